Background: an optimization exercise with open tools, aiming at small area and a short achievable clock period. Do not read the settings as production practice.
At most, simulation tests tie the RTL to the original design; equivalence was not proved.
Runs are listed by start time; runs that overlapped did not see each other's results, and the first one shown may already differ from the original design.
Not every run is shown, and edits may drop behaviour that the tests do not exercise.
Only the layout flow was run in runs 1 to 4 and 11 to 13; the RTL was not checked for function there.
Power and IR drop assume default switching activity.

<file path="config.mk">
export PLATFORM = sky130hd
export DESIGN_NAME = stitch_top
export DESIGN_NICKNAME = stitch_top
export VERILOG_FILES = /design/flow/design.v
export SDC_FILE = /design/flow/constraint.sdc
export NUM_CORES = 4
export LEC_CHECK = 0
export CAP_MARGIN = 20
export CORE_MARGIN = 2
export CORE_UTILIZATION = 40
export SLEW_MARGIN = 20
</file>
<file path="constraint.sdc">
create_clock -name core_clock -period 4.0 [get_ports {hdmi_tx_pix_clk}]
set_input_delay 0.8000 -clock core_clock [delete_from_list [all_inputs] [get_ports {hdmi_tx_pix_clk}]]
set_output_delay 0.8000 -clock core_clock [all_outputs]
set_load 0.01 [all_outputs]
</file>
<file path="design.v">
package stitch_pkg;
    localparam int PIX_W = 24;   
    localparam int CAM_W = 16;   
    localparam int CH_W  = 8;    
    typedef enum logic [1:0]
    {
        PH_SYNC   = 2'd0,   
        PH_BACK   = 2'd1,   
        PH_ACTIVE = 2'd2,   
        PH_FRONT  = 2'd3    
    } raster_phase_t;
    typedef enum logic [1:0]
    {
        Q_CAM_L  = 2'd0,   
        Q_CAM_R  = 2'd1,   
        Q_HDMI_L = 2'd2,   
        Q_HDMI_R = 2'd3    
    } quad_t;
endpackage
module cam_capture
(
    input  logic        hdmi_tx_pix_clk,
    input  logic        reset,
    input  logic        cam_href,
    input  logic [7:0]  cam_data,
    output logic        cam_we,
    output logic [15:0] cam_word
);
    logic       lo_phase;
    logic [7:0] b1;   
    logic [7:0] b2;   
    always_ff @(posedge hdmi_tx_pix_clk)
    begin
        if (reset)
        begin
            lo_phase <= 1'b0;
            cam_we   <= 1'b0;
        end
        else
        begin
            cam_we   <= cam_href && lo_phase;
            lo_phase <= cam_href ? ~lo_phase : 1'b0;
        end
    end
    always_ff @(posedge hdmi_tx_pix_clk)
    begin
        b1 <= cam_data;
        b2 <= b1;
    end
    assign cam_word = {b2, b1};
endmodule
module tile_buffer
#(
    parameter int W = 24
)(
    input  logic          hdmi_tx_pix_clk,
    input  logic          reset,
    input  logic          frame_sync,
    input  logic          we,
    input  logic [W-1:0]  wr_pix,
    input  logic [4:0]    rd_addr,
    output logic [W-1:0]  rd_pix
);
    logic [W-1:0] mem [32];
    logic         sync_d;
    logic         sync_rise;
    logic [5:0]   wr_cnt;   
    logic         wr_en;
    assign sync_rise = frame_sync && !sync_d;
    assign wr_en     = we && !wr_cnt[5] && !sync_rise;
    always_ff @(posedge hdmi_tx_pix_clk)
    begin
        if (reset)
        begin
            sync_d <= 1'b0;
            wr_cnt <= '0;
        end
        else
        begin
            sync_d <= frame_sync;
            if (sync_rise)
                wr_cnt <= '0;
            else if (wr_en)
                wr_cnt <= wr_cnt + 1'b1;
        end
    end
    always_ff @(posedge hdmi_tx_pix_clk)
    begin
        if (wr_en)
            mem[wr_cnt[4:0]] <= wr_pix;
    end
    assign rd_pix = mem[rd_addr];
endmodule
module video_timing
(
    input  logic       hdmi_tx_pix_clk,
    input  logic       reset,
    output logic       hs,
    output logic       vs,
    output logic       de,
    output logic       top,
    output logic [4:0] rd_addr
);
    logic [4:0] hc;
    logic [4:0] vc;
    always_ff @(posedge hdmi_tx_pix_clk)
    begin
        if (reset)
        begin
            hc <= 5'd3;
            vc <= 5'd3;
        end
        else if (hc == 5'd25)
        begin
            hc <= 5'd3;
            vc <= (vc == 5'd16) ? 5'd3 : vc + 1'b1;
        end
        else
            hc <= hc + 1'b1;
    end
    assign hs      = (hc < 5'd5);
    assign vs      = (vc == 5'd3);
    assign de      = (hc >= 5'd8) && (hc < 5'd24) && (vc[4:3] == 2'b01);
    assign top     = !vc[2];
    assign rd_addr = {vc[1:0], hc[2:0]};
endmodule
module quad_reader
(
    input  logic        hdmi_tx_pix_clk,
    input  logic        reset,
    input  logic        hs,
    input  logic        vs,
    input  logic        de,
    input  logic        top,
    input  logic [15:0] cam_rd_word,
    input  logic [23:0] hdmi_rd_pix,
    output logic        hdmi_tx_hs,
    output logic        hdmi_tx_vs,
    output logic        hdmi_tx_de,
    output logic [23:0] hdmi_tx_data
);
    logic        hs_d1;
    logic        vs_d1;
    logic        de_d1;
    logic [23:0] pix_d1;
    logic [23:0] cam_pix;
    logic [15:0] w;
    assign w       = cam_rd_word;
    assign cam_pix = {w[15:11], w[15:13], w[10:5], w[10:9], w[4:0], w[4:2]};
    always_ff @(posedge hdmi_tx_pix_clk)
    begin
        if (reset)
        begin
            hs_d1        <= 1'b0;
            vs_d1        <= 1'b0;
            de_d1        <= 1'b0;
            pix_d1       <= '0;
            hdmi_tx_hs   <= 1'b0;
            hdmi_tx_vs   <= 1'b0;
            hdmi_tx_de   <= 1'b0;
            hdmi_tx_data <= '0;
        end
        else
        begin
            hs_d1        <= hs;
            vs_d1        <= vs;
            de_d1        <= de;
            pix_d1       <= !de ? '0 : top ? cam_pix : hdmi_rd_pix;
            hdmi_tx_hs   <= hs_d1;
            hdmi_tx_vs   <= vs_d1;
            hdmi_tx_de   <= de_d1;
            hdmi_tx_data <= pix_d1;
        end
    end
endmodule
module stitch_top
#(
    parameter int TILE_H  = 8,
    parameter int TILE_V  = 4,
    parameter int H_SYNC  = 2,
    parameter int H_BACK  = 3,
    parameter int H_FRONT = 2,
    parameter int V_SYNC  = 1,
    parameter int V_BACK  = 4,
    parameter int V_FRONT = 1
)(
    input  logic               hdmi_tx_pix_clk,
    input  logic               reset,
    input  logic               cam_vsync,
    input  logic               cam_href,
    input  logic [stitch_pkg::CAM_W/2-1:0] cam_data,
    input  logic               hdmi_rx_vs,
    input  logic               hdmi_rx_de,
    input  logic [stitch_pkg::PIX_W-1:0]   hdmi_rx_data,
    output logic               hdmi_tx_vs,
    output logic               hdmi_tx_hs,
    output logic               hdmi_tx_de,
    output logic [stitch_pkg::PIX_W-1:0]   hdmi_tx_data
);
    logic        cam_we;
    logic [15:0] cam_word;
    logic [4:0]  rd_addr;
    logic [15:0] cam_rd_word;
    logic [23:0] hdmi_rd_pix;
    logic        hs;
    logic        vs;
    logic        de;
    logic        top;
    cam_capture i_cam_capture (
        .hdmi_tx_pix_clk (hdmi_tx_pix_clk),
        .reset           (reset),
        .cam_href        (cam_href),
        .cam_data        (cam_data),
        .cam_we          (cam_we),
        .cam_word        (cam_word)
    );
    tile_buffer #(.W(16)) i_cam_buf (
        .hdmi_tx_pix_clk (hdmi_tx_pix_clk),
        .reset           (reset),
        .frame_sync      (cam_vsync),
        .we              (cam_we),
        .wr_pix          (cam_word),
        .rd_addr         (rd_addr),
        .rd_pix          (cam_rd_word)
    );
    tile_buffer #(.W(24)) i_hdmi_buf (
        .hdmi_tx_pix_clk (hdmi_tx_pix_clk),
        .reset           (reset),
        .frame_sync      (hdmi_rx_vs),
        .we              (hdmi_rx_de),
        .wr_pix          (hdmi_rx_data),
        .rd_addr         (rd_addr),
        .rd_pix          (hdmi_rd_pix)
    );
    video_timing i_video_timing (
        .hdmi_tx_pix_clk (hdmi_tx_pix_clk),
        .reset           (reset),
        .hs              (hs),
        .vs              (vs),
        .de              (de),
        .top             (top),
        .rd_addr         (rd_addr)
    );
    quad_reader i_quad_reader (
        .hdmi_tx_pix_clk (hdmi_tx_pix_clk),
        .reset           (reset),
        .hs              (hs),
        .vs              (vs),
        .de              (de),
        .top             (top),
        .cam_rd_word     (cam_rd_word),
        .hdmi_rd_pix     (hdmi_rd_pix),
        .hdmi_tx_hs      (hdmi_tx_hs),
        .hdmi_tx_vs      (hdmi_tx_vs),
        .hdmi_tx_de      (hdmi_tx_de),
        .hdmi_tx_data    (hdmi_tx_data)
    );
endmodule
</file>
<file path="run.sh">
#!/bin/bash
# synth_recipe.tcl (not shown) runs the flow's synth.tcl, then flattens the netlist and writes it again
# the make line also repeats each setting of config.mk as NAME=value (left out here)
make -C /OpenROAD-flow-scripts/flow DESIGN_CONFIG=/design/flow/config.mk WORK_HOME=/design/flow/orfs CLKGATE_MAP_FILE= SYNTH_SCRIPT=/design/flow/synth_recipe.tcl finish
</file>
==> results list, run 1 <==
- Outcome: complete, no violations
- Routability-driven placement finished with a final weighted congestion of 0.797.
- The final critical path takes up 91.4% of the cycle.
- Max-cap viol count: 0
- In this run the worst path has a maximum fanout of 75.
- GRT Overall Usage: 19.0%
- The final layout contains 2825 nets.
* Total length of routed wires: 125000 um
- Most used standard cells in the synthesized netlist: sky130_fd_sc_hd__edfxtp_1, sky130_fd_sc_hd__mux4_2, sky130_fd_sc_hd__nand2_1, sky130_fd_sc_hd__mux2i_1, sky130_fd_sc_hd__nor2_1
- Dividing the detail-routed wire length by the instance count gives 27.0 um.
* Initial antenna violation count: 10
- In this run, distinct cell masters in the synthesized netlist total 52.
* Antenna viol nets, final: 0
- After clock tree synthesis, the repair step resized 0 gates.
- For the pin with the worst max-slew slack, the measured transition is 1.05 ns.
* Synthesized area per cell: 20.4 um2
- The smallest clock period supported by the final layout is computed as 3.66 ns.
- Across the VDD grid, the largest voltage drop is 0.494 mV.
- After global routing the overflow that remains totals 0.
- Most common cell in the netlist: sky130_fd_sc_hd__edfxtp_1
- Yosys attributes the largest share of cell area to sky130_fd_sc_hd__edfxtp_1, sky130_fd_sc_hd__mux4_2, sky130_fd_sc_hd__dfxtp_1.
* Port Buffer Count: 64
- Setup repair after global routing left no endpoint under its margin.
* Flops & latches, synth: 1376
- Across all layers, the routed design uses 25800 vias.
- In this run the power density over the cells is 507 nW/um2.
- Cell leakage power: 19.5 nW
- Number of buffers inserted by post-CTS setup repair: 0
* Worst relative slew slack: 30.1%
* Number of slew-limit violations in the final report: 0
- Starting density of the core: 40.3%
* I/O pin count: 65
- CP startpoint kind: register
- The die is 366 um tall.
* Post-synth top flop: sky130_fd_sc_hd__edfxtp_1
- Sequential cell area fraction in the yosys report: 77.2%
* Classification of the worst setup path: reg2reg
- Counting flops with a built-in enable in the synthesized netlist gives 1280.
- Number of DRC markers after the initial detailed-route iteration: 2702
- Relative to the synthesized area, the layout overhead comes to 15.4%.
- STA puts the critical path data required time at 4.62 ns.
- Via density per instance: 5.56
- Fillcell total: 10800
- TritonCTS built the clock tree.
* Class of the tightest hold or removal check: reg2reg
- The synthesized design spends more area on one cell type than any other, namely sky130_fd_sc_hd__edfxtp_1.
- After detailed routing, the number of remaining DRC violations is 0.
* Share of cells above drive strength 1: 24.2%
- Setup violations, final: 0
* Sum Neg Setup Slack: 0 ns
- Area taken by flip-flops and latches: 40400 um2
- The die is 366 um wide.
- The first global-routing pass estimated 182000 um of wire.
- OpenSTA, run right after detailed placement, puts the worst setup slack at 0.326 ns.
- Area enclosed by the die boundary: 134000 um2
- The worst setup path is captured at a register.
* Final Hold Violating Endpoints: 0
- Endpoint arrival time on the critical path: 4.28 ns
* Clock latency of the later-clocked register in the worst-skew pair: 0.79 ns
- Setup clock skew after layout: 0.0293 ns
- CTS Hold Buffers Added: 0
- Maximum buffer depth of the clock tree: 3
- Number of CTS-inserted buffers: 141
* Area fraction of the dominant cell type after synthesis: 73.5%
- Placeable core region: 130000 um2
* Minimum setup slack in the final design: 0.345 ns
- For this run, the number of Yosys warnings is 5.
- Counting every net in the synthesized netlist gives 2611.
- Final HPWL DP: 76600 um
* Clock-pin transition on the worst setup and hold timing paths: 0.06 ns
- Highest Clock Rate: 274 MHz
* Synth Cell Area: 52300 um2
- Summing all multi-input logic gate instances after layout gives 11100 um2.
- Root buffer cell: sky130_fd_sc_hd__clkbuf_16
- Fraction of synthesis flops using an asynchronous set or reset pin: 0%
- The floorplan has 132 rows.
- Counting every sink on the clock net gives 1376.
- Count of H-tree levels built during CTS: 4
- Pin count of the biggest net entering global routing: 76
* Cell count after synthesis: 2560
- Number of global-route vias before repair: 26200
- 1st-pass router iterations: 5
[final cells by class]
class                      count  area share (%)
timing repair buffer         219            3.38
sequential                  1376            66.9
clock inverter                73            1.16
inverter                      10          0.0664
tap                         1742            3.61
clock buffer                 187            6.36
antenna                        3          0.0124
multi-input combinational   1026            18.5
[cells in the final DEF (no fill, tap or decap), types with 17 or more instances in the layout]
master                            count
sky130_fd_sc_hd__mux4_2             264
sky130_fd_sc_hd__edfxtp_1          1280
sky130_fd_sc_hd__dfxtp_1             83
sky130_fd_sc_hd__a21oi_1             57
sky130_fd_sc_hd__buf_4              134
sky130_fd_sc_hd__nor2_1              71
sky130_fd_sc_hd__clkbuf_1            36
sky130_fd_sc_hd__clkinv_2            23
sky130_fd_sc_hd__nor3_1              27
sky130_fd_sc_hd__a31oi_1             26
sky130_fd_sc_hd__mux2_1              17
sky130_fd_sc_hd__mux2i_1            106
sky130_fd_sc_hd__o22ai_1             56
sky130_fd_sc_hd__nand3_1             20
sky130_fd_sc_hd__nor2b_1             48
sky130_fd_sc_hd__nand2_1            111
sky130_fd_sc_hd__clkbuf_16          144
sky130_fd_sc_hd__clkdlybuf4s50_1     60
sky130_fd_sc_hd__clkinv_1            23
sky130_fd_sc_hd__buf_12              20
[worst max-delay path: stages (launching register included)]
cell,delay (ns)
sky130_fd_sc_hd__dfxtp_4,0.88
sky130_fd_sc_hd__buf_12,0.53
sky130_fd_sc_hd__mux4_2,0.59
sky130_fd_sc_hd__o22ai_1,0.27
sky130_fd_sc_hd__nor3_1,0.17
sky130_fd_sc_hd__nor4_1,0.81
sky130_fd_sc_hd__nor3_1,0.12
[state kept, by name, summed over array words and instances, names as in the netlist]
signal and flops:
i_cam_buf.sync_d 1, i_cam_buf.wr_cnt 6, i_cam_capture.lo_phase 1, i_quad_reader.vs_d1 1, i_video_timing.hc 5, i_quad_reader.de_d1 1
i_quad_reader.hdmi_tx_hs 1, i_quad_reader.pix_d1 24, i_quad_reader.hdmi_tx_data 24, i_cam_capture.b1 8, i_quad_reader.hdmi_tx_de 1, i_cam_capture.cam_we 1
i_quad_reader.hdmi_tx_vs 1, i_hdmi_buf.sync_d 1, i_video_timing.vc 5, i_cam_capture.b2 8, i_hdmi_buf.wr_cnt 6, i_cam_buf.mem 512
i_quad_reader.hs_d1 1, i_hdmi_buf.mem 768
[power by group]
part	internal, mW	leakage [nW]	switching, mW
Sequential	15.8	12.3	0.131
Combinational	0.769	5.03	1.10
Clock	7.38	2.21	5.46
[logic make-up (layout without fill, tap and decap cells)]
logic type      Yosys count  after routing  share of synthesized area, %
flops                  1376           1376                          77.2
mux                     402            402                          14.1
simple gates            358            358                          3.22
compound gates          237            237                          3.09
buf+inv                 158            489                          1.81
xor+xnor                 16             16                         0.268
fa+ha+maj                13             13                         0.311
other cells               0              3                             0
[per-layer routing]
| metal | share of wire [%] | global-route usage (%) |
|---|---|---|
| met3 | 7.5 | 3.74 |
| met4 | 3.2 | 7.17 |
| met1 | 41 | 25.8 |
| met2 | 48 | 30.3 |
| met5 | 0 | 0 |
[stage by stage]
stage                     power (mW)  hold WS, ns  cell area (um2)  instances  utilization (%)
final                           30.6        0.425            60300       4636             46.5
after global routing            31.5        0.447            60300       4633             46.5
after CTS                       30.9        0.418            60300       4632             46.5
after detailed placement        18.1        0.410            55800       4372             43.0
after global placement          18.1        0.398            55800       4372             43.0
after floorplan                 17.4        0.389            52300       2560                -
[final timing paths]
path / startpoint / end / slack, ns / cells after the start
setup / recovery: i_video_timing.hc[0] / i_quad_reader.pix_d1[19] / 0.34 / 6
hold / removal: i_cam_capture.lo_phase / i_cam_capture.lo_phase / 0.43 / 1
setup reg to reg: i_video_timing.hc[0] / i_quad_reader.pix_d1[19] / 0.34 / 6
hold reg to reg: i_cam_capture.lo_phase / i_cam_capture.lo_phase / 0.43 / 1
==> run 2: changes to the inputs <==
--- a/design.v
+++ b/design.v
@@ -51,23 +51,26 @@
 endmodule
 module tile_buffer
 #(
-    parameter int W = 24
+    parameter int W   = 24,
+    parameter int OFS = 0
 )(
     input  logic          hdmi_tx_pix_clk,
     input  logic          reset,
     input  logic          frame_sync,
     input  logic          we,
     input  logic [W-1:0]  wr_pix,
-    input  logic [4:0]    rd_addr,
-    output logic [W-1:0]  rd_pix
-);
-    logic [W-1:0] mem [32];
+    input  logic [2:0]    ph,
+    output logic [16*W-1:0] taps   
+);
+    logic [W-1:0] ring [4][8];
     logic         sync_d;
     logic         sync_rise;
     logic [5:0]   wr_cnt;   
     logic         wr_en;
+    logic [2:0]   wr_word;  
     assign sync_rise = frame_sync && !sync_d;
     assign wr_en     = we && !wr_cnt[5] && !sync_rise;
+    assign wr_word   = wr_cnt[2:0] - {1'b0, wr_cnt[4:3]} - ph - 3'd1 + 3'(OFS);
     always_ff @(posedge hdmi_tx_pix_clk)
     begin
         if (reset)
@@ -86,10 +89,19 @@
     end
     always_ff @(posedge hdmi_tx_pix_clk)
     begin
-        if (wr_en)
-            mem[wr_cnt[4:0]] <= wr_pix;
-    end
-    assign rd_pix = mem[rd_addr];
+        for (int r = 0; r < 4; r++)
+            for (int i = 0; i < 8; i++)
+                if (wr_en && wr_cnt[4:3] == 2'(r) && wr_word == 3'(i))
+                    ring[r][i] <= wr_pix;
+                else
+                    ring[r][i] <= ring[r][(i + 1) % 8];
+    end
+    always_comb
+    begin
+        for (int r = 0; r < 4; r++)
+            for (int t = 0; t < 4; t++)
+                taps[(4 * r + t) * W +: W] = ring[r][2 * t];
+    end
 endmodule
 module video_timing
 (
@@ -99,7 +111,9 @@
     output logic       vs,
     output logic       de,
     output logic       top,
-    output logic [4:0] rd_addr
+    output logic [1:0] row,
+    output logic [2:0] ph,
+    output logic [1:0] tap
 );
     logic [4:0] hc;
     logic [4:0] vc;
@@ -107,22 +121,34 @@
     begin
         if (reset)
         begin
-            hc <= 5'd3;
-            vc <= 5'd3;
-        end
-        else if (hc == 5'd25)
-        begin
-            hc <= 5'd3;
-            vc <= (vc == 5'd16) ? 5'd3 : vc + 1'b1;
-        end
-        else
-            hc <= hc + 1'b1;
-    end
-    assign hs      = (hc < 5'd5);
-    assign vs      = (vc == 5'd3);
-    assign de      = (hc >= 5'd8) && (hc < 5'd24) && (vc[4:3] == 2'b01);
-    assign top     = !vc[2];
-    assign rd_addr = {vc[1:0], hc[2:0]};
+            hc  <= 5'd3;
+            vc  <= 5'd3;
+            ph  <= 3'd0;
+            tap <= 2'd0;
+        end
+        else
+        begin
+            ph <= ph + 1'b1;
+            if (hc == 5'd25)
+            begin
+                hc <= 5'd3;
+                if (vc == 5'd16)
+                begin
+                    vc  <= 5'd3;
+                    tap <= tap - 1'b1;
+                end
+                else
+                    vc <= vc + 1'b1;
+            end
+            else
+                hc <= hc + 1'b1;
+        end
+    end
+    assign hs  = (hc < 5'd5);
+    assign vs  = (vc == 5'd3);
+    assign de  = (hc >= 5'd8) && (hc < 5'd24) && (vc[4:3] == 2'b01);
+    assign top = !vc[2];
+    assign row = vc[1:0];
 endmodule
 module quad_reader
 (
@@ -132,8 +158,10 @@
     input  logic        vs,
     input  logic        de,
     input  logic        top,
-    input  logic [15:0] cam_rd_word,
-    input  logic [23:0] hdmi_rd_pix,
+    input  logic [1:0]  row,
+    input  logic [1:0]  tap,
+    input  logic [255:0] cam_taps,    
+    input  logic [383:0] hdmi_taps,   
     output logic        hdmi_tx_hs,
     output logic        hdmi_tx_vs,
     output logic        hdmi_tx_de,
@@ -145,7 +173,7 @@
     logic [23:0] pix_d1;
     logic [23:0] cam_pix;
     logic [15:0] w;
-    assign w       = cam_rd_word;
+    assign w       = cam_taps[{row, tap} * 16 +: 16];
     assign cam_pix = {w[15:11], w[15:13], w[10:5], w[10:9], w[4:0], w[4:2]};
     always_ff @(posedge hdmi_tx_pix_clk)
     begin
@@ -165,7 +193,7 @@
             hs_d1        <= hs;
             vs_d1        <= vs;
             de_d1        <= de;
-            pix_d1       <= !de ? '0 : top ? cam_pix : hdmi_rd_pix;
+            pix_d1       <= !de ? '0 : top ? cam_pix : hdmi_taps[{row, tap} * 24 +: 24];
             hdmi_tx_hs   <= hs_d1;
             hdmi_tx_vs   <= vs_d1;
             hdmi_tx_de   <= de_d1;
@@ -199,9 +227,11 @@
 );
     logic        cam_we;
     logic [15:0] cam_word;
-    logic [4:0]  rd_addr;
-    logic [15:0] cam_rd_word;
-    logic [23:0] hdmi_rd_pix;
+    logic [255:0] cam_taps;
+    logic [383:0] hdmi_taps;
+    logic [1:0]  row;
+    logic [2:0]  ph;
+    logic [1:0]  tap;
     logic        hs;
     logic        vs;
     logic        de;
@@ -214,23 +244,23 @@
         .cam_we          (cam_we),
         .cam_word        (cam_word)
     );
-    tile_buffer #(.W(16)) i_cam_buf (
+    tile_buffer #(.W(16), .OFS(0)) i_cam_buf (
         .hdmi_tx_pix_clk (hdmi_tx_pix_clk),
         .reset           (reset),
         .frame_sync      (cam_vsync),
         .we              (cam_we),
         .wr_pix          (cam_word),
-        .rd_addr         (rd_addr),
-        .rd_pix          (cam_rd_word)
-    );
-    tile_buffer #(.W(24)) i_hdmi_buf (
+        .ph              (ph),
+        .taps            (cam_taps)
+    );
+    tile_buffer #(.W(24), .OFS(4)) i_hdmi_buf (
         .hdmi_tx_pix_clk (hdmi_tx_pix_clk),
         .reset           (reset),
         .frame_sync      (hdmi_rx_vs),
         .we              (hdmi_rx_de),
         .wr_pix          (hdmi_rx_data),
-        .rd_addr         (rd_addr),
-        .rd_pix          (hdmi_rd_pix)
+        .ph              (ph),
+        .taps            (hdmi_taps)
     );
     video_timing i_video_timing (
         .hdmi_tx_pix_clk (hdmi_tx_pix_clk),
@@ -239,7 +269,9 @@
         .vs              (vs),
         .de              (de),
         .top             (top),
-        .rd_addr         (rd_addr)
+        .row             (row),
+        .ph              (ph),
+        .tap             (tap)
     );
     quad_reader i_quad_reader (
         .hdmi_tx_pix_clk (hdmi_tx_pix_clk),
@@ -248,8 +280,10 @@
         .vs              (vs),
         .de              (de),
         .top             (top),
-        .cam_rd_word     (cam_rd_word),
-        .hdmi_rd_pix     (hdmi_rd_pix),
+        .row             (row),
+        .tap             (tap),
+        .cam_taps        (cam_taps),
+        .hdmi_taps       (hdmi_taps),
         .hdmi_tx_hs      (hdmi_tx_hs),
         .hdmi_tx_vs      (hdmi_tx_vs),
         .hdmi_tx_de      (hdmi_tx_de),
==> results list, run 2 <==
- The flow ran to the end and the layout has no timing, DRC or antenna violations.
- Port Buffer Count: 64 (unchanged)
- For this design, the slowest cell found on the critical path is sky130_fd_sc_hd__nand3_2.
- The worst register-to-register path ends at i_cam_buf.ring[0][7].
- The placement row count was 130 (-1.5%).
- The fill cell instance count of the final layout is 11100 (+3.6%).
* Total instance count after detailed placement: 5169 (+18%)
- TritonCTS built the clock tree.
- Clock-pin transition on the worst setup and hold timing paths: 0.06 ns (about the same)
- Most used standard cells in the synthesized netlist: sky130_fd_sc_hd__dfxtp_1, sky130_fd_sc_hd__mux2_2, sky130_fd_sc_hd__clkbuf_1, sky130_fd_sc_hd__mux4_2, sky130_fd_sc_hd__buf_2
- Setup repair after global routing missed its margin: no
- CTS Hold Buffers Added: 0 (unchanged)
- Share of cells above drive strength 1: 46.7% (+23 points)
* Root buffer cell: sky130_fd_sc_hd__clkbuf_16
- Minimum setup slack in the final design: 0.276 ns (-0.0687 ns)
- Die outline height: 358 um (-2.0%)
- Launch point of the worst hold path: i_cam_capture.lo_phase
- The post-synthesis cell count was 3618 (+41%).
- Crit-path cells: inv_1 -> fa_1 -> inv_1 -> fa_1 -> xor2_2 -> xnor2_4 -> nand3_2 -> mux2_2
* Class of the tightest hold or removal check: reg2reg
* Setup violations, final: 0 (unchanged)
- Worst relative slew slack: 27.4% (-2.7 points)
- CP required: 4.63 ns (about the same)
* Pin count of the biggest net entering global routing: 68 (-11%)
* Max-cap viol count: 0 (unchanged)
* Synth Cell Area: 50200 um2 (-3.9%)
- STA classifies the critical path endpoint as a register.
- Highest Clock Rate: 269 MHz (-1.8%)
- The via count of the first global-routing pass was 28800 (+9.9%).
- Endpoint arrival time on the critical path: 4.35 ns (+0.07 ns)
- The average vias per placed instance was 5.18 (-6.8%).
- Worst reg2reg path depth: 8 (+2)
- The final non-filler cell total is 5427 (+17%).
* Post-synth cell types: 62 (+19%)
- By area the synthesized netlist is led by sky130_fd_sc_hd__dfxtp_1, sky130_fd_sc_hd__mux2_2, sky130_fd_sc_hd__mux4_2.
* Crit-path max cell delay: 0.69 ns (-0.19 ns)
* Post-route DRC: 0 (unchanged)
* Num Clock Sinks: 1381 (+0.36%)
- Starting density of the core: 40.2% (-0.17 points)
* Most common cell after layout, fill and taps aside: sky130_fd_sc_hd__dfxtp_1
- Synth warnings: 7 (+2)
* Layout Area Growth over Synthesis: 14.9%
* Flops & latches, synth: 1381 (+0.36%)
* Launching point of the worst reg2reg path: i_cam_buf.wr_cnt[4]
- The detailed router's first-iteration violation count is 1625 (-40%).
* Final Hold Violating Endpoints: 0 (unchanged)
- Transition time at the pin with the least slew margin: 1.09 ns (+0.0390 ns)
* Floorplan die width: 358 um (-2.0%)
- The register-to-register setup slack came to 0.28 ns (-0.07 ns).
* Nets: 3723 (+32%)
- Synthesized Nets: 3674 (+41%)
- The post-CTS setup-driven buffer insertion count came to 0 (unchanged).
* Maximum buffer depth of the clock tree: 3 (unchanged)
- Count of flip-flops with a built-in enable after synthesis: 0 (-100%)
- The minimum period implied by the final worst setup slack is 3.72 ns (+0.0687 ns).
- The post-cts resize count came to 0 (unchanged).
- The number of stages on the worst hold path was 1 (unchanged).
- Number of slew-limit violations in the final report: 0 (unchanged)
- Sequential cell area fraction in the yosys report: 55.0% (-22 points)
- The biggest area contributor in the post-synthesis netlist is sky130_fd_sc_hd__dfxtp_1.
- The async set-reset flop share out of synthesis was 0% (unchanged).
* Classification of the worst setup path: reg2reg
* Routability congestion estimate from global placement: 0.785 (-1.5%)
- Post-DR wirelength/cell: 23.6 um (-13%)
- The clock skew after layout was 0.0267 ns (-0.00256 ns).
* Count of H-tree levels built during CTS: 4 (unchanged)
- CP startpoint kind: register
* 1st-pass router iterations: 5 (unchanged)
- Antenna viol nets, final: 0 (unchanged)
* Final HPWL DP: 78600 um (+2.7%)
* Sum Neg Setup Slack: 0 ns (unchanged)
- Wire length of the first global-routing pass: 192000 um (+5.4%)
* Cell leakage power: 23.5 nW (+20%)
- Most frequent cells in the layout: sky130_fd_sc_hd__dfxtp_1, sky130_fd_sc_hd__mux2_2, sky130_fd_sc_hd__clkbuf_16, sky130_fd_sc_hd__buf_4, sky130_fd_sc_hd__mux4_2
- Placeable core region: 125000 um2 (-3.5%)
- The average instance area after synthesis was 13.9 um2 (-32%).
- The share of the synthesized area in the top cell type is 55.0% (-18 points).
* Post-synth top flop: sky130_fd_sc_hd__dfxtp_1
* Total length of routed wires: 128000 um (+2.3%)
- Dpl cell area: 53000 um2 (-4.9%)
- Max reg flops: 768 (unchanged)
* Number of CTS-inserted buffers: 145 (+2.8%)
- Most common cell in the netlist: sky130_fd_sc_hd__dfxtp_1
* Pre-CTS setup slack: 0.243 ns (-0.0832 ns)
* I/O pin count: 65 (unchanged)
- The routed via count was 28100 (+9.1%).
- Finished Cell Area: 57700 um2 (-4.3%)
- The fraction of the cycle the final worst path needs is 93.1% (+1.7 points).
* Max FO, Critical Path: 16 (-79%)
- Area enclosed by the die boundary: 128000 um2 (-3.9%)
- Pwr per Cell Area: 531 nW/um2 (+4.6%)
- Initial antenna violation count: 3 (-7)
- Largest voltage drop on the vdd net: 0.437 mV (-12%)
- Hold worst-path end: i_cam_capture.lo_phase
- Total congestion overflow: 0 (unchanged)
* Clock latency of the later-clocked register in the worst-skew pair: 0.77 ns (-0.02 ns)
- The combined global-route utilization of all metal layers was 20.1% (+1.1 points).
## run 2: changes by cell type in the layout (fill, tap and decap cells not counted), sizes merged, moves of 68 or more
| cell | delta |
|---|---|
| dfxtp | +1285 |
| edfxtp | -1280 |
| mux2 | +1249 |
| mux4 | -152 |
| nand2 | -68 |
| nor2 | -73 |
## run 2: how the worst max path moves through the flow
| stage | end | depth (start not counted) | startpoint | slack, ns |
|---|---|---|---|---|
| 6_report | i_cam_buf.ring[0][7] | 8 | i_cam_buf.wr_cnt[4] | 0.28 |
| 5_1_grt | i_cam_buf.ring[24][8] | 8 | i_cam_buf.wr_cnt[4] | 0.04 |
| 4_1_cts | i_cam_buf.ring[24][8] | 8 | i_cam_buf.wr_cnt[4] | 0.22 |
| 3_5_place_dp | i_cam_buf.ring[24][13] | 8 | i_cam_buf.wr_cnt[4] | 0.24 |
| 3_3_place_gp | i_cam_buf.ring[24][4] | 8 | i_cam_buf.wr_cnt[4] | -0.21 |
| 2_1_floorplan | i_hdmi_buf.ring[24][10] | 11 | i_hdmi_buf.wr_cnt[4] | 0.46 |
## run 2: routing by layer
layer | GRT usage, % | vias to the layer above | wire length (um)
met5 | 0 | - | 11
met4 | 5.39 | 2 | 2480
met3 | 3.13 | 167 | 4610
met2 | 33.6 | 408 | 61700
met1 | 26.9 | 14400 | 59400
li1 | - | 13200 | -
## run 2: final cells by class
class | count | area [um2] | share of cell area, %
diodes | 2 | 5.00 | 0.00867
clock buffers | 221 | 4410 | 7.64
clock inverters | 34 | 350 | 0.607
inverters | 18 | 67.6 | 0.117
multi-input cells | 1916 | 21300 | 36.9
flip-flops and latches | 1381 | 27700 | 47.9
well taps | 1650 | 2060 | 3.58
repair buffers | 205 | 1840 | 3.18
## run 2: power breakdown
group	internal (mW)	switching (mW)	leakage, nW
registers	15.0	0.487	11.2
logic	1.02	0.786	9.97
clock network	7.81	5.53	2.34
## run 2: through the flow
stage	total power, mW	hold slack, ns	utilization (%)
floorplan	17.0	0.378	-
global placement	17.6	0.398	42.4
detailed placement	17.6	0.404	42.4
CTS	31.0	0.412	46.2
global route	31.8	0.425	46.1
finish	30.6	0.408	46.1
## run 2: logic make-up (layout without fill, tap and decap cells)
kind of cell | after synthesis | count (layout) | synth area share [%]
other cells | 0 | 2 | 0
fa+ha+maj | 18 | 18 | 0.493
simple gates | 223 | 223 | 3.05
mux | 1488 | 1488 | 35.6
flops | 1381 | 1381 | 55.0
buf+inv | 321 | 478 | 2.79
xor+xnor | 24 | 24 | 0.600
compound gates | 163 | 163 | 2.39
## run 2: critical path, delay by kind of cell (launching register included)
kind          cells  cell delay [ns]
fa+ha+maj         2             0.95
buf+inv           2             0.22
flops             1             0.39
xor+xnor          2             0.85
mux               1             0.49
simple gates      1             0.69
==> run 3: changes to the inputs <==
--- a/config.mk
+++ b/config.mk
@@ -5,7 +5,9 @@
 export SDC_FILE = /design/flow/constraint.sdc
 export NUM_CORES = 4
 export LEC_CHECK = 0
+export ABC_CLOCK_PERIOD_IN_PS = 2000
 export CAP_MARGIN = 20
 export CORE_MARGIN = 2
 export CORE_UTILIZATION = 40
+export SETUP_SLACK_MARGIN = 1.9
 export SLEW_MARGIN = 20
==> results list, run 3 <==
* Sum Neg Setup Slack: 0 ns (unchanged)
* Synth warnings: 7 (unchanged)
- The final hold violation count came to 0 (unchanged).
- Layout Area Growth over Synthesis: 32.4%
- The routed wirelength normalized by instance count was 27.0 um (+14%).
- Post-synth top flop: sky130_fd_sc_hd__dfxtp_1
- Clock-pin transition on the worst setup and hold timing paths: 0.07 ns (about the same)
- Endpoint arrival time on the critical path: 3.74 ns (-0.61 ns)
- Count of H-tree levels built during CTS: 4 (unchanged)
* Transition time at the pin with the least slew margin: 1.12 ns (+0.0325 ns)
- Synthesized area per cell: 13.9 um2 (unchanged)
- The highest clock rate was 324 MHz (+21%).
* Cell seen most often among critical-path stages: sky130_fd_sc_hd__buf_12
* Capturing instance or port of the critical path: i_hdmi_buf.ring[0][13]
- Total length of routed wires: 154000 um (+20%)
* Kind of cell with the highest combined delay on the critical path: adder cells
- Setup clock skew after layout: 0.0331 ns (+0.00641 ns)
* Num Clock Sinks: 1381 (unchanged)
* Total congestion overflow: 0 (unchanged)
- The total CTS buffers was 146 (+0.69%).
* Share of the clock period used by the worst path: 77.1% (-16 points)
- Max-cap viol count: 0 (unchanged)
- Setup repair after global routing could not meet its margin everywhere.
- The largest net degree at the start of global routing is 47 (-31%).
- Number of DRC markers after the initial detailed-route iteration: 1844 (+13%)
- Post-synth top area cell: sky130_fd_sc_hd__dfxtp_1
* M1 wire length: 67100 um (+13%)
- GRT Overall Usage: 23.4% (+3.3 points)
* Worst reg2reg path depth: 12 (+4)
- Post-synth cell types: 62 (unchanged)
- Cell leakage power: 27.5 nW (+17%)
- Setup violations, final: 0 (unchanged)
- Nets: 4014 (+7.8%)
* Crit-path max cell delay: 0.58 ns (-0.11 ns)
- The async set-reset flop share out of synthesis was 0% (unchanged).
- TritonCTS built the clock tree.
- Post-route DRC: 0 (unchanged)
- STA classifies the critical path startpoint as a register.
* Setup slack on the worst flop-to-flop path: 0.92 ns (+0.64 ns)
* Die outline height: 358 um (unchanged)
- Worst r2r dst: i_hdmi_buf.ring[0][13]
- The worst path buffer plus inverter count is 5 (+3).
- Critical Path Source: i_hdmi_buf.wr_cnt[4]
- The floorplan core area is 125000 um2 (unchanged).
- Leaving out fill and tap cells, the most frequent cell in the layout is sky130_fd_sc_hd__dfxtp_1.
- The synthesized netlist net count is 3674 (unchanged).
- The number of flip-flops in the largest register is 768 (unchanged).
- Crit-path cells: inv_4 -> fa_1 -> ha_4 -> ha_4 -> xnor2_4 -> xnor2_4 -> buf_12 -> buf_12 -> buf_12 -> nand3_4 -> buf_12 -> mux2_2
- Area enclosed by the die boundary: 128000 um2 (unchanged)
- The post-synth design cell area was 50200 um2 (unchanged).
* Worst hold slack after final layout: 0.401 ns (-0.00705 ns)
- Routability congestion estimate from global placement: 0.760 (-3.2%)
* Class of the tightest hold or removal check: in2reg
* 1st-pass router iterations: 5 (unchanged)
* Routed met3 length: 6710 um (+46%)
- Most common cell in the netlist: sky130_fd_sc_hd__dfxtp_1
- The number of flops mapped to enable cells by yosys came to 0 (unchanged).
- The share of synthesized area occupied by flip-flops and latches was 55.0% (unchanged).
- FP Rows: 130 (unchanged)
- The wire length of the first global-routing pass is 219000 um (+14%).
* I/O pin count: 65 (unchanged)
- Fillcell total: 10100 (-9.1%)
* CP required: 4.65 ns (+0.02 ns)
- Classification of the worst setup path: reg2reg
- The tree is rooted in a sky130_fd_sc_hd__clkbuf_16.
* Final HPWL DP: 78400 um (-0.29%)
- Via density per instance: 5.30 (+2.4%)
- Most used standard cells in the synthesized netlist: sky130_fd_sc_hd__dfxtp_1, sky130_fd_sc_hd__mux2_2, sky130_fd_sc_hd__clkbuf_1, sky130_fd_sc_hd__mux4_2, sky130_fd_sc_hd__buf_2
* Number of global-route vias before repair: 31000 (+7.5%)
* Endpoint class of the critical path: register
* Port Buffer Count: 64 (unchanged)
- Main area contributors after synthesis: sky130_fd_sc_hd__dfxtp_1, sky130_fd_sc_hd__mux2_2, sky130_fd_sc_hd__mux4_2
- Pwr per Cell Area: 493 nW/um2 (-7.1%)
* Library cell contributing the largest single delay on the critical path: sky130_fd_sc_hd__fa_1
* Maximum buffer depth of the clock tree: 3 (unchanged)
- Launching point of the worst reg2reg path: i_hdmi_buf.wr_cnt[4]
- Outcome: complete, no violations
- Worst relative slew slack: 25.0% (-2.4 points)
* Initial antenna violation count: 6 (+3)
- The number of pins exceeding their max-slew limit in the final report is 0 (unchanged).
- Floorplan die width: 358 um (unchanged)
* Cell count after synthesis: 3618 (unchanged)
- After detailed routing, no signal wire sits above met4.
- The share of the synthesized area in the top cell type was 55.0% (unchanged).
- Max FO, Critical Path: 7 (-9)
- Antenna viol nets, final: 0 (unchanged)
- Power, Total: 32.8 mW (+7.1%)
- Clock period minus worst slack: 3.08 ns (-0.640 ns)
- The share of cells above drive strength 1 is 55.8% (+9.1 points).
* Largest voltage drop on the vdd net: 0.485 mV (+11%)
* Cell depth of the worst setup path: 12 (+4)
- The initial standard-cell utilization of the core is 40.2% (unchanged).
- The wire length on met2 was 74200 um (+20%).
- Vias after detailed routing: 30400 (+8.0%)
* Flops & latches, synth: 1381 (unchanged)
- In the layout the commonest cells are sky130_fd_sc_hd__dfxtp_1, sky130_fd_sc_hd__mux2_2, sky130_fd_sc_hd__mux2_4, sky130_fd_sc_hd__clkbuf_16, sky130_fd_sc_hd__buf_4.
- Clock latency of the later-clocked register in the worst-skew pair: 0.80 ns (+0.03 ns)
run 3: kinds of logic after synthesis:
logic type	Yosys count	share of synthesized area, %
buf+inv	321	2.79
xor+xnor	24	0.600
flops	1381	55.0
fa+ha+maj	18	0.493
simple gates	223	3.05
compound gates	163	2.39
mux	1488	35.6
run 3: layout make-up:
type / instances / area (um2) / share of cell area, %
diodes: 1 / 2.50 / 0.00376
clock buffers: 219 / 4410 / 6.64
clock inverters: 45 / 614 / 0.924
inverters: 18 / 82.6 / 0.124
multi-input cells: 1938 / 25100 / 37.8
flip-flops and latches: 1381 / 27700 / 41.6
well taps: 1650 / 2060 / 3.10
repair buffers: 473 / 6530 / 9.82
run 3: repair_timing:
action,CTS,global route
hold buffers,0,0
resized for setup,489,182
pin swaps,67,62
setup buffers,171,48
endpoints found under the setup margin,1338,1304
gates cloned,60,15
run 3: per-layer routing:
layer / up-vias / track usage [%]
met3: 285 / 3.72
met1: 15600 / 30.1
met2: 714 / 39.2
met5: - / 0
li1: 13800 / -
met4: 0 / 9.23
run 3: power by group:
group	total, mW	internal, mW	leakage (nW)	switching (mW)
clock	14.1	8.37	2.47	5.74
sequential	15.5	15.0	11.2	0.523
combinational	3.17	1.86	13.8	1.31
total	32.8	25.2	27.5	7.58
run 3: worst min-delay path by stage:
stage                            from                endpoint  slack [ns]  cells after the start
3_3_place_gp   i_cam_capture.lo_phase  i_cam_capture.lo_phase        0.40                      1
3_5_place_dp   i_cam_capture.lo_phase  i_cam_capture.lo_phase        0.40                      1
4_1_cts                         reset     i_quad_reader.de_d1        0.33                      3
5_1_grt                         reset     i_quad_reader.de_d1        0.40                      3
2_1_floorplan     i_cam_capture.b1[0]     i_cam_capture.b2[0]        0.38                      0
6_report                        reset     i_quad_reader.de_d1        0.40                      3
run 3: through the flow:
step,instances,area (um2),setup WS [ns],util [%]
final,5725,66500,0.916,53.2
after global routing,5725,66500,0.889,53.2
after CTS,5661,64900,1.01,51.9
after detailed placement,5166,55000,0.0360,44.0
after global placement,5164,55000,0.102,43.9
after floorplan,3618,53100,0.988,-
run 3: worst reg2reg max path: stages (launching register included):
cell and delay, ns:
sky130_fd_sc_hd__dfxtp_4 0.37, sky130_fd_sc_hd__inv_4 0.05, sky130_fd_sc_hd__fa_1 0.58, sky130_fd_sc_hd__ha_4 0.22, sky130_fd_sc_hd__ha_4 0.17, sky130_fd_sc_hd__xnor2_4 0.25, sky130_fd_sc_hd__xnor2_4 0.16, sky130_fd_sc_hd__buf_12 0.15
sky130_fd_sc_hd__buf_12 0.12, sky130_fd_sc_hd__buf_12 0.13, sky130_fd_sc_hd__nand3_4 0.22, sky130_fd_sc_hd__buf_12 0.24, sky130_fd_sc_hd__mux2_2 0.29
==> run 4: changes to the inputs <==
--- a/design.v
+++ b/design.v
@@ -54,47 +54,79 @@
     parameter int W   = 24,
     parameter int OFS = 0
 )(
-    input  logic          hdmi_tx_pix_clk,
-    input  logic          reset,
-    input  logic          frame_sync,
-    input  logic          we,
-    input  logic [W-1:0]  wr_pix,
-    input  logic [2:0]    ph,
+    input  logic            hdmi_tx_pix_clk,
+    input  logic            reset,
+    input  logic            frame_sync,
+    input  logic            we,
+    input  logic [W-1:0]    wr_pix,
+    input  logic [2:0]      ph,
     output logic [16*W-1:0] taps   
 );
     logic [W-1:0] ring [4][8];
     logic         sync_d;
     logic         sync_rise;
-    logic [5:0]   wr_cnt;   
+    logic [5:0]   wr_cnt;    
     logic         wr_en;
-    logic [2:0]   wr_word;  
+    logic [5:0]   cnt_nx;
+    logic [7:0]   word_nx;
+    logic [3:0]   row_nx;
+    logic [7:0]   word_q;
+    logic [7:0]   word_qn;
+    logic [3:0]   row_q;
+    logic [3:0]   row_qn;
+    logic [W-1:0] ld [4][8];
+    logic [W-1:0] ldn [4][8];
     assign sync_rise = frame_sync && !sync_d;
     assign wr_en     = we && !wr_cnt[5] && !sync_rise;
-    assign wr_word   = wr_cnt[2:0] - {1'b0, wr_cnt[4:3]} - ph - 3'd1 + 3'(OFS);
-    always_ff @(posedge hdmi_tx_pix_clk)
+    always_comb
     begin
         if (reset)
         begin
-            sync_d <= 1'b0;
-            wr_cnt <= '0;
+            cnt_nx  = '0;
+            word_nx = 8'(1) << 3'(OFS - 1);
+        end
+        else if (sync_rise)
+        begin
+            cnt_nx  = '0;
+            word_nx = 8'(1) << (3'(OFS - 2) - ph);
+        end
+        else if (wr_en)
+        begin
+            cnt_nx  = wr_cnt + 1'b1;
+            word_nx = (wr_cnt[2:0] == 3'd7) ? {word_q[0], word_q[7:1]} : word_q;
         end
         else
         begin
-            sync_d <= frame_sync;
-            if (sync_rise)
-                wr_cnt <= '0;
-            else if (wr_en)
-                wr_cnt <= wr_cnt + 1'b1;
+            cnt_nx  = wr_cnt;
+            word_nx = {word_q[0], word_q[7:1]};
         end
+        for (int r = 0; r < 4; r++)
+            row_nx[r] = !cnt_nx[5] && (cnt_nx[4:3] == 2'(r));
+    end
+    always_ff @(posedge hdmi_tx_pix_clk)
+    begin
+        sync_d  <= !reset && frame_sync;
+        wr_cnt  <= cnt_nx;
+        word_q  <= word_nx;
+        word_qn <= ~word_nx;
+        row_q   <= row_nx;
+        row_qn  <= ~row_nx;
+    end
+    always_comb
+    begin
+        for (int r = 0; r < 4; r++)
+            for (int i = 0; i < 8; i++)
+            begin
+                ld[r][i]  = {W{we && !sync_rise && row_q[r] && word_q[i]}};
+                ldn[r][i] = {W{!we || sync_rise || row_qn[r] || word_qn[i]}};
+            end
     end
     always_ff @(posedge hdmi_tx_pix_clk)
     begin
         for (int r = 0; r < 4; r++)
             for (int i = 0; i < 8; i++)
-                if (wr_en && wr_cnt[4:3] == 2'(r) && wr_word == 3'(i))
-                    ring[r][i] <= wr_pix;
-                else
-                    ring[r][i] <= ring[r][(i + 1) % 8];
+                ring[r][i] <= ~((ring[r][(i + 1) % 8] | ld[r][i]) &
+                                (((i % 2 == 1) ? wr_pix : ~wr_pix) | ldn[r][i]));
     end
     always_comb
     begin
@@ -110,71 +142,89 @@
     output logic       hs,
     output logic       vs,
     output logic       de,
-    output logic       top,
-    output logic [1:0] row,
     output logic [2:0] ph,
-    output logic [1:0] tap
+    output logic [7:0] rsel,
+    output logic [3:0] tsel
 );
     logic [4:0] hc;
     logic [4:0] vc;
-    always_ff @(posedge hdmi_tx_pix_clk)
+    logic [1:0] tap;
+    logic [4:0] hc_nx;
+    logic [4:0] vc_nx;
+    logic [1:0] tap_nx;
+    logic       de_nx;
+    always_comb
     begin
+        hc_nx  = hc + 1'b1;
+        vc_nx  = vc;
+        tap_nx = tap;
         if (reset)
         begin
-            hc  <= 5'd3;
-            vc  <= 5'd3;
-            ph  <= 3'd0;
-            tap <= 2'd0;
+            hc_nx  = 5'd3;
+            vc_nx  = 5'd3;
+            tap_nx = 2'd0;
         end
-        else
+        else if (hc == 5'd25)
         begin
-            ph <= ph + 1'b1;
-            if (hc == 5'd25)
+            hc_nx = 5'd3;
+            if (vc == 5'd16)
             begin
-                hc <= 5'd3;
-                if (vc == 5'd16)
-                begin
-                    vc  <= 5'd3;
-                    tap <= tap - 1'b1;
-                end
-                else
-                    vc <= vc + 1'b1;
+                vc_nx  = 5'd3;
+                tap_nx = tap - 1'b1;
             end
             else
-                hc <= hc + 1'b1;
+                vc_nx = vc + 1'b1;
         end
     end
-    assign hs  = (hc < 5'd5);
-    assign vs  = (vc == 5'd3);
-    assign de  = (hc >= 5'd8) && (hc < 5'd24) && (vc[4:3] == 2'b01);
-    assign top = !vc[2];
-    assign row = vc[1:0];
+    assign de_nx = (hc_nx >= 5'd8) && (hc_nx < 5'd24) && (vc_nx[4:3] == 2'b01);
+    always_ff @(posedge hdmi_tx_pix_clk)
+    begin
+        hc  <= hc_nx;
+        vc  <= vc_nx;
+        tap <= tap_nx;
+        ph  <= reset ? 3'd0 : ph + 1'b1;
+        for (int k = 0; k < 8; k++)
+            rsel[k] <= de_nx && ({vc_nx[2], vc_nx[1:0]} == 3'(k));
+        for (int t = 0; t < 4; t++)
+            tsel[t] <= (tap_nx == 2'(t));
+    end
+    assign hs = (hc < 5'd5);
+    assign vs = (vc == 5'd3);
+    assign de = (hc >= 5'd8) && (hc < 5'd24) && (vc[4:3] == 2'b01);
 endmodule
 module quad_reader
 (
-    input  logic        hdmi_tx_pix_clk,
-    input  logic        reset,
-    input  logic        hs,
-    input  logic        vs,
-    input  logic        de,
-    input  logic        top,
-    input  logic [1:0]  row,
-    input  logic [1:0]  tap,
+    input  logic         hdmi_tx_pix_clk,
+    input  logic         reset,
+    input  logic         hs,
+    input  logic         vs,
+    input  logic         de,
+    input  logic [7:0]   rsel,        
+    input  logic [3:0]   tsel,
     input  logic [255:0] cam_taps,    
     input  logic [383:0] hdmi_taps,   
-    output logic        hdmi_tx_hs,
-    output logic        hdmi_tx_vs,
-    output logic        hdmi_tx_de,
-    output logic [23:0] hdmi_tx_data
+    output logic         hdmi_tx_hs,
+    output logic         hdmi_tx_vs,
+    output logic         hdmi_tx_de,
+    output logic [23:0]  hdmi_tx_data
 );
     logic        hs_d1;
     logic        vs_d1;
     logic        de_d1;
     logic [23:0] pix_d1;
-    logic [23:0] cam_pix;
     logic [15:0] w;
-    assign w       = cam_taps[{row, tap} * 16 +: 16];
-    assign cam_pix = {w[15:11], w[15:13], w[10:5], w[10:9], w[4:0], w[4:2]};
+    logic [23:0] hdmi_pix;
+    always_comb
+    begin
+        w        = '0;
+        hdmi_pix = '0;
+        for (int r = 0; r < 4; r++)
+            for (int t = 0; t < 4; t++)
+            begin
+                w        = w | ({16{rsel[r] && tsel[t]}} & cam_taps[(4 * r + t) * 16 +: 16]);
+                hdmi_pix = hdmi_pix | ({24{rsel[4 + r] && tsel[t]}} & hdmi_taps[(4 * r + t) * 24 +: 24]);
+            end
+    end
     always_ff @(posedge hdmi_tx_pix_clk)
     begin
         if (reset)
@@ -193,7 +243,7 @@
             hs_d1        <= hs;
             vs_d1        <= vs;
             de_d1        <= de;
-            pix_d1       <= !de ? '0 : top ? cam_pix : hdmi_taps[{row, tap} * 24 +: 24];
+            pix_d1       <= {w[15:11], w[15:13], w[10:5], w[10:9], w[4:0], w[4:2]} | hdmi_pix;
             hdmi_tx_hs   <= hs_d1;
             hdmi_tx_vs   <= vs_d1;
             hdmi_tx_de   <= de_d1;
@@ -229,13 +279,12 @@
     logic [15:0] cam_word;
     logic [255:0] cam_taps;
     logic [383:0] hdmi_taps;
-    logic [1:0]  row;
     logic [2:0]  ph;
-    logic [1:0]  tap;
+    logic [7:0]  rsel;
+    logic [3:0]  tsel;
     logic        hs;
     logic        vs;
     logic        de;
-    logic        top;
     cam_capture i_cam_capture (
         .hdmi_tx_pix_clk (hdmi_tx_pix_clk),
         .reset           (reset),
@@ -268,10 +317,9 @@
         .hs              (hs),
         .vs              (vs),
         .de              (de),
-        .top             (top),
-        .row             (row),
         .ph              (ph),
-        .tap             (tap)
+        .rsel            (rsel),
+        .tsel            (tsel)
     );
     quad_reader i_quad_reader (
         .hdmi_tx_pix_clk (hdmi_tx_pix_clk),
@@ -279,9 +327,8 @@
         .hs              (hs),
         .vs              (vs),
         .de              (de),
-        .top             (top),
-        .row             (row),
-        .tap             (tap),
+        .rsel            (rsel),
+        .tsel            (tsel),
         .cam_taps        (cam_taps),
         .hdmi_taps       (hdmi_taps),
         .hdmi_tx_hs      (hdmi_tx_hs),
--- a/config.mk
+++ b/config.mk
@@ -5,7 +5,6 @@
 export SDC_FILE = /design/flow/constraint.sdc
 export NUM_CORES = 4
 export LEC_CHECK = 0
-export ABC_CLOCK_PERIOD_IN_PS = 2000
 export CAP_MARGIN = 20
 export CORE_MARGIN = 2
 export CORE_UTILIZATION = 40
==> results list, run 4 <==
- The run finished with no timing, DRC or antenna violations.
- Largest voltage drop on the vdd net: 0.405 mV (-16%)
- The power density over the cells is 552 nW/um2 (+12%).
- Endpoint class of the critical path: register
- The required time of the critical path is 4.59 ns (-0.06 ns).
- The overall die height was 354 um (-1.3%).
- The total setup violations reported at the end of the flow is 0 (unchanged).
- Kind of cell with the highest combined delay on the critical path: compound AO/OA/AOI/OAI gates
- The number of pins exceeding their max-slew limit in the final report is 0 (unchanged).
- Synthesized Nets: 4861 (+32%)
* Pin count of the biggest net entering global routing: 58 (+23%)
* Area enclosed by the die boundary: 125000 um2 (-2.6%)
- Number of global-route vias before repair: 37000 (+19%)
- Met1 demand-to-capacity share in global routing: 39.8% (+9.7 points)
- The average vias per placed instance is 6.20 (+17%).
- Share of the clock period used by the worst path: 56.9% (-20 points)
- Met3 Track Usage GR: 8.90% (+5.2 points)
- Area taken by flip-flops and latches: 28900 um2 (+4.5%)
- Among all cell types in the netlist, the one instantiated most often is sky130_fd_sc_hd__dfxtp_1.
- The design area is 56700 um2 (-15%).
- Maximum buffer depth of the clock tree: 3 (unchanged)
- The total number of clock tree sinks is 1441 (+4.3%).
* Setup clock skew after layout: 0.0232 ns (-0.00995 ns)
* Main area contributors after synthesis: sky130_fd_sc_hd__dfxtp_1, sky130_fd_sc_hd__o21ai_1, sky130_fd_sc_hd__o22ai_2
- The weighted congestion reported at the end of routability-driven placement is 0.874 (+15%).
- TritonCTS built the clock tree.
- Vias after detailed routing: 40000 (+32%)
* Footprint of the multi-input gates: 18000 um2 (-28%)
* Root buffer cell: sky130_fd_sc_hd__clkbuf_16
* Count of H-tree levels built during CTS: 4 (unchanged)
- Most used routing layer in global routing: met2
- The highest clock rate came to 440 MHz (+36%).
- Post-synthesis share of cell area spent on and, or, nand and nor gates: 9.60% (+6.6 points)
* Fillcell total: 11100 (+10%)
* Most used standard cells in the synthesized netlist: sky130_fd_sc_hd__dfxtp_1, sky130_fd_sc_hd__nand2_1, sky130_fd_sc_hd__o21ai_1, sky130_fd_sc_hd__o22ai_1, sky130_fd_sc_hd__clkbuf_1
* Total length of routed wires: 191000 um (+24%)
- CTS Hold Buffers Added: 0 (unchanged)
- The register bit count reported by yosys was 1441 (+4.3%).
- Transition time at the pin with the least slew margin: 1.15 ns (+0.0297 ns)
- Total instance count after detailed placement: 6171 (+19%)
* Antenna viol nets, final: 0 (unchanged)
- Classification of the worst setup path: reg2reg
- Max FO, Critical Path: 41 (+34)
- Clock latency of the later-clocked register in the worst-skew pair: 0.78 ns (-0.02 ns)
- The signal on the critical path passes through buf_12 -> a222oi_1 -> o22ai_1 -> a21oi_1 -> a31oi_4.
- The post-synthesis share of cell area spent on full adders, half adders and majority gates came to 0.384% (-0.11 points).
- Cell leakage power: 20.4 nW (-26%)
- The floorplan core area was 122000 um2 (-2.8%).
* Main combinational cell family by area after synthesis: compound AO/OA/AOI/OAI gates
- The remaining global-route overflow is 0 (unchanged).
- Cell count after synthesis: 4808 (+33%)
- The compound-gate portion of the synthesized area was 25.2% (+23 points).
- Wire length of the first global-routing pass: 266000 um (+21%)
- The minimum period implied by the final worst setup slack is 2.27 ns (-0.810 ns).
- Setup repair after global routing could not meet its margin everywhere.
- CP startpoint kind: register
* FP Rows: 128 (-1.5%)
* I/O pin count: 65 (unchanged)
* Post-synth cell types: 73 (+18%)
- Sum Neg Setup Slack: 0 ns (unchanged)
- Share of cell area taken by muxes after synthesis: 0.409% (-35 points)
- Post-synth top flop: sky130_fd_sc_hd__dfxtp_1
- Number of CTS-inserted buffers: 144 (-1.4%)
* GRT Overall Usage: 29.0% (+5.7 points)
- The routed wirelength normalized by instance count is 29.5 um (+9.6%).
* Count of flip-flops with a built-in enable after synthesis: 0 (unchanged)
- Initial antenna violation count: 5 (-1)
- Endpoint arrival time on the critical path: 2.86 ns (-0.88 ns)
* Buf/Inv on CP: 1 (-4)
- Worst relative slew slack: 23.4% (-1.7 points)
- Most common cell after layout, fill and taps aside: sky130_fd_sc_hd__dfxtp_1
- Starting density of the core: 40.2% (+0.088 points)
* Final core utilization: 46.7% (-6.5 points)
- Nets: 4775 (+19%)
- The final hold violation count is 0 (unchanged).
* Synth Cell Area: 48900 um2 (-2.6%)
- 1st-pass router iterations: 8 (+3)
- The clock-pin slew on the worst setup and hold paths was 0.07 ns (about the same).
* Sequential cell area fraction in the yosys report: 59.0% (+3.9 points)
* Max reg flops: 768 (unchanged)
* Met2 Track Usage GR: 42.1% (+3.0 points)
- The fraction of synthesized cell area in xor and xnor cells is 0.233% (-0.37 points).
- The area growth from synthesis to layout is 15.9%.
- The detailed router's first-iteration violation count was 6166 (+230%).
* Area fraction of the dominant cell type after synthesis: 59.0% (+3.9 points)
* Post-synth top area cell: sky130_fd_sc_hd__dfxtp_1
- Crit-path max cell delay: 0.62 ns (+0.04 ns)
* Share of cells above drive strength 1: 18.2% (-38 points)
- Dpl cell area: 50900 um2 (-7.4%)
- The reported max-cap violation count is 0 (unchanged).
- The slowest stage of the critical path belongs to the cell sky130_fd_sc_hd__a222oi_1.
- Non-filler instance count after layout: 6455 (+13%)
- The post-detailed-route DRC marker count is 0 (unchanged).
- Final HPWL DP: 110000 um (+40%)
- Class of the tightest hold or removal check: reg2reg
- The library cells used most frequently in the layout, excluding fill and tap cells, are sky130_fd_sc_hd__dfxtp_1, sky130_fd_sc_hd__nand2_1, sky130_fd_sc_hd__o21ai_1, sky130_fd_sc_hd__o22ai_1, sky130_fd_sc_hd__o22ai_2.
- Synthesized area per cell: 10.2 um2 (-27%)
- Power, Total: 31.3 mW (-4.6%)
* Floorplan die width: 354 um (-1.3%)
* Synth warnings: 11 (+4)
- Fraction of synthesis flops using an asynchronous set or reset pin: 0% (unchanged)
* Port Buffer Count: 64 (unchanged)
## run 4: cell types whose count changed after synthesis, moves of 60 or more
cell | previous run | this run
sky130_fd_sc_hd__a222oi_1 | 0 | 61
sky130_fd_sc_hd__a22oi_1 | 40 | 169
sky130_fd_sc_hd__dfxtp_1 | 1381 | 1441
sky130_fd_sc_hd__and3_1 | 1 | 71
sky130_fd_sc_hd__o22ai_2 | 0 | 240
sky130_fd_sc_hd__mux4_2 | 112 | 0
sky130_fd_sc_hd__nand2_1 | 38 | 674
sky130_fd_sc_hd__mux2i_1 | 95 | 20
sky130_fd_sc_hd__mux2_1 | 104 | 0
sky130_fd_sc_hd__o22ai_1 | 8 | 418
sky130_fd_sc_hd__clkbuf_1 | 166 | 257
sky130_fd_sc_hd__mux2_2 | 1177 | 0
sky130_fd_sc_hd__o21ai_1 | 0 | 630
## run 4: final timing paths
check / startpoint / endpoint / slack (ns) / depth (start not counted)
worst max-delay path: i_video_timing.tsel[3] / i_quad_reader.pix_d1[2] / 1.73 / 5
worst min-delay path: i_hdmi_buf.ring[9][11] / i_hdmi_buf.ring[8][11] / 0.40 / 1
worst max register to register: i_video_timing.tsel[3] / i_quad_reader.pix_d1[2] / 1.73 / 5
worst min register to register: i_hdmi_buf.ring[9][11] / i_hdmi_buf.ring[8][11] / 0.40 / 1
## run 4: cells by family (layout without fill, tap and decap cells)
kind of cell             Yosys count  after routing
AO/OA/AOI/OAI                   1751           1751
XOR/XNOR                          13             13
flip-flops                      1441           1441
AND/OR/NAND/NOR                 1027           1032
buffers and inverters            541            556
other                              0              2
multiplexers                      20             20
adder cells (fa/ha/maj)           15             15
## run 4: what timing repair did
item / 4_1_cts / 5_1_grt
pin swaps: 4 / 7
gates resized for setup: 213 / 68
endpoints found under the setup margin: 825 / 661
cloned: 1 / 7
setup buffers: 13 / 9
## run 4: metrics by stage
stage	hold WS [ns]	setup slack [ns]
global placement	0.393	0.789
CTS	0.394	1.72
detailed placement	0.398	0.781
global route	0.409	1.79
floorplan	0.384	1.92
finish	0.395	1.73
## run 4: layout make-up
type                       instances  area share [%]
sequential                      1441            51.0
multi-input combinational       2831            31.8
clock buffer                     199            7.23
timing repair buffer             269            4.71
tap                             1625            3.58
clock inverter                    53            1.48
inverter                          35           0.247
antenna                            2         0.00882
## run 4: worst reg2reg max path, delay by kind of cell (launching register included)
family,cells,cell delay [ns]
buffers and inverters,1,0.27
AOI/OAI and AO/OA,4,1.36
DFF,1,0.47
## run 4: where the power goes
| group | internal (mW) | switching (mW) | total [mW] |
|---|---|---|---|
| clock network | 8.22 | 5.98 | 14.2 |
| logic | 0.520 | 0.646 | 1.17 |
| registers | 15.3 | 0.636 | 15.9 |
## run 4: routing by layer
metal | up-vias | share of wire (%)
met2 | 2765 | 42
met3 | 510 | 13
li1 | 17200 | -
met5 | - | 0.014
met4 | 4 | 4.7
met1 | 19500 | 40
==> run 5: changes to the inputs <==
--- a/design.v
+++ b/design.v
@@ -143,8 +143,7 @@
     output logic       vs,
     output logic       de,
     output logic [2:0] ph,
-    output logic [7:0] rsel,
-    output logic [3:0] tsel
+    output logic [31:0] sel
 );
     logic [4:0] hc;
     logic [4:0] vc;
@@ -183,10 +182,8 @@
         vc  <= vc_nx;
         tap <= tap_nx;
         ph  <= reset ? 3'd0 : ph + 1'b1;
-        for (int k = 0; k < 8; k++)
-            rsel[k] <= de_nx && ({vc_nx[2], vc_nx[1:0]} == 3'(k));
-        for (int t = 0; t < 4; t++)
-            tsel[t] <= (tap_nx == 2'(t));
+        for (int k = 0; k < 32; k++)
+            sel[k] <= de_nx && ({vc_nx[2], vc_nx[1:0], tap_nx} == 5'(k));
     end
     assign hs = (hc < 5'd5);
     assign vs = (vc == 5'd3);
@@ -199,8 +196,7 @@
     input  logic         hs,
     input  logic         vs,
     input  logic         de,
-    input  logic [7:0]   rsel,        
-    input  logic [3:0]   tsel,
+    input  logic [31:0]  sel,         
     input  logic [255:0] cam_taps,    
     input  logic [383:0] hdmi_taps,   
     output logic         hdmi_tx_hs,
@@ -221,8 +217,8 @@
         for (int r = 0; r < 4; r++)
             for (int t = 0; t < 4; t++)
             begin
-                w        = w | ({16{rsel[r] && tsel[t]}} & cam_taps[(4 * r + t) * 16 +: 16]);
-                hdmi_pix = hdmi_pix | ({24{rsel[4 + r] && tsel[t]}} & hdmi_taps[(4 * r + t) * 24 +: 24]);
+                w        = w | ({16{sel[4 * r + t]}} & cam_taps[(4 * r + t) * 16 +: 16]);
+                hdmi_pix = hdmi_pix | ({24{sel[16 + 4 * r + t]}} & hdmi_taps[(4 * r + t) * 24 +: 24]);
             end
     end
     always_ff @(posedge hdmi_tx_pix_clk)
@@ -280,8 +276,7 @@
     logic [255:0] cam_taps;
     logic [383:0] hdmi_taps;
     logic [2:0]  ph;
-    logic [7:0]  rsel;
-    logic [3:0]  tsel;
+    logic [31:0] sel;
     logic        hs;
     logic        vs;
     logic        de;
@@ -318,8 +313,7 @@
         .vs              (vs),
         .de              (de),
         .ph              (ph),
-        .rsel            (rsel),
-        .tsel            (tsel)
+        .sel             (sel)
     );
     quad_reader i_quad_reader (
         .hdmi_tx_pix_clk (hdmi_tx_pix_clk),
@@ -327,8 +321,7 @@
         .hs              (hs),
         .vs              (vs),
         .de              (de),
-        .rsel            (rsel),
-        .tsel            (tsel),
+        .sel             (sel),
         .cam_taps        (cam_taps),
         .hdmi_taps       (hdmi_taps),
         .hdmi_tx_hs      (hdmi_tx_hs),
--- a/config.mk
+++ b/config.mk
@@ -7,6 +7,8 @@
 export LEC_CHECK = 0
 export CAP_MARGIN = 20
 export CORE_MARGIN = 2
-export CORE_UTILIZATION = 40
-export SETUP_SLACK_MARGIN = 1.9
+export CORE_UTILIZATION = 55
+export CTS_CLUSTER_DIAMETER = 100
+export CTS_CLUSTER_SIZE = 30
+export SETUP_SLACK_MARGIN = 2.0
 export SLEW_MARGIN = 20
==> results list, run 5 <==
- The number of flops mapped to enable cells by yosys was 0 (unchanged).
- The post-synthesis cell count came to 4114 (-14%).
* CP startpoint kind: register
* Number of DRC markers after the initial detailed-route iteration: 4392 (-29%)
- GRT Overall Usage: 42.5% (+13 points)
- Final core utilization: 60.3% (+14 points)
* Total length of routed wires: 194000 um (+1.8%)
* Area enclosed by the die boundary: 88300 um2 (-29%)
- CTS placed an instance of sky130_fd_sc_hd__clkbuf_16 at the clock tree root.
* Worst relative slew slack: 25.2% (+1.8 points)
- The switching power total came to 5.84 mW (-20%).
- Synth warnings: 11 (unchanged)
- Number of global-route vias before repair: 36300 (-1.9%)
- The clock skew after layout is 0.0370 ns (+0.0138 ns).
- The initial antenna violation count is 11 (+6).
* Placeable core region: 85100 um2 (-30%)
- Reg power frac: 66.9% (+16 points)
- The number of pins exceeding their max-slew limit in the final report is 0 (unchanged).
- The switching fraction of total power was 24.1% (+0.86 points).
* Maximum buffer depth of the clock tree: 3 (unchanged)
* Clk pwr share: 28.6% (-17 points)
* Nets: 3939 (-18%)
- CP required: 4.55 ns (-0.04 ns)
- TritonCTS clock tree: done
- The first-pass iteration count of the detailed router is 6 (-2).
* Layout Area Growth over Synthesis: 8.57%
- The run finished with no timing, DRC or antenna violations.
- Total congestion overflow: 0 (unchanged)
- Final Hold Violating Endpoints: 0 (unchanged)
- The minimum period implied by the final worst setup slack is 2.10 ns (-0.178 ns).
- The number of buffers inserted for hold repair after clock tree synthesis came to 0 (unchanged).
* Pin count of the biggest net entering global routing: 41 (-29%)
- Area fraction of the dominant cell type after synthesis: 61.8% (+2.9 points)
* Post-route DRC: 0 (unchanged)
- The internal power component came to 18.4 mW (-23%).
- The synthesized netlist net count was 4167 (-14%).
- Final HPWL DP: 117000 um (+6.7%)
* Share of the clock period used by the worst path: 52.4% (-4.4 points)
- For this run, the leading register cell type out of synthesis is sky130_fd_sc_hd__dfxtp_1.
- Max-cap viol count: 0 (unchanged)
- Launching point of the worst reg2reg path: i_video_timing.sel[23]
* Kind of cell with the highest combined delay on the critical path: flip-flops
- Largest voltage drop on the vdd net: 0.393 mV (-3.0%)
- The synthesized design spends more area on one cell type than any other, namely sky130_fd_sc_hd__dfxtp_1.
- On the critical path, the stage with the largest delay is an instance of sky130_fd_sc_hd__dfxtp_2.
- The library cells used most frequently in the layout, excluding fill and tap cells, are sky130_fd_sc_hd__dfxtp_1, sky130_fd_sc_hd__o22ai_1, sky130_fd_sc_hd__o2bb2ai_1, sky130_fd_sc_hd__a22oi_1, sky130_fd_sc_hd__buf_4.
- The async set-reset flop share out of synthesis came to 0% (unchanged).
- Buf/Inv on CP: 1 (unchanged)
- Flops & latches, synth: 1461 (+1.4%)
- The longest individual stage delay on the worst path is 0.71 ns (+0.09 ns).
- Class of the tightest hold or removal check: reg2reg
- The biggest fanout along the worst timing path is 14 (-66%).
- The maximum level of the CTS H-tree is 2 (-2).
* I/O pin count: 65 (unchanged)
* Critical Path Source: i_video_timing.sel[23]
- Endpoint arrival time on the critical path: 2.65 ns (-0.21 ns)
- The number of nets with antenna violations after routing was 0 (unchanged).
- Synthesized area per cell: 11.5 um2 (+13%)
* Cell leakage power: 18.3 nW (-10%)
- The wire length of the first global-routing pass is 270000 um (+1.4%).
* Vias after detailed routing: 37400 (-6.5%)
* Clock latency of the later-clocked register in the worst-skew pair: 0.70 ns (-0.08 ns)
* Setup repair after global routing missed its margin: yes
- FP Rows: 107 (-16%)
- Share of cells above drive strength 1: 12.7% (-5.5 points)
- Most common cell in the netlist: sky130_fd_sc_hd__dfxtp_1
- The share of synthesized area occupied by flip-flops and latches is 61.8% (+2.9 points).
- Post-synth cell types: 61 (-16%)
- The multi-input gate area in the final layout came to 16900 um2 (-6.1%).
- STA classifies the critical path endpoint as a register.
- The number of I/O port buffers came to 64 (unchanged).
- Fillcell total: 6915 (-38%)
- The highest clock rate came to 477 MHz (+8.5%).
* Classification of the worst setup path: reg2reg
* Num Clock Sinks: 1461 (+1.4%)
- Floorplan die width: 297 um (-16%)
- The total CTS buffers is 54 (-63%).
- Sum Neg Setup Slack: 0 ns (unchanged)
* Die outline height: 297 um (-16%)
- Clock-pin transition on the worst setup and hold timing paths: 0.12 ns (+0.05 ns)
- Walking the worst path, the cells encountered are buf_4 -> a22o_1 -> a221oi_1 -> and3_1 -> a41oi_1.
* Launch point of the worst hold path: i_hdmi_buf.ring[5][6]
* Main area contributors after synthesis: sky130_fd_sc_hd__dfxtp_1, sky130_fd_sc_hd__o2bb2ai_1, sky130_fd_sc_hd__o22ai_1
* Logic pwr share: 4.5% (+0.8 points)
- Transition time at the pin with the least slew margin: 1.12 ns (-0.0296 ns)
- Most used standard cells in the synthesized netlist: sky130_fd_sc_hd__dfxtp_1, sky130_fd_sc_hd__o22ai_1, sky130_fd_sc_hd__o2bb2ai_1, sky130_fd_sc_hd__clkbuf_1, sky130_fd_sc_hd__a22oi_1
- The total setup violations reported at the end of the flow was 0 (unchanged).
* Area taken by flip-flops and latches: 29300 um2 (+1.4%)
* Most common cell after layout, fill and taps aside: sky130_fd_sc_hd__dfxtp_1
- The weighted congestion reported at the end of routability-driven placement is 1.00 (+15%).
* Pwr per Cell Area: 472 nW/um2 (-14%)
- The routed wirelength normalized by instance count was 38.5 um (+30%).
* Via density per instance: 7.43 (+20%)
- Starting density of the core: 55.5% (+15 points)
- Max reg flops: 768 (unchanged)
- Synth Cell Area: 47300 um2 (-3.3%)
==> run 5: metal layers <==
layer  global-route usage [%]  up-vias  wire (um)
met2                     64.7     2508      85000
li1                         -    15400          -
met5                        0        -         76
met1                     49.7    18500      68600
met3                     11.4      937      20500
met4                     36.6       12      20000
==> run 5: layout make-up <==
class                   instances  area share, %
flip-flops and latches       1461           57.1
multi-input cells            2124           32.9
repair buffers                232           4.31
well taps                    1144           2.79
clock buffers                  54           2.63
clock inverters                 5          0.139
inverters                      13         0.0999
diodes                          7         0.0341
==> run 5: what timing repair did <==
action	4_1_cts	5_1_grt
pin swaps	25	16
cloned	2	3
endpoints found under the setup margin	1391	1099
resized for setup	317	118
setup buffers	26	12
==> run 5: path summary, 6_finish.rpt <==
check / end / slack (ns) / cells past startpoint
hold / removal: i_hdmi_buf.ring[4][6] / 0.38 / 1
setup reg to reg: i_quad_reader.pix_d1[6] / 1.90 / 5
setup / recovery: i_quad_reader.pix_d1[6] / 1.90 / 5
hold reg to reg: i_hdmi_buf.ring[4][6] / 0.38 / 1
==> run 5: kinds of logic (layout without fill, tap and decap cells) <==
kind of cell	count (synthesis)	count (layout)	synth area share, %
and+or+nand+nor	382	383	5.07
DFF	1461	1461	61.8
muxes	25	25	0.534
xor gates and xnor gates	14	14	0.259
buffers and inverters	530	304	4.69
adders and majority gates	15	15	0.397
AOI/OAI and AO/OA	1687	1687	27.2
other	0	7	0
==> run 5: power by group through the flow <==
stage | Combinational, mW | Sequential [mW] | Clock (mW)
finish | 1.09 | 16.2 | 6.94
global route | 1.18 | 16.3 | 7.41
CTS | 1.06 | 16.2 | 6.89
detailed placement | 1.01 | 16.5 | 0
global placement | 0.955 | 16.5 | 0
floorplan | 0.730 | 16.1 | 0
==> run 5: worst register-to-register path: cells and delay by family, from the launching register on <==
| kind | cells | cell delay, ns |
|---|---|---|
| DFF | 1 | 0.71 |
| AOI/OAI and AO/OA | 3 | 0.58 |
| and+or+nand+nor | 1 | 0.17 |
| buffers and inverters | 1 | 0.50 |
==> run 5: metrics by stage <==
step           hold WS (ns)  setup slack (ns)  power, mW  instances  area (um2)
2_1_floorplan         0.382              1.90       16.8       4114       48000
3_3_place_gp          0.382             0.833       17.4       4931       48400
3_5_place_dp          0.388             0.830       17.5       4931       48400
4_1_cts               0.389              1.89       24.1       5018       50800
5_1_grt               0.411              1.89       24.9       5035       51300
6_report              0.385              1.90       24.3       5040       51300
==> run 6: changes to the inputs <==
--- a/config.mk
+++ b/config.mk
@@ -7,7 +7,7 @@
 export LEC_CHECK = 0
 export CAP_MARGIN = 20
 export CORE_MARGIN = 2
-export CORE_UTILIZATION = 55
+export CORE_UTILIZATION = 40
 export CTS_CLUSTER_DIAMETER = 100
 export CTS_CLUSTER_SIZE = 30
 export SETUP_SLACK_MARGIN = 2.0
==> results list, run 6 <==
- Outcome: complete, no violations
- The minimum period implied by the final worst setup slack came to 2.05 ns (-0.0453 ns).
- The routed wirelength normalized by instance count came to 34.5 um (-11%).
- Endpoint arrival time on the critical path: 2.63 ns (-0.02 ns)
* Share of cell area taken by muxes after synthesis: 0.534% (unchanged)
* Starting density of the core: 40.2% (-15 points)
- The clock latency on the worst-skew pair is 0.75 ns (+0.05 ns).
- Share of the synthesized area in compound gates (AO/OA/AOI/OAI): 27.2% (unchanged)
- Synth Cell Area: 47300 um2 (unchanged)
* Cell leakage power: 18.5 nW (+1.4%)
- In the layout the commonest cells are sky130_fd_sc_hd__dfxtp_1, sky130_fd_sc_hd__o22ai_1, sky130_fd_sc_hd__o2bb2ai_1, sky130_fd_sc_hd__a22oi_1, sky130_fd_sc_hd__buf_4.
- Max FO, Critical Path: 9 (-5)
* Maximum buffer depth of the clock tree: 3 (unchanged)
- CP required: 4.58 ns (+0.03 ns)
* Root buffer cell: sky130_fd_sc_hd__clkbuf_16
* Most used standard cells in the synthesized netlist: sky130_fd_sc_hd__dfxtp_1, sky130_fd_sc_hd__o22ai_1, sky130_fd_sc_hd__o2bb2ai_1, sky130_fd_sc_hd__clkbuf_1, sky130_fd_sc_hd__a22oi_1
- The post-synthesis cell count is 4114 (unchanged).
- The fraction of synthesized cell area in xor and xnor cells is 0.259% (unchanged).
* Area fraction of the dominant cell type after synthesis: 61.8% (unchanged)
- Main area contributors after synthesis: sky130_fd_sc_hd__dfxtp_1, sky130_fd_sc_hd__o2bb2ai_1, sky130_fd_sc_hd__o22ai_1
- The global routing met3 resource utilization is 6.35% (-5.0 points).
* 1st-pass router iterations: 6 (unchanged)
* Wire length of the first global-routing pass: 261000 um (-3.2%)
* Antenna viol nets, final: 0 (unchanged)
- The biggest area contributor in the post-synthesis netlist is sky130_fd_sc_hd__dfxtp_1.
- The layer flagged by global routing as most heavily used is met2.
* Share of cells above drive strength 1: 13.8% (+1.1 points)
* Layout Area Growth over Synthesis: 10.6%
- The total CTS buffers was 57 (+5.6%).
* Port Buffer Count: 64 (unchanged)
- The detailed router's first-iteration violation count is 4564 (+3.9%).
- FP Rows: 126 (+18%)
- Setup repair after global routing missed its margin: yes
- The reported max-cap violation count is 0 (unchanged).
* Class of the tightest hold or removal check: reg2reg
* Pin count of the biggest net entering global routing: 58 (+41%)
* I/O pin count: 65 (unchanged)
* Transition time at the pin with the least slew margin: 1.15 ns (+0.0335 ns)
* Floorplan die width: 348 um (+17%)
* Pre-CTS setup slack: 0.787 ns (-0.0439 ns)
- The highest clock rate came to 487 MHz (+2.2%).
* Footprint of the multi-input gates: 16800 um2 (-0.60%)
- Minimum setup slack in the final design: 1.95 ns (+0.0453 ns)
* Sum Neg Setup Slack: 0 ns (unchanged)
* Vias after detailed routing: 36700 (-1.9%)
- Post-route DRC: 0 (unchanged)
- Fraction of synthesis flops using an asynchronous set or reset pin: 0% (unchanged)
* Total congestion overflow: 0 (unchanged)
- Pwr per Cell Area: 472 nW/um2 (-0.12%)
- The area of the die came to 121000 um2 (+37%).
* Share of the clock period used by the worst path: 51.3% (-1.1 points)
- The number of pins exceeding their max-slew limit in the final report was 0 (unchanged).
- Synthesized Nets: 4167 (unchanged)
- Placeable core region: 118000 um2 (+38%)
* Synthesized area per cell: 11.5 um2 (unchanged)
- Final Hold Violating Endpoints: 0 (unchanged)
- The maximum level of the CTS H-tree was 2 (unchanged).
- STA classifies the critical path startpoint as a register.
* CTS Hold Buffers Added: 0 (unchanged)
- GRT Overall Usage: 30.0% (-12 points)
- The total number of clock tree sinks came to 1461 (unchanged).
* Area taken by flip-flops and latches: 29300 um2 (about the same)
* Sequential cell area fraction in the yosys report: 61.8% (unchanged)
* Synth warnings: 11 (unchanged)
- The clock-pin slew on the worst setup and hold paths is 0.12 ns (about the same).
- The register bit count reported by yosys is 1461 (unchanged).
- The final wirelength is 189000 um (-2.9%).
* Worst relative slew slack: 23.0% (-2.2 points)
- Met2 Track Usage GR: 46.8% (-18 points)
- TritonCTS clock tree: done
- The via count of the first global-routing pass was 34700 (-4.3%).
- Largest voltage drop on the vdd net: 0.377 mV (-4.1%)
- The count of different cell masters after synthesis is 61 (unchanged).
- The post-synthesis share of cell area spent on full adders, half adders and majority gates came to 0.397% (unchanged).
* Final HPWL DP: 118000 um (+0.51%)
- The weighted congestion reported at the end of routability-driven placement came to 0.964 (-4.1%).
- Endpoint class of the critical path: register
- After synthesis, the largest family of logic cells by area is compound AO/OA/AOI/OAI gates.
- Die outline height: 348 um (+17%)
- Setup clock skew after layout: 0.0494 ns (+0.0124 ns)
- The average vias per placed instance was 6.71 (-9.6%).
- Post-synthesis share of cell area spent on and, or, nand and nor gates: 5.07% (unchanged)
* Nets: 3977 (+0.96%)
* Setup violations, final: 0 (unchanged)
- The routing usage on met1 is 36.7% (-13 points).
* Fillcell total: 10900 (+58%)
- Among all cell types in the netlist, the one instantiated most often is sky130_fd_sc_hd__dfxtp_1.
- The number of flops mapped to enable cells by yosys came to 0 (unchanged).
- Most common cell after layout, fill and taps aside: sky130_fd_sc_hd__dfxtp_1
- The number of flip-flops in the largest register came to 768 (unchanged).
* Post-synth top flop: sky130_fd_sc_hd__dfxtp_1
- The initial antenna violation count is 10 (-1).
- Classification of the worst setup path: reg2reg
## run 6: power by group
group	switching [mW]	internal, mW
logic	0.681	0.421
clock network	4.70	2.70
registers	0.694	15.5
total	6.07	18.6
## run 6: final cells by class
class	instances	area share (%)
clock inverters	10	0.289
diodes	3	0.0144
repair buffers	267	4.93
well taps	1536	3.67
flip-flops and latches	1461	56.1
multi-input cells	2124	32.1
clock buffers	60	2.79
inverters	13	0.100
## run 6: critical path, stage by stage (launching register included)
cell	delay [ns]
sky130_fd_sc_hd__dfxtp_2	0.46
sky130_fd_sc_hd__a22o_1	0.26
sky130_fd_sc_hd__a221oi_2	0.45
sky130_fd_sc_hd__and4_4	0.47
sky130_fd_sc_hd__a41oi_1	0.22
## run 6: worst paths after layout
kind | startpoint | end | slack [ns] | cells after the start
max | i_video_timing.sel[14] | i_quad_reader.pix_d1[8] | 1.95 | 4
min | i_hdmi_buf.ring[23][19] | i_hdmi_buf.ring[22][19] | 0.38 | 1
max reg2reg | i_video_timing.sel[14] | i_quad_reader.pix_d1[8] | 1.95 | 4
min reg2reg | i_hdmi_buf.ring[23][19] | i_hdmi_buf.ring[22][19] | 0.38 | 1
## run 6: logic make-up (layout without fill, tap and decap cells)
group / after synthesis / after routing
mux: 25 / 25
buf+inv: 530 / 350
fa+ha+maj: 15 / 15
compound gates: 1687 / 1687
flops: 1461 / 1461
xor+xnor: 14 / 14
simple gates: 382 / 383
other cells: 0 / 3
## run 6: repair_timing
item,CTS,global route
gates resized for setup,310,113
pin swaps,17,13
setup buffers,21,20
cloned,3,4
endpoints found under the setup margin,1372,1007
## run 6: per-layer routing
layer	share of wire (%)	routed length [um]
met4	9.0	17000
met1	38	71100
met3	9.3	17600
met5	0.032	60
met2	44	82900
## run 6: through the flow
stage	hold slack, ns	area [um2]	util, %	total power [mW]	cells
3_5_place_dp	0.388	49200	41.8	17.5	5353
5_1_grt	0.389	52300	44.5	25.4	5471
2_1_floorplan	0.382	48000	-	16.8	4114
6_report	0.375	52300	44.5	24.7	5474
3_3_place_gp	0.382	49200	41.8	17.5	5353
4_1_cts	0.372	51700	43.9	24.7	5447
==> run 7: changes to the inputs <==
--- a/config.mk
+++ b/config.mk
@@ -5,10 +5,10 @@
 export SDC_FILE = /design/flow/constraint.sdc
 export NUM_CORES = 4
 export LEC_CHECK = 0
-export CAP_MARGIN = 20
+export CAP_MARGIN = 10
 export CORE_MARGIN = 2
 export CORE_UTILIZATION = 40
 export CTS_CLUSTER_DIAMETER = 100
-export CTS_CLUSTER_SIZE = 30
+export CTS_CLUSTER_SIZE = 25
 export SETUP_SLACK_MARGIN = 2.0
-export SLEW_MARGIN = 20
+export SLEW_MARGIN = 10
==> results list, run 7 <==
- The flow ran to the end and the layout has no timing, DRC or antenna violations.
- The combinational power share was 4.4% (about the same).
- Die outline height: 348 um (unchanged)
- Root buffer cell: sky130_fd_sc_hd__clkbuf_16
- The post-route total power was 25.3 mW (+2.6%).
* Flops & latches, synth: 1461 (unchanged)
* Clock period minus worst slack: 2.09 ns (+0.0381 ns)
- Highest Clock Rate: 479 MHz (-1.8%)
* Final HPWL DP: 118000 um (about the same)
- The register-to-register setup slack was 1.91 ns (-0.04 ns).
- For hold timing, the worst endpoint is i_hdmi_buf.ring[22][6].
* Max FO, Critical Path: 9 (unchanged)
* Nets: 3999 (+0.55%)
- Class of the tightest hold or removal check: reg2reg
- The area of the die is 121000 um2 (unchanged).
- The number of nets with antenna violations after routing is 0 (unchanged).
- Synth warnings: 11 (unchanged)
- The clock latency on the worst-skew pair is 0.70 ns (-0.05 ns).
- The initial antenna violation count was 8 (-2).
- Net switching share of the total power: 24.2% (-0.42 points)
* Most used standard cells in the synthesized netlist: sky130_fd_sc_hd__dfxtp_1, sky130_fd_sc_hd__o22ai_1, sky130_fd_sc_hd__o2bb2ai_1, sky130_fd_sc_hd__clkbuf_1, sky130_fd_sc_hd__a22oi_1
- Share of the clock period used by the worst path: 52.2% (+0.95 points)
* CTS Hold Buffers Added: 0 (unchanged)
- Sorting the synthesized cells by area gives the leading types as sky130_fd_sc_hd__dfxtp_1, sky130_fd_sc_hd__o2bb2ai_1, sky130_fd_sc_hd__o22ai_1.
- The number of flip-flops in the largest register was 768 (unchanged).
- Most common cell in the netlist: sky130_fd_sc_hd__dfxtp_1
* Total instance count after detailed placement: 5353 (unchanged)
- Final Hold Violating Endpoints: 0 (unchanged)
- The average instance area after synthesis came to 11.5 um2 (unchanged).
* Net load switching power: 6.12 mW (+0.83%)
- The routed wirelength normalized by instance count was 34.4 um (-0.17%).
* Most common cell after layout, fill and taps aside: sky130_fd_sc_hd__dfxtp_1
- Number of global-route vias before repair: 34800 (+0.37%)
* Total congestion overflow: 0 (unchanged)
* Setup violations, final: 0 (unchanged)
- The maximum level of the CTS H-tree came to 3 (+1).
* Clk pwr share: 31.8% (+1.8 points)
* Crit-path max cell delay: 0.50 ns (+0.03 ns)
* Placeable core region: 118000 um2 (unchanged)
* Maximum buffer depth of the clock tree: 3 (unchanged)
- The minimum setup slack after placement was 0.786 ns (-0.000135 ns).
- Classification of the worst setup path: reg2reg
- Port Buffer Count: 64 (unchanged)
- Tracing the worst setup path back leads to its startpoint at i_video_timing.sel[4].
* Num Clock Sinks: 1461 (unchanged)
* Layout Area Growth over Synthesis: 11.4%
- In the synthesized netlist the dominant register cell turns out to be sky130_fd_sc_hd__dfxtp_1.
* Setup clock skew after layout: 0.0367 ns (-0.0126 ns)
- The internal power component was 19.2 mW (+3.1%).
- Launch point of the worst hold path: i_hdmi_buf.ring[23][6]
* Max-cap viol count: 0 (unchanged)
* Number of slew-limit violations in the final report: 0 (unchanged)
- The share of cells above drive strength 1 was 13.9% (+0.12 points).
- The maximum vdd drop was 0.341 mV (-9.5%).
- Final core utilization: 44.8% (+0.31 points)
* Count of flip-flops with a built-in enable after synthesis: 0 (unchanged)
- Transition time at the pin with the least slew margin: 1.33 ns (+0.176 ns)
* Starting density of the core: 40.2% (unchanged)
- The post-synthesis cell count is 4114 (unchanged).
* Via density per instance: 6.72 (+0.15%)
- Most frequent cells in the layout: sky130_fd_sc_hd__dfxtp_1, sky130_fd_sc_hd__o22ai_1, sky130_fd_sc_hd__o2bb2ai_1, sky130_fd_sc_hd__buf_4, sky130_fd_sc_hd__a22oi_1
- Vias after detailed routing: 36900 (+0.57%)
* Worst r2r dst: i_quad_reader.pix_d1[21]
- Synthesized Nets: 4167 (unchanged)
- Post-synth top area cell: sky130_fd_sc_hd__dfxtp_1
- TritonCTS clock tree: done
- The required time of the critical path was 4.51 ns (-0.07 ns).
- GRT Overall Usage: 30.3% (+0.25 points)
- The worst hold slack is 0.383 ns (+0.00715 ns).
- The total CTS buffers is 69 (+21%).
- The placement row count came to 126 (unchanged).
- Pin count of the biggest net entering global routing: 58 (unchanged)
- The power density over the cells came to 481 nW/um2 (+1.9%).
* Fraction of synthesis flops using an asynchronous set or reset pin: 0% (unchanged)
- Post-route DRC: 0 (unchanged)
- Minimum setup slack in the final design: 1.91 ns (-0.0381 ns)
* Launching point of the worst reg2reg path: i_video_timing.sel[4]
- The final total negative setup slack is 0 ns (unchanged).
- Synth Cell Area: 47300 um2 (unchanged)
- Routability congestion estimate from global placement: 0.964 (unchanged)
- Cell leakage power: 18.7 nW (+0.85%)
- Count of cells along the worst hold path: 1 (unchanged)
- The count of different cell masters after synthesis is 61 (unchanged).
* Dpl cell area: 49200 um2 (about the same)
* Endpoint arrival time on the critical path: 2.60 ns (-0.03 ns)
* Reg power frac: 63.9% (-1.6 points)
- Wire length of the first global-routing pass: 263000 um (+0.62%)
- The share of synthesized area occupied by flip-flops and latches is 61.8% (unchanged).
* Total length of routed wires: 189000 um (+0.24%)
- For this design, the slowest cell found on the critical path is sky130_fd_sc_hd__a221oi_2.
- The number of top-level design ports is 65 (unchanged).
* Number of DRC markers after the initial detailed-route iteration: 4189 (-8.2%)
- Traced cell by cell, the critical path runs through buf_12 -> buf_4 -> a221oi_2 -> and4_4 -> a41oi_2.
- Finished Cell Area: 52700 um2 (+0.70%)
- The share of the synthesized area in the top cell type was 61.8% (unchanged).
- CP startpoint kind: register
- Setup repair after global routing missed its margin: yes
- The worst relative slew slack came to 11.2% (-12 points).
- Endpoint class of the critical path: register
* Floorplan die width: 348 um (unchanged)
* Clock-pin transition on the worst setup and hold timing paths: 0.10 ns (-0.02 ns)
* 1st-pass router iterations: 6 (unchanged)
- The worst reg2reg path depth was 5 (+1).
- Non-filler instance count after layout: 5497 (+0.42%)
==> run 7: cell counts after synthesis <==
No cell type changed its count.
==> run 7: final cells by class <==
type	count	area [um2]
diodes	3	7.51
clock buffers	73	1810
clock inverters	10	93.8
fillers	11000	64900
inverters	13	56.3
multi-input cells	2124	16900
flip-flops and latches	1461	29300
well taps	1536	1920
repair buffers	277	2550
==> run 7: power by group through the flow <==
| stage | clock, mW | combinational, mW | sequential (mW) |
|---|---|---|---|
| floorplan | 0 | 0.730 | 16.1 |
| global placement | 0 | 0.991 | 16.5 |
| detailed placement | 0 | 1.02 | 16.5 |
| CTS | 8.07 | 1.08 | 16.2 |
| global route | 8.57 | 1.20 | 16.2 |
| finish | 8.04 | 1.10 | 16.2 |
==> run 7: cell families (layout without fill, tap and decap cells) <==
kind of cell               count (synthesis)  count (layout)  synth area share [%]
AOI/OAI and AO/OA                       1687            1687                  27.2
DFF                                     1461            1461                  61.8
buffers and inverters                    530             373                  4.69
and+or+nand+nor                          382             383                  5.07
muxes                                     25              25                 0.534
adders and majority gates                 15              15                 0.397
xor gates and xnor gates                  14              14                 0.259
other                                      0               3                     0
==> run 7: worst max path at each step <==
stage                                to  cells after the start
2_1_floorplan       i_cam_buf.row_qn[1]                      4
3_3_place_gp    i_hdmi_buf.ring[24][22]                      6
3_5_place_dp     i_hdmi_buf.ring[24][1]                      6
4_1_cts         i_quad_reader.pix_d1[9]                      5
5_1_grt           i_cam_buf.ring[23][9]                      5
6_report       i_quad_reader.pix_d1[21]                      5
==> run 7: layer usage <==
metal / wire length [um] / track usage [%] / up-vias / part of all wire, %
met5: 34 / 0 / - / 0.018
met4: 16800 / 22.9 / 6 / 8.9
met1: 72000 / 37.1 / 18400 / 38
met3: 17500 / 6.56 / 724 / 9.3
met2: 82800 / 46.6 / 2259 / 44
li1: - / - / 15500 / -
==> run 7: what timing repair did <==
action / CTS / global route
pin swaps: 21 / 14
setup buffers: 29 / 23
setup endpoints to repair: 1389 / 381
resized for setup: 315 / 82
cloned: 6 / 0
==> run 7: critical path: cells and delay by family (launching register included) <==
kind,cells,cell delay [ns]
AO/OA/AOI/OAI,2,0.74
AND/OR/NAND/NOR,1,0.46
buffers and inverters,2,0.29
flip-flops,1,0.40
==> run 8: changes to the inputs <==
--- a/design.v
+++ b/design.v
@@ -24,11 +24,14 @@
     input  logic        cam_href,
     input  logic [7:0]  cam_data,
     output logic        cam_we,
-    output logic [15:0] cam_word
+    output logic [15:0] cam_word,
+    output logic [15:0] cam_word_n   
 );
     logic       lo_phase;
     logic [7:0] b1;   
     logic [7:0] b2;   
+    logic [7:0] b1n;
+    logic [7:0] b2n;
     always_ff @(posedge hdmi_tx_pix_clk)
     begin
         if (reset)
@@ -44,10 +47,13 @@
     end
     always_ff @(posedge hdmi_tx_pix_clk)
     begin
-        b1 <= cam_data;
-        b2 <= b1;
+        b1  <= cam_data;
+        b2  <= b1;
+        b1n <= ~cam_data;
+        b2n <= b1n;
     end
-    assign cam_word = {b2, b1};
+    assign cam_word   = {b2, b1};
+    assign cam_word_n = {b2n, b1n};
 endmodule
 module tile_buffer
 #(
@@ -59,6 +65,7 @@
     input  logic            frame_sync,
     input  logic            we,
     input  logic [W-1:0]    wr_pix,
+    input  logic [W-1:0]    wr_pix_n,   
     input  logic [2:0]      ph,
     output logic [16*W-1:0] taps   
 );
@@ -126,7 +133,7 @@
         for (int r = 0; r < 4; r++)
             for (int i = 0; i < 8; i++)
                 ring[r][i] <= ~((ring[r][(i + 1) % 8] | ld[r][i]) &
-                                (((i % 2 == 1) ? wr_pix : ~wr_pix) | ldn[r][i]));
+                                (((i % 2 == 1) ? wr_pix : wr_pix_n) | ldn[r][i]));
     end
     always_comb
     begin
@@ -273,6 +280,7 @@
 );
     logic        cam_we;
     logic [15:0] cam_word;
+    logic [15:0] cam_word_n;
     logic [255:0] cam_taps;
     logic [383:0] hdmi_taps;
     logic [2:0]  ph;
@@ -286,7 +294,8 @@
         .cam_href        (cam_href),
         .cam_data        (cam_data),
         .cam_we          (cam_we),
-        .cam_word        (cam_word)
+        .cam_word        (cam_word),
+        .cam_word_n      (cam_word_n)
     );
     tile_buffer #(.W(16), .OFS(0)) i_cam_buf (
         .hdmi_tx_pix_clk (hdmi_tx_pix_clk),
@@ -294,6 +303,7 @@
         .frame_sync      (cam_vsync),
         .we              (cam_we),
         .wr_pix          (cam_word),
+        .wr_pix_n        (cam_word_n),
         .ph              (ph),
         .taps            (cam_taps)
     );
@@ -303,6 +313,7 @@
         .frame_sync      (hdmi_rx_vs),
         .we              (hdmi_rx_de),
         .wr_pix          (hdmi_rx_data),
+        .wr_pix_n        (~hdmi_rx_data),
         .ph              (ph),
         .taps            (hdmi_taps)
     );
--- a/config.mk
+++ b/config.mk
@@ -5,10 +5,10 @@
 export SDC_FILE = /design/flow/constraint.sdc
 export NUM_CORES = 4
 export LEC_CHECK = 0
-export CAP_MARGIN = 10
+export CAP_MARGIN = 20
 export CORE_MARGIN = 2
 export CORE_UTILIZATION = 40
 export CTS_CLUSTER_DIAMETER = 100
-export CTS_CLUSTER_SIZE = 25
+export CTS_CLUSTER_SIZE = 30
 export SETUP_SLACK_MARGIN = 2.0
-export SLEW_MARGIN = 10
+export SLEW_MARGIN = 20
==> results list, run 8 <==
- CP required: 4.56 ns (+0.05 ns)
* Count of flip-flops with a built-in enable after synthesis: 0 (unchanged)
- Hold worst-path end: i_cam_buf.ring[4][6]
- The minimum setup slack after placement is 0.643 ns (-0.143 ns).
* Final Hold Violating Endpoints: 0 (unchanged)
- Clock period minus worst slack: 2.15 ns (+0.0626 ns)
- The worst relative slew slack was 24.7% (+14 points).
- In the synthesized netlist the dominant register cell turns out to be sky130_fd_sc_hd__dfxtp_1.
- Wire length of the first global-routing pass: 261000 um (-0.71%)
- Floorplan die width: 347 um (-0.37%)
* Post-synth cell types: 59 (-3.3%)
- The library cell used most frequently in the layout, excluding fill and tap cells, is sky130_fd_sc_hd__dfxtp_1.
- Synthesized area per cell: 10.3 um2 (-10%)
* I/O pin count: 65 (unchanged)
* Flops & latches, synth: 1477 (+1.1%)
- Number of CTS-inserted buffers: 57 (-17%)
* Maximum buffer depth of the clock tree: 3 (unchanged)
- The area of the die came to 120000 um2 (-0.73%).
- Among all cell types in the netlist, the one instantiated most often is sky130_fd_sc_hd__dfxtp_1.
* Sequential cell area fraction in the yosys report: 63.0% (+1.1 points)
- Cell leakage power: 18.8 nW (+0.39%)
- The cell sitting at the root of the clock tree is a sky130_fd_sc_hd__clkbuf_16.
- Largest voltage drop on the vdd net: 0.485 mV (+42%)
- Post-route DRC: 0 (unchanged)
- Most frequent cells in the layout: sky130_fd_sc_hd__dfxtp_1, sky130_fd_sc_hd__o22ai_1, sky130_fd_sc_hd__nand2_1, sky130_fd_sc_hd__o21ai_0, sky130_fd_sc_hd__a22oi_1
- The run finished with no timing, DRC or antenna violations.
- Classification of the worst setup path: reg2reg
- The fraction of the cycle the final worst path needs is 53.8% (+1.6 points).
- The data arrival time of the critical path was 2.71 ns (+0.11 ns).
* GRT Overall Usage: 29.9% (-0.37 points)
* Most used standard cells in the synthesized netlist: sky130_fd_sc_hd__dfxtp_1, sky130_fd_sc_hd__o22ai_1, sky130_fd_sc_hd__nand2_1, sky130_fd_sc_hd__clkbuf_1, sky130_fd_sc_hd__o21ai_0
- Pin count of the biggest net entering global routing: 54 (-6.9%)
- The highest clock rate was 465 MHz (-2.9%).
- The kind of cell with the highest combined delay along the critical path is compound AO/OA/AOI/OAI gates.
- The post-detailed-placement half-perimeter wirelength was 116000 um (-1.6%).
- The initial standard-cell utilization of the core came to 40.3% (+0.13 points).
- Max reg flops: 768 (unchanged)
* Setup violations, final: 0 (unchanged)
- Launch point of the worst hold path: i_cam_buf.ring[5][6]
- The biggest fanout along the worst timing path was 15 (+6).
- The routed wirelength normalized by instance count is 31.8 um (-7.7%).
* Transition time at the pin with the least slew margin: 1.13 ns (-0.198 ns)
- The number of pins exceeding their max-slew limit in the final report is 0 (unchanged).
- Synth Cell Area: 46900 um2 (-0.74%)
- Main area contributors after synthesis: sky130_fd_sc_hd__dfxtp_1, sky130_fd_sc_hd__o22ai_1, sky130_fd_sc_hd__o21ai_0
* Setup clock skew after layout: 0.0451 ns (+0.00841 ns)
- Synth warnings: 11 (unchanged)
* Fillcell total: 11100 (+1.7%)
- The average vias per placed instance came to 6.50 (-3.2%).
- The remaining global-route overflow is 0 (unchanged).
* Clock-pin transition on the worst setup and hold timing paths: 0.11 ns (about the same)
- Sum Neg Setup Slack: 0 ns (unchanged)
- Layout Area Growth over Synthesis: 9.86%
- The number of nets in the layout was 4424 (+11%).
- Buf/Inv on CP: 1 (-1)
- Num Clock Sinks: 1477 (+1.1%)
- The reported max-cap violation count is 0 (unchanged).
- Of all cell types, the one taking the most synthesized area is sky130_fd_sc_hd__dfxtp_1.
- Count of H-tree levels built during CTS: 2 (-1)
- The longest individual stage delay on the worst path came to 0.62 ns (+0.12 ns).
* Placeable core region: 116000 um2 (-1.1%)
- The clock latency on the worst-skew pair was 0.73 ns (+0.03 ns).
- Setup repair after global routing could not meet its margin everywhere.
* Number of global-route vias before repair: 35600 (+2.1%)
- The register-to-register setup slack came to 1.85 ns (-0.06 ns).
- The number of stages on the worst hold path is 1 (unchanged).
- The post-synthesis cell count came to 4549 (+11%).
- The number of nets with antenna violations after routing is 0 (unchanged).
- Die outline height: 347 um (-0.37%)
- Minimum setup slack in the final design: 1.85 ns (-0.0626 ns)
* Port Buffer Count: 64 (unchanged)
- Final core utilization: 44.3% (-0.46 points)
* Fraction of synthesis flops using an asynchronous set or reset pin: 0% (unchanged)
- Area fraction of the dominant cell type after synthesis: 63.0% (+1.1 points)
* Library cell contributing the largest single delay on the critical path: sky130_fd_sc_hd__dfxtp_2
* Worst r2r dst: i_quad_reader.pix_d1[14]
- TritonCTS built the clock tree.
- Total length of routed wires: 188000 um (-0.80%)
- The weighted congestion reported at the end of routability-driven placement was 0.927 (-3.9%).
- Pwr per Cell Area: 478 nW/um2 (-0.63%)
- Power, Total: 24.6 mW (-2.7%)
- In this run the worst hold path is classified as reg2reg.
* Crit-path cells: buf_4 -> a22o_1 -> a221oi_1 -> and3_1 -> a41oi_1
- FP Rows: 125 (-0.79%)
- Synthesized Nets: 4602 (+10%)
- The worst setup path is launched from a register.
- Vias after detailed routing: 38400 (+4.0%)
- The worst register-to-register path begins at i_video_timing.sel[24].
* Share of cells above drive strength 1: 11.8% (-2.1 points)
- Endpoint class of the critical path: register
- Worst hold slack after final layout: 0.401 ns (+0.0185 ns)
- Initial antenna violation count: 8 (unchanged)
- 1st-pass router iterations: 6 (unchanged)
- The detailed router's first-iteration violation count came to 4922 (+17%).
* Worst reg2reg path depth: 5 (unchanged)
==> run 8: cell types whose count changed after synthesis, moves of 17 or more <==
| cell | change |
|---|---|
| sky130_fd_sc_hd__a22oi_1 | +32 |
| sky130_fd_sc_hd__buf_1 | +36 |
| sky130_fd_sc_hd__nand2_1 | +384 |
| sky130_fd_sc_hd__nand3_1 | +25 |
| sky130_fd_sc_hd__nor3_1 | -27 |
| sky130_fd_sc_hd__o21ai_0 | +327 |
| sky130_fd_sc_hd__o21ai_1 | +57 |
| sky130_fd_sc_hd__o22ai_1 | +254 |
| sky130_fd_sc_hd__o2bb2ai_1 | -640 |
| sky130_fd_sc_hd__or3_1 | +17 |
==> run 8: final cells by class <==
cell class,instances,area [um2],share of cell area [%]
clock buffer,59,1440,2.80
timing repair buffer,290,2460,4.76
clock inverter,9,139,0.269
tap,1524,1910,3.70
sequential,1477,29700,57.5
inverter,22,86.3,0.167
antenna,3,7.51,0.0146
multi-input combinational,2523,15900,30.8
==> run 8: cell families (layout without fill, tap and decap cells) <==
logic type,Yosys count,in the layout,synth area share (%)
compound gates,1682,1682,22.8
xor+xnor,14,14,0.261
fa+ha+maj,15,15,0.400
buf+inv,554,380,4.85
flops,1477,1477,63.0
mux,21,21,0.450
other cells,0,3,0
simple gates,786,791,8.27
==> run 8: worst reg2reg max path, stage by stage, from the launching register on <==
cell	delay [ns]
sky130_fd_sc_hd__dfxtp_2	0.62
sky130_fd_sc_hd__buf_4	0.45
sky130_fd_sc_hd__a22o_1	0.21
sky130_fd_sc_hd__a221oi_1	0.05
sky130_fd_sc_hd__and3_1	0.17
sky130_fd_sc_hd__a41oi_1	0.52
==> run 8: metrics by stage <==
step                cell area [um2]  instances
finish                        51600       5907
global route                  51600       5906
CTS                           50900       5874
detailed placement            48900       5795
global placement              48900       5795
floorplan                     47100       4549
==> run 8: worst max-delay path by stage <==
stage	startpoint	endpoint	slack (ns)	cells after the start
finish	i_video_timing.sel[24]	i_quad_reader.pix_d1[14]	1.85	5
global route	i_video_timing.vc[0]	i_video_timing.sel[5]	1.88	8
global placement	hdmi_rx_vs	i_hdmi_buf.ring[24][1]	0.69	6
CTS	i_video_timing.sel[12]	i_quad_reader.pix_d1[8]	1.87	5
detailed placement	hdmi_rx_vs	i_hdmi_buf.ring[24][2]	0.64	6
floorplan	cam_vsync	i_cam_buf.word_qn[0]	1.95	7
==> run 8: timing repair <==
item | in CTS | in global routing
gates resized for setup | 249 | 92
setup buffers | 9 | 27
pin swaps | 9 | 13
setup endpoints to repair | 1393 | 376
cloned | 2 | 3
hold buffers | 0 | 0
==> run 8: per-layer routing <==
layer  vias to the layer above  track usage, %  wire length (um)
li1                      16400               -                 -
met1                     18800            36.9             70200
met2                      2421            46.6             83200
met3                       774            7.05             19600
met4                         6            19.6             14500
met5                         -               0                42
==> run 8: power breakdown <==
| part | switching [mW] | internal [mW] | total [mW] | leakage [nW] |
|---|---|---|---|---|
| Sequential | 0.626 | 15.7 | 16.3 | 13.2 |
| Clock | 4.68 | 2.67 | 7.35 | 0.768 |
| Combinational | 0.597 | 0.403 | 1.00 | 4.82 |
| Total | 5.91 | 18.7 | 24.6 | 18.8 |
==> run 9: changes to the inputs <==
==> config.mk (replaced) <==
export PLATFORM = sky130hd
export DESIGN_NAME = stitch_top
export DESIGN_NICKNAME = stitch_top
export VERILOG_FILES = /design/flow/design.v
export SDC_FILE = /design/flow/constraint.sdc
export NUM_CORES = 4
export LEC_CHECK = 0
export CAP_MARGIN = 10
export CORE_MARGIN = 2
export CORE_UTILIZATION = 40
export CTS_CLUSTER_DIAMETER = 100
export CTS_CLUSTER_SIZE = 30
export SETUP_SLACK_MARGIN = 2.1
export SLEW_MARGIN = 10
==> results list, run 9 <==
* Number of slew-limit violations in the final report: 0 (unchanged)
- The total number of yosys warnings came to 11 (unchanged).
- The combined global-route utilization of all metal layers was 30.2% (+0.29 points).
- Synth Cell Area: 46900 um2 (unchanged)
- Setup slack on the worst flop-to-flop path: 2.03 ns (+0.18 ns)
- The worst path buffer plus inverter count is 1 (unchanged).
- The final total negative setup slack was 0 ns (unchanged).
- Max FO, Critical Path: 1 (-14)
- The worst reg2reg path depth was 7 (+2).
- Setup violations, final: 0 (unchanged)
- Sorting the synthesized cells by how often they occur yields sky130_fd_sc_hd__dfxtp_1, sky130_fd_sc_hd__o22ai_1, sky130_fd_sc_hd__nand2_1, sky130_fd_sc_hd__clkbuf_1, sky130_fd_sc_hd__o21ai_0.
- The post-route total power is 24.5 mW (-0.45%).
* Area enclosed by the die boundary: 120000 um2 (unchanged)
- The tree is rooted in a sky130_fd_sc_hd__clkbuf_16.
- The tightest min-delay check is of the reg2reg type.
* Routability congestion estimate from global placement: 0.937 (+1.1%)
* Total length of routed wires: 190000 um (+1.5%)
* Pin count of the biggest net entering global routing: 102 (+89%)
- Starting density of the core: 40.3% (unchanged)
- The startpoint identified for the worst hold timing path is i_cam_buf.ring[29][15].
- The synthesized netlist net count came to 4602 (unchanged).
- The share of synthesized area occupied by flip-flops and latches came to 63.0% (unchanged).
- Worst hold slack after final layout: 0.396 ns (-0.00483 ns)
* Crit-path max cell delay: 0.41 ns (-0.21 ns)
- Cell count after synthesis: 4549 (unchanged)
- Post-synth top flop: sky130_fd_sc_hd__dfxtp_1
- The total CTS buffers came to 56 (-1.8%).
- Endpoint class of the critical path: output pin
- The number of flip-flops in the largest register was 768 (unchanged).
- The wire length of the first global-routing pass was 264000 um (+1.2%).
- The maximum number of buffers from clock root to sink was 3 (unchanged).
- Final HPWL DP: 112000 um (-3.5%)
- TritonCTS built the clock tree.
* Count of H-tree levels built during CTS: 2 (unchanged)
- Clock-pin transition on the worst setup and hold timing paths: 0.12 ns (about the same)
- The highest clock rate is 488 MHz (+5.0%).
* Count of flip-flops with a built-in enable after synthesis: 0 (unchanged)
- The final non-filler cell total is 5903 (-0.068%).
- The async set-reset flop share out of synthesis came to 0% (unchanged).
- The reported max-cap violation count came to 0 (unchanged).
* CP required: 3.20 ns (-1.36 ns)
- Post-synth top area cell: sky130_fd_sc_hd__dfxtp_1
* Nets: 4422 (-0.045%)
- CP startpoint kind: register
- FP Rows: 125 (unchanged)
- The number of stages on the worst hold path was 1 (unchanged).
- The average vias per placed instance came to 6.57 (+1.0%).
- Kind of cell with the highest combined delay on the critical path: flip-flops
- Die outline height: 347 um (unchanged)
- The setup path with the least slack is of type reg2out.
- Pwr per Cell Area: 471 nW/um2 (-1.4%)
- Launching point of the worst reg2reg path: i_video_timing.hc[0]
- The minimum period implied by the final worst setup slack is 2.05 ns (-0.103 ns).
- Setup repair after global routing missed its margin: yes
* Post-route DRC: 0 (unchanged)
- Number of DRC markers after the initial detailed-route iteration: 5495 (+12%)
* Antenna viol nets, final: 0 (unchanged)
* Final Hold Violating Endpoints: 0 (unchanged)
* Initial antenna violation count: 9 (+1)
- Endpoint arrival time on the critical path: 1.25 ns (-1.46 ns)
- Area fraction of the dominant cell type after synthesis: 63.0% (unchanged)
- Walking the worst path, the cells encountered are buf_6.
* Post-DR wirelength/cell: 32.3 um (+1.6%)
* Worst relative slew slack: 17.1% (-7.6 points)
- Largest voltage drop on the vdd net: 0.441 mV (-9.1%)
* I/O pin count: 65 (unchanged)
- Most common cell in the netlist: sky130_fd_sc_hd__dfxtp_1
- Total congestion overflow: 0 (unchanged)
- The post-placement cell count came to 5778 (-0.29%).
* Layout Area Growth over Synthesis: 11.0%
- The library cell used most frequently in the layout, excluding fill and tap cells, is sky130_fd_sc_hd__dfxtp_1.
- Synthesized area per cell: 10.3 um2 (unchanged)
- For hold timing, the worst endpoint is i_cam_buf.ring[28][15].
- Share of the clock period used by the worst path: 51.2% (-2.6 points)
- The number of I/O port buffers was 64 (unchanged).
- Num Clock Sinks: 1477 (unchanged)
- The slew at the pin closest to its max-slew limit came to 1.24 ns (+0.110 ns).
- Placeable core region: 116000 um2 (unchanged)
- The clock latency on the worst-skew pair is 0.73 ns (about the same).
- The number of buffers inserted for hold repair after clock tree synthesis came to 0 (unchanged).
- The share of cells above drive strength 1 was 11.9% (+0.13 points).
- 1st-pass router iterations: 7 (+1)
* Worst r2r dst: i_video_timing.sel[2]
* Library cell contributing the largest single delay on the critical path: sky130_fd_sc_hd__dfxtp_4
* Setup clock skew after layout: 0.0302 ns (-0.0150 ns)
* Vias after detailed routing: 38800 (+0.95%)
- The run finished with no timing, DRC or antenna violations.
* Cell leakage power: 18.8 nW (+0.12%)
* Number of global-route vias before repair: 35700 (+0.50%)
* Main area contributors after synthesis: sky130_fd_sc_hd__dfxtp_1, sky130_fd_sc_hd__o22ai_1, sky130_fd_sc_hd__o21ai_0
- The chip width came to 347 um (unchanged).
* Flops & latches, synth: 1477 (unchanged)
- Most frequent cells in the layout: sky130_fd_sc_hd__dfxtp_1, sky130_fd_sc_hd__o22ai_1, sky130_fd_sc_hd__nand2_1, sky130_fd_sc_hd__o21ai_0, sky130_fd_sc_hd__a22oi_1
- The count of different cell masters after synthesis came to 59 (unchanged).
-- run 9: cell counts after synthesis --
No cell type changed its count.
-- run 9: cell type report --
cell class	count	area (um2)
fillers	10900	64300
inverters	22	91.3
multi-input cells	2524	16100
diodes	4	10.0
clock inverters	8	113
repair buffers	288	2760
clock buffers	56	1400
well taps	1524	1910
flip-flops and latches	1477	29700
-- run 9: kinds of logic (layout without fill, tap and decap cells) --
logic type	Yosys count	after routing	share of synthesized area, %
compound gates	1682	1682	22.8
flops	1477	1477	63.0
simple gates	786	792	8.27
buf+inv	554	374	4.85
mux	21	21	0.450
fa+ha+maj	15	15	0.400
xor+xnor	14	14	0.261
other cells	0	4	0
-- run 9: worst max path at each step --
stage                                              start                 endpoint  slack [ns]  depth (start not counted)
final                     i_quad_reader.hdmi_tx_data[12]         hdmi_tx_data[12]        1.95                          1
after global routing      i_quad_reader.hdmi_tx_data[12]         hdmi_tx_data[12]        1.94                          1
after CTS                 i_quad_reader.hdmi_tx_data[12]         hdmi_tx_data[12]        1.94                          1
after detailed placement                      hdmi_rx_vs   i_hdmi_buf.ring[19][2]        0.79                          6
after global placement                        hdmi_rx_vs  i_hdmi_buf.ring[19][22]        0.84                          6
after floorplan                                cam_vsync     i_cam_buf.word_qn[0]        1.95                          7
-- run 9: per-layer routing --
layer,global-route usage [%],up-vias,routed length [um]
li1,-,16400,-
met1,38.0,19000,72500
met2,46.0,2611,82400
met3,7.97,773,21500
met4,18.9,4,14000
met5,0,-,25
-- run 9: repair_timing --
action,4_1_cts,5_1_grt
endpoints found under the hold margin,0,0
setup buffers,17,32
gates resized for setup,296,138
gates cloned,5,3
pin swaps,7,19
setup endpoints to repair,1399,339
-- run 9: worst reg2reg max path: cells and delay by family, from the launching register on --
kind            cells  cell delay [ns]
buf+inv             1             0.19
compound gates      1             0.18
flops               1             0.43
fa+ha+maj           1             0.16
simple gates        4             0.92
-- run 9: report_power, final --
part / total [mW] / switching [mW] / leakage (nW) / internal, mW
registers: 16.3 / 0.612 / 13.2 / 15.6
logic: 1.04 / 0.612 / 4.86 / 0.430
clock network: 7.22 / 4.64 / 0.738 / 2.58
total: 24.5 / 5.86 / 18.8 / 18.7
-- run 9: through the flow --
step	cell area, um2	setup slack, ns	util (%)
finish	52100	1.95	44.8
global route	52100	1.94	44.8
CTS	51100	1.94	43.9
detailed placement	48800	0.791	42.0
global placement	48800	0.843	42.0
floorplan	47700	1.95	-
==> run 10: changes to the inputs <==
--- a/config.mk
+++ b/config.mk
@@ -5,10 +5,10 @@
 export SDC_FILE = /design/flow/constraint.sdc
 export NUM_CORES = 4
 export LEC_CHECK = 0
-export CAP_MARGIN = 10
+export CAP_MARGIN = 20
 export CORE_MARGIN = 2
-export CORE_UTILIZATION = 40
+export CORE_UTILIZATION = 45
 export CTS_CLUSTER_DIAMETER = 100
 export CTS_CLUSTER_SIZE = 30
 export SETUP_SLACK_MARGIN = 2.1
-export SLEW_MARGIN = 10
+export SLEW_MARGIN = 20
==> results list, run 10 <==
- Outcome: complete, no violations
* Via density per instance: 6.71 (+2.1%)
* Setup violations, final: 0 (unchanged)
- Floorplan die width: 327 um (-5.7%)
- Post-synth top area cell: sky130_fd_sc_hd__dfxtp_1
- The data arrival time of the critical path was 1.22 ns (-0.03 ns).
- Die outline height: 327 um (-5.7%)
- Main combinational cell family by area after synthesis: compound AO/OA/AOI/OAI gates
- The cell family contributing the most delay on the critical path is flip-flops.
- Max-cap viol count: 0 (unchanged)
* Most frequent cells in the layout: sky130_fd_sc_hd__dfxtp_1, sky130_fd_sc_hd__o22ai_1, sky130_fd_sc_hd__nand2_1, sky130_fd_sc_hd__o21ai_0, sky130_fd_sc_hd__a22oi_1
- Wire length of the first global-routing pass: 269000 um (+2.0%)
- Main area contributors after synthesis: sky130_fd_sc_hd__dfxtp_1, sky130_fd_sc_hd__o22ai_1, sky130_fd_sc_hd__o21ai_0
* Synthesized Nets: 4602 (unchanged)
- Sum Neg Setup Slack: 0 ns (unchanged)
* Area enclosed by the die boundary: 107000 um2 (-11%)
- The number of flip-flops in the largest register came to 768 (unchanged).
- Fraction of synthesis flops using an asynchronous set or reset pin: 0% (unchanged)
* Initial antenna violation count: 14 (+5)
- Launch point of the worst hold path: i_cam_buf.ring[1][6]
- Setup slack on the worst flop-to-flop path: 2.02 ns (about the same)
- Setup repair after global routing could not meet its margin everywhere.
- Worst relative slew slack: 25.6% (+8.5 points)
* Number of DRC markers after the initial detailed-route iteration: 5489 (-0.11%)
- The fraction of the cycle the final worst path needs was 50.5% (-0.73 points).
- Buf/Inv on CP: 1 (unchanged)
* Number of slew-limit violations in the final report: 0 (unchanged)
- The number of nets with antenna violations after routing is 0 (unchanged).
- Count of H-tree levels built during CTS: 2 (unchanged)
- The worst register-to-register path begins at i_video_timing.sel[31].
- The post-synthesis share of cell area spent on and, or, nand and nor gates was 8.27% (unchanged).
- The total number of clock tree sinks is 1477 (unchanged).
- Count of cells along the worst hold path: 1 (unchanged)
* CTS Hold Buffers Added: 0 (unchanged)
* Synth Cell Area: 46900 um2 (unchanged)
- Crit-path cells: buf_6
* Vias after detailed routing: 38800 (+0.023%)
* Count of flip-flops with a built-in enable after synthesis: 0 (unchanged)
- Post-DR wirelength/cell: 33.7 um (+4.3%)
- I/O pin count: 65 (unchanged)
* Most used standard cells in the synthesized netlist: sky130_fd_sc_hd__dfxtp_1, sky130_fd_sc_hd__o22ai_1, sky130_fd_sc_hd__nand2_1, sky130_fd_sc_hd__clkbuf_1, sky130_fd_sc_hd__o21ai_0
- CP startpoint kind: register
- Nets: 4441 (+0.43%)
- The placement row count came to 118 (-5.6%).
* Transition time at the pin with the least slew margin: 1.11 ns (-0.127 ns)
- Flops & latches, synth: 1477 (unchanged)
- The total CTS buffers came to 56 (unchanged).
- Layout Area Growth over Synthesis: 10.4%
* Endpoint class of the critical path: output pin
- The share of cells above drive strength 1 came to 12.1% (+0.18 points).
- The longest individual stage delay on the worst path was 0.39 ns (-0.02 ns).
- The remaining global-route overflow was 0 (unchanged).
- Most common cell in the netlist: sky130_fd_sc_hd__dfxtp_1
- Final HPWL DP: 114000 um (+2.0%)
- The largest net degree at the start of global routing came to 102 (unchanged).
- Leaving out fill and tap cells, the most frequent cell in the layout is sky130_fd_sc_hd__dfxtp_1.
* Area fraction of the dominant cell type after synthesis: 63.0% (unchanged)
* Final Hold Violating Endpoints: 0 (unchanged)
- The number of I/O port buffers was 64 (unchanged).
- Number of global-route vias before repair: 36400 (+1.9%)
- Largest voltage drop on the vdd net: 0.483 mV (+9.6%)
- Setup clock skew after layout: 0.0320 ns (+0.00180 ns)
* Routability congestion estimate from global placement: 0.917 (-2.1%)
- Worst reg2reg path depth: 4 (-3)
* Post-synthesis share of cell area spent on full adders, half adders and majority gates: 0.400% (unchanged)
- The share of synthesized area occupied by flip-flops and latches came to 63.0% (unchanged).
* Total length of routed wires: 195000 um (+2.2%)
- The average instance area after synthesis is 10.3 um2 (unchanged).
- Hold worst-path end: i_cam_buf.ring[0][6]
- Library cell contributing the largest single delay on the critical path: sky130_fd_sc_hd__dfxtp_2
- The min-delay analysis places its worst path in the category reg2reg.
- The total number of yosys warnings came to 11 (unchanged).
* Clock latency of the later-clocked register in the worst-skew pair: 0.72 ns (about the same)
* Root buffer cell: sky130_fd_sc_hd__clkbuf_16
- The clock-pin slew on the worst setup and hold paths was 0.11 ns (about the same).
- The power density over the cells was 474 nW/um2 (+0.79%).
- The proportion of synthesized area in mux cells is 0.450% (unchanged).
* Final core utilization: 50.1% (+5.3 points)
- The compound-gate portion of the synthesized area was 22.8% (unchanged).
- Post-route DRC: 0 (unchanged)
- Clock period minus worst slack: 2.02 ns (-0.0294 ns)
- Among all flip-flop cells after synthesis, the most frequent one is sky130_fd_sc_hd__dfxtp_1.
- TritonCTS built the clock tree.
- The setup path with the least slack is of type reg2out.
- The initial standard-cell utilization of the core is 45.4% (+5.0 points).
- Post-synth cell types: 59 (unchanged)
* Placeable core region: 103000 um2 (-11%)
- CP required: 3.20 ns (about the same)
- Worst r2r dst: i_quad_reader.pix_d1[23]
- GRT Overall Usage: 35.0% (+4.8 points)
- The highest clock rate was 495 MHz (+1.5%).
- The first-pass iteration count of the detailed router is 5 (-2).
- Maximum buffer depth of the clock tree: 3 (unchanged)
* Xor/xnor cell area share of the yosys netlist: 0.261% (unchanged)
- Cell leakage power: 18.9 nW (+0.60%)
- Cell count after synthesis: 4549 (unchanged)
- The biggest fanout along the worst timing path is 1 (unchanged).
run 10: changes by cell type in the layout (fill, tap and decap cells not counted), sizes merged, moves of 2 or more:
cell,delta
buf,+32
inv,+2
and3,+2
clkdlybuf4s50,-13
clkinv,-3
diode,+4
run 10: area by class of cell:
| cell class | count | area, um2 |
|---|---|---|
| clock buffers | 57 | 1430 |
| inverters | 22 | 91.3 |
| repair buffers | 305 | 2760 |
| flip-flops and latches | 1477 | 29700 |
| clock inverters | 7 | 83.8 |
| diodes | 8 | 20.0 |
| well taps | 1380 | 1730 |
| fillers | 9361 | 51700 |
| multi-input cells | 2526 | 16000 |
run 10: repair_timing:
item | 4_1_cts | 5_1_grt
setup buffers | 16 | 35
gates cloned | 5 | 3
pin swaps | 13 | 19
setup endpoints to repair | 1400 | 143
resized for setup | 293 | 91
run 10: through the flow:
stage                     power, mW  area [um2]  worst slack [ns]  hold slack (ns)  cells
after global routing           25.3       51800              1.97            0.415   5776
after CTS                      24.5       51100              1.99            0.403   5736
after detailed placement       17.5       48800             0.726            0.394   5651
after global placement         17.5       48800             0.783            0.388   5651
after floorplan                17.0       47700              1.95            0.329   4549
final                          24.6       51800              1.98            0.402   5782
run 10: how the worst max path moves through the flow:
| stage | from | end | slack, ns | cells past startpoint |
|---|---|---|---|---|
| after global placement | hdmi_rx_vs | i_hdmi_buf.ring[25][16] | 0.78 | 5 |
| final | i_quad_reader.hdmi_tx_data[12] | hdmi_tx_data[12] | 1.98 | 1 |
| after floorplan | cam_vsync | i_cam_buf.word_qn[0] | 1.95 | 7 |
| after detailed placement | hdmi_rx_vs | i_hdmi_buf.ring[25][22] | 0.73 | 5 |
| after CTS | i_quad_reader.hdmi_tx_data[12] | hdmi_tx_data[12] | 1.99 | 1 |
| after global routing | i_video_timing.hc[1] | i_video_timing.sel[6] | 1.97 | 8 |
run 10: power by group:
group          switching [mW]  total [mW]  internal [mW]
Combinational           0.605        1.03          0.422
Clock                    4.64        7.25           2.61
Sequential              0.658        16.3           15.6
Total                    5.90        24.6           18.7
run 10: per-layer routing:
layer | vias to the layer above | GRT usage, % | routed length [um]
met1 | 18800 | 43.2 | 72000
met3 | 883 | 10.1 | 22800
met5 | - | 0 | 44
met4 | 6 | 24.0 | 16500
li1 | 16400 | - | -
met2 | 2721 | 52.9 | 83300
run 10: cell families after synthesis:
family | count (synthesis)
adder cells (fa/ha/maj) | 15
flip-flops | 1477
AO/OA/AOI/OAI | 1682
XOR/XNOR | 14
multiplexers | 21
AND/OR/NAND/NOR | 786
buffers and inverters | 554
==> run 11: changes to the inputs <==
--- a/design.v
+++ b/design.v
@@ -75,12 +75,10 @@
     logic [5:0]   wr_cnt;    
     logic         wr_en;
     logic [5:0]   cnt_nx;
-    logic [7:0]   word_nx;
-    logic [3:0]   row_nx;
-    logic [7:0]   word_q;
-    logic [7:0]   word_qn;
-    logic [3:0]   row_q;
-    logic [3:0]   row_qn;
+    logic [2:0]   word_nx;
+    logic [2:0]   wr_word;
+    logic [2:0]   wr_word_n;
+    logic [2:0]   row_n;     
     logic [W-1:0] ld [4][8];
     logic [W-1:0] ldn [4][8];
     assign sync_rise = frame_sync && !sync_d;
@@ -90,42 +88,41 @@
         if (reset)
         begin
             cnt_nx  = '0;
-            word_nx = 8'(1) << 3'(OFS - 1);
+            word_nx = 3'(OFS - 1);
         end
         else if (sync_rise)
         begin
             cnt_nx  = '0;
-            word_nx = 8'(1) << (3'(OFS - 2) - ph);
+            word_nx = 3'(OFS - 2) - ph;
         end
         else if (wr_en)
         begin
             cnt_nx  = wr_cnt + 1'b1;
-            word_nx = (wr_cnt[2:0] == 3'd7) ? {word_q[0], word_q[7:1]} : word_q;
+            word_nx = (wr_cnt[2:0] == 3'd7) ? wr_word - 1'b1 : wr_word;
         end
         else
         begin
             cnt_nx  = wr_cnt;
-            word_nx = {word_q[0], word_q[7:1]};
+            word_nx = wr_word - 1'b1;
         end
-        for (int r = 0; r < 4; r++)
-            row_nx[r] = !cnt_nx[5] && (cnt_nx[4:3] == 2'(r));
     end
     always_ff @(posedge hdmi_tx_pix_clk)
     begin
-        sync_d  <= !reset && frame_sync;
-        wr_cnt  <= cnt_nx;
-        word_q  <= word_nx;
-        word_qn <= ~word_nx;
-        row_q   <= row_nx;
-        row_qn  <= ~row_nx;
+        sync_d    <= !reset && frame_sync;
+        wr_cnt    <= cnt_nx;
+        wr_word   <= word_nx;
+        wr_word_n <= ~word_nx;
+        row_n     <= ~cnt_nx[5:3];
     end
     always_comb
     begin
         for (int r = 0; r < 4; r++)
             for (int i = 0; i < 8; i++)
             begin
-                ld[r][i]  = {W{we && !sync_rise && row_q[r] && word_q[i]}};
-                ldn[r][i] = {W{!we || sync_rise || row_qn[r] || word_qn[i]}};
+                ld[r][i]  = {W{we && !sync_rise && !wr_cnt[5] && wr_cnt[4:3] == 2'(r) &&
+                               wr_word == 3'(i)}};
+                ldn[r][i] = {W{!we || sync_rise || !row_n[2] || row_n[1:0] != ~2'(r) ||
+                               wr_word_n != ~3'(i)}};
             end
     end
     always_ff @(posedge hdmi_tx_pix_clk)
--- a/config.mk
+++ b/config.mk
@@ -5,10 +5,10 @@
 export SDC_FILE = /design/flow/constraint.sdc
 export NUM_CORES = 4
 export LEC_CHECK = 0
-export CAP_MARGIN = 20
+export CAP_MARGIN = 10
 export CORE_MARGIN = 2
-export CORE_UTILIZATION = 45
+export CORE_UTILIZATION = 40
 export CTS_CLUSTER_DIAMETER = 100
 export CTS_CLUSTER_SIZE = 30
 export SETUP_SLACK_MARGIN = 2.1
-export SLEW_MARGIN = 20
+export SLEW_MARGIN = 10
==> results list, run 11 <==
- The flow ran to the end and the layout has no timing, DRC or antenna violations.
* Post-synth top area cell: sky130_fd_sc_hd__dfxtp_1
- CTS placed an instance of sky130_fd_sc_hd__clkbuf_16 at the clock tree root.
* Initial antenna violation count: 7 (-7)
- The critical path is of the reg2out type.
* Max-cap viol count: 0 (unchanged)
- Most common cell after layout, fill and taps aside: sky130_fd_sc_hd__dfxtp_1
* Highest Clock Rate: 498 MHz (+0.52%)
* Transition time at the pin with the least slew margin: 1.38 ns (+0.264 ns)
- Kind of cell with the highest combined delay on the critical path: flip-flops
- GRT Overall Usage: 31.3% (-3.7 points)
- The initial standard-cell utilization of the core came to 40.3% (-5.1 points).
- Most common cell in the netlist: sky130_fd_sc_hd__dfxtp_1
* CP startpoint kind: register
- Worst relative slew slack: 8.10% (-17 points)
- The clock latency on the worst-skew pair came to 0.75 ns (+0.03 ns).
* CP required: 3.20 ns (about the same)
- Area fraction of the dominant cell type after synthesis: 62.9% (-0.13 points)
- The biggest fanout along the worst timing path is 1 (unchanged).
* Setup slack on the worst flop-to-flop path: 2.03 ns (about the same)
- Cell leakage power: 19.5 nW (+3.0%)
- Class of the tightest hold or removal check: in2reg
* Main area contributors after synthesis: sky130_fd_sc_hd__dfxtp_1, sky130_fd_sc_hd__o22ai_1, sky130_fd_sc_hd__o2bb2ai_1
* Endpoint class of the critical path: output pin
* Total instance count after detailed placement: 5365 (-5.1%)
- The floorplan core area came to 114000 um2 (+10%).
* Crit-path cells: buf_6
* Fraction of synthesis flops using an asynchronous set or reset pin: 0% (unchanged)
- Endpoint arrival time on the critical path: 1.21 ns (about the same)
* Port Buffer Count: 64 (unchanged)
* Final Hold Violating Endpoints: 0 (unchanged)
- Number of slew-limit violations in the final report: 0 (unchanged)
- Non-filler instance count after layout: 5599 (-3.2%)
* Share of cells above drive strength 1: 17.6% (+5.5 points)
* Post-DR wirelength/cell: 34.6 um (+2.9%)
* CTS Hold Buffers Added: 0 (unchanged)
- The minimum period implied by the final worst setup slack was 2.01 ns (-0.0105 ns).
- Post-route DRC: 0 (unchanged)
- The number of flops mapped to enable cells by yosys is 0 (unchanged).
- The worst hold slack is 0.320 ns (-0.0823 ns).
* Sequential cell area fraction in the yosys report: 62.9% (-0.13 points)
* Maximum buffer depth of the clock tree: 3 (unchanged)
- Nets: 4135 (-6.9%)
- The first-pass iteration count of the detailed router is 13 (+8).
- Max reg flops: 768 (unchanged)
- Total congestion overflow: 0 (unchanged)
- The maximum level of the CTS H-tree is 2 (unchanged).
- Number of CTS-inserted buffers: 57 (+1.8%)
* Pin count of the biggest net entering global routing: 58 (-43%)
- Largest voltage drop on the vdd net: 0.440 mV (-9.0%)
* Final HPWL DP: 113000 um (-1.2%)
* Die outline height: 343 um (+5.0%)
- TritonCTS built the clock tree.
* Routability congestion estimate from global placement: 0.928 (+1.2%)
* Post-synth cell types: 67 (+14%)
* Library cell contributing the largest single delay on the critical path: sky130_fd_sc_hd__dfxtp_2
- The number of top-level design ports was 65 (unchanged).
- The clock-pin slew on the worst setup and hold paths came to 0.11 ns (about the same).
* Most frequent cells in the layout: sky130_fd_sc_hd__dfxtp_1, sky130_fd_sc_hd__o22ai_1, sky130_fd_sc_hd__o2bb2ai_1, sky130_fd_sc_hd__a22oi_1, sky130_fd_sc_hd__buf_4
* Share of the clock period used by the worst path: 50.2% (-0.26 points)
* Floorplan die width: 343 um (+5.0%)
- The area of the die came to 118000 um2 (+10%).
- The average vias per placed instance was 6.78 (+1.0%).
- The routed via count was 37900 (-2.2%).
- Post-synth top flop: sky130_fd_sc_hd__dfxtp_1
* FP Rows: 124 (+5.1%)
- Setup repair after global routing could not meet its margin everywhere.
- Sum Neg Setup Slack: 0 ns (unchanged)
- The total setup violations reported at the end of the flow is 0 (unchanged).
* Number of global-route vias before repair: 35200 (-3.2%)
* Crit-path max cell delay: 0.35 ns (-0.04 ns)
- The average instance area after synthesis was 11.4 um2 (+10%).
- The post-synth design cell area was 46100 um2 (-1.8%).
* Cell count after synthesis: 4045 (-11%)
- The wire length of the first global-routing pass came to 264000 um (-2.2%).
* Antenna viol nets, final: 0 (unchanged)
- Flops & latches, synth: 1447 (-2.0%)
- Final core utilization: 47.0% (-3.0 points)
- Pwr per Cell Area: 484 nW/um2 (+1.9%)
* Buf/Inv on CP: 1 (unchanged)
* Most used standard cells in the synthesized netlist: sky130_fd_sc_hd__dfxtp_1, sky130_fd_sc_hd__o22ai_1, sky130_fd_sc_hd__o2bb2ai_1, sky130_fd_sc_hd__clkbuf_1, sky130_fd_sc_hd__a22oi_1
* Num Clock Sinks: 1447 (-2.0%)
- The detailed router's first-iteration violation count came to 5015 (-8.6%).
* Synth warnings: 11 (unchanged)
- Compared with the post-synthesis result, the final layout area differs by 16.7%.
- The clock skew after layout was 0.0564 ns (+0.0244 ns).
- Total length of routed wires: 194000 um (-0.33%)
* Synthesized Nets: 4103 (-11%)
[run 11: repair_timing]
item	4_1_cts	5_1_grt
hold endpoints to repair	0	0
pin swaps	62	31
cloned	16	5
endpoints found under the setup margin	1360	1087
gates resized for setup	370	174
setup buffers	117	27
[run 11: final cells by class]
cell class | instances | area [um2]
clock buffer | 58 | 1450
sequential | 1447 | 29100
fill | 10300 | 60600
antenna | 2 | 5.00
tap | 1512 | 1890
clock inverter | 9 | 153
multi-input combinational | 2163 | 16600
inverter | 25 | 93.8
timing repair buffer | 383 | 4500
[run 11: cells by family after synthesis]
logic type | Yosys count | synth area share [%]
flip-flops | 1447 | 62.9
AO/OA/AOI/OAI | 1658 | 26.0
AND/OR/NAND/NOR | 451 | 5.76
adder cells (fa/ha/maj) | 20 | 0.543
buffers and inverters | 443 | 4.33
multiplexers | 8 | 0.176
XOR/XNOR | 18 | 0.342
[run 11: path summary, 6_finish.rpt]
| kind | startpoint | cells after the start | end |
|---|---|---|---|
| hold / removal | hdmi_rx_vs | 2 | i_hdmi_buf.sync_d |
| setup reg to reg | i_hdmi_buf.wr_cnt[5] | 8 | i_hdmi_buf.ring[7][2] |
| hold reg to reg | i_hdmi_buf.ring[17][6] | 1 | i_hdmi_buf.ring[16][6] |
| setup / recovery | i_quad_reader.hdmi_tx_data[0] | 1 | hdmi_tx_data[0] |
[run 11: layer usage]
layer | vias to the layer above | wire (um) | track usage [%]
met4 | 6 | 15400 | 20.6
met5 | - | 46 | 0
li1 | 15600 | - | -
met3 | 826 | 22700 | 7.26
met2 | 2725 | 82800 | 47.1
met1 | 18800 | 73000 | 40.3
[run 11: report_power, final]
part	internal, mW	leakage [nW]	switching (mW)
Sequential	16.0	12.8	1.08
Clock	2.70	0.782	4.65
Combinational	0.778	5.85	0.806
[run 11: stage by stage]
| step | total power, mW | setup slack [ns] | cell area [um2] |
|---|---|---|---|
| after global routing | 26.8 | 1.97 | 53800 |
| after global placement | 18.6 | 0.677 | 48400 |
| after floorplan | 17.9 | 1.77 | 46400 |
| final | 26.0 | 1.99 | 53800 |
| after detailed placement | 18.6 | 0.629 | 48400 |
| after CTS | 25.8 | 1.96 | 52700 |
==> run 12: changes to the inputs <==
--- a/config.mk
+++ b/config.mk
@@ -10,5 +10,5 @@
 export CORE_UTILIZATION = 40
 export CTS_CLUSTER_DIAMETER = 100
 export CTS_CLUSTER_SIZE = 30
-export SETUP_SLACK_MARGIN = 2.1
+export SETUP_SLACK_MARGIN = 2.2
 export SLEW_MARGIN = 10
==> results list, run 12 <==
- Max-cap viol count: 0 (unchanged)
- Final Hold Violating Endpoints: 0 (unchanged)
- Total congestion overflow: 0 (unchanged)
- The worst hold path belongs to the class in2reg.
* Sequential cell area fraction in the yosys report: 62.9% (unchanged)
* Floorplan die width: 343 um (unchanged)
- Clock period minus worst slack: 2.02 ns (+0.0163 ns)
- Number of CTS-inserted buffers: 56 (-1.8%)
- The placement row count came to 124 (unchanged).
* Clock-pin transition on the worst setup and hold timing paths: 0.11 ns (about the same)
- The post-detailed-route DRC marker count is 0 (unchanged).
- Setup repair after global routing missed its margin: yes
- The area of the die is 118000 um2 (unchanged).
* Sum Neg Setup Slack: 0 ns (unchanged)
* Routability congestion estimate from global placement: 0.919 (-0.94%)
* Post-synthesis share of cell area spent on and, or, nand and nor gates: 5.76% (unchanged)
* Final HPWL DP: 114000 um (+0.48%)
- The total number of yosys warnings came to 11 (unchanged).
- Cell leakage power: 20.2 nW (+3.9%)
- 1st-pass router iterations: 6 (-7)
- The average vias per placed instance is 6.75 (-0.36%).
* Nets: 4206 (+1.7%)
- The async set-reset flop share out of synthesis came to 0% (unchanged).
* Initial antenna violation count: 6 (-1)
- The maximum level of the CTS H-tree was 2 (unchanged).
- Worst reg2reg path depth: 8 (unchanged)
* Endpoint arrival time on the critical path: 2.59 ns (+1.38 ns)
* Pin count of the biggest net entering global routing: 48 (-17%)
- Max reg flops: 768 (unchanged)
- Number of slew-limit violations in the final report: 0 (unchanged)
- The combined global-route utilization of all metal layers came to 31.2% (-0.13 points).
* Share of the synthesized area in compound gates (AO/OA/AOI/OAI): 26.0% (unchanged)
- The final core area utilization is 48.4% (+1.4 points).
- Pwr per Cell Area: 469 nW/um2 (-3.0%)
- The post-synth design cell area was 46100 um2 (unchanged).
- The proportion of synthesized area in mux cells is 0.176% (unchanged).
- The design area is 55400 um2 (+3.0%).
- The critical path in this run is classified as reg2reg.
* Vias after detailed routing: 38300 (+0.90%)
- The detailed router's first-iteration violation count was 4664 (-7.0%).
* CP required: 4.56 ns (+1.36 ns)
* Starting density of the core: 40.3% (unchanged)
* Die outline height: 343 um (unchanged)
- TritonCTS clock tree: done
- Yosys attributes the largest share of cell area to sky130_fd_sc_hd__dfxtp_1, sky130_fd_sc_hd__o22ai_1, sky130_fd_sc_hd__o2bb2ai_1.
- Highest Clock Rate: 494 MHz (-0.80%)
- The clock skew after layout is 0.0521 ns (-0.00426 ns).
* Antenna viol nets, final: 0 (unchanged)
- Post-synth top area cell: sky130_fd_sc_hd__dfxtp_1
- Share of the clock period used by the worst path: 50.6% (+0.41 points)
* Most common cell after layout, fill and taps aside: sky130_fd_sc_hd__dfxtp_1
* Placeable core region: 114000 um2 (unchanged)
- Endpoint class of the critical path: register
* Synthesized Nets: 4103 (unchanged)
- The number of I/O port buffers came to 64 (unchanged).
* Transition time at the pin with the least slew margin: 1.20 ns (-0.177 ns)
- I/O pin count: 65 (unchanged)
* Clock latency of the later-clocked register in the worst-skew pair: 0.74 ns (about the same)
- Post-synthesis share of cell area spent on full adders, half adders and majority gates: 0.543% (unchanged)
* Main combinational cell family by area after synthesis: compound AO/OA/AOI/OAI gates
* CP startpoint kind: register
* Count of cells along the worst hold path: 2 (unchanged)
- Max FO, Critical Path: 8 (+7)
* Flops & latches, synth: 1447 (unchanged)
- Most used standard cells in the synthesized netlist: sky130_fd_sc_hd__dfxtp_1, sky130_fd_sc_hd__o22ai_1, sky130_fd_sc_hd__o2bb2ai_1, sky130_fd_sc_hd__clkbuf_1, sky130_fd_sc_hd__a22oi_1
- The wire length of the first global-routing pass is 265000 um (+0.73%).
- The post-synthesis cell count is 4045 (unchanged).
* Setup violations, final: 0 (unchanged)
- Xor/xnor cell area share of the yosys netlist: 0.342% (unchanged)
- From synthesis to final layout, the design area changed by 20.2%.
- The final wirelength came to 195000 um (+0.34%).
* Largest voltage drop on the vdd net: 0.353 mV (-20%)
- Number of global-route vias before repair: 35800 (+1.6%)
- The maximum number of buffers from clock root to sink was 3 (unchanged).
* Post-synth cell types: 67 (unchanged)
- Critical Path Source: i_cam_buf.sync_d
- Num Clock Sinks: 1447 (unchanged)
* Most frequent cells in the layout: sky130_fd_sc_hd__dfxtp_1, sky130_fd_sc_hd__o22ai_1, sky130_fd_sc_hd__o2bb2ai_1, sky130_fd_sc_hd__buf_4, sky130_fd_sc_hd__a22oi_1
- Synthesized area per cell: 11.4 um2 (unchanged)
- Worst relative slew slack: 19.9% (+12 points)
* Launch point of the worst hold path: cam_vsync
* Launching point of the worst reg2reg path: i_cam_buf.sync_d
- For this run, the leading register cell type out of synthesis is sky130_fd_sc_hd__dfxtp_1.
- Area fraction of the dominant cell type after synthesis: 62.9% (unchanged)
- Post-DR wirelength/cell: 34.3 um (-0.91%)
- Among all cell types in the netlist, the one instantiated most often is sky130_fd_sc_hd__dfxtp_1.
- Outcome: complete, no violations
- Dpl cell area: 48300 um2 (-0.38%)
- The number of flops mapped to enable cells by yosys is 0 (unchanged).
* Share of cells above drive strength 1: 21.3% (+3.7 points)
* Root buffer cell: sky130_fd_sc_hd__clkbuf_16
-- run 12: cell counts after synthesis --
Identical to the previous run, type by type.
-- run 12: per-layer routing --
metal / wire length (um) / vias to the layer above / track usage (%)
met5: 57 / - / 0
li1: - / 15800 / -
met2: 84200 / 2657 / 48.3
met1: 73200 / 19000 / 39.4
met4: 16300 / 10 / 19.9
met3: 20800 / 843 / 6.94
-- run 12: what timing repair did --
item | 4_1_cts | 5_1_grt
gates cloned | 20 | 11
resized for setup | 433 | 290
hold buffers | 0 | 0
pin swaps | 100 | 83
endpoints found under the setup margin | 1374 | 1014
setup buffers | 159 | 56
-- run 12: cells by family after synthesis --
family                     after synthesis
DFF                                   1447
buffers and inverters                  443
xor gates and xnor gates                18
AOI/OAI and AO/OA                     1658
muxes                                    8
adders and majority gates               20
and+or+nand+nor                        451
-- run 12: final cells by class --
class / instances / area [um2]
antenna: 2 / 5.00
clock buffer: 57 / 1410
clock inverter: 9 / 169
fill: 10100 / 59000
inverter: 25 / 98.8
multi-input combinational: 2171 / 17300
sequential: 1447 / 29100
tap: 1512 / 1890
timing repair buffer: 447 / 5350
-- run 12: power by group --
part / internal, mW / total, mW / switching (mW)
clock network: 2.67 / 7.29 / 4.62
logic: 0.750 / 1.57 / 0.816
registers: 16.0 / 17.1 / 1.14
total: 19.4 / 26.0 / 6.58
-- run 12: worst max-delay path: stages, from the launching register on --
cell and delay [ns]:
sky130_fd_sc_hd__dfxtp_2 0.35, sky130_fd_sc_hd__buf_6 0.10, sky130_fd_sc_hd__nor2b_4 0.04, sky130_fd_sc_hd__nor3b_4 0.22, sky130_fd_sc_hd__buf_12 0.14, sky130_fd_sc_hd__nand3_4 0.17
sky130_fd_sc_hd__nor2_4 0.23, sky130_fd_sc_hd__buf_2 0.46, sky130_fd_sc_hd__o22ai_1 0.15
-- run 12: stage by stage --
stage	std cells	setup slack, ns	power, mW	hold slack [ns]
final	5670	1.98	26.0	0.354
after floorplan	4045	1.77	17.9	0.329
after global placement	5356	0.621	18.6	0.383
after global routing	5668	1.98	26.7	0.372
after detailed placement	5356	0.608	18.7	0.388
after CTS	5601	1.97	25.8	0.381
-- run 12: final timing paths --
kind                                  to  slack, ns
hold reg to reg   i_hdmi_buf.ring[14][7]       0.37
setup reg to reg  i_cam_buf.ring[29][13]       1.98
setup / recovery  i_cam_buf.ring[29][13]       1.98
hold / removal          i_cam_buf.sync_d       0.35
==> run 13: changes to the inputs <==
--- a/design.v
+++ b/design.v
@@ -75,10 +75,12 @@
     logic [5:0]   wr_cnt;    
     logic         wr_en;
     logic [5:0]   cnt_nx;
-    logic [2:0]   word_nx;
-    logic [2:0]   wr_word;
-    logic [2:0]   wr_word_n;
-    logic [2:0]   row_n;     
+    logic [7:0]   word_nx;
+    logic [3:0]   row_nx;
+    logic [7:0]   word_q;
+    logic [7:0]   word_qn;
+    logic [3:0]   row_q;
+    logic [3:0]   row_qn;
     logic [W-1:0] ld [4][8];
     logic [W-1:0] ldn [4][8];
     assign sync_rise = frame_sync && !sync_d;
@@ -88,41 +90,42 @@
         if (reset)
         begin
             cnt_nx  = '0;
-            word_nx = 3'(OFS - 1);
+            word_nx = 8'(1) << 3'(OFS - 1);
         end
         else if (sync_rise)
         begin
             cnt_nx  = '0;
-            word_nx = 3'(OFS - 2) - ph;
+            word_nx = 8'(1) << (3'(OFS - 2) - ph);
         end
         else if (wr_en)
         begin
             cnt_nx  = wr_cnt + 1'b1;
-            word_nx = (wr_cnt[2:0] == 3'd7) ? wr_word - 1'b1 : wr_word;
+            word_nx = (wr_cnt[2:0] == 3'd7) ? {word_q[0], word_q[7:1]} : word_q;
         end
         else
         begin
             cnt_nx  = wr_cnt;
-            word_nx = wr_word - 1'b1;
+            word_nx = {word_q[0], word_q[7:1]};
         end
+        for (int r = 0; r < 4; r++)
+            row_nx[r] = !cnt_nx[5] && (cnt_nx[4:3] == 2'(r));
     end
     always_ff @(posedge hdmi_tx_pix_clk)
     begin
-        sync_d    <= !reset && frame_sync;
-        wr_cnt    <= cnt_nx;
-        wr_word   <= word_nx;
-        wr_word_n <= ~word_nx;
-        row_n     <= ~cnt_nx[5:3];
+        sync_d  <= !reset && frame_sync;
+        wr_cnt  <= cnt_nx;
+        word_q  <= word_nx;
+        word_qn <= ~word_nx;
+        row_q   <= row_nx;
+        row_qn  <= ~row_nx;
     end
     always_comb
     begin
         for (int r = 0; r < 4; r++)
             for (int i = 0; i < 8; i++)
             begin
-                ld[r][i]  = {W{we && !sync_rise && !wr_cnt[5] && wr_cnt[4:3] == 2'(r) &&
-                               wr_word == 3'(i)}};
-                ldn[r][i] = {W{!we || sync_rise || !row_n[2] || row_n[1:0] != ~2'(r) ||
-                               wr_word_n != ~3'(i)}};
+                ld[r][i]  = {W{we && !sync_rise && row_q[r] && word_q[i]}};
+                ldn[r][i] = {W{!we || sync_rise || row_qn[r] || word_qn[i]}};
             end
     end
     always_ff @(posedge hdmi_tx_pix_clk)
@@ -156,30 +159,30 @@
     logic [4:0] vc_nx;
     logic [1:0] tap_nx;
     logic       de_nx;
+    logic [4:0] hc_run;   
+    logic [4:0] vc_run;
+    logic [1:0] tap_run;
     always_comb
     begin
-        hc_nx  = hc + 1'b1;
-        vc_nx  = vc;
-        tap_nx = tap;
-        if (reset)
-        begin
-            hc_nx  = 5'd3;
-            vc_nx  = 5'd3;
-            tap_nx = 2'd0;
-        end
-        else if (hc == 5'd25)
+        hc_run  = hc + 1'b1;
+        vc_run  = vc;
+        tap_run = tap;
+        if (hc == 5'd25)
         begin
-            hc_nx = 5'd3;
+            hc_run = 5'd3;
             if (vc == 5'd16)
             begin
-                vc_nx  = 5'd3;
-                tap_nx = tap - 1'b1;
+                vc_run  = 5'd3;
+                tap_run = tap - 1'b1;
             end
             else
-                vc_nx = vc + 1'b1;
+                vc_run = vc + 1'b1;
         end
     end
-    assign de_nx = (hc_nx >= 5'd8) && (hc_nx < 5'd24) && (vc_nx[4:3] == 2'b01);
+    assign hc_nx  = reset ? 5'd3 : hc_run;
+    assign vc_nx  = reset ? 5'd3 : vc_run;
+    assign tap_nx = reset ? 2'd0 : tap_run;
+    assign de_nx  = (hc_run >= 5'd8) && (hc_run < 5'd24) && (vc_run[4:3] == 2'b01);
     always_ff @(posedge hdmi_tx_pix_clk)
     begin
         hc  <= hc_nx;
@@ -187,7 +190,7 @@
         tap <= tap_nx;
         ph  <= reset ? 3'd0 : ph + 1'b1;
         for (int k = 0; k < 32; k++)
-            sel[k] <= de_nx && ({vc_nx[2], vc_nx[1:0], tap_nx} == 5'(k));
+            sel[k] <= de_nx && ({vc_run[2], vc_run[1:0], tap_run} == 5'(k));
     end
     assign hs = (hc < 5'd5);
     assign vs = (vc == 5'd3);
@@ -227,12 +230,12 @@
     end
     always_ff @(posedge hdmi_tx_pix_clk)
     begin
+        pix_d1 <= {w[15:11], w[15:13], w[10:5], w[10:9], w[4:0], w[4:2]} | hdmi_pix;
         if (reset)
         begin
             hs_d1        <= 1'b0;
             vs_d1        <= 1'b0;
             de_d1        <= 1'b0;
-            pix_d1       <= '0;
             hdmi_tx_hs   <= 1'b0;
             hdmi_tx_vs   <= 1'b0;
             hdmi_tx_de   <= 1'b0;
@@ -243,11 +246,10 @@
             hs_d1        <= hs;
             vs_d1        <= vs;
             de_d1        <= de;
-            pix_d1       <= {w[15:11], w[15:13], w[10:5], w[10:9], w[4:0], w[4:2]} | hdmi_pix;
             hdmi_tx_hs   <= hs_d1;
             hdmi_tx_vs   <= vs_d1;
             hdmi_tx_de   <= de_d1;
-            hdmi_tx_data <= pix_d1;
+            hdmi_tx_data <= de_d1 ? pix_d1 : '0;
         end
     end
 endmodule
==> results list, run 13 <==
* Port Buffer Count: 64 (unchanged)
- Initial antenna violation count: 12 (+6)
* CP startpoint kind: register
- CP required: 3.20 ns (-1.36 ns)
- Post-route DRC: 0 (unchanged)
- Setup slack on the worst flop-to-flop path: 1.99 ns (about the same)
- Pin count of the biggest net entering global routing: 40 (-17%)
- The chip width was 346 um (+0.84%).
- The floorplan core area came to 116000 um2 (+1.6%).
- The final worst-path setup slack was 1.97 ns (-0.00268 ns).
- Flops & latches, synth: 1477 (+2.1%)
- The path class of the tightest hold or removal check is reg2reg.
- The count of different cell masters after synthesis is 66 (-1.5%).
* Xor/xnor cell area share of the yosys netlist: 0.224% (-0.12 points)
- The run finished with no timing, DRC or antenna violations.
- Wire length of the first global-routing pass: 280000 um (+5.4%)
- The remaining global-route overflow is 0 (unchanged).
- Most used standard cells in the synthesized netlist: sky130_fd_sc_hd__dfxtp_1, sky130_fd_sc_hd__o22ai_1, sky130_fd_sc_hd__nand2_1, sky130_fd_sc_hd__clkbuf_1, sky130_fd_sc_hd__o21ai_0
- Count of H-tree levels built during CTS: 2 (unchanged)
- Clock period minus worst slack: 2.03 ns (+0.00268 ns)
- The post-synthesis cell count came to 4542 (+12%).
- Cell leakage power: 19.9 nW (-1.9%)
* Total instance count after detailed placement: 5753 (+7.4%)
- Total length of routed wires: 207000 um (+6.3%)
- Finished Cell Area: 53900 um2 (-2.7%)
- The maximum number of buffers from clock root to sink came to 3 (unchanged).
- Hold worst-path end: i_hdmi_buf.ring[22][18]
- Main combinational cell family by area after synthesis: compound AO/OA/AOI/OAI gates
- The share of cells above drive strength 1 was 15.5% (-5.8 points).
- Dpl cell area: 48800 um2 (+1.1%)
* Number of global-route vias before repair: 37300 (+4.2%)
- Max-cap viol count: 0 (unchanged)
* Transition time at the pin with the least slew margin: 1.25 ns (+0.0516 ns)
- Endpoint class of the critical path: output pin
- The first-pass iteration count of the detailed router came to 8 (+2).
* Sequential cell area fraction in the yosys report: 63.1% (+0.22 points)
- Launch point of the worst hold path: i_hdmi_buf.ring[23][18]
- Post-synth top area cell: sky130_fd_sc_hd__dfxtp_1
- Starting density of the core: 40.3% (about the same)
* Area fraction of the dominant cell type after synthesis: 63.1% (+0.22 points)
- Most frequent cells in the layout: sky130_fd_sc_hd__dfxtp_1, sky130_fd_sc_hd__o22ai_1, sky130_fd_sc_hd__nand2_1, sky130_fd_sc_hd__o21ai_1, sky130_fd_sc_hd__a22oi_1
* Buf/Inv on CP: 1 (-2)
* Number of slew-limit violations in the final report: 0 (unchanged)
- Synthesized Nets: 4595 (+12%)
- Share of the clock period used by the worst path: 50.7% (+0.067 points)
- Clock latency of the later-clocked register in the worst-skew pair: 0.75 ns (about the same)
* Fillcell total: 10600 (+5.0%)
* Setup clock skew after layout: 0.0368 ns (-0.0154 ns)
- The post-synthesis share of cell area spent on full adders, half adders and majority gates was 0.400% (-0.14 points).
- The minimum setup slack after placement is 0.601 ns (-0.00635 ns).
* Count of cells along the worst hold path: 1 (-1)
- The area of the die is 120000 um2 (+1.7%).
* Power, Total: 24.8 mW (-4.4%)
- Routability congestion estimate from global placement: 0.908 (-1.2%)
- GRT Overall Usage: 32.4% (+1.2 points)
* Post-synthesis share of cell area spent on and, or, nand and nor gates: 8.33% (+2.6 points)
* Post-DR wirelength/cell: 34.5 um (+0.48%)
- The critical path in this run is classified as reg2out.
- Setup violations, final: 0 (unchanged)
- The post-detailed-placement half-perimeter wirelength was 112000 um (-1.8%).
* Most common cell after layout, fill and taps aside: sky130_fd_sc_hd__dfxtp_1
* Worst hold slack after final layout: 0.399 ns (+0.0447 ns)
* Final core utilization: 46.4% (-2.1 points)
* Main area contributors after synthesis: sky130_fd_sc_hd__dfxtp_1, sky130_fd_sc_hd__o22ai_1, sky130_fd_sc_hd__o21ai_0
- Max FO, Critical Path: 1 (-7)
* Sum Neg Setup Slack: 0 ns (unchanged)
- TritonCTS clock tree: done
- Synth Cell Area: 46900 um2 (+1.7%)
- The proportion of synthesized area in mux cells came to 0.478% (+0.30 points).
- The worst register-to-register path begins at i_video_timing.sel[14].
- The average instance area after synthesis is 10.3 um2 (-9.4%).
* Antenna viol nets, final: 0 (unchanged)
- Clock tree synthesis selected as its root buffer the cell sky130_fd_sc_hd__clkbuf_16.
- The routed via count came to 40200 (+5.1%).
* Via density per instance: 6.71 (-0.69%)
- Num Clock Sinks: 1477 (+2.1%)
- Post-synth top flop: sky130_fd_sc_hd__dfxtp_1
* Critical Path Source: i_quad_reader.hdmi_tx_data[0]
- The data arrival time of the critical path is 1.23 ns (-1.36 ns).
* Number of CTS-inserted buffers: 57 (+1.8%)
- The number of flops mapped to enable cells by yosys is 0 (unchanged).
* Worst relative slew slack: 16.5% (-3.4 points)
- Share of the synthesized area in compound gates (AO/OA/AOI/OAI): 22.7% (-3.3 points)
* Die outline height: 346 um (+0.84%)
- For this design, the slowest cell found on the critical path is sky130_fd_sc_hd__dfxtp_2.
- The highest clock rate came to 493 MHz (-0.13%).
* I/O pin count: 65 (unchanged)
* Fraction of synthesis flops using an asynchronous set or reset pin: 0% (unchanged)
- Nets: 4510 (+7.2%)
- The endpoint identified for the worst register-to-register timing path is i_quad_reader.pix_d1[2].
- The number of buffers inserted for hold repair after clock tree synthesis came to 0 (unchanged).
* Synth warnings: 11 (unchanged)
- Worst reg2reg path depth: 7 (-1)
- The critical path goes through buf_6.
* Clock-pin transition on the worst setup and hold timing paths: 0.11 ns (about the same)
- Largest voltage drop on the vdd net: 0.372 mV (+5.2%)
- The power density over the cells was 461 nW/um2 (-1.7%).
- The number of flip-flops in the largest register is 768 (unchanged).
* Kind of cell with the highest combined delay on the critical path: flip-flops
- Crit-path max cell delay: 0.37 ns (-0.09 ns)
* Non-filler instance count after layout: 5998 (+5.8%)
* Setup repair after global routing missed its margin: yes
* Number of DRC markers after the initial detailed-route iteration: 5638 (+21%)
* Most common cell in the netlist: sky130_fd_sc_hd__dfxtp_1
- The final hold violation count is 0 (unchanged).
* Layout Area Growth over Synthesis: 15.0%
- The placement row count came to 125 (+0.81%).
-- run 13: power breakdown --
| part | switching, mW | internal, mW | total [mW] |
|---|---|---|---|
| logic | 0.623 | 0.517 | 1.14 |
| clock network | 4.73 | 2.65 | 7.37 |
| registers | 0.688 | 15.6 | 16.3 |
| total | 6.04 | 18.8 | 24.8 |
-- run 13: cell type report --
| type | count | area [um2] | share of cell area (%) |
|---|---|---|---|
| Antenna cell | 9 | 22.5 | 0.0418 |
| Clock buffer | 57 | 1430 | 2.65 |
| Clock inverter | 10 | 143 | 0.265 |
| Inverter | 17 | 66.3 | 0.123 |
| Multi-Input combinational cell | 2555 | 16800 | 31.1 |
| Sequential cell | 1477 | 29600 | 55.0 |
| Tap cell | 1524 | 1910 | 3.54 |
| Timing Repair Buffer | 349 | 3910 | 7.26 |
-- run 13: what timing repair did --
item | 4_1_cts | 5_1_grt
endpoints found under the setup margin | 1407 | 411
cloned | 32 | 12
pin swaps | 65 | 69
gates resized for setup | 423 | 121
setup buffers | 89 | 36
-- run 13: worst max-delay path by stage --
stage / end / slack [ns] / depth (start not counted)
finish: hdmi_tx_data[0] / 1.97 / 1
global route: hdmi_tx_data[0] / 1.94 / 1
CTS: hdmi_tx_data[0] / 1.96 / 1
detailed placement: i_hdmi_buf.ring[14][16] / 0.60 / 8
global placement: i_hdmi_buf.ring[14][15] / 0.64 / 8
floorplan: i_cam_buf.word_q[7] / 1.87 / 7
-- run 13: cells by family (layout without fill, tap and decap cells) --
logic type / Yosys count / after routing
AOI/OAI and AO/OA: 1678 / 1679
xor gates and xnor gates: 12 / 12
adders and majority gates: 15 / 15
buffers and inverters: 545 / 433
DFF: 1477 / 1477
muxes: 22 / 22
other: 0 / 9
and+or+nand+nor: 793 / 827
-- run 13: layer usage --
metal	GRT usage (%)	wire length, um
met1	40.1	74400
met2	48.2	87300
met3	9.49	25900
met4	23.4	19300
met5	0	56
==> run 14: changes to the inputs <==
==> design.v: back to that of run 8 <==
==> results list, run 14 <==
* Pin count of the biggest net entering global routing: 71 (+78%)
- By area the synthesized netlist is led by sky130_fd_sc_hd__dfxtp_1, sky130_fd_sc_hd__o22ai_1, sky130_fd_sc_hd__o21ai_0.
- The floorplan core area was 116000 um2 (+0.14%).
- Share of cells above drive strength 1: 13.7% (-1.8 points)
- The final non-filler cell total came to 5954 (-0.73%).
- Clock-pin transition on the worst setup and hold timing paths: 0.11 ns (about the same)
* Number of global-route vias before repair: 36100 (-3.3%)
- The detailed router's first-iteration violation count was 5196 (-7.8%).
* Clock latency of the later-clocked register in the worst-skew pair: 0.71 ns (-0.04 ns)
- The final hold violation count came to 0 (unchanged).
- Max-cap viol count: 0 (unchanged)
- Post-synth cell types: 59 (-11%)
- Die outline height: 347 um (about the same)
- Post-route DRC: 0 (unchanged)
- The number of nets with antenna violations after routing came to 0 (unchanged).
- Vias after detailed routing: 39000 (-3.0%)
* Fraction of synthesis flops using an asynchronous set or reset pin: 0% (unchanged)
- The post-synthesis share of cell area spent on full adders, half adders and majority gates was 0.400% (-0.00060 points).
- Initial antenna violation count: 9 (-3)
* Post-synthesis share of cell area spent on and, or, nand and nor gates: 8.27% (-0.060 points)
- Total instance count after detailed placement: 5797 (+0.76%)
- Area fraction of the dominant cell type after synthesis: 63.0% (-0.094 points)
- Outcome: complete, no violations
- Library cell contributing the largest single delay on the critical path: sky130_fd_sc_hd__dfxtp_2
- Wire length of the first global-routing pass: 266000 um (-5.0%)
* Cell count after synthesis: 4549 (+0.15%)
- Max FO, Critical Path: 1 (unchanged)
- Routability congestion estimate from global placement: 0.929 (+2.3%)
* Share of the clock period used by the worst path: 49.1% (-1.6 points)
- Max reg flops: 768 (unchanged)
- Total congestion overflow: 0 (unchanged)
* Most frequent cells in the layout: sky130_fd_sc_hd__dfxtp_1, sky130_fd_sc_hd__o22ai_1, sky130_fd_sc_hd__nand2_1, sky130_fd_sc_hd__o21ai_0, sky130_fd_sc_hd__a22oi_1
- Crit-path max cell delay: 0.34 ns (-0.03 ns)
* Kind of cell with the highest combined delay on the critical path: flip-flops
* Fillcell total: 10900 (+2.1%)
* Synth warnings: 11 (unchanged)
* CP startpoint kind: register
- The combined global-route utilization of all metal layers came to 30.5% (-1.9 points).
* Layout Area Growth over Synthesis: 13.2%
- Highest Clock Rate: 509 MHz (+3.3%)
- Post-synth top flop: sky130_fd_sc_hd__dfxtp_1
* Final HPWL DP: 113000 um (+0.97%)
- Count of H-tree levels built during CTS: 2 (unchanged)
- The chip width came to 347 um (about the same).
* Largest voltage drop on the vdd net: 0.386 mV (+3.9%)
- Number of CTS-inserted buffers: 56 (-1.8%)
- The routed wirelength normalized by instance count is 32.7 um (-5.3%).
* Synth Cell Area: 46900 um2 (+0.15%)
- Num Clock Sinks: 1477 (unchanged)
- Most used standard cells in the synthesized netlist: sky130_fd_sc_hd__dfxtp_1, sky130_fd_sc_hd__o22ai_1, sky130_fd_sc_hd__nand2_1, sky130_fd_sc_hd__clkbuf_1, sky130_fd_sc_hd__o21ai_0
- Endpoint arrival time on the critical path: 1.16 ns (-0.07 ns)
- Endpoint class of the critical path: output pin
- The critical path goes through buf_6.
- The placement row count was 125 (unchanged).
* Setup repair after global routing missed its margin: yes
- The total setup violations reported at the end of the flow was 0 (unchanged).
* Nets: 4476 (-0.75%)
* Maximum buffer depth of the clock tree: 3 (unchanged)
- The sequential cell area is 29700 um2 (+0.25%).
* I/O pin count: 65 (unchanged)
- The first-pass iteration count of the detailed router is 6 (-2).
- The fraction of synthesized cell area in xor and xnor cells was 0.261% (+0.037 points).
* Setup clock skew after layout: 0.0351 ns (-0.00161 ns)
- Flops & latches, synth: 1477 (unchanged)
- The required time of the critical path was 3.20 ns (about the same).
* Share of cell area taken by muxes after synthesis: 0.450% (-0.027 points)
- The cell sitting at the root of the clock tree is a sky130_fd_sc_hd__clkbuf_16.
- Transition time at the pin with the least slew margin: 1.26 ns (+0.0131 ns)
- Summed over all instances, the cell type with the most area after synthesis is sky130_fd_sc_hd__dfxtp_1.
- Number of slew-limit violations in the final report: 0 (unchanged)
* Starting density of the core: 40.3% (about the same)
- The worst relative slew slack is 15.6% (-0.87 points).
- The final total negative setup slack came to 0 ns (unchanged).
* Final core utilization: 45.7% (-0.69 points)
* Total length of routed wires: 194000 um (-6.0%)
- CTS Hold Buffers Added: 0 (unchanged)
* Synthesized Nets: 4602 (+0.15%)
- The number of I/O port buffers came to 64 (unchanged).
- Cell leakage power: 19.3 nW (-2.8%)
- The share of synthesized area occupied by flip-flops and latches was 63.0% (-0.094 points).
- The average vias per placed instance was 6.55 (-2.3%).
- Area enclosed by the die boundary: 120000 um2 (+0.15%)
* Classification of the worst setup path: reg2out
- Main combinational cell family by area after synthesis: compound AO/OA/AOI/OAI gates
* Most common cell after layout, fill and taps aside: sky130_fd_sc_hd__dfxtp_1
- TritonCTS clock tree: done
* Pwr per Cell Area: 464 nW/um2 (+0.66%)
* Most common cell in the netlist: sky130_fd_sc_hd__dfxtp_1
- The average instance area after synthesis came to 10.3 um2 (about the same).
* Buf/Inv on CP: 1 (unchanged)
- Class of the tightest hold or removal check: reg2reg
- Clock period minus worst slack: 1.96 ns (-0.0649 ns)
- The number of flops mapped to enable cells by yosys was 0 (unchanged).
* Share of the synthesized area in compound gates (AO/OA/AOI/OAI): 22.8% (+0.099 points)
* Footprint of the multi-input gates: 16500 um2 (-1.7%)
-- run 14: timing repair --
action	CTS	global route
gates cloned	4	7
endpoints found under the setup margin	1404	871
pin swaps	22	45
resized for setup	342	192
setup buffers	30	51
-- run 14: worst register-to-register path: stages (launching register included) --
cell and delay (ns):
sky130_fd_sc_hd__dfxtp_4 0.40, sky130_fd_sc_hd__ha_4 0.16, sky130_fd_sc_hd__and4b_1 0.19, sky130_fd_sc_hd__o21ai_2 0.18
sky130_fd_sc_hd__a21o_1 0.26, sky130_fd_sc_hd__buf_6 0.15, sky130_fd_sc_hd__nand3_4 0.13, sky130_fd_sc_hd__nor4_4 0.31
-- run 14: cells by family after synthesis --
group | Yosys count
AND/OR/NAND/NOR | 786
buffers and inverters | 554
multiplexers | 21
AO/OA/AOI/OAI | 1682
adder cells (fa/ha/maj) | 15
flip-flops | 1477
XOR/XNOR | 14
-- run 14: final timing paths --
path	startpoint	slack [ns]	endpoint	cells after the start
worst max-delay path	i_quad_reader.hdmi_tx_data[17]	2.04	hdmi_tx_data[17]	1
worst max register to register	i_video_timing.hc[0]	2.16	i_video_timing.sel[4]	7
worst min-delay path	i_cam_buf.ring[29][1]	0.39	i_cam_buf.ring[28][1]	1
worst min register to register	i_cam_buf.ring[29][1]	0.39	i_cam_buf.ring[28][1]	1
-- run 14: metal layers --
metal	vias to the layer above	routed length, um	global-route usage (%)
met5	-	276	0
met4	8	15100	19.8
met3	845	21800	7.99
met2	2612	84600	47.1
met1	19100	72600	37.7
li1	16500	-	-
-- run 14: area by class of cell --
class	count	area share (%)
clock buffers	57	2.66
diodes	1	0.00471
flip-flops and latches	1477	55.9
repair buffers	341	6.45
clock inverters	7	0.207
multi-input cells	2525	31.0
inverters	22	0.172
well taps	1524	3.59
-- run 14: where the power goes --
| part | internal (mW) | switching (mW) |
|---|---|---|
| combinational | 0.463 | 0.644 |
| clock | 2.66 | 4.60 |
| sequential | 15.6 | 0.658 |
-- run 14: through the flow --
step / setup WS (ns) / hold slack [ns] / total power [mW] / cell area (um2)
floorplan: 1.95 / 0.329 / 17.0 / 47800
global placement: 0.769 / 0.389 / 17.5 / 49000
detailed placement: 0.730 / 0.394 / 17.5 / 49000
CTS: 2.00 / 0.395 / 24.5 / 51700
global route: 2.01 / 0.416 / 25.3 / 53200
finish: 2.04 / 0.394 / 24.7 / 53200
==> run 15: changes to the inputs <==
--- a/config.mk
+++ b/config.mk
@@ -5,10 +5,10 @@
 export SDC_FILE = /design/flow/constraint.sdc
 export NUM_CORES = 4
 export LEC_CHECK = 0
-export CAP_MARGIN = 10
+export CAP_MARGIN = 0
 export CORE_MARGIN = 2
 export CORE_UTILIZATION = 40
 export CTS_CLUSTER_DIAMETER = 100
 export CTS_CLUSTER_SIZE = 30
 export SETUP_SLACK_MARGIN = 2.2
-export SLEW_MARGIN = 10
+export SLEW_MARGIN = 0
==> results list, run 15 <==
- The routed via count was 39000 (unchanged).
- The biggest fanout along the worst timing path is 1 (unchanged).
* Port Buffer Count: 64 (unchanged)
- The final wirelength was 194000 um (unchanged).
- Net switching share of the total power: 23.9% (unchanged)
- Fraction of synthesis flops using an asynchronous set or reset pin: 0% (unchanged)
- Reg power frac: 66.1% (about the same)
- Crit-path max cell delay: 0.34 ns (about the same)
- Number of global-route vias before repair: 36100 (unchanged)
- The highest clock rate was 509 MHz (unchanged).
- sky130_fd_sc_hd__dfxtp_1 takes more of the synthesized area than any other cell.
- Logic pwr share: 4.5% (about the same)
* TritonCTS clock tree: done
- Antenna viol nets, final: 0 (unchanged)
- Setup repair after global routing could not meet its margin everywhere.
* Num Clock Sinks: 1477 (unchanged)
- Setup violations, final: 0 (unchanged)
* Synth warnings: 11 (unchanged)
- The clock group share of total power came to 29.4% (about the same).
* Most used standard cells in the synthesized netlist: sky130_fd_sc_hd__dfxtp_1, sky130_fd_sc_hd__o22ai_1, sky130_fd_sc_hd__nand2_1, sky130_fd_sc_hd__clkbuf_1, sky130_fd_sc_hd__o21ai_0
- The cell area reported after detailed placement is 49000 um2 (unchanged).
- Pin count of the biggest net entering global routing: 71 (unchanged)
- Post-synth cell types: 59 (unchanged)
- Starting density of the core: 40.3% (unchanged)
- The fraction of the cycle the final worst path needs came to 49.1% (unchanged).
* Number of CTS-inserted buffers: 56 (unchanged)
* Synth Cell Area: 46900 um2 (unchanged)
* Buf/Inv on CP: 1 (unchanged)
- The chip width was 347 um (unchanged).
* Classification of the worst setup path: reg2out
- The wire length of the first global-routing pass was 266000 um (unchanged).
* Number of DRC markers after the initial detailed-route iteration: 5196 (unchanged)
* Via density per instance: 6.55 (unchanged)
- The post-detailed-placement half-perimeter wirelength was 113000 um (unchanged).
- Most common cell after layout, fill and taps aside: sky130_fd_sc_hd__dfxtp_1
- Transition time at the pin with the least slew margin: 1.26 ns (unchanged)
- Cell count after synthesis: 4549 (unchanged)
* CTS Hold Buffers Added: 0 (unchanged)
* Post-DR wirelength/cell: 32.7 um (unchanged)
- Clock period minus worst slack: 1.96 ns (unchanged)
- The number of flops mapped to enable cells by yosys was 0 (unchanged).
- Max reg flops: 768 (unchanged)
- Area fraction of the dominant cell type after synthesis: 63.0% (unchanged)
- Worst relative slew slack: 15.6% (unchanged)
* 1st-pass router iterations: 6 (unchanged)
- Area enclosed by the die boundary: 120000 um2 (unchanged)
- The worst setup path is launched from a register.
- The combined global-route utilization of all metal layers was 30.5% (unchanged).
* Synthesized area per cell: 10.3 um2 (unchanged)
- The kind of cell with the highest combined delay along the critical path is flip-flops.
- Routability congestion estimate from global placement: 0.929 (unchanged)
- The number of pins exceeding their max-slew limit in the final report was 0 (unchanged).
* Sequential cell area fraction in the yosys report: 63.0% (unchanged)
- The top cell types in the final layout, fill and taps aside, are sky130_fd_sc_hd__dfxtp_1, sky130_fd_sc_hd__o22ai_1, sky130_fd_sc_hd__nand2_1, sky130_fd_sc_hd__o21ai_0, sky130_fd_sc_hd__a22oi_1.
* Final Hold Violating Endpoints: 0 (unchanged)
- Crit-path cells: buf_6
- Count of H-tree levels built during CTS: 2 (unchanged)
* Layout Area Growth over Synthesis: 13.2% (unchanged)
- The fill cell instance count of the final layout came to 10900 (unchanged).
- The power density over the cells came to 464 nW/um2 (unchanged).
* Sum Neg Setup Slack: 0 ns (unchanged)
- Total congestion overflow: 0 (unchanged)
* Post-synth top flop: sky130_fd_sc_hd__dfxtp_1
* Endpoint arrival time on the critical path: 1.16 ns (about the same)
* Outcome: complete, no violations
- The worst setup path is captured at an output pin.
- The post-detailed-route DRC marker count was 0 (unchanged).
- Net load switching power: 5.91 mW (unchanged)
* FP Rows: 125 (unchanged)
- Maximum buffer depth of the clock tree: 3 (unchanged)
- The reported max-cap violation count was 0 (unchanged).
- The slowest stage of the critical path is the sky130_fd_sc_hd__dfxtp_2 cell.
* Power Internal: 18.8 mW (unchanged)
- Largest voltage drop on the vdd net: 0.386 mV (unchanged)
- I/O pin count: 65 (unchanged)
* Synthesized Nets: 4602 (unchanged)
- The clock-pin slew on the worst setup and hold paths came to 0.11 ns (about the same).
- The floorplan core area came to 116000 um2 (unchanged).
- The standby leakage power was 19.3 nW (unchanged).
* Setup clock skew after layout: 0.0351 ns (unchanged)
- The overall die height came to 347 um (unchanged).
* Clock latency of the later-clocked register in the worst-skew pair: 0.71 ns (about the same)
- The register bit count reported by yosys is 1477 (unchanged).
- The tree is rooted in a sky130_fd_sc_hd__clkbuf_16.
- Finished Cell Area: 53200 um2 (unchanged)
- Class of the tightest hold or removal check: reg2reg
* Initial antenna violation count: 9 (unchanged)
- The required time of the critical path is 3.20 ns (about the same).
- The share of cells above drive strength 1 came to 13.7% (unchanged).
* Nets: 4476 (unchanged)
- The most common cell in the synthesized netlist is sky130_fd_sc_hd__dfxtp_1.
- Main area contributors after synthesis: sky130_fd_sc_hd__dfxtp_1, sky130_fd_sc_hd__o22ai_1, sky130_fd_sc_hd__o21ai_0
run 15: worst paths after layout:
check	from	end	slack [ns]	cells past startpoint
worst max-delay path	i_quad_reader.hdmi_tx_data[17]	hdmi_tx_data[17]	2.04	1
worst min-delay path	i_cam_buf.ring[29][1]	i_cam_buf.ring[28][1]	0.39	1
worst max register to register	i_video_timing.hc[0]	i_video_timing.sel[4]	2.16	7
worst min register to register	i_cam_buf.ring[29][1]	i_cam_buf.ring[28][1]	0.39	1
run 15: per-stage QoR:
step	util (%)	hold WS (ns)	cells	power, mW	setup WS [ns]
after floorplan	-	0.329	4549	17.0	1.95
after global placement	42.1	0.389	5797	17.5	0.769
after detailed placement	42.1	0.394	5797	17.5	0.730
after CTS	44.4	0.395	5895	24.5	2.00
after global routing	45.7	0.416	5953	25.3	2.01
final	45.7	0.394	5954	24.7	2.04
run 15: timing repair:
item / CTS / global route
resized for setup: 342 / 192
endpoints found under the setup margin: 1404 / 871
setup buffers: 30 / 51
pin swaps: 22 / 45
gates cloned: 4 / 7
run 15: final cells by class:
cell class | count | area (um2) | area share, %
Antenna cell | 1 | 2.50 | 0.00471
Clock buffer | 57 | 1420 | 2.66
Clock inverter | 7 | 110 | 0.207
Inverter | 22 | 91.3 | 0.172
Multi-Input combinational cell | 2525 | 16500 | 31.0
Sequential cell | 1477 | 29700 | 55.9
Tap cell | 1524 | 1910 | 3.59
Timing Repair Buffer | 341 | 3430 | 6.45
run 15: power groups by stage:
stage	registers (mW)	clock network [mW]	logic, mW
3_5_place_dp	16.6	0	0.944
3_3_place_gp	16.6	0	0.906
6_report	16.3	7.26	1.11
5_1_grt	16.4	7.76	1.21
4_1_cts	16.3	7.28	0.999
2_1_floorplan	16.3	0	0.767
run 15: kinds of logic (layout without fill, tap and decap cells):
logic type / count (synthesis) / after routing / synth area share [%]
fa+ha+maj: 15 / 15 / 0.400
buf+inv: 554 / 427 / 4.85
flops: 1477 / 1477 / 63.0
simple gates: 786 / 793 / 8.27
mux: 21 / 21 / 0.450
compound gates: 1682 / 1682 / 22.8
xor+xnor: 14 / 14 / 0.261
other cells: 0 / 1 / 0
run 15: routing by layer:
metal	part of all wire (%)	GRT usage (%)
met1	37	37.7
met2	44	47.1
met3	11	7.99
met4	7.8	19.8
met5	0.14	0
==> run 16: changes to the inputs <==
--- a/config.mk
+++ b/config.mk
@@ -5,10 +5,11 @@
 export SDC_FILE = /design/flow/constraint.sdc
 export NUM_CORES = 4
 export LEC_CHECK = 0
-export CAP_MARGIN = 0
+export CAP_MARGIN = 10
 export CORE_MARGIN = 2
 export CORE_UTILIZATION = 40
 export CTS_CLUSTER_DIAMETER = 100
 export CTS_CLUSTER_SIZE = 30
+export PLACE_DENSITY = 0.75
 export SETUP_SLACK_MARGIN = 2.2
-export SLEW_MARGIN = 0
+export SLEW_MARGIN = 10
==> results list, run 16 <==
- Via density per instance: 6.72 (+2.6%)
- In the synthesized netlist, the cells that appear most often are sky130_fd_sc_hd__dfxtp_1, sky130_fd_sc_hd__o22ai_1, sky130_fd_sc_hd__nand2_1, sky130_fd_sc_hd__clkbuf_1, sky130_fd_sc_hd__o21ai_0.
* Most frequent cells in the layout: sky130_fd_sc_hd__dfxtp_1, sky130_fd_sc_hd__o22ai_1, sky130_fd_sc_hd__nand2_1, sky130_fd_sc_hd__o21ai_0, sky130_fd_sc_hd__a22oi_1
- Launch point of the worst hold path: i_cam_buf.ring[29][14]
- The most used flip-flop cell after synthesis is sky130_fd_sc_hd__dfxtp_1.
- The worst reg2reg path depth was 8 (+1).
- The total number of clock tree sinks came to 1477 (unchanged).
- Area enclosed by the die boundary: 120000 um2 (unchanged)
- The chip width is 347 um (unchanged).
- Cell count after synthesis: 4549 (unchanged)
- The sequential cell area came to 29700 um2 (about the same).
* Synthesized Nets: 4602 (unchanged)
* Non-filler instance count after layout: 5948 (-0.10%)
- Share of the clock period used by the worst path: 50.3% (+1.3 points)
* Worst relative slew slack: 16.9% (+1.3 points)
- Traced cell by cell, the critical path runs through inv_4 -> ha_4 -> and4b_4 -> buf_6 -> buf_4 -> nor4_2 -> o21ai_4 -> nor4_1.
- The final total negative setup slack was 0 ns (unchanged).
- Number of slew-limit violations in the final report: 0 (unchanged)
- Post-route DRC: 0 (unchanged)
- Reg power frac: 66.2% (about the same)
* GRT Overall Usage: 28.7% (-1.8 points)
- The clock-pin slew on the worst setup and hold paths came to 0.12 ns (about the same).
* Post-synth cell types: 59 (unchanged)
* Setup clock skew after layout: 0.0410 ns (+0.00582 ns)
- Class of the tightest hold or removal check: reg2reg
- The initial standard-cell utilization of the core came to 40.3% (unchanged).
* Minimum setup slack in the final design: 1.99 ns (-0.0509 ns)
- Among all stages on the critical path, the largest delay is contributed by sky130_fd_sc_hd__dfxtp_4.
* Logic pwr share: 4.4% (about the same)
* Cell depth of the worst setup path: 8 (+7)
- Worst r2r dst: i_video_timing.sel[18]
- Root buffer cell: sky130_fd_sc_hd__clkbuf_16
* Sequential cell area fraction in the yosys report: 63.0% (unchanged)
- The largest net degree at the start of global routing is 63 (-11%).
* Endpoint class of the critical path: register
- Transition time at the pin with the least slew margin: 1.24 ns (-0.0191 ns)
* Flops & latches, synth: 1477 (unchanged)
* Most common cell in the netlist: sky130_fd_sc_hd__dfxtp_1
- Synth warnings: 11 (unchanged)
- The remaining global-route overflow was 0 (unchanged).
- The fill cell instance count of the final layout is 10500 (-2.9%).
- The via count of the first global-routing pass came to 37300 (+3.2%).
* Launching point of the worst reg2reg path: i_video_timing.hc[1]
* Clock period minus worst slack: 2.01 ns (+0.0509 ns)
* Max reg flops: 768 (unchanged)
- Classification of the worst setup path: reg2reg
- Setup slack on the worst flop-to-flop path: 1.99 ns (-0.17 ns)
- The total setup violations reported at the end of the flow was 0 (unchanged).
* Final HPWL DP: 109000 um (-3.0%)
- The routed wirelength normalized by instance count was 30.7 um (-5.9%).
- I/O pin count: 65 (unchanged)
* Initial antenna violation count: 12 (+3)
- The power density over the cells came to 466 nW/um2 (+0.37%).
- Among cell families on the critical path, the largest total delay comes from simple AND/OR/NAND/NOR gates.
- The routed via count is 40000 (+2.5%).
- The library cell used most frequently in the layout, excluding fill and tap cells, is sky130_fd_sc_hd__dfxtp_1.
- The number of flops mapped to enable cells by yosys is 0 (unchanged).
- FP Rows: 125 (unchanged)
- Count of cells along the worst hold path: 1 (unchanged)
- The required time of the critical path was 4.60 ns (+1.40 ns).
- The maximum level of the CTS H-tree came to 2 (unchanged).
* Total instance count after detailed placement: 5798 (+0.017%)
- Synth Cell Area: 46900 um2 (unchanged)
- The share of the synthesized area in the top cell type came to 63.0% (unchanged).
- 1st-pass router iterations: 8 (+2)
* Setup repair after global routing missed its margin: yes
- Buf/Inv on CP: 3 (+2)
- Nets: 4468 (-0.18%)
- Placeable core region: 116000 um2 (unchanged)
- The number of nets with antenna violations after routing is 0 (unchanged).
- Number of CTS-inserted buffers: 56 (unchanged)
- The reported max-cap violation count is 0 (unchanged).
- Highest Clock Rate: 497 MHz (-2.5%)
- The maximum vdd drop is 0.456 mV (+18%).
- The clock group share of total power was 29.4% (about the same).
* Final core utilization: 45.4% (-0.25 points)
- The overall die height is 347 um (unchanged).
- The flow ran to the end and the layout has no timing, DRC or antenna violations.
* Synthesized area per cell: 10.3 um2 (unchanged)
- The share of cells above drive strength 1 is 13.5% (-0.18 points).
- From synthesis to final layout, the design area changed by 12.6%.
- Yosys attributes the largest share of cell area to sky130_fd_sc_hd__dfxtp_1, sky130_fd_sc_hd__o22ai_1, sky130_fd_sc_hd__o21ai_0.
* Hold worst-path end: i_cam_buf.ring[28][14]
- Max FO, Critical Path: 8 (+7)
* CTS Hold Buffers Added: 0 (unchanged)
- Net load switching power: 5.90 mW (-0.16%)
* Total length of routed wires: 183000 um (-6.0%)
* Power Internal: 18.7 mW (-0.17%)
* Post-synth top area cell: sky130_fd_sc_hd__dfxtp_1
- The weighted congestion reported at the end of routability-driven placement came to 0.944 (+1.6%).
- Pre-CTS setup slack: 0.596 ns (-0.135 ns)
* Maximum buffer depth of the clock tree: 3 (unchanged)
- Final Hold Violating Endpoints: 0 (unchanged)
* TritonCTS clock tree: done
* Port Buffer Count: 64 (unchanged)
- Cell leakage power: 19.2 nW (-0.53%)
- The switching fraction of total power is 23.9% (about the same).
* Fraction of synthesis flops using an asynchronous set or reset pin: 0% (unchanged)
- Wire length of the first global-routing pass: 256000 um (-3.8%)
* Endpoint arrival time on the critical path: 2.61 ns (+1.45 ns)
- Footprint of the multi-input gates: 16400 um2 (-0.40%)
* Crit-path max cell delay: 0.40 ns (+0.06 ns)
- CP startpoint kind: register
- The detailed router's first-iteration violation count came to 6455 (+24%).
- Clock latency of the later-clocked register in the worst-skew pair: 0.73 ns (+0.02 ns)
## run 16: cell counts after synthesis
Identical to the previous run, type by type.
## run 16: worst max path at each step
stage | end | slack, ns | start
final | i_video_timing.sel[18] | 1.99 | i_video_timing.hc[1]
after global routing | i_video_timing.sel[23] | 1.94 | i_video_timing.hc[1]
after CTS | hdmi_tx_data[18] | 1.97 | i_quad_reader.hdmi_tx_data[18]
after detailed placement | i_hdmi_buf.ring[5][4] | 0.60 | hdmi_rx_vs
after global placement | i_hdmi_buf.ring[5][9] | 0.60 | hdmi_rx_vs
after floorplan | i_cam_buf.word_qn[0] | 1.95 | cam_vsync
## run 16: power groups by stage
stage	clock, mW	sequential [mW]	combinational [mW]
floorplan	0	16.3	0.767
finish	7.23	16.3	1.09
detailed placement	0	16.6	0.945
global route	7.66	16.4	1.18
global placement	0	16.6	0.896
CTS	7.15	16.3	0.998
## run 16: worst reg2reg max path, cell delays in order, from the launching register on
cell and delay, ns:
sky130_fd_sc_hd__dfxtp_4 0.40, sky130_fd_sc_hd__inv_4 0.04, sky130_fd_sc_hd__ha_4 0.15, sky130_fd_sc_hd__and4b_4 0.21, sky130_fd_sc_hd__buf_6 0.13, sky130_fd_sc_hd__buf_4 0.13
sky130_fd_sc_hd__nor4_2 0.29, sky130_fd_sc_hd__o21ai_4 0.16, sky130_fd_sc_hd__nor4_1 0.37
## run 16: area by class of cell
cell class	count	area share, %
sequential	1477	56.2
multi-input combinational	2529	31.1
timing repair buffer	329	6.01
tap	1524	3.61
clock buffer	59	2.73
clock inverter	4	0.189
inverter	22	0.177
antenna	4	0.0189
## run 16: kinds of logic after synthesis
| family | synth area share, % |
|---|---|
| buffers and inverters | 4.85 |
| multiplexers | 0.450 |
| XOR/XNOR | 0.261 |
| adder cells (fa/ha/maj) | 0.400 |
| AO/OA/AOI/OAI | 22.8 |
| flip-flops | 63.0 |
| AND/OR/NAND/NOR | 8.27 |
## run 16: through the flow
stage	area (um2)	total power [mW]	hold slack, ns
final	52900	24.6	0.404
after detailed placement	49000	17.5	0.394
after global placement	49000	17.5	0.389
after floorplan	47800	17.0	0.329
after global routing	52900	25.2	0.411
after CTS	51700	24.4	0.403
## run 16: per-layer routing
layer  share of wire, %  vias to the layer above  track usage (%)
li1                   -                    16500                -
met1                 35                    18900             34.5
met2                 41                     3475             41.8
met3                 15                     1121             11.1
met4                8.9                       16             20.8
met5              0.060                        -                0
## run 16: repair_timing
action	4_1_cts	5_1_grt
gates resized for setup	339	182
endpoints found under the setup margin	1406	964
setup buffers	41	31
pin swaps	26	36
cloned	6	5
==> run 17: changes to the inputs <==
--- a/config.mk
+++ b/config.mk
@@ -7,9 +7,8 @@
 export LEC_CHECK = 0
 export CAP_MARGIN = 10
 export CORE_MARGIN = 2
-export CORE_UTILIZATION = 40
+export CORE_UTILIZATION = 50
 export CTS_CLUSTER_DIAMETER = 100
 export CTS_CLUSTER_SIZE = 30
-export PLACE_DENSITY = 0.75
 export SETUP_SLACK_MARGIN = 2.2
 export SLEW_MARGIN = 10
==> results list, run 17 <==
* Most used standard cells in the synthesized netlist: sky130_fd_sc_hd__dfxtp_1, sky130_fd_sc_hd__o22ai_1, sky130_fd_sc_hd__nand2_1, sky130_fd_sc_hd__clkbuf_1, sky130_fd_sc_hd__o21ai_0
* Worst relative slew slack: 21.3% (+4.4 points)
* Launching point of the worst reg2reg path: i_video_timing.hc[1]
- GRT Overall Usage: 39.8% (+11 points)
* Number of global-route vias before repair: 36400 (-2.3%)
- Clock-pin transition on the worst setup and hold timing paths: 0.12 ns (about the same)
- The number of gates on the worst path with buffers counted was 1 (-7).
- The minimum period implied by the final worst setup slack is 1.95 ns (-0.0614 ns).
- The final core area utilization is 56.8% (+11 points).
- Starting density of the core: 50.4% (+10 points)
* Sequential cell area fraction in the yosys report: 63.0% (unchanged)
- Setup repair after global routing could not meet its margin everywhere.
- Setup slack on the worst flop-to-flop path: 2.05 ns (+0.06 ns)
- Cell count after synthesis: 4549 (unchanged)
- The tightest min-delay check is of the reg2reg type.
- The fraction of the cycle the final worst path needs is 48.8% (-1.5 points).
- Highest Clock Rate: 512 MHz (+3.1%)
- Largest voltage drop on the vdd net: 0.357 mV (-22%)
- The most critical setup path has its startpoint at i_quad_reader.hdmi_tx_hs.
- The remaining global-route overflow came to 0 (unchanged).
- The total CTS buffers came to 55 (-1.8%).
- Wire length of the first global-routing pass: 271000 um (+6.1%)
- The number of nets with antenna violations after routing is 0 (unchanged).
- Max-cap viol count: 0 (unchanged)
- The initial antenna violation count came to 8 (-4).
- Post-route DRC: 0 (unchanged)
* Main area contributors after synthesis: sky130_fd_sc_hd__dfxtp_1, sky130_fd_sc_hd__o22ai_1, sky130_fd_sc_hd__o21ai_0
* Endpoint arrival time on the critical path: 1.15 ns (-1.46 ns)
* Routability congestion estimate from global placement: 0.926 (-1.9%)
* Area enclosed by the die boundary: 96400 um2 (-20%)
* Worst reg2reg path depth: 9 (+1)
- The number of flip-flops in the largest register came to 768 (unchanged).
- The final wirelength is 198000 um (+8.3%).
- The register bit count reported by yosys came to 1477 (unchanged).
- Synth Cell Area: 46900 um2 (unchanged)
- Post-synth cell types: 59 (unchanged)
* Launch point of the worst hold path: i_cam_buf.ring[5][4]
- The routed wirelength normalized by instance count was 34.7 um (+13%).
- Layout Area Growth over Synthesis: 12.7% (about the same)
- Crit-path max cell delay: 0.33 ns (-0.07 ns)
- Final HPWL DP: 114000 um (+4.0%)
- The minimum setup slack after placement is 0.758 ns (+0.162 ns).
- Count of flip-flops with a built-in enable after synthesis: 0 (unchanged)
- The share of cells above drive strength 1 is 14.0% (+0.44 points).
- The final total negative setup slack is 0 ns (unchanged).
- Worst hold slack after final layout: 0.403 ns (-0.00124 ns)
- CTS Hold Buffers Added: 0 (unchanged)
* Port Buffer Count: 64 (unchanged)
- The final hold violation count was 0 (unchanged).
- The worst setup path is launched from a register.
- In the post-synthesis netlist, the cell with the most instances is sky130_fd_sc_hd__dfxtp_1.
- Capturing instance or port of the critical path: hdmi_tx_hs
* Post-synth top area cell: sky130_fd_sc_hd__dfxtp_1
- Placeable core region: 93200 um2 (-20%)
- Number of DRC markers after the initial detailed-route iteration: 5445 (-16%)
- The share of the synthesized area in the top cell type is 63.0% (unchanged).
- The number of pins exceeding their max-slew limit in the final report came to 0 (unchanged).
- Worst r2r dst: i_video_timing.sel[1]
* Pwr per Cell Area: 462 nW/um2 (-0.82%)
- The total setup violations reported at the end of the flow came to 0 (unchanged).
- TritonCTS built the clock tree.
* Die outline height: 310 um (-10%)
- Vias after detailed routing: 39300 (-1.6%)
- The worst path buffer plus inverter count came to 1 (-2).
- 1st-pass router iterations: 6 (-2)
- I/O pin count: 65 (unchanged)
- CP required: 3.20 ns (-1.40 ns)
- Post-synth top flop: sky130_fd_sc_hd__dfxtp_1
- The total number of clock tree sinks was 1477 (unchanged).
- The average vias per placed instance was 6.91 (+2.8%).
- FP Rows: 112 (-10%)
* Minimum setup slack in the final design: 2.05 ns (+0.0613 ns)
* Outcome: complete, no violations
- Fraction of synthesis flops using an asynchronous set or reset pin: 0% (unchanged)
* Count of H-tree levels built during CTS: 2 (unchanged)
* Classification of the worst setup path: reg2out
- The biggest fanout along the worst timing path was 1 (-7).
- The number of nets in the layout came to 4487 (+0.43%).
* Floorplan die width: 310 um (-10%)
- Root buffer cell: sky130_fd_sc_hd__clkbuf_16
- Transition time at the pin with the least slew margin: 1.18 ns (-0.0679 ns)
- The library cell used most frequently in the layout, excluding fill and tap cells, is sky130_fd_sc_hd__dfxtp_1.
- The cell family contributing the most delay on the critical path is flip-flops.
- Synth warnings: 11 (unchanged)
- The clock skew after layout came to 0.0273 ns (-0.0137 ns).
* Library cell contributing the largest single delay on the critical path: sky130_fd_sc_hd__dfxtp_1
* Endpoint class of the critical path: output pin
* Synthesized Nets: 4602 (unchanged)
* Cell leakage power: 19.4 nW (+0.87%)
* Crit-path cells: buf_2
- Most frequent cells in the layout: sky130_fd_sc_hd__dfxtp_1, sky130_fd_sc_hd__o22ai_1, sky130_fd_sc_hd__nand2_1, sky130_fd_sc_hd__o21ai_0, sky130_fd_sc_hd__a22oi_1
* Maximum buffer depth of the clock tree: 3 (unchanged)
- The average instance area after synthesis came to 10.3 um2 (unchanged).
* Clock latency of the later-clocked register in the worst-skew pair: 0.71 ns (-0.02 ns)
* Pin count of the biggest net entering global routing: 62 (-1.6%)
[run 17: layout make-up]
| cell class | count | area [um2] |
|---|---|---|
| antenna | 5 | 12.5 |
| clock buffer | 55 | 1380 |
| clock inverter | 6 | 60.1 |
| fill | 7966 | 40300 |
| inverter | 22 | 91.3 |
| multi-input combinational | 2529 | 16500 |
| sequential | 1477 | 29700 |
| tap | 1254 | 1570 |
| timing repair buffer | 349 | 3620 |
[run 17: where the power goes]
group	switching [mW]	internal [mW]	leakage [nW]	total (mW)
registers	0.675	15.6	13.2	16.3
clock network	4.53	2.51	0.707	7.05
logic	0.626	0.453	5.48	1.08
[run 17: metal layers]
metal	share of wire, %	up-vias	track usage [%]
met5	0.018	-	0
met4	9.3	6	31.8
met3	11	1022	11.2
met2	43	2834	60.3
met1	36	19000	47.5
li1	-	16500	-
[run 17: kinds of logic (layout without fill, tap and decap cells)]
family | Yosys count | in the layout | share of synthesized area (%)
compound gates | 1682 | 1682 | 22.8
xor+xnor | 14 | 14 | 0.261
fa+ha+maj | 15 | 15 | 0.400
buf+inv | 554 | 432 | 4.85
flops | 1477 | 1477 | 63.0
mux | 21 | 21 | 0.450
other cells | 0 | 5 | 0
simple gates | 786 | 797 | 8.27
[run 17: how the worst min path moves through the flow]
stage / endpoint / slack [ns] / depth (start not counted)
after global placement: i_cam_buf.ring[0][1] / 0.39 / 1
final: i_cam_buf.ring[4][4] / 0.40 / 1
after detailed placement: i_cam_buf.ring[14][12] / 0.39 / 1
after floorplan: i_cam_capture.b2[0] / 0.33 / 0
after CTS: i_cam_buf.ring[4][15] / 0.41 / 1
after global routing: i_cam_buf.ring[6][12] / 0.41 / 1
[run 17: metrics by stage]
stage | power, mW | instance area [um2] | cells
finish | 24.4 | 52900 | 5697
global route | 25.1 | 52900 | 5694
CTS | 24.3 | 51400 | 5637
detailed placement | 17.5 | 48700 | 5532
global placement | 17.5 | 48700 | 5532
floorplan | 17.0 | 47800 | 4549
[run 17: repair_timing]
action,CTS,global route
gates cloned,7,6
setup buffers,37,49
endpoints found under the setup margin,1404,898
gates resized for setup,356,211
pin swaps,23,50
[run 17: worst reg2reg max path, stage by stage, from the launching register on]
cell and delay [ns]:
sky130_fd_sc_hd__dfxtp_4 0.39, sky130_fd_sc_hd__inv_4 0.04, sky130_fd_sc_hd__ha_4 0.15, sky130_fd_sc_hd__buf_6 0.11, sky130_fd_sc_hd__nand4b_1 0.14, sky130_fd_sc_hd__nor3_2 0.08
sky130_fd_sc_hd__o32ai_2 0.24, sky130_fd_sc_hd__buf_4 0.18, sky130_fd_sc_hd__o21ai_4 0.13, sky130_fd_sc_hd__nor4_2 0.37
==> run 18: changes to the inputs <==
--- a/config.mk
+++ b/config.mk
@@ -7,8 +7,8 @@
 export LEC_CHECK = 0
 export CAP_MARGIN = 10
 export CORE_MARGIN = 2
-export CORE_UTILIZATION = 50
-export CTS_CLUSTER_DIAMETER = 100
+export CORE_UTILIZATION = 40
+export CTS_CLUSTER_DIAMETER = 60
 export CTS_CLUSTER_SIZE = 30
 export SETUP_SLACK_MARGIN = 2.2
 export SLEW_MARGIN = 10
==> results list, run 18 <==
- The total setup violations reported at the end of the flow was 0 (unchanged).
* CP startpoint kind: register
* Number of slew-limit violations in the final report: 0 (unchanged)
* Kind of cell with the highest combined delay on the critical path: flip-flops
- The switching power total is 7.51 mW (+29%).
- CP required: 3.20 ns (about the same)
- Nets: 4514 (+0.60%)
- Root buffer cell: sky130_fd_sc_hd__clkbuf_16
- From synthesis to final layout, the design area changed by 17.8%.
- The post-synth design cell area is 46900 um2 (unchanged).
* 1st-pass router iterations: 6 (unchanged)
- The final non-filler cell total is 6079 (+6.7%).
* Final Hold Violating Endpoints: 0 (unchanged)
- The number of stages on the worst hold path is 1 (unchanged).
- Count of H-tree levels built during CTS: 3 (+1)
* Max reg flops: 768 (unchanged)
- Hold worst-path end: i_cam_buf.ring[28][1]
* Post-synthesis share of cell area spent on and, or, nand and nor gates: 8.27% (unchanged)
- The weighted congestion reported at the end of routability-driven placement came to 0.929 (+0.30%).
- The share of the synthesized area in the top cell type is 63.0% (unchanged).
- The floorplan core area was 116000 um2 (+25%).
- The signal on the critical path passes through buf_6.
- Xor/xnor cell area share of the yosys netlist: 0.261% (unchanged)
* Highest Clock Rate: 503 MHz (-1.7%)
- Clock period minus worst slack: 1.99 ns (+0.0344 ns)
* Clk pwr share: 40.5% (+12 points)
- The internal power component was 21.7 mW (+17%).
- Worst r2r dst: i_video_timing.sel[22]
- The biggest area contributor in the post-synthesis netlist is sky130_fd_sc_hd__dfxtp_1.
* Launching point of the worst reg2reg path: i_video_timing.hc[1]
* Final HPWL DP: 113000 um (-0.87%)
- Max-cap viol count: 0 (unchanged)
* Transition time at the pin with the least slew margin: 1.27 ns (+0.0965 ns)
- Starting density of the core: 40.3% (-10 points)
- TritonCTS built the clock tree.
- The minimum setup slack after placement is 0.730 ns (-0.0273 ns).
- By area the synthesized netlist is led by sky130_fd_sc_hd__dfxtp_1, sky130_fd_sc_hd__o22ai_1, sky130_fd_sc_hd__o21ai_0.
- The compound-gate portion of the synthesized area is 22.8% (unchanged).
* Area enclosed by the die boundary: 120000 um2 (+25%)
* Floorplan die width: 347 um (+12%)
- The longest individual stage delay on the worst path was 0.33 ns (about the same).
* Reg power frac: 55.7% (-11 points)
* Num Clock Sinks: 1477 (unchanged)
* Setup clock skew after layout: 0.0412 ns (+0.0139 ns)
* Endpoint class of the critical path: output pin
* Synthesized Nets: 4602 (unchanged)
- The overall die height was 347 um (+12%).
- Cell leakage power: 20.3 nW (+4.8%)
* Class of the tightest hold or removal check: reg2reg
- Antenna viol nets, final: 0 (unchanged)
- Largest voltage drop on the vdd net: 0.444 mV (+24%)
- The power density over the cells is 529 nW/um2 (+14%).
- Clock latency of the later-clocked register in the worst-skew pair: 0.74 ns (+0.03 ns)
* Maximum buffer depth of the clock tree: 3 (unchanged)
- The worst path buffer plus inverter count was 1 (unchanged).
* Launch point of the worst hold path: i_cam_buf.ring[29][1]
* Clock-pin transition on the worst setup and hold timing paths: 0.10 ns (-0.02 ns)
- The average vias per placed instance was 6.47 (-6.3%).
- The async set-reset flop share out of synthesis came to 0% (unchanged).
- The switching fraction of total power was 25.7% (+1.8 points).
* Logic pwr share: 3.7% (-0.7 points)
- The initial antenna violation count is 10 (+2).
- The remaining global-route overflow is 0 (unchanged).
* Vias after detailed routing: 39400 (+0.025%)
- Port Buffer Count: 64 (unchanged)
- The worst reg2reg path depth was 7 (-2).
* Total instance count after detailed placement: 5797 (+4.8%)
- Number of global-route vias before repair: 36500 (+0.28%)
* Post-synth cell types: 59 (unchanged)
- Sequential cell area fraction in the yosys report: 63.0% (unchanged)
* Worst relative slew slack: 15.0% (-6.3 points)
- Pin count of the biggest net entering global routing: 71 (+15%)
- Number of DRC markers after the initial detailed-route iteration: 5532 (+1.6%)
* Post-DR wirelength/cell: 32.1 um (-7.6%)
* Endpoint arrival time on the critical path: 1.19 ns (+0.04 ns)
- Most common cell after layout, fill and taps aside: sky130_fd_sc_hd__dfxtp_1
- Most used standard cells in the synthesized netlist: sky130_fd_sc_hd__dfxtp_1, sky130_fd_sc_hd__o22ai_1, sky130_fd_sc_hd__nand2_1, sky130_fd_sc_hd__clkbuf_1, sky130_fd_sc_hd__o21ai_0
- Setup repair after global routing could not meet its margin everywhere.
* Cell count after synthesis: 4549 (unchanged)
* Setup slack on the worst flop-to-flop path: 2.01 ns (-0.03 ns)
* Share of the clock period used by the worst path: 49.7% (+0.86 points)
- Minimum setup slack in the final design: 2.01 ns (-0.0344 ns)
* Post-synth top flop: sky130_fd_sc_hd__dfxtp_1
- Share of cell area taken by muxes after synthesis: 0.450% (unchanged)
* Synthesized area per cell: 10.3 um2 (unchanged)
- The final wirelength came to 195000 um (-1.4%).
* Most frequent cells in the layout: sky130_fd_sc_hd__dfxtp_1, sky130_fd_sc_hd__o22ai_1, sky130_fd_sc_hd__nand2_1, sky130_fd_sc_hd__o21ai_0, sky130_fd_sc_hd__a22oi_1
* Main combinational cell family by area after synthesis: compound AO/OA/AOI/OAI gates
- The number of top-level design ports came to 65 (unchanged).
- The wire length of the first global-routing pass was 269000 um (-0.85%).
- The share of cells above drive strength 1 came to 15.9% (+2.0 points).
- The run finished with no timing, DRC or antenna violations.
* Max FO, Critical Path: 1 (unchanged)
- Sum Neg Setup Slack: 0 ns (unchanged)
- The post-detailed-route DRC marker count was 0 (unchanged).
- In the post-synthesis netlist, the cell with the most instances is sky130_fd_sc_hd__dfxtp_1.
* Post-synthesis share of cell area spent on full adders, half adders and majority gates: 0.400% (unchanged)
* GRT Overall Usage: 30.9% (-8.8 points)
- The total CTS buffers is 103 (+87%).
- The number of flops mapped to enable cells by yosys came to 0 (unchanged).
* Classification of the worst setup path: reg2out
- The total number of yosys warnings is 11 (unchanged).
* FP Rows: 125 (+12%)
* Flops & latches, synth: 1477 (unchanged)
- The slowest stage of the critical path belongs to the cell sky130_fd_sc_hd__dfxtp_2.
-- run 18: cell counts after synthesis --
Identical to the previous run, type by type.
-- run 18: logic make-up (layout without fill, tap and decap cells) --
kind of cell / count (synthesis) / count (layout)
xor gates and xnor gates: 14 / 14
buffers and inverters: 554 / 548
AOI/OAI and AO/OA: 1682 / 1682
adders and majority gates: 15 / 15
DFF: 1477 / 1477
and+or+nand+nor: 786 / 793
other: 0 / 5
muxes: 21 / 21
-- run 18: metal layers --
metal	up-vias	track usage (%)	share of wire, %
li1	16700	-	-
met4	2	20.1	7.7
met5	-	0	0.034
met1	19000	38.6	37
met2	2826	47.2	43
met3	901	8.29	12
-- run 18: worst max path at each step --
stage | from | endpoint | slack (ns) | depth (start not counted)
final | i_quad_reader.hdmi_tx_data[15] | hdmi_tx_data[15] | 2.01 | 1
after global routing | i_video_timing.vc[3] | i_video_timing.sel[22] | 1.91 | 6
after CTS | i_quad_reader.hdmi_tx_data[21] | hdmi_tx_data[21] | 1.99 | 1
after detailed placement | hdmi_rx_vs | i_hdmi_buf.ring[5][17] | 0.73 | 7
after global placement | hdmi_rx_vs | i_hdmi_buf.ring[5][17] | 0.77 | 7
after floorplan | cam_vsync | i_cam_buf.word_qn[0] | 1.95 | 7
-- run 18: what timing repair did --
action / CTS / global route
hold buffers: 0 / 0
pin swaps: 19 / 50
setup buffers: 31 / 40
gates cloned: 5 / 7
setup endpoints to repair: 1403 / 764
resized for setup: 335 / 187
-- run 18: layout make-up --
class | instances | area, um2
fillers | 10700 | 61100
inverters | 22 | 91.3
repair buffers | 332 | 3270
clock inverters | 84 | 1200
flip-flops and latches | 1477 | 29700
clock buffers | 110 | 2650
diodes | 5 | 12.5
well taps | 1524 | 1910
multi-input cells | 2525 | 16500
-- run 18: power by group through the flow --
stage                     clock network, mW  registers [mW]  logic, mW
after floorplan                           0            16.3      0.767
after global placement                    0            16.6      0.906
after detailed placement                  0            16.6      0.944
after CTS                              11.9            16.3      0.999
after global routing                   12.5            16.4       1.19
final                                  11.9            16.3       1.09
-- run 18: per-stage QoR --
stage	hold WS (ns)	utilization, %	area [um2]	power [mW]
floorplan	0.329	-	47800	17.0
global placement	0.389	42.1	49000	17.5
detailed placement	0.394	42.1	49000	17.5
CTS	0.393	46.4	53900	29.2
global route	0.402	47.5	55300	30.0
finish	0.387	47.5	55300	29.2
==> run 19: changes to the inputs <==
--- a/config.mk
+++ b/config.mk
@@ -8,7 +8,7 @@
 export CAP_MARGIN = 10
 export CORE_MARGIN = 2
 export CORE_UTILIZATION = 40
-export CTS_CLUSTER_DIAMETER = 60
+export CTS_CLUSTER_DIAMETER = 100
 export CTS_CLUSTER_SIZE = 30
-export SETUP_SLACK_MARGIN = 2.2
+export SETUP_SLACK_MARGIN = 2.15
 export SLEW_MARGIN = 10
==> results list, run 19 <==
- The average instance area after synthesis is 10.3 um2 (unchanged).
- The share of synthesized area occupied by flip-flops and latches came to 63.0% (unchanged).
* Worst relative slew slack: 17.5% (+2.5 points)
* Footprint of the multi-input gates: 16200 um2 (-1.7%)
- The slew at the pin closest to its max-slew limit was 1.23 ns (-0.0397 ns).
- The minimum period implied by the final worst setup slack came to 1.97 ns (-0.0200 ns).
- Highest Clock Rate: 508 MHz (+1.0%)
- FP Rows: 125 (unchanged)
- The total setup violations reported at the end of the flow is 0 (unchanged).
- Most common cell in the netlist: sky130_fd_sc_hd__dfxtp_1
- Buf/Inv on CP: 1 (unchanged)
* Area fraction of the dominant cell type after synthesis: 63.0% (unchanged)
- The sequential cell area was 29700 um2 (about the same).
* Total length of routed wires: 190000 um (-2.3%)
* Sum Neg Setup Slack: 0 ns (unchanged)
- The tree is rooted in a sky130_fd_sc_hd__clkbuf_16.
* Via density per instance: 6.52 (+0.69%)
- The flow ran to the end and the layout has no timing, DRC or antenna violations.
- The initial antenna violation count was 11 (+1).
* Pin count of the biggest net entering global routing: 40 (-44%)
- The post-placement cell count was 5815 (+0.31%).
- The worst setup path is launched from a register.
- Ranked by total cell area, the synthesized netlist is headed by sky130_fd_sc_hd__dfxtp_1, sky130_fd_sc_hd__o22ai_1, sky130_fd_sc_hd__o21ai_0.
- Leaving out fill and tap cells, the most frequent cell in the layout is sky130_fd_sc_hd__dfxtp_1.
- The total CTS buffers was 56 (-46%).
* Pre-CTS setup slack: 0.695 ns (-0.0350 ns)
- The final worst-path setup slack came to 2.03 ns (+0.0200 ns).
- Synth Cell Area: 46900 um2 (unchanged)
* Non-filler instance count after layout: 5945 (-2.2%)
- The power density over the cells is 470 nW/um2 (-11%).
- Finished Cell Area: 52300 um2 (-5.3%)
- The standby leakage power was 19.0 nW (-6.3%).
- The number of pins exceeding their max-slew limit in the final report was 0 (unchanged).
- The wire length of the first global-routing pass was 264000 um (-1.8%).
- Placeable core region: 116000 um2 (unchanged)
* Endpoint arrival time on the critical path: 1.17 ns (-0.02 ns)
* Crit-path max cell delay: 0.34 ns (about the same)
- Routability congestion estimate from global placement: 0.897 (-3.5%)
- In this run the worst hold path is classified as reg2reg.
- The required time of the critical path is 3.20 ns (about the same).
- The biggest fanout along the worst timing path came to 1 (unchanged).
* Setup repair after global routing missed its margin: yes
- The critical path goes through buf_6.
* Fraction of synthesis flops using an asynchronous set or reset pin: 0% (unchanged)
- Grouping stages by cell kind, the critical path spends the most delay in flip-flops.
- Count of H-tree levels built during CTS: 2 (-1)
- The final hold violation count came to 0 (unchanged).
- Layout Area Growth over Synthesis: 11.5%
- The post-synthesis cell count came to 4549 (unchanged).
- The chip width was 347 um (unchanged).
- Flops & latches, synth: 1477 (unchanged)
* I/O pin count: 65 (unchanged)
- The routed via count is 38800 (-1.5%).
- Num Clock Sinks: 1477 (unchanged)
- Final core utilization: 45.0% (-2.5 points)
- Post-synth top flop: sky130_fd_sc_hd__dfxtp_1
- The initial standard-cell utilization of the core came to 40.3% (unchanged).
- Post-DR wirelength/cell: 32.0 um (about the same)
- The maximum vdd drop came to 0.411 mV (-7.4%).
* Library cell contributing the largest single delay on the critical path: sky130_fd_sc_hd__dfxtp_2
- TritonCTS built the clock tree.
- The number of nets with antenna violations after routing is 0 (unchanged).
- Nets: 4465 (-1.1%)
- The overall die height was 347 um (unchanged).
* Worst hold slack after final layout: 0.404 ns (+0.0171 ns)
* Post-route DRC: 0 (unchanged)
- The maximum number of buffers from clock root to sink was 3 (unchanged).
* Number of DRC markers after the initial detailed-route iteration: 5075 (-8.3%)
* Clock-pin transition on the worst setup and hold timing paths: 0.12 ns (+0.02 ns)
- Most used standard cells in the synthesized netlist: sky130_fd_sc_hd__dfxtp_1, sky130_fd_sc_hd__o22ai_1, sky130_fd_sc_hd__nand2_1, sky130_fd_sc_hd__clkbuf_1, sky130_fd_sc_hd__o21ai_0
- The number of flip-flops in the largest register was 768 (unchanged).
- Area enclosed by the die boundary: 120000 um2 (unchanged)
* Synth warnings: 11 (unchanged)
* Synthesized Nets: 4602 (unchanged)
* Setup clock skew after layout: 0.0242 ns (-0.0170 ns)
- Clock latency of the later-clocked register in the worst-skew pair: 0.72 ns (-0.02 ns)
* Number of global-route vias before repair: 35900 (-1.6%)
- Power, Total: 24.6 mW (-16%)
* Count of flip-flops with a built-in enable after synthesis: 0 (unchanged)
* Post-synth top area cell: sky130_fd_sc_hd__dfxtp_1
- Dpl cell area: 49100 um2 (+0.15%)
* Most frequent cells in the layout: sky130_fd_sc_hd__dfxtp_1, sky130_fd_sc_hd__o22ai_1, sky130_fd_sc_hd__nand2_1, sky130_fd_sc_hd__o21ai_0, sky130_fd_sc_hd__buf_4
* Max-cap viol count: 0 (unchanged)
- The remaining global-route overflow was 0 (unchanged).
- Setup slack on the worst flop-to-flop path: 2.11 ns (+0.10 ns)
- Endpoint class of the critical path: output pin
- The critical path is of the reg2out type.
* Post-synth cell types: 59 (unchanged)
- Share of the clock period used by the worst path: 49.2% (-0.50 points)
- Share of cells above drive strength 1: 13.0% (-2.9 points)
- The first-pass iteration count of the detailed router was 8 (+2).
* Port Buffer Count: 64 (unchanged)
- The fill cell instance count of the final layout is 10900 (+2.5%).
- The post-detailed-placement half-perimeter wirelength came to 116000 um (+2.8%).
* GRT Overall Usage: 30.2% (-0.74 points)
## run 19: cell counts after synthesis
No cell type changed its count.
## run 19: area by class of cell
cell class | instances | area share (%)
multi-input cells | 2524 | 30.9
inverters | 22 | 0.182
clock buffers | 59 | 2.76
well taps | 1524 | 3.64
diodes | 3 | 0.0143
clock inverters | 5 | 0.124
flip-flops and latches | 1477 | 56.7
repair buffers | 331 | 5.65
## run 19: cell families after synthesis
family | Yosys count | share of synthesized area (%)
simple gates | 786 | 8.27
compound gates | 1682 | 22.8
mux | 21 | 0.450
buf+inv | 554 | 4.85
flops | 1477 | 63.0
xor+xnor | 14 | 0.261
fa+ha+maj | 15 | 0.400
## run 19: path summary, 6_finish.rpt
kind                                    to  depth (start not counted)                           from
setup reg to reg  i_quad_reader.pix_d1[21]                          7         i_video_timing.sel[10]
setup / recovery           hdmi_tx_data[5]                          1  i_quad_reader.hdmi_tx_data[5]
hold reg to reg       i_cam_buf.ring[8][2]                          1           i_cam_buf.ring[9][2]
hold / removal        i_cam_buf.ring[8][2]                          1           i_cam_buf.ring[9][2]
## run 19: what timing repair did
action                                   CTS  global route
gates resized for setup                  299           121
setup buffers                             26            30
gates cloned                               4             3
endpoints found under the setup margin  1400           456
pin swaps                                 18            31
hold buffers                               0             0
endpoints found under the hold margin      0             0
## run 19: routing by layer
layer	track usage, %	vias up	routed length [um]
met1	37.1	18900	71300
met2	46.8	2612	83300
met5	0.320	-	49
met3	7.76	830	20500
met4	19.7	8	15400
li1	-	16500	-
## run 19: report_power, final
part	switching, mW	total [mW]	internal, mW
clock network	4.58	7.21	2.63
logic	0.611	1.06	0.447
registers	0.663	16.3	15.6
total	5.86	24.6	18.7
==> run 20: changes to the inputs <==
--- a/config.mk
+++ b/config.mk
@@ -9,6 +9,6 @@
 export CORE_MARGIN = 2
 export CORE_UTILIZATION = 40
 export CTS_CLUSTER_DIAMETER = 100
-export CTS_CLUSTER_SIZE = 30
+export CTS_CLUSTER_SIZE = 26
 export SETUP_SLACK_MARGIN = 2.15
 export SLEW_MARGIN = 10
==> results list, run 20 <==
* Cell leakage power: 19.3 nW (+1.5%)
* FP Rows: 125 (unchanged)
- The final core area utilization is 45.4% (+0.42 points).
- Total congestion overflow: 0 (unchanged)
* Classification of the worst setup path: reg2reg
* Antenna viol nets, final: 0 (unchanged)
* Dpl cell area: 49100 um2 (unchanged)
* Highest Clock Rate: 517 MHz (+1.7%)
* Setup repair after global routing missed its margin: yes
- Class of the tightest hold or removal check: reg2reg
- Max FO, Critical Path: 8 (+7)
* Starting density of the core: 40.3% (unchanged)
- The chip width is 347 um (unchanged).
* Number of slew-limit violations in the final report: 0 (unchanged)
- In this run the critical register-to-register path is launched from i_video_timing.hc[0].
- The routed wirelength normalized by instance count came to 32.1 um (about the same).
- The share of synthesized area occupied by flip-flops and latches came to 63.0% (unchanged).
* Post-route DRC: 0 (unchanged)
* Transition time at the pin with the least slew margin: 1.18 ns (-0.0525 ns)
- The register-to-register setup slack is 2.07 ns (-0.04 ns).
* Synthesized Nets: 4602 (unchanged)
- Cell count after synthesis: 4549 (unchanged)
- The async set-reset flop share out of synthesis is 0% (unchanged).
- Tracing the worst setup path back leads to its startpoint at i_video_timing.hc[0].
- Routability congestion estimate from global placement: 0.897 (unchanged)
- Outcome: complete, no violations
- The clock skew after layout is 0.0245 ns (+0.000228 ns).
- The count of different cell masters after synthesis came to 59 (unchanged).
- The share of the synthesized area in the top cell type is 63.0% (unchanged).
- Most frequent cells in the layout: sky130_fd_sc_hd__dfxtp_1, sky130_fd_sc_hd__o22ai_1, sky130_fd_sc_hd__nand2_1, sky130_fd_sc_hd__o21ai_0, sky130_fd_sc_hd__buf_4
* Share of the clock period used by the worst path: 48.3% (-0.84 points)
* Port Buffer Count: 64 (unchanged)
- The maximum level of the CTS H-tree was 3 (+1).
- The clock-pin slew on the worst setup and hold paths was 0.10 ns (-0.02 ns).
- The worst hold slack came to 0.402 ns (-0.00215 ns).
* Pwr per Cell Area: 478 nW/um2 (+1.7%)
* CP required: 4.57 ns (+1.37 ns)
* Synth warnings: 11 (unchanged)
* Synth Cell Area: 46900 um2 (unchanged)
- Endpoint class of the critical path: register
* Crit-path cells: ha_4 -> and4b_4 -> buf_6 -> nand2_4 -> o32ai_4 -> o21ai_4 -> buf_6 -> nor4_2
* Total length of routed wires: 191000 um (+0.31%)
- Sum Neg Setup Slack: 0 ns (unchanged)
- The number of flip-flops in the largest register came to 768 (unchanged).
- Flops & latches, synth: 1477 (unchanged)
- Via density per instance: 6.49 (-0.50%)
- The via count of the first global-routing pass is 36100 (+0.47%).
- CTS Hold Buffers Added: 0 (unchanged)
- Compared with the post-synthesis result, the final layout area differs by 12.5%.
- Vias after detailed routing: 38700 (-0.25%)
- The largest net degree at the start of global routing is 40 (unchanged).
- The overall die height is 347 um (unchanged).
* Share of cells above drive strength 1: 13.2% (+0.20 points)
* Finished Cell Area: 52800 um2 (+0.93%)
- 1st-pass router iterations: 6 (-2)
* Area enclosed by the die boundary: 120000 um2 (unchanged)
* Nets: 4480 (+0.34%)
- Most common cell in the netlist: sky130_fd_sc_hd__dfxtp_1
* Total instance count after detailed placement: 5815 (unchanged)
- Launch point of the worst hold path: i_cam_buf.ring[15][9]
- The floorplan core area is 116000 um2 (unchanged).
* Number of CTS-inserted buffers: 66 (+18%)
- The average instance area after synthesis is 10.3 um2 (unchanged).
- The largest total area in the synthesized netlist belongs to sky130_fd_sc_hd__dfxtp_1.
- Cell seen most often among critical-path stages: sky130_fd_sc_hd__buf_6
- The post-detailed-placement half-perimeter wirelength came to 116000 um (unchanged).
* Endpoint arrival time on the critical path: 2.50 ns (+1.33 ns)
* Most common cell after layout, fill and taps aside: sky130_fd_sc_hd__dfxtp_1
* Non-filler instance count after layout: 5960 (+0.25%)
- Final Hold Violating Endpoints: 0 (unchanged)
- Most used standard cells in the synthesized netlist: sky130_fd_sc_hd__dfxtp_1, sky130_fd_sc_hd__o22ai_1, sky130_fd_sc_hd__nand2_1, sky130_fd_sc_hd__clkbuf_1, sky130_fd_sc_hd__o21ai_0
- STA classifies the critical path startpoint as a register.
- TritonCTS built the clock tree.
- The maximum number of buffers from clock root to sink is 3 (unchanged).
- Clock tree synthesis selected as its root buffer the cell sky130_fd_sc_hd__clkbuf_16.
- The detailed router's first-iteration violation count was 5087 (+0.24%).
- Wire length of the first global-routing pass: 265000 um (+0.42%)
- Largest voltage drop on the vdd net: 0.392 mV (-4.8%)
- Crit-path max cell delay: 0.42 ns (+0.08 ns)
- The number of flops mapped to enable cells by yosys came to 0 (unchanged).
- Worst relative slew slack: 21.1% (+3.6 points)
- The number of top-level design ports is 65 (unchanged).
- Max-cap viol count: 0 (unchanged)
- Setup violations, final: 0 (unchanged)
* Post-synth top flop: sky130_fd_sc_hd__dfxtp_1
- The minimum period implied by the final worst setup slack was 1.93 ns (-0.0337 ns).
* GRT Overall Usage: 30.4% (+0.22 points)
- Clock latency of the later-clocked register in the worst-skew pair: 0.68 ns (-0.04 ns)
- The slowest stage of the critical path belongs to the cell sky130_fd_sc_hd__dfxtp_4.
- The total number of clock tree sinks was 1477 (unchanged).
* Initial antenna violation count: 10 (-1)
- Yosys attributes the largest share of cell area to sky130_fd_sc_hd__dfxtp_1, sky130_fd_sc_hd__o22ai_1, sky130_fd_sc_hd__o21ai_0.
## run 20: changes by cell type in the layout (fill, tap and decap cells not counted), sizes merged
cell	change
clkinv	-3
clkbuf	+11
and2	-1
clkdlybuf4s15	+1
dlymetal6s2s	+3
buf	+7
clkdlybuf4s50	-3
## run 20: cells by family (layout without fill, tap and decap cells)
| group | count (synthesis) | after routing | share of synthesized area, % |
|---|---|---|---|
| multiplexers | 21 | 21 | 0.450 |
| flip-flops | 1477 | 1477 | 63.0 |
| other | 0 | 3 | 0 |
| XOR/XNOR | 14 | 14 | 0.261 |
| AO/OA/AOI/OAI | 1682 | 1682 | 22.8 |
| AND/OR/NAND/NOR | 786 | 791 | 8.27 |
| adder cells (fa/ha/maj) | 15 | 15 | 0.400 |
| buffers and inverters | 554 | 433 | 4.85 |
## run 20: report_power, final
group / internal (mW) / switching, mW / total, mW
sequential: 15.6 / 0.663 / 16.3
combinational: 0.445 / 0.610 / 1.06
clock: 3.22 / 4.65 / 7.87
## run 20: repair_timing
action                                  in CTS  in global routing
gates resized for setup                    304                138
cloned                                       5                  2
setup buffers                               36                 25
endpoints found under the setup margin    1401                253
pin swaps                                   18                 35
## run 20: through the flow
| step | setup WS [ns] | power, mW |
|---|---|---|
| finish | 2.07 | 25.2 |
| global route | 2.01 | 25.9 |
| CTS | 2.04 | 25.1 |
| detailed placement | 0.695 | 17.5 |
| global placement | 0.751 | 17.5 |
| floorplan | 1.95 | 17.0 |
## run 20: metal layers
metal / global-route usage (%) / vias up / part of all wire (%)
li1: - / 16500 / -
met5: 0.120 / - / 0.014
met1: 37.4 / 18800 / 38
met2: 46.8 / 2604 / 44
met4: 20.6 / 4 / 8.2
met3: 7.86 / 803 / 11
## run 20: area by class of cell
cell class / count / area [um2]
Antenna cell: 3 / 7.51
Fill cell: 10900 / 63500
Tap cell: 1524 / 1910
Inverter: 22 / 95.1
Multi-Input combinational cell: 2523 / 16200
Timing Repair Buffer: 337 / 3100
Clock inverter: 2 / 13.8
Sequential cell: 1477 / 29700
Clock buffer: 72 / 1790
## run 20: path summary, 6_finish.rpt
kind                             to  cells past startpoint
max          i_video_timing.sel[17]                      8
min           i_cam_buf.ring[14][9]                      1
max reg2reg  i_video_timing.sel[17]                      8
min reg2reg   i_cam_buf.ring[14][9]                      1
## run 20: critical path: cells and delay by family (launching register included)
kind	cells	cell delay (ns)
adders and majority gates	1	0.15
buffers and inverters	2	0.30
AOI/OAI and AO/OA	2	0.44
and+or+nand+nor	3	0.53
DFF	1	0.42

-- what the ideal ports hide --
Ports are ideal in the flow. The routed layouts listed here were re-timed in OpenROAD. Step 1 sets driving cells, clkbuf_16 on the clock port and buf_2 on the other inputs (assumed; they add their load-dependent delay and slew). Step 2 adds t to the input delays and takes it off the output delays; t is the mean of the earliest and latest rising clock arrival at the registers after step 1. Input paths then give back, and output paths get back, about the clock's delay inside the block. Slacks: ideal / step 1 / step 2; pairs: ideal / step 1.
| run | t, ns | setup slack, ns | hold slack, ns | worst setup path at the end |
|---|---|---|---|---|
| run 1 | 0.843 | 0.345 / 0.345 / 0.345 | 0.425 / 0.425 / 0.425 | register to register |
| run 2 | 0.832 | 0.276 / 0.276 / 0.276 | 0.408 / 0.408 / 0.408 | register to register |
| run 3 | 0.855 | 0.916 / 0.916 / 0.298 | 0.401 / 0.406 / 0.406 | input to register |
| run 4 | 0.847 | 1.726 / 1.726 / 1.113 | 0.395 / 0.395 / 0.395 | input to register |
| run 5 | 0.754 | 1.903 / 1.903 / 1.189 | 0.385 / 0.385 / 0.385 | input to register |
| run 6 | 0.806 | 1.949 / 1.917 / 1.215 | 0.375 / 0.375 / 0.375 | input to register |
| run 7 | 0.758 | 1.911 / 1.911 / 1.214 | 0.383 / 0.383 / 0.383 | input to register |
| run 8 | 0.782 | 1.848 / 1.848 / 1.293 | 0.401 / 0.401 / 0.401 | input to register |
| run 9 | 0.784 | 1.951 / 1.876 / 1.362 | 0.396 / 0.396 / 0.396 | input to register |
| run 10 | 0.779 | 1.981 / 1.908 / 1.292 | 0.402 / 0.402 / 0.402 | input to register |
| run 11 | 0.797 | 1.991 / 1.915 / 1.316 | 0.320 / 0.277 / 0.391 | input to register |
| run 12 | 0.782 | 1.975 / 1.938 / 1.374 | 0.354 / 0.317 / 0.369 | input to register |
| run 13 | 0.814 | 1.972 / 1.896 / 1.390 | 0.399 / 0.351 / 0.399 | input to register |
| run 14 | 0.772 | 2.037 / 1.962 / 1.375 | 0.394 / 0.387 / 0.394 | input to register |
| run 15 | 0.772 | 2.037 / 1.962 / 1.375 | 0.394 / 0.387 / 0.394 | input to register |
| run 16 | 0.781 | 1.986 / 1.916 / 1.412 | 0.404 / 0.403 / 0.404 | input to register |
| run 17 | 0.765 | 2.048 / 1.976 / 1.460 | 0.403 / 0.403 / 0.403 | input to register |
| run 18 | 0.802 | 2.013 / 1.935 / 1.379 | 0.387 / 0.374 / 0.387 | input to register |
| run 19 | 0.774 | 2.033 / 1.960 / 1.336 | 0.404 / 0.404 / 0.404 | input to register |
| run 20 | 0.740 | 2.067 / 2.002 / 1.423 | 0.402 / 0.402 / 0.402 | input to register |
After both steps setup and hold are still met in every run listed. The setup slack of run 6, which loses most, moves by -0.032 ns with the drivers and by -0.734 ns with both steps.
